Context: an optimization exercise on an open-source flow, tuned for small area and a short achievable clock period. The choices shown serve that exercise and are no tape-out recipe.
Where RTL was checked, it was by simulation tests only, not by an equivalence proof against the original.
Order is by start time. A run may have started before the one above it ended, and the first run may already hold edits.
The series may have gaps, and a smaller design here may also do less where the tests do not look.
Only the layout flow was run in runs 3, 4, 8 and 15; the RTL was not checked for function there.
Power figures rest on the tool's default switching activity, not on a simulated workload.

## flow/run.sh

```bash
#!/bin/bash
# synth_recipe.tcl (not shown) runs the flow's synth.tcl, then flattens the netlist and writes it again
# the make line also repeats each setting of config.mk as NAME=value (left out here)
make -C /OpenROAD-flow-scripts/flow DESIGN_CONFIG=/design/flow/config.mk WORK_HOME=/design/flow/orfs CLKGATE_MAP_FILE= SYNTH_SCRIPT=/design/flow/synth_recipe.tcl finish
```

## flow/config.mk

```make
export PLATFORM = sky130hd
export DESIGN_NAME = uyvy_to_rgb_pair_converter
export DESIGN_NICKNAME = uyvy_to_rgb_pair_converter
export VERILOG_FILES = /design/flow/design.v
export SDC_FILE = /design/flow/constraint.sdc
export NUM_CORES = 4
export LEC_CHECK = 0
export CAP_MARGIN = 20
export CORE_MARGIN = 2
export CORE_UTILIZATION = 40
export SLEW_MARGIN = 20
```

## flow/design.v

```verilog
package uyvy2rgb_pkg;
    localparam int unsigned YW   = 8;
    localparam int unsigned DW   = 9;
    localparam int unsigned CW   = 18;
    localparam int unsigned PW   = DW + CW;
    localparam int unsigned AW   = 28;
    localparam int unsigned OW   = 16;
    localparam int unsigned FRAC = 17;
    localparam logic signed [CW-1:0] COEF_R_V = 18'sd91881;
    localparam logic signed [CW-1:0] COEF_G_U = 18'sd22554;
    localparam logic signed [CW-1:0] COEF_G_V = 18'sd46802;
    localparam logic signed [CW-1:0] COEF_B_U = 18'sd116130;
    localparam logic [OW-1:0] FULL_SCALE = 16'd65280;
    localparam logic [AW-1:0] ROUND_HALF = 28'd256;
    localparam logic [9:0]    CHROMA_MID = 10'd255;
    typedef struct packed {
        logic                 valid;
        logic [YW-1:0]        luma_first;
        logic [YW-1:0]        luma_second;
        logic signed [PW-1:0] prod_r_v;
        logic signed [PW-1:0] prod_g_u;
        logic signed [PW-1:0] prod_g_v;
        logic signed [PW-1:0] prod_b_u;
    } t_prod_stage;
    typedef struct packed {
        logic                 valid;
        logic signed [AW-1:0] red_first;
        logic signed [AW-1:0] green_first;
        logic signed [AW-1:0] blue_first;
        logic signed [AW-1:0] red_second;
        logic signed [AW-1:0] green_second;
        logic signed [AW-1:0] blue_second;
    } t_acc_stage;
    typedef struct packed {
        logic          valid;
        logic [OW-1:0] red_first;
        logic [OW-1:0] green_first;
        logic [OW-1:0] blue_first;
        logic [OW-1:0] red_second;
        logic [OW-1:0] green_second;
        logic [OW-1:0] blue_second;
    } t_rgb_stage;
    function automatic logic [OW-1:0] clamp_chan(input logic signed [AW-1:0] acc);
        logic [AW-1:0] sum;
        logic [AW-10:0] v;
        sum = $unsigned(acc) + ROUND_HALF;
        v   = sum[AW-1:9];
        if (acc <= 0) begin
            clamp_chan = {OW{1'b0}};
        end else if (v > (AW-9)'(FULL_SCALE)) begin
            clamp_chan = FULL_SCALE;
        end else begin
            clamp_chan = v[OW-1:0];
        end
    endfunction
endpackage
module uyvy2rgb_mul (
    input  logic                               i_clk,
    input  logic                               i_rst_n,
    input  logic                               i_valid,
    input  logic [7:0]                         i_cb_sample,
    input  logic [7:0]                         i_luma_first,
    input  logic [7:0]                         i_cr_sample,
    input  logic [7:0]                         i_luma_second,
    output uyvy2rgb_pkg::t_prod_stage          o_prod
);
    logic                                  r_v1;
    logic signed [uyvy2rgb_pkg::DW-1:0]    r_du;
    logic signed [uyvy2rgb_pkg::DW-1:0]    r_dv;
    logic [uyvy2rgb_pkg::YW-1:0]           r_y1;
    logic [uyvy2rgb_pkg::YW-1:0]           r_y2;
    logic [uyvy2rgb_pkg::DW-1:0]           n_du;
    logic [uyvy2rgb_pkg::DW-1:0]           n_dv;
    uyvy2rgb_pkg::t_prod_stage             r_prod;
    assign n_du = {i_cb_sample, 1'b0} - uyvy2rgb_pkg::CHROMA_MID[uyvy2rgb_pkg::DW-1:0];
    assign n_dv = {i_cr_sample, 1'b0} - uyvy2rgb_pkg::CHROMA_MID[uyvy2rgb_pkg::DW-1:0];
    always_ff @(posedge i_clk) begin
        if (!i_rst_n) begin
            r_v1         <= 1'b0;
            r_prod.valid <= 1'b0;
        end else begin
            r_v1         <= i_valid;
            r_prod.valid <= r_v1;
        end
        r_du <= $signed(n_du);
        r_dv <= $signed(n_dv);
        r_y1 <= i_luma_first;
        r_y2 <= i_luma_second;
        r_prod.luma_first  <= r_y1;
        r_prod.luma_second <= r_y2;
        r_prod.prod_r_v <= uyvy2rgb_pkg::PW'(r_dv) * uyvy2rgb_pkg::PW'(uyvy2rgb_pkg::COEF_R_V);
        r_prod.prod_g_u <= uyvy2rgb_pkg::PW'(r_du) * uyvy2rgb_pkg::PW'(uyvy2rgb_pkg::COEF_G_U);
        r_prod.prod_g_v <= uyvy2rgb_pkg::PW'(r_dv) * uyvy2rgb_pkg::PW'(uyvy2rgb_pkg::COEF_G_V);
        r_prod.prod_b_u <= uyvy2rgb_pkg::PW'(r_du) * uyvy2rgb_pkg::PW'(uyvy2rgb_pkg::COEF_B_U);
    end
    assign o_prod = r_prod;
endmodule
module uyvy2rgb_acc (
    input  logic                       i_clk,
    input  logic                       i_rst_n,
    input  uyvy2rgb_pkg::t_prod_stage  i_prod,
    output uyvy2rgb_pkg::t_acc_stage   o_acc
);
    logic signed [uyvy2rgb_pkg::AW-1:0] n_base1;
    logic signed [uyvy2rgb_pkg::AW-1:0] n_base2;
    logic signed [uyvy2rgb_pkg::AW-1:0] n_rv;
    logic signed [uyvy2rgb_pkg::AW-1:0] n_gu;
    logic signed [uyvy2rgb_pkg::AW-1:0] n_gv;
    logic signed [uyvy2rgb_pkg::AW-1:0] n_bu;
    uyvy2rgb_pkg::t_acc_stage           r_acc;
    assign n_base1 = $signed({3'b000, i_prod.luma_first,
                              {uyvy2rgb_pkg::FRAC{1'b0}}});
    assign n_base2 = $signed({3'b000, i_prod.luma_second,
                              {uyvy2rgb_pkg::FRAC{1'b0}}});
    assign n_rv = uyvy2rgb_pkg::AW'(i_prod.prod_r_v);
    assign n_gu = uyvy2rgb_pkg::AW'(i_prod.prod_g_u);
    assign n_gv = uyvy2rgb_pkg::AW'(i_prod.prod_g_v);
    assign n_bu = uyvy2rgb_pkg::AW'(i_prod.prod_b_u);
    always_ff @(posedge i_clk) begin
        if (!i_rst_n) begin
            r_acc.valid <= 1'b0;
        end else begin
            r_acc.valid <= i_prod.valid;
        end
        r_acc.red_first    <= n_base1 + n_rv;
        r_acc.green_first  <= n_base1 - n_gu - n_gv;
        r_acc.blue_first   <= n_base1 + n_bu;
        r_acc.red_second   <= n_base2 + n_rv;
        r_acc.green_second <= n_base2 - n_gu - n_gv;
        r_acc.blue_second  <= n_base2 + n_bu;
    end
    assign o_acc = r_acc;
endmodule
module uyvy2rgb_clamp (
    input  logic                      i_clk,
    input  logic                      i_rst_n,
    input  uyvy2rgb_pkg::t_acc_stage  i_acc,
    output uyvy2rgb_pkg::t_rgb_stage  o_rgb
);
    uyvy2rgb_pkg::t_rgb_stage r_rgb;
    always_ff @(posedge i_clk) begin
        if (!i_rst_n) begin
            r_rgb.valid <= 1'b0;
        end else begin
            r_rgb.valid <= i_acc.valid;
        end
        r_rgb.red_first    <= uyvy2rgb_pkg::clamp_chan(i_acc.red_first);
        r_rgb.green_first  <= uyvy2rgb_pkg::clamp_chan(i_acc.green_first);
        r_rgb.blue_first   <= uyvy2rgb_pkg::clamp_chan(i_acc.blue_first);
        r_rgb.red_second   <= uyvy2rgb_pkg::clamp_chan(i_acc.red_second);
        r_rgb.green_second <= uyvy2rgb_pkg::clamp_chan(i_acc.green_second);
        r_rgb.blue_second  <= uyvy2rgb_pkg::clamp_chan(i_acc.blue_second);
    end
    assign o_rgb = r_rgb;
endmodule
module uyvy_to_rgb_pair_converter (
    input  logic        i_clk,
    input  logic        i_rst_n,
    input  logic        start,
    output logic        busy,
    input  logic [7:0]  i_cb_sample,
    input  logic [7:0]  i_luma_first,
    input  logic [7:0]  i_cr_sample,
    input  logic [7:0]  i_luma_second,
    output logic        o_valid,
    output logic [15:0] o_red_first,
    output logic [15:0] o_green_first,
    output logic [15:0] o_blue_first,
    output logic [15:0] o_red_second,
    output logic [15:0] o_green_second,
    output logic [15:0] o_blue_second
);
    logic                      accept;
    uyvy2rgb_pkg::t_prod_stage prod;
    uyvy2rgb_pkg::t_acc_stage  acc;
    uyvy2rgb_pkg::t_rgb_stage  rgb;
    assign busy   = ~i_rst_n;
    assign accept = start & ~busy;
    uyvy2rgb_mul u_mul (
        .i_clk         (i_clk),
        .i_rst_n       (i_rst_n),
        .i_valid       (accept),
        .i_cb_sample   (i_cb_sample),
        .i_luma_first  (i_luma_first),
        .i_cr_sample   (i_cr_sample),
        .i_luma_second (i_luma_second),
        .o_prod        (prod)
    );
    uyvy2rgb_acc u_acc (
        .i_clk   (i_clk),
        .i_rst_n (i_rst_n),
        .i_prod  (prod),
        .o_acc   (acc)
    );
    uyvy2rgb_clamp u_clamp (
        .i_clk   (i_clk),
        .i_rst_n (i_rst_n),
        .i_acc   (acc),
        .o_rgb   (rgb)
    );
    assign o_valid        = rgb.valid;
    assign o_red_first    = rgb.red_first;
    assign o_green_first  = rgb.green_first;
    assign o_blue_first   = rgb.blue_first;
    assign o_red_second   = rgb.red_second;
    assign o_green_second = rgb.green_second;
    assign o_blue_second  = rgb.blue_second;
endmodule
```

## flow/constraint.sdc

```tcl
create_clock -name core_clock -period 5.5 [get_ports {i_clk}]
set_input_delay 1.1000 -clock core_clock [delete_from_list [all_inputs] [get_ports {i_clk}]]
set_output_delay 1.1000 -clock core_clock [all_outputs]
set_load 0.01 [all_outputs]
```

==> summary.txt, run 1 <==
* Status: finished clean
* CTS Buf Count at 37
* Bufs on Longest Clock Path at 3
* Syn Area/Cell at a little under 10 um^2
* Most instantiated library cell after synthesis: inv_1
* CP max FO at 7
* Die ar. at 55,920 um^2
* Met2 usage at 29.47%
* Crit path buffers/inverters at 2
* Finish-stage setup viols at 0
* Netlist cell types at 79
* Top cells by area, synth: dfxtp_1 31%, ha_1 20%, fa_1 12%
* # IOs at 133
* Largest delay share family, worst path: adder cells
* Endpoints failing hold at 0
* Cell type with the highest aggregate area in the netlist: dfxtp_1
* Drc violations at 0
* Initial antenna violation count at 0
* Tcrit/Tclk final at a little over nine tenths
* Headroom to the max-slew limit at 40.40%
* Post-Syn Area at 21,620 um^2
* H-tree depth at 2
* Compound-gate portion of the synthesized area at 11.56%
* Most used routing layer: met2
* Met1 Use GR at about a quarter
* Synth top cells by count: 343 x inv_1, 339 x ha_1, 332 x dfxtp_1, 139 x a21oi_1, 132 x fa_1
* RR Startpoint: u_mul.r_du[4]
* Clock Root Buffer: clkbuf_16
* FP Rows at 85
* Routed Antenna Nets at 0
* Share of layout cells above drive strength 1 at 5.213%
* Sink Count at 332
* Syn Nets at 2,731
* Post-synth EDFFs at 0
* Synth top area share at a little under a third
* Clk slew on worst S/H paths at 0.06 ns
* Postcts setup bufs at 0
* Critical path data arrival time at 5.60 ns
* Delay of the slowest cell on the worst path at 0.55 ns
* CTS tree: built
* Yosys warnings at 3
* WL final at 49,730 um
* GRT Overall Usage at 17.88%
* FF+latch count, synth at 332
* Initial DRC count at 662
* Largest net degree at the start of global routing at 15
* Clock Latency Late Sink at 0.55 ns
* HP Start: u_mul.r_prod[10]
* DP HPWL at 41,620 um
* Vias per inst at ~5
* Overflow after GRT at 0
* Slew @ Worst Pin at just under 0.9 ns
* ANT cells at 0
* Simple logic cell fraction of the synthesized area at between 10% and 20%
* Layout fillers at around 5,000
* CP required at around 6.0 ns
* Setup crit end kind: register
* Max Clk Rate at 194.1 MHz
* Die Wd at ~240 um
* GRT met3 Usage at 3.229%
* Worst Setup Start Kind: register
* Initial Utilization at 40.33%
* Tmin final at between 5 and 6 ns
* Asr flop ratio synth at 0%
* XOR/XNOR Fraction of Synth Area at roughly 8.0%
* Vias in the first global route at 15,311
* IO Port Bufs at 132
* Layout Nets at 2,879
* DR WL/cell at ~16 um
* Hold crit path type: reg2reg
* CP cell instances: ha_1 -> inv_1 -> fa_1 -> fa_1 -> fa_1 -> inv_1 -> ha_1 -> ha_1 -> a21oi_1 -> o22ai_1 -> or3_1 -> o31a_1 -> a41o_1 -> o2111ai_1 -> a21boi_1 -> o21a_1 -> o311ai_1
* Max-Cap Viols at 0
* Core area at between 50,000 and 60,000 um^2
* RSZ-0062 raised after global routing: false
* Chip height at 236.5 um
* Clock Skews at 0.01540 ns
* Adder-cell share of the synthesized area at 31.84%
* First drt pass iteration count at 5
* First-pass GRT wire length at 79,720 um
* Setup_tns at 0 ns
* Mux cell area share after synthesis at 0.09260%
* CTS Hold Buffers Added at 0
* Post-synth top flop: dfxtp_1
* Routability cong. at 0.9097
* Critical path's slowest cell: fa_1
* Seq/Total Area, Yosys at 30.74%
* Setup CP Type: reg2reg
* Number of gates resized after cts at 0
* Synth Instances at between 2,000 and 2,500
* Worst setup path startpoint: u_mul.r_du[4]
* Largest family of logic cells by synthesized area: adder cells
* Layout area overhead at 15.86%
* Vias after detailed routing at 15,304
* Fin. max-slew vios at 0
-- per-stage QoR --
stage	cells	hold slack, ns	cell area (um^2)	util [%]	setup slack, ns
2_1_floorplan	2225	0.3096	21620	-	0.2068
3_5_place_dp	3030	0.3121	23740	44.28	0.1618
4_1_cts	3094	0.3255	25000	46.64	0.1303
5_1_grt	3094	0.3307	25050	46.73	0.003833
6_report	3094	0.3238	25050	46.73	0.3471
3_3_place_gp	3030	0.3110	23740	44.28	0.3102
-- layout by cell type (no fill, tap or decap), types with 14 or more instances in the layout --
cell type | synthesis | routed
nor4_1 | 16 | 15
o21ai_0 | 56 | 56
a21o_1 | 47 | 47
a21oi_1 | 139 | 138
nand4_1 | 15 | 15
or3_1 | 14 | 14
ha_1 | 339 | 338
nand3_1 | 53 | 53
o21a_1 | 28 | 28
nand2_1 | 79 | 79
xor2_1 | 75 | 74
dfxtp_1 | 332 | 328
a31oi_1 | 15 | 15
inv_1 | 343 | 342
nand2b_1 | 17 | 17
fa_1 | 132 | 132
nor3_1 | 39 | 39
nor2b_1 | 23 | 23
nor2_1 | 115 | 115
xnor2_1 | 123 | 122
clkdlybuf4s50_1 | 0 | 132
clkbuf_16 | 0 | 37
and3_1 | 27 | 27
-- layout make-up --
cell class | count | area (um^2) | area share, %
multi-input combinational | 1514 | 13550 | 54.11
sequential | 332 | 6651 | 26.55
inverter | 343 | 1287 | 5.140
timing repair buffer | 145 | 1419 | 5.665
tap | 696 | 870.8 | 3.477
clock buffer | 44 | 992.2 | 3.961
clock inverter | 20 | 272.8 | 1.089
-- kinds of logic (layout without fill, tap and decap cells) --
family | Yosys count | count (layout)
AO/OA/AOI/OAI | 386 | 386
flip-flops | 332 | 332
multiplexers | 2 | 2
XOR/XNOR | 198 | 198
AND/OR/NAND/NOR | 457 | 457
buffers and inverters | 379 | 552
adder cells (fa/ha/maj) | 471 | 471
-- state kept, by name (all words and copies together), names as in the netlist --
register	flops
u_mul.r_v1	1
u_mul.r_dv	8
u_mul.r_y2	8
u_mul.r_y1	8
u_clamp.r_rgb	97
u_acc.r_acc	100
u_mul.r_prod	102
u_mul.r_du	8
-- routing by layer --
metal,share of wire (%),vias to the layer above
met3,4.7,75
met5,0,-
li1,-,7757
met2,46,286
met1,47,7186
met4,2.7,0
-- final timing paths --
kind	cells after the start	slack, ns	endpoint
max	17	0.35	u_mul.r_prod[26]
min reg2reg	0	0.32	u_acc.r_acc[94]
max reg2reg	17	0.35	u_mul.r_prod[26]
min	0	0.32	u_acc.r_acc[94]
Power of run 1 is not shown: the default activity estimate is doubtful for this run.
==> run 2, diff against run 1 <==
==> flow/design.v (replaced) <==
package uyvy2rgb_pkg;
    localparam int unsigned OW = 16;
    localparam int unsigned KW = 17;
    localparam logic [OW-1:0] FULL_SCALE = 16'd65280;
    function automatic logic signed [KW-1:0] k_red(input logic [7:0] cr);
        logic signed [26:0] p;
        p = $signed({19'd0, cr}) * 27'sd91881 - 27'sd11714700;
        k_red = KW'(p >>> 8);
    endfunction
    function automatic logic signed [KW-1:0] k_blue(input logic [7:0] cb);
        logic signed [26:0] p;
        p = $signed({19'd0, cb}) * 27'sd58065 - 27'sd7403224;
        k_blue = KW'(p >>> 7);
    endfunction
    function automatic logic signed [KW-1:0] k_green(input logic [7:0] cb,
                                                     input logic [7:0] cr);
        logic signed [26:0] p;
        p = 27'sd4421509 - $signed({19'd0, cb}) * 27'sd11277
                         - $signed({19'd0, cr}) * 27'sd23401;
        k_green = KW'(p >>> 7);
    endfunction
endpackage
module uyvy2rgb_mul (
    input  logic [7:0]                         i_cb_sample,
    input  logic [7:0]                         i_cr_sample,
    output logic signed [uyvy2rgb_pkg::KW-1:0] o_k_red,
    output logic signed [uyvy2rgb_pkg::KW-1:0] o_k_green,
    output logic signed [uyvy2rgb_pkg::KW-1:0] o_k_blue
);
    assign o_k_red   = uyvy2rgb_pkg::k_red(i_cr_sample);
    assign o_k_green = uyvy2rgb_pkg::k_green(i_cb_sample, i_cr_sample);
    assign o_k_blue  = uyvy2rgb_pkg::k_blue(i_cb_sample);
endmodule
module uyvy2rgb_acc (
    input  logic       i_clk,
    input  logic       i_rst_n,
    input  logic       i_valid,
    input  logic [7:0] i_cb_sample,
    input  logic [7:0] i_luma_first,
    input  logic [7:0] i_cr_sample,
    input  logic [7:0] i_luma_second,
    output logic       o_valid,
    output logic [7:0] o_cb_sample,
    output logic [7:0] o_luma_first,
    output logic [7:0] o_cr_sample,
    output logic [7:0] o_luma_second
);
    always_ff @(posedge i_clk) begin
        if (!i_rst_n) begin
            o_valid <= 1'b0;
        end else begin
            o_valid <= i_valid;
        end
        o_cb_sample   <= i_cb_sample;
        o_luma_first  <= i_luma_first;
        o_cr_sample   <= i_cr_sample;
        o_luma_second <= i_luma_second;
    end
endmodule
module uyvy2rgb_clamp (
    input  logic [7:0]                       i_luma,
    input  logic signed [uyvy2rgb_pkg::KW-1:0] i_k,
    output logic [uyvy2rgb_pkg::OW-1:0]      o_chan
);
    logic signed [9:0] n_hi;
    assign n_hi = $signed({2'b00, i_luma}) + $signed(i_k[16:8]);
    always_comb begin
        if (n_hi[9]) begin
            o_chan = '0;
        end else if (n_hi >= 10'sd255) begin
            o_chan = uyvy2rgb_pkg::FULL_SCALE;
        end else begin
            o_chan = {n_hi[7:0], i_k[7:0]};
        end
    end
endmodule
module uyvy_to_rgb_pair_converter (
    input  logic        i_clk,
    input  logic        i_rst_n,
    input  logic        start,
    output logic        busy,
    input  logic [7:0]  i_cb_sample,
    input  logic [7:0]  i_luma_first,
    input  logic [7:0]  i_cr_sample,
    input  logic [7:0]  i_luma_second,
    output logic        o_valid,
    output logic [15:0] o_red_first,
    output logic [15:0] o_green_first,
    output logic [15:0] o_blue_first,
    output logic [15:0] o_red_second,
    output logic [15:0] o_green_second,
    output logic [15:0] o_blue_second
);
    logic                               accept;
    logic [7:0]                         r_cb;
    logic [7:0]                         r_y0;
    logic [7:0]                         r_cr;
    logic [7:0]                         r_y1;
    logic signed [uyvy2rgb_pkg::KW-1:0] k_red;
    logic signed [uyvy2rgb_pkg::KW-1:0] k_green;
    logic signed [uyvy2rgb_pkg::KW-1:0] k_blue;
    assign busy   = ~i_rst_n;
    assign accept = start & ~busy;
    uyvy2rgb_acc u_in (
        .i_clk         (i_clk),
        .i_rst_n       (i_rst_n),
        .i_valid       (accept),
        .i_cb_sample   (i_cb_sample),
        .i_luma_first  (i_luma_first),
        .i_cr_sample   (i_cr_sample),
        .i_luma_second (i_luma_second),
        .o_valid       (o_valid),
        .o_cb_sample   (r_cb),
        .o_luma_first  (r_y0),
        .o_cr_sample   (r_cr),
        .o_luma_second (r_y1)
    );
    uyvy2rgb_mul u_mul (
        .i_cb_sample (r_cb),
        .i_cr_sample (r_cr),
        .o_k_red     (k_red),
        .o_k_green   (k_green),
        .o_k_blue    (k_blue)
    );
    uyvy2rgb_clamp u_r0 (.i_luma(r_y0), .i_k(k_red),   .o_chan(o_red_first));
    uyvy2rgb_clamp u_g0 (.i_luma(r_y0), .i_k(k_green), .o_chan(o_green_first));
    uyvy2rgb_clamp u_b0 (.i_luma(r_y0), .i_k(k_blue),  .o_chan(o_blue_first));
    uyvy2rgb_clamp u_r1 (.i_luma(r_y1), .i_k(k_red),   .o_chan(o_red_second));
    uyvy2rgb_clamp u_g1 (.i_luma(r_y1), .i_k(k_green), .o_chan(o_green_second));
    uyvy2rgb_clamp u_b1 (.i_luma(r_y1), .i_k(k_blue),  .o_chan(o_blue_second));
endmodule
==> summary.txt, run 2 <==
* Status: complete, but fails checks (was finished clean)
* Violated Checks: negative setup slack
* Layout fillers at 2,322 (was 5,024)
* Yosys warnings at 3 (unchanged)
* Crit path buffers/inverters at 9 (was 2)
* Initial antenna violation count at 0 (unchanged)
* Clk slew on worst S/H paths at 0.08 ns (was 0.06 ns)
* CTS Buf Count at 5 (was 37)
* Slew @ Worst Pin at 0.4928 ns (was 0.8858 ns)
* DP HPWL at 33,190 um (was 41,620 um)
* Commonest non-fill, non-tap cells in the layout: 495 x buf_4, 251 x inv_1, 249 x ha_1 (was 342 x inv_1, 338 x ha_1, 328 x dfxtp_1)
* Vias in the first global route at 13,558 (was 15,311)
* WL final at 40,770 um (was 49,730 um)
* Synth Instances at 1,489 (was 2,225)
* Routability cong. at 0.9037 (was 0.9097)
* Asr flop ratio synth at 0% (unchanged)
* Finish-stage setup viols at 96 (was 0)
* Max-Cap Viols at 0 (unchanged)
* CTS Hold Buffers Added at 0 (unchanged)
* Crit path depth at 32 (was 17)
* Routed Antenna Nets at 0 (unchanged)
* Largest family of logic cells by synthesized area: adder cells (unchanged)
* ANT cells at 0 (unchanged)
* Drc violations at 0 (unchanged)
* Tmin final at 8.410 ns (was 5.153 ns)
* Core area at 30,590 um^2 (was 53,600 um^2)
* Most instantiated library cell after synthesis: ha_1 (was inv_1)
* Critical path's slowest cell: fa_1 (unchanged)
* Post-synth top flop: dfxtp_1 (unchanged)
* Top cells by area, synth: ha_1 30%, fa_1 18%, inv_1 8.3% (was dfxtp_1 31%, ha_1 20%, fa_1 12%)
* Crit path to: o_green_first[5] (was u_mul.r_prod[26])
* Synth top area share at 30.15% (was 30.74%)
* Syn Nets at 1,937 (was 2,731)
* Die ar. at 32,550 um^2 (was 55,920 um^2)
* Worst setup path startpoint: u_in.o_cr_sample[3] (was u_mul.r_du[4])
* XOR/XNOR Fraction of Synth Area at 7.177% (was 8.022%)
* Max Clk Rate at 118.9 MHz (was 194.1 MHz)
* Largest net degree at the start of global routing at 12 (was 15)
* RSZ-0062 raised after global routing: true (was false)
* Critical path data arrival time at 7.31 ns (was 5.60 ns)
* Largest delay share family, worst path: adder cells (unchanged)
* Fin. max-slew vios at 0 (unchanged)
* GRT Overall Usage at 24.50% (was 17.88%)
* Setup crit end kind: output pin (was register)
* Overflow after GRT at 0 (unchanged)
* Layout area overhead at 70.56% (was 15.86%)
* Worst Setup Start Kind: register (unchanged)
* Delay of the slowest cell on the worst path at 0.54 ns (was 0.55 ns)
* Most common cell after layout, fill and taps aside: buf_4 (was inv_1)
* Netlist cell types at 73 (was 79)
* # IOs at 133 (unchanged)
* IO Port Bufs at 132 (unchanged)
* Vias after detailed routing at 12,918 (was 15,304)
* Bufs on Longest Clock Path at 2 (was 3)
* Chip height at 180.4 um (was 236.5 um)
* Initial DRC count at 507 (was 662)
* Setup CP Type: reg2out (was reg2reg)
* Clock Root Buffer: clkbuf_16 (unchanged)
* Area taken by multi-input logic gates at 13,080 um^2 (was 13,550 um^2)
* CTS tree: built (unchanged)
* Tcrit/Tclk final at 152.9% (was 93.69%)
* Sink Count at 33 (was 332)
* Post-Syn Area at 12,450 um^2 (was 21,620 um^2)
* Mux cell area share after synthesis at 0.4423% (was 0.09260%)
* DR WL/cell at 15.81 um (was 16.07 um)
* First-pass GRT wire length at 65,090 um (was 79,720 um)
* First drt pass iteration count at 4 (was 5)
* Vias per inst at 5.009 (was 4.946)
* Headroom to the max-slew limit at 66.93% (was 40.40%)
* Hold crit path type: in2reg (was reg2reg)
* Finished Core Util at 69.41% (was 46.73%)
* CP max FO at 8 (was 7)
* Syn Area/Cell at 8.360 um^2 (was 9.716 um^2)
* Worst setup margin at -2.910 ns (was 0.3471 ns)
* FP Rows at 64 (was 85)
* Synth top cells by count: 300 x ha_1, 274 x inv_1, 113 x a21oi_1, 113 x fa_1, 91 x nor2_1 (was 343 x inv_1, 339 x ha_1, 332 x dfxtp_1, 139 x a21oi_1, 132 x fa_1)
* CP required at 4.40 ns (was 5.95 ns)
* H-tree depth at 2 (unchanged)
* Share of layout cells above drive strength 1 at 48.28% (was 5.213%)
* Cell type with the highest aggregate area in the netlist: ha_1 (was dfxtp_1)
* Endpoints failing hold at 0 (unchanged)
* Seq/Total Area, Yosys at 5.307% (was 30.74%)
* Compound-gate portion of the synthesized area at 18.06% (was 11.56%)
* Adder-cell share of the synthesized area at 48.41% (was 31.84%)
* Die Wd at 180.4 um (was 236.5 um)
* Initial Utilization at 40.69% (was 40.33%)
* FF/Latch Area at 703.2 um^2 (was 6651 um^2)
* Simple logic cell fraction of the synthesized area at 11.89% (was 10.99%)
* Post-synth EDFFs at 0 (unchanged)
* FF+latch count, synth at 33 (was 332)
* Layout Nets at 2,630 (was 2,879)
-- run 2: changes by cell type after synthesis, sizes merged, moves of 19 or more --
cell,change
dfxtp,-299
inv,-69
xnor2,-60
ha,-39
nor2,-36
xor2,-36
a21oi,-24
nand3,-24
and3,-22
fa,-19
-- run 2: repair_timing --
action,in CTS,in global routing
setup buffers,86,23
setup endpoints to repair,96,96
gates resized for setup,647,140
pin swaps,154,68
-- run 2: logic make-up after synthesis --
logic type	after synthesis
compound gates	348
xor+xnor	102
fa+ha+maj	414
buf+inv	288
flops	33
mux	5
simple gates	299
-- run 2: how the worst min path moves through the flow --
stage                    from                  end  depth (start not counted)
2_1_floorplan  i_cb_sample[6]  u_in.o_cb_sample[6]                          0
3_3_place_gp   i_cr_sample[0]  u_in.o_cr_sample[0]                          1
3_5_place_dp   i_cb_sample[6]  u_in.o_cb_sample[6]                          1
4_1_cts        i_cr_sample[1]  u_in.o_cr_sample[1]                          1
5_1_grt        i_cr_sample[0]  u_in.o_cr_sample[0]                          1
6_report       i_cr_sample[1]  u_in.o_cr_sample[1]                          1
-- run 2: final cells by class --
| type | instances | share of cell area [%] |
|---|---|---|
| clock buffers | 5 | 0.5893 |
| clock inverters | 3 | 0.07661 |
| flip-flops and latches | 33 | 3.312 |
| well taps | 396 | 2.334 |
| repair buffers | 700 | 27.14 |
| inverters | 274 | 4.938 |
| multi-input cells | 1168 | 61.61 |
-- run 2: per-layer routing --
layer	vias to the layer above	GRT usage, %	part of all wire, %
li1	6481	-	-
met1	6176	29.83	43
met2	202	44.93	52
met3	59	2.445	2.3
met4	0	8.194	2.9
met5	-	0	0
-- run 2: through the flow --
| step | area (um^2) | hold slack, ns | setup slack (ns) | std cells | TNS [ns] |
|---|---|---|---|---|---|
| after global routing | 21230 | 1.201 | -3.135 | 2579 | -261.36 |
| after global placement | 18850 | 1.548 | -3.005 | 2470 | -256.45 |
| final | 21230 | 1.192 | -2.910 | 2579 | -236.91 |
| after floorplan | 13500 | 1.128 | -2.198 | 1489 | -158.32 |
| after CTS | 20420 | 1.185 | -2.807 | 2562 | -233.72 |
| after detailed placement | 18850 | 1.547 | -3.232 | 2470 | -265.28 |
Power of run 2 is not shown: default switching activity piles up to over one toggle a cycle in this logic, so the estimate is an artifact.
==> run 3: too many edits to list; what changed since run 2 <==
flow/design.v: 131 -> 417 lines; modules unchanged: 0
  uyvy2rgb_mul: edited, 11 -> 261 lines, shown in part
  uyvy2rgb_acc: edited, 26 -> 19 lines
  uyvy2rgb_clamp: edited, 17 -> 19 lines
  uyvy_to_rgb_pair_converter: edited, 55 -> 114 lines
  code outside the modules changed too, not shown
==> module uyvy2rgb_mul, changes in run 3, first 27 of 270 lines <==
@@ -1,11 +1,261 @@
 module uyvy2rgb_mul (
-    input  logic [7:0]                         i_cb_sample,
-    input  logic [7:0]                         i_cr_sample,
-    output logic signed [uyvy2rgb_pkg::KW-1:0] o_k_red,
-    output logic signed [uyvy2rgb_pkg::KW-1:0] o_k_green,
-    output logic signed [uyvy2rgb_pkg::KW-1:0] o_k_blue
+    input  logic [7:0]  i_cb_sample,
+    input  logic [7:0]  i_cr_sample,
+    output logic [16:0] o_red_k,
+    output logic [7:0] o_green_lo,
+    output logic        o_green_c,
+    output logic [9:0] o_green_s,
+    output logic [9:0] o_green_t,
+    output logic [16:0] o_blue_k
 );
-    assign o_k_red   = uyvy2rgb_pkg::k_red(i_cr_sample);
-    assign o_k_green = uyvy2rgb_pkg::k_green(i_cb_sample, i_cr_sample);
-    assign o_k_blue  = uyvy2rgb_pkg::k_blue(i_cb_sample);
+    logic [7:0] cb;
+    logic [7:0] cr;
+    assign cb = i_cb_sample;
+    assign cr = i_cr_sample;
+    logic [3:0] a_red_0;
+    logic [24:0] t_red_0;
+    assign a_red_0 = cr[3:0];
+    assign t_red_0[0] = (a_red_0[0] & ~a_red_0[1] & ~a_red_0[2] & ~a_red_0[3]) | (a_red_0[0] & a_red_0[1] & ~a_red_0[2] & ~a_red_0[3]) | (a_red_0[0] & ~a_red_0[1] & a_red_0[2] & ~a_red_0[3]) | (a_red_0[0] & a_red_0[1] & a_red_0[2] & ~a_red_0[3]) | (a_red_0[0] & ~a_red_0[1] & ~a_red_0[2] & a_red_0[3]) | (a_red_0[0] & a_red_0[1] & ~a_red_0[2] & a_red_0[3]) | (a_red_0[0] & ~a_red_0[1] & a_red_0[2] & a_red_0[3]) | (a_red_0[0] & a_red_0[1] & a_red_0[2] & a_red_0[3]);
==> module uyvy2rgb_acc as of run 3 <==
module uyvy2rgb_acc #(
    parameter int unsigned W = 32
) (
    input  logic         i_clk,
    input  logic         i_rst_n,
    input  logic         i_valid,
    input  logic [W-1:0] i_data,
    output logic         o_valid,
    output logic [W-1:0] o_data
);
    always_ff @(posedge i_clk) begin
        if (!i_rst_n) begin
            o_valid <= 1'b0;
        end else begin
            o_valid <= i_valid;
        end
        o_data <= i_data;
    end
endmodule
==> module uyvy2rgb_clamp as of run 3 <==
module uyvy2rgb_clamp #(
    parameter int unsigned HW = 9
) (
    input  logic [7:0]                   i_luma,
    input  logic [HW-1:0]                i_hi_a,
    input  logic [HW-1:0]                i_hi_b,
    input  logic                         i_hi_c,
    input  logic [7:0]                   i_lo,
    output logic [uyvy2rgb_pkg::OW-1:0]  o_chan
);
    logic [10:0] n_h;
    logic        n_low;
    logic        n_high;
    assign n_h = 11'(i_luma) + 11'(i_hi_a) + 11'(i_hi_b) + 11'(i_hi_c);
    assign n_low  = (n_h < 11'd256);
    assign n_high = (n_h >= 11'd511);
    assign o_chan[15:8] = n_low ? 8'h00 : (n_high ? 8'hff : n_h[7:0]);
    assign o_chan[7:0]  = (n_low | n_high) ? 8'h00 : i_lo;
endmodule
==> module uyvy_to_rgb_pair_converter as of run 3 <==
module uyvy_to_rgb_pair_converter (
    input  logic        i_clk,
    input  logic        i_rst_n,
    input  logic        start,
    output logic        busy,
    input  logic [7:0]  i_cb_sample,
    input  logic [7:0]  i_luma_first,
    input  logic [7:0]  i_cr_sample,
    input  logic [7:0]  i_luma_second,
    output logic        o_valid,
    output logic [15:0] o_red_first,
    output logic [15:0] o_green_first,
    output logic [15:0] o_blue_first,
    output logic [15:0] o_red_second,
    output logic [15:0] o_green_second,
    output logic [15:0] o_blue_second
);
    logic        accept;
    logic        v_in;
    logic [7:0]  cb;
    logic [7:0]  y0;
    logic [7:0]  cr;
    logic [7:0]  y1;
    logic [7:0]  q_y0;
    logic [7:0]  q_y1;
    logic [16:0] n_red_k;
    logic [16:0] q_red_k;
    logic [7:0] n_green_lo;
    logic [7:0] q_green_lo;
    logic        n_green_c;
    logic        q_green_c;
    logic [9:0] n_green_s;
    logic [9:0] q_green_s;
    logic [9:0] n_green_t;
    logic [9:0] q_green_t;
    logic [16:0] n_blue_k;
    logic [16:0] q_blue_k;
    assign busy   = ~i_rst_n;
    assign accept = start & ~busy;
    uyvy2rgb_acc #(.W(32)) u_in (
        .i_clk   (i_clk),
        .i_rst_n (i_rst_n),
        .i_valid (accept),
        .i_data  ({i_cb_sample, i_luma_first, i_cr_sample, i_luma_second}),
        .o_valid (v_in),
        .o_data  ({cb, y0, cr, y1})
    );
    uyvy2rgb_mul u_mul (
        .i_cb_sample (cb),
        .i_cr_sample (cr),
        .o_red_k (n_red_k),
        .o_green_lo (n_green_lo),
        .o_green_c (n_green_c),
        .o_green_s (n_green_s),
        .o_green_t (n_green_t),
        .o_blue_k (n_blue_k)
    );
    uyvy2rgb_acc #(.W(79)) u_k (
        .i_clk   (i_clk),
        .i_rst_n (i_rst_n),
        .i_valid (v_in),
        .i_data  ({n_red_k, n_green_lo, n_green_c, n_green_s, n_green_t, n_blue_k, y0, y1}),
        .o_valid (o_valid),
        .o_data  ({q_red_k, q_green_lo, q_green_c, q_green_s, q_green_t, q_blue_k, q_y0, q_y1})
    );
    uyvy2rgb_clamp #(.HW(9)) u_r0 (
        .i_luma (q_y0),
        .i_hi_a (q_red_k[16:8]),
        .i_hi_b (9'd0),
        .i_hi_c (1'b0),
        .i_lo   (q_red_k[7:0]),
        .o_chan (o_red_first)
    );
    uyvy2rgb_clamp #(.HW(10)) u_g0 (
        .i_luma (q_y0),
        .i_hi_a (q_green_s),
        .i_hi_b (q_green_t),
        .i_hi_c (q_green_c),
        .i_lo   (q_green_lo),
        .o_chan (o_green_first)
    );
    uyvy2rgb_clamp #(.HW(9)) u_b0 (
        .i_luma (q_y0),
        .i_hi_a (q_blue_k[16:8]),
        .i_hi_b (9'd0),
        .i_hi_c (1'b0),
        .i_lo   (q_blue_k[7:0]),
        .o_chan (o_blue_first)
    );
    uyvy2rgb_clamp #(.HW(9)) u_r1 (
        .i_luma (q_y1),
        .i_hi_a (q_red_k[16:8]),
        .i_hi_b (9'd0),
        .i_hi_c (1'b0),
        .i_lo   (q_red_k[7:0]),
        .o_chan (o_red_second)
    );
    uyvy2rgb_clamp #(.HW(10)) u_g1 (
        .i_luma (q_y1),
        .i_hi_a (q_green_s),
        .i_hi_b (q_green_t),
        .i_hi_c (q_green_c),
        .i_lo   (q_green_lo),
        .o_chan (o_green_second)
    );
    uyvy2rgb_clamp #(.HW(9)) u_b1 (
        .i_luma (q_y1),
        .i_hi_a (q_blue_k[16:8]),
        .i_hi_b (9'd0),
        .i_hi_c (1'b0),
        .i_lo   (q_blue_k[7:0]),
        .o_chan (o_blue_second)
    );
endmodule
removed: flow/run.sh
==> flow/flow/run.sh (new file) <==
#!/bin/bash
# Own layout flow: the standard ORFS flow (standard.sh), with the input
# and output port buffers made from a plain buffer cell instead of the
# resizer's default choice. Everything else is the standard flow.
# The full make output goes to flow_make.log in the work folder; ORFS keeps
# each step's own log under orfs/logs/.
set -euo pipefail
export BUFFER_PORTS_ARGS="-buffer_cell sky130_fd_sc_hd__buf_1"
bash standard.sh finish > flow_make.log 2>&1
==> flow/standard.sh (new file) <==
#!/bin/bash
# synth_recipe.tcl (not shown) runs the flow's synth.tcl, then flattens the netlist and writes it again
# the make line also repeats each setting of config.mk as NAME=value (left out here)
make -C /OpenROAD-flow-scripts/flow DESIGN_CONFIG=/design/flow/config.mk WORK_HOME=/design/flow/orfs CLKGATE_MAP_FILE= SYNTH_SCRIPT=/design/flow/synth_recipe.tcl "${@:-finish}"
==> summary.txt, run 3 <==
* Chip height at 163.6 um (was 180.4 um)
* Max-Cap Viols at 0 (unchanged)
* Layout fillers at 2,673 (was 2,322)
* Netlist cell types at 69 (was 73)
* Status: finished clean (was complete, but fails checks)
* Critical path data arrival time at 4.12 ns (was 7.31 ns)
* First-pass GRT wire length at 46,070 um (was 65,090 um)
* Finish-stage setup viols at 0 (was 96)
* Core area at 25,110 um^2 (was 30,590 um^2)
* Number of gates resized after cts at 0 (was 647)
* Post-synth top flop: dfxtp_1 (unchanged)
* CP required at 4.40 ns (about the same)
* CTS Buf Count at 9 (was 5)
* Power Dens Cells at 490.9 nW/um^2
* Hold crit path type: reg2reg (was in2reg)
* Worst Setup Start Kind: register (unchanged)
* Setup CP Type: reg2out (unchanged)
* Overflow after GRT at 0 (unchanged)
* Vias per inst at 5.503 (was 5.009)
* Setup_tns at 0 ns (was -236.91 ns)
* Top cells by area, synth: dfxtp_1 22%, ha_1 13%, fa_1 10% (was ha_1 30%, fa_1 18%, inv_1 8.3%)
* Most instantiated library cell after synthesis: nand2_1 (was ha_1)
* Die Wd at 163.6 um (was 180.4 um)
* VDD IR max at 0.3378 mV
* IO Port Bufs at 132 (unchanged)
* Drc violations at 0 (unchanged)
* Setup crit end kind: output pin (unchanged)
* Switching part of the total at approximately half
* Routability cong. at 0.8929 (was 0.9037)
* FP Rows at 58 (was 64)
* Syn Area/Cell at 7.951 um^2 (was 8.360 um^2)
* Flip-flop count of the largest register after layout at between 70 and 80
* Die ar. at 26,780 um^2 (was 32,550 um^2)
* CP cell instances: fa_1 -> fa_1 -> a21o_1 -> a21oi_1 -> xnor2_1 -> or4_1 -> a2111o_1 -> o22ai_2 -> buf_4 -> nor2_1 -> buf_1
* Tmin final at 5.225 ns (was 8.410 ns)
* Post-Layout Inst Area at 11,270 um^2 (was 21,230 um^2)
* Commonest non-fill, non-tap cells in the layout: 132 x buf_1, 131 x nand2_1, 119 x o21ai_0 (was 495 x buf_4, 251 x inv_1, 249 x ha_1)
* Most common cell after layout, fill and taps aside: buf_1 (was buf_4)
* Cell type with the highest aggregate area in the netlist: dfxtp_1 (was ha_1)
* RSZ-0062 raised after global routing: false (was true)
* Asr flop ratio synth at 0% (unchanged)
* Sink Count at 110 (was 33)
* Critical path's slowest cell: fa_1 (unchanged)
* CTS Hold Buffers Added at 0 (unchanged)
* ANT cells at 0 (unchanged)
* Fin. max-slew vios at 0 (unchanged)
* Layout Nets at 1,572 (was 2,630)
* Share of layout cells above drive strength 1 at 3.468% (was 48.28%)
* Vias after detailed routing at 9,432 (was 12,918)
* Synth Instances at 1,282 (was 1,489)
* Layout area overhead at 10.53% (was 70.56%)
* Tcrit/Tclk final at 94.99% (was 152.9%)
* Yosys warnings at 2 (was 3)
* Endpoints failing hold at 0 (unchanged)
* Initial DRC count at 639 (was 507)
* Initial antenna violation count at 0 (unchanged)
* Post-synth EDFFs at 0 (unchanged)
* Largest delay share family, worst path: compound AO/OA/AOI/OAI gates (was adder cells)
* DP Area at 10,970 um^2 (was 18,850 um^2)
* Syn Nets at 1,475 (was 1,937)
* WL final at 29,140 um (was 40,770 um)
* Internal power at 2.747 mW
* H-tree depth at 3 (was 2)
* Seq/Total Area, Yosys at 21.60% (was 5.307%)
* Routed Antenna Nets at 0 (unchanged)
* Sequential fraction of design power at 21.2%
* Crit path buffers/inverters at 2 (was 9)
* Vias in the first global route at 8,838 (was 13,558)
* Top flop regs: u_k.o_data: 76 flops, u_in.o_data: 32 flops
* Post-Syn Area at 10,190 um^2 (was 12,450 um^2)
* Synth top cells by count: 131 x nand2_1, 119 x o21ai_0, 110 x dfxtp_1, 107 x ha_1, 106 x nor2_1 (was 300 x ha_1, 274 x inv_1, 113 x a21oi_1, 113 x fa_1, 91 x nor2_1)
* Clock share of power at 11.8%
* First drt pass iteration count at 7 (was 4)
* Clock Skews at between 0.01 and 0.015 ns
* DP HPWL at 23,710 um (was 33,190 um)
* Most frequent CP cell: fa_1
* # IOs at 133 (unchanged)
* Comb pwr share at 67.0%
* Switch Pwr at 2.784 mW
* Clk slew on worst S/H paths at 0.08 ns (about the same)
* Postcts setup bufs at 0 (was 86)
* Initial Utilization at 40.60% (was 40.69%)
* GRT Overall Usage at 21.93% (was 24.50%)
* Largest net degree at the start of global routing at 45 (was 12)
* Max Clk Rate at 191.4 MHz (was 118.9 MHz)
* FF+latch count, synth at 110 (was 33)
* Slew @ Worst Pin at 0.9031 ns (was 0.4928 ns)
* Clock Latency Late Sink at 0.36 ns
* Delay of the slowest cell on the worst path at 0.52 ns (was 0.54 ns)
* Synth top area share at 21.60% (was 30.15%)
* CTS tree: built (unchanged)
* Largest Register: u_k.o_data
* LEAKAGE at approximately 4.9 nW
* Clock Root Buffer: clkbuf_16 (unchanged)
* Bufs on Longest Clock Path at 2 (unchanged)
* DR WL/cell at 17.00 um (was 15.81 um)
* CP max FO at 7 (was 8)
* Headroom to the max-slew limit at 39.36% (was 66.93%)
==> run 3: power by group through the flow <==
stage          sequential, mW  clock, mW  combinational, mW
2_1_floorplan            1.10          0               2.66
3_3_place_gp             1.19          0               3.65
3_5_place_dp             1.19          0               3.67
4_1_cts                  1.17      0.680               3.69
5_1_grt                  1.19      0.703               4.16
6_report                 1.17      0.655               3.71
==> run 3: layer usage <==
metal | up-vias | GRT usage, % | part of all wire (%)
li1 | 4721 | - | -
met1 | 4368 | 29.48 | 45
met2 | 301 | 35.64 | 46
met3 | 42 | 3.428 | 5.6
met4 | 0 | 7.775 | 2.9
met5 | - | 0 | 0
==> run 3: final timing paths <==
check                  start                 to  slack, ns  depth (start not counted)
max            u_k.o_data[1]  o_green_second[0]       0.28                         11
min          u_in.o_data[22]     u_k.o_data[14]       0.33                          0
max reg2reg  u_in.o_data[25]     u_k.o_data[53]       1.07                         15
min reg2reg  u_in.o_data[22]     u_k.o_data[14]       0.33                          0
==> run 3: worst register-to-register path: stages, from the launching register on <==
cell and delay (ns):
dfxtp_1 0.86, nand2_1 0.18, nor2_1 0.26, nor2_1 0.07
o221ai_1 0.27, fa_1 0.47, fa_1 0.55, inv_1 0.04
ha_1 0.28, o21a_1 0.17, o21a_1 0.17, o21ai_0 0.14
o21bai_1 0.17, a21oi_1 0.27, a21oi_1 0.11, or2_2 0.31
==> run 3: cell families after synthesis <==
logic type / share of synthesized area (%)
flops: 21.60
fa+ha+maj: 23.26
xor+xnor: 8.494
simple gates: 15.80
buf+inv: 5.487
mux: 0.3069
compound gates: 25.05
==> run 3: cell type report <==
class	count	area, um^2	share of cell area (%)
tap	330	412.9	3.665
inverter	88	330.3	2.932
clock inverter	6	52.55	0.4664
clock buffer	10	229.0	2.032
timing repair buffer	145	593.1	5.264
sequential	110	2202	19.54
multi-input combinational	1025	7447	66.10
==> run 3: per-stage QoR <==
step / cells / setup slack, ns / power [mW] / hold slack [ns] / utilization, %
final: 1714 / 0.2754 / 5.531 / 0.3294 / 44.87
after global placement: 1698 / 0.6982 / 4.836 / 0.3110 / 43.69
after detailed placement: 1698 / 0.6444 / 4.861 / 0.3121 / 43.69
after floorplan: 1282 / 1.296 / 3.762 / 0.3096 / -
after CTS: 1714 / 0.2425 / 5.545 / 0.3323 / 44.81
after global routing: 1714 / 0.01957 / 6.056 / 0.3348 / 44.87
==> run 4, diff against run 3 <==
--- a/flow/config.mk
+++ b/flow/config.mk
@@ -7,5 +7,6 @@
 export LEC_CHECK = 0
 export CAP_MARGIN = 20
 export CORE_MARGIN = 2
-export CORE_UTILIZATION = 40
+export CORE_UTILIZATION = 60
+export SETUP_SLACK_MARGIN = 1.0
 export SLEW_MARGIN = 20
==> summary.txt, run 4 <==
* Clock Skews at 0.005563 ns (was 0.01021 ns)
* Largest Register: u_k.o_data (unchanged)
* FF+latch count, synth at 110 (unchanged)
* Max Clk Rate at 214.7 MHz (was 191.4 MHz)
* Critical path's slowest cell: fa_1 (unchanged)
* Setup crit end kind: output pin (unchanged)
* VDD IR max at 0.3964 mV (was 0.3378 mV)
* Commonest non-fill, non-tap cells in the layout: 131 x nand2_1, 124 x buf_1, 116 x o21ai_0 (was 132 x buf_1, 131 x nand2_1, 119 x o21ai_0)
* DP Area at 10,820 um^2 (was 10,970 um^2)
* Clk slew on worst S/H paths at 0.08 ns (about the same)
* Routability cong. at 0.9794 (was 0.8929)
* Dpl cells at 1,586 (was 1,698)
* FP Rows at 47 (was 58)
* Initial Utilization at 61.47% (was 40.60%)
* Hold crit path type: reg2reg (unchanged)
* Crit path buffers/inverters at 9 (was 2)
* Share of layout cells above drive strength 1 at 7.505% (was 3.468%)
* DP HPWL at 22,450 um (was 23,710 um)
* Comb pwr share at 69.4% (was 67.0%)
* Setup CP Type: reg2out (unchanged)
* Vias in the first global route at 8,829 (was 8,838)
* Status: finished clean (unchanged)
* Top flop regs: u_k.o_data: 76 flops, u_in.o_data: 32 flops (unchanged)
* Critical path data arrival time at 3.56 ns (was 4.12 ns)
* Worst Setup Start Kind: register (unchanged)
* Synth Instances at 1,282 (unchanged)
* Post-Layout Inst Area at 11,500 um^2 (was 11,270 um^2)
* Seq/Total Area, Yosys at 21.60% (unchanged)
* Fin. max-slew vios at 0 (unchanged)
* CTS tree: built (unchanged)
* H-tree depth at 3 (unchanged)
* WL final at 28,450 um (was 29,140 um)
* Post-synth EDFFs at 0 (unchanged)
* Top cells by area, synth: dfxtp_1 22%, ha_1 13%, fa_1 10% (unchanged)
* DR WL/cell at 17.57 um (was 17.00 um)
* Internal power at 3.080 mW (was 2.747 mW)
* Largest delay share family, worst path: buffers and inverters (was compound AO/OA/AOI/OAI gates)
* CTS Buf Count at 9 (unchanged)
* Sink Count at 110 (unchanged)
* Headroom to the max-slew limit at 39.45% (was 39.36%)
* Switch Pwr at 2.979 mW (was 2.784 mW)
* Yosys warnings at 2 (unchanged)
* LEAKAGE at 5.058 nW (was 4.904 nW)
* Non-filler cells, final at 1,619 (was 1,714)
* Overflow after GRT at 0 (unchanged)
* Clock Root Buffer: clkbuf_16 (unchanged)
* Reg-to-reg setup timing slack at 1.33 ns (was 1.07 ns)
* Asr flop ratio synth at 0% (unchanged)
* Chip height at 134.3 um (was 163.6 um)
* Routed Antenna Nets at 0 (unchanged)
* Initial DRC count at 893 (was 639)
* RSZ-0062 raised after global routing: true (was false)
* Delay of the slowest cell on the worst path at 0.48 ns (was 0.52 ns)
* Clock Latency Late Sink at 0.36 ns (about the same)
* Finished Core Util at 69.33% (was 44.87%)
* Post-synth top flop: dfxtp_1 (unchanged)
* Syn Nets at 1,475 (unchanged)
* First drt pass iteration count at 7 (unchanged)
* Finish-stage setup viols at 0 (unchanged)
* IO Port Bufs at 132 (unchanged)
* Netlist cell types at 69 (unchanged)
* Die ar. at 18,050 um^2 (was 26,780 um^2)
* Most common cell after layout, fill and taps aside: nand2_1 (was buf_1)
* ANT cells at 0 (unchanged)
* Cell type with the highest aggregate area in the netlist: dfxtp_1 (unchanged)
* Bufs on Longest Clock Path at 2 (unchanged)
* Tmin final at 4.658 ns (was 5.225 ns)
* # IOs at 133 (unchanged)
* Drc violations at 0 (unchanged)
* Vias per inst at 5.981 (was 5.503)
* CP max FO at 3 (was 7)
* Switching part of the total at 49.17% (was 50.34%)
* Flip-flop count of the largest register after layout at 76 (unchanged)
* CP cell instances: fa_1 -> ha_2 -> fa_2 -> a21o_1 -> a21oi_2 -> xnor2_1 -> buf_4 -> buf_4 -> buf_4 -> buf_4 -> buf_4 -> buf_4 -> buf_4 -> buf_4 -> o21ai_2 -> buf_2 (was fa_1 -> fa_1 -> a21o_1 -> a21oi_1 -> xnor2_1 -> or4_1 -> a2111o_1 -> o22ai_2 -> buf_4 -> nor2_1 -> buf_1)
* Clock share of power at 10.9% (was 11.8%)
* Setup_tns at 0 ns (unchanged)
* Most frequent CP cell: buf_4 (was fa_1)
* Post-Syn Area at 10,190 um^2 (unchanged)
* Core area at 16,580 um^2 (was 25,110 um^2)
* Vias after detailed routing at 9,684 (was 9,432)
* Power Dens Cells at 526.9 nW/um^2 (was 490.9 nW/um^2)
* Slew @ Worst Pin at 0.9018 ns (was 0.9031 ns)
* Sequential fraction of design power at 19.7% (was 21.2%)
* Largest net degree at the start of global routing at 32 (was 45)
* First-pass GRT wire length at 45,120 um (was 46,070 um)
* GRT Overall Usage at 31.66% (was 21.93%)
* Most instantiated library cell after synthesis: nand2_1 (unchanged)
* Syn Area/Cell at 7.951 um^2 (unchanged)
* CTS Hold Buffers Added at 0 (unchanged)
* Endpoints failing hold at 0 (unchanged)
* Initial antenna violation count at 0 (unchanged)
* Layout area overhead at 12.79% (was 10.53%)
* Die Wd at 134.3 um (was 163.6 um)
* Layout Nets at 1,587 (was 1,572)
* CP required at 4.40 ns (about the same)
* Max-Cap Viols at 0 (unchanged)
* Synth top area share at 21.60% (unchanged)
* Synth top cells by count: 131 x nand2_1, 119 x o21ai_0, 110 x dfxtp_1, 107 x ha_1, 106 x nor2_1 (unchanged)
* Tcrit/Tclk final at 84.68% (was 94.99%)
run 4: worst reg2reg max path: cells and delay by family, from the launching register on:
family	cells	cell delay (ns)
AND/OR/NAND/NOR	3	0.60
AO/OA/AOI/OAI	7	1.19
flip-flops	1	0.68
adder cells (fa/ha/maj)	3	1.26
buffers and inverters	2	0.33
run 4: per-stage QoR:
step           power, mW  setup slack (ns)  hold WS (ns)
2_1_floorplan      3.762             1.296        0.3096
3_3_place_gp       4.752            0.7981        0.3100
3_5_place_dp       4.808            0.7199        0.3128
4_1_cts            5.825            0.8889        0.3323
5_1_grt            6.520            0.7798        0.3400
6_report           6.058            0.8424        0.3293
run 4: power groups by stage:
stage / clock network, mW / logic [mW] / registers (mW)
global placement: 0 / 3.56 / 1.20
finish: 0.660 / 4.21 / 1.19
global route: 0.701 / 4.61 / 1.21
floorplan: 0 / 2.66 / 1.10
CTS: 0.673 / 3.97 / 1.18
detailed placement: 0 / 3.61 / 1.20
run 4: final cells by class:
| type | instances | area [um^2] |
|---|---|---|
| flip-flops and latches | 110 | 2221 |
| repair buffers | 160 | 754.5 |
| inverters | 88 | 330.3 |
| clock inverters | 7 | 76.32 |
| multi-input cells | 1025 | 7615 |
| clock buffers | 9 | 225.2 |
| well taps | 220 | 275.3 |
| fillers | 1441 | 5086 |
run 4: cell families after synthesis:
logic type	count (synthesis)	share of synthesized area [%]
AO/OA/AOI/OAI	404	25.05
AND/OR/NAND/NOR	361	15.80
adder cells (fa/ha/maj)	159	23.26
buffers and inverters	147	5.487
flip-flops	110	21.60
XOR/XNOR	98	8.494
multiplexers	3	0.3069
run 4: metal layers:
layer | GRT usage, % | part of all wire, %
met1 | 43.90 | 44
met5 | 0 | 0
met3 | 5.026 | 7.0
met4 | 10.88 | 3.3
met2 | 50.40 | 46
run 4: repair_timing:
item | in CTS | in global routing
hold endpoints to repair | 0 | 0
setup buffers | 12 | 5
resized for setup | 30 | 32
setup endpoints to repair | 56 | 81
pin swaps | 10 | 12
gates cloned | 0 | 0
run 4: path summary, 6_finish.rpt:
check                             to  depth (start not counted)       startpoint
setup reg to reg      u_k.o_data[53]                         15   u_in.o_data[8]
hold / removal        u_k.o_data[13]                          0  u_in.o_data[21]
hold reg to reg       u_k.o_data[13]                          0  u_in.o_data[21]
setup / recovery  o_green_second[12]                         16   u_k.o_data[53]
==> run 5, diff against run 4 <==
--- a/flow/design.v
+++ b/flow/design.v
@@ -6,10 +6,7 @@
     input  logic [7:0]  i_cb_sample,
     input  logic [7:0]  i_cr_sample,
     output logic [16:0] o_red_k,
-    output logic [7:0] o_green_lo,
-    output logic        o_green_c,
-    output logic [9:0] o_green_s,
-    output logic [9:0] o_green_t,
+    output logic [16:0] o_green_k,
     output logic [16:0] o_blue_k
 );
     logic [7:0] cb;
@@ -195,16 +192,9 @@
     assign r_green_s1 = r_green_s0 ^ r_green_c0 ^ {1'b0, t_green_3};
     assign r_green_m1 = (r_green_s0 & r_green_c0) | (r_green_s0 & {1'b0, t_green_3}) | (r_green_c0 & {1'b0, t_green_3});
     assign r_green_c1 = {r_green_m1[23:0], 1'b0};
-    logic [24:0] q_green_s;
-    logic [24:0] q_green_t;
-    assign q_green_s = r_green_s1;
-    assign q_green_t = r_green_c1;
-    logic [15:0] n_green_lo;
-    assign n_green_lo = {1'b0, q_green_s[14:0]} + {1'b0, q_green_t[14:0]};
-    assign o_green_lo = n_green_lo[14:7];
-    assign o_green_c = n_green_lo[15];
-    assign o_green_s = q_green_s[24:15];
-    assign o_green_t = q_green_t[24:15];
+    logic [24:0] n_green;
+    assign n_green = r_green_s1 + r_green_c1;
+    assign o_green_k = n_green[23:7];
     logic [3:0] a_blue_0;
     logic [23:0] t_blue_0;
     assign a_blue_0 = cb[3:0];
@@ -282,8 +272,26 @@
         o_data <= i_data;
     end
 endmodule
-module uyvy2rgb_clamp #(
-    parameter int unsigned HW = 9
+module uyvy2rgb_clamp (
+    input  logic [7:0]                   i_luma,
+    input  logic [8:0]                   i_hi,
+    input  logic [7:0]                   i_lo,
+    output logic [uyvy2rgb_pkg::OW-1:0]  o_chan
+);
+    logic       n_carry;
+    logic [7:0] n_sum;
+    logic       n_all_prop;
+    logic       n_low;
+    logic       n_high;
+    assign {n_carry, n_sum} = {1'b0, i_luma} + {1'b0, i_hi[7:0]};
+    assign n_all_prop = &(i_luma ^ i_hi[7:0]);
+    assign n_low  = ~i_hi[8] & ~n_carry;
+    assign n_high = i_hi[8] & (n_carry | n_all_prop);
+    assign o_chan[15:8] = n_low ? 8'h00 : (n_high ? 8'hff : n_sum);
+    assign o_chan[7:0]  = (n_low | n_high) ? 8'h00 : i_lo;
+endmodule
+module uyvy2rgb_clamp_cs #(
+    parameter int unsigned HW = 10
 ) (
     input  logic [7:0]                   i_luma,
     input  logic [HW-1:0]                i_hi_a,
@@ -292,10 +300,20 @@
     input  logic [7:0]                   i_lo,
     output logic [uyvy2rgb_pkg::OW-1:0]  o_chan
 );
+    logic [10:0] n_x;
+    logic [10:0] n_y;
+    logic [10:0] n_z;
+    logic [10:0] n_s;
+    logic [10:0] n_m;
     logic [10:0] n_h;
     logic        n_low;
     logic        n_high;
-    assign n_h = 11'(i_luma) + 11'(i_hi_a) + 11'(i_hi_b) + 11'(i_hi_c);
+    assign n_x = 11'(i_luma);
+    assign n_y = 11'(i_hi_a);
+    assign n_z = 11'(i_hi_b);
+    assign n_s = n_x ^ n_y ^ n_z;
+    assign n_m = (n_x & n_y) | (n_x & n_z) | (n_y & n_z);
+    assign n_h = n_s + {n_m[9:0], 1'b0} + 11'(i_hi_c);
     assign n_low  = (n_h < 11'd256);
     assign n_high = (n_h >= 11'd511);
     assign o_chan[15:8] = n_low ? 8'h00 : (n_high ? 8'hff : n_h[7:0]);
@@ -328,14 +346,8 @@
     logic [7:0]  q_y1;
     logic [16:0] n_red_k;
     logic [16:0] q_red_k;
-    logic [7:0] n_green_lo;
-    logic [7:0] q_green_lo;
-    logic        n_green_c;
-    logic        q_green_c;
-    logic [9:0] n_green_s;
-    logic [9:0] q_green_s;
-    logic [9:0] n_green_t;
-    logic [9:0] q_green_t;
+    logic [16:0] n_green_k;
+    logic [16:0] q_green_k;
     logic [16:0] n_blue_k;
     logic [16:0] q_blue_k;
     assign busy   = ~i_rst_n;
@@ -352,65 +364,50 @@
         .i_cb_sample (cb),
         .i_cr_sample (cr),
         .o_red_k (n_red_k),
-        .o_green_lo (n_green_lo),
-        .o_green_c (n_green_c),
-        .o_green_s (n_green_s),
-        .o_green_t (n_green_t),
+        .o_green_k (n_green_k),
         .o_blue_k (n_blue_k)
     );
-    uyvy2rgb_acc #(.W(79)) u_k (
+    uyvy2rgb_acc #(.W(67)) u_k (
         .i_clk   (i_clk),
         .i_rst_n (i_rst_n),
         .i_valid (v_in),
-        .i_data  ({n_red_k, n_green_lo, n_green_c, n_green_s, n_green_t, n_blue_k, y0, y1}),
+        .i_data  ({n_red_k, n_green_k, n_blue_k, y0, y1}),
         .o_valid (o_valid),
-        .o_data  ({q_red_k, q_green_lo, q_green_c, q_green_s, q_green_t, q_blue_k, q_y0, q_y1})
+        .o_data  ({q_red_k, q_green_k, q_blue_k, q_y0, q_y1})
     );
-    uyvy2rgb_clamp #(.HW(9)) u_r0 (
+    uyvy2rgb_clamp u_r0 (
         .i_luma (q_y0),
-        .i_hi_a (q_red_k[16:8]),
-        .i_hi_b (9'd0),
-        .i_hi_c (1'b0),
+        .i_hi   (q_red_k[16:8]),
         .i_lo   (q_red_k[7:0]),
         .o_chan (o_red_first)
     );
-    uyvy2rgb_clamp #(.HW(10)) u_g0 (
+    uyvy2rgb_clamp u_g0 (
         .i_luma (q_y0),
-        .i_hi_a (q_green_s),
-        .i_hi_b (q_green_t),
-        .i_hi_c (q_green_c),
-        .i_lo   (q_green_lo),
+        .i_hi   (q_green_k[16:8]),
+        .i_lo   (q_green_k[7:0]),
         .o_chan (o_green_first)
     );
-    uyvy2rgb_clamp #(.HW(9)) u_b0 (
+    uyvy2rgb_clamp u_b0 (
         .i_luma (q_y0),
-        .i_hi_a (q_blue_k[16:8]),
-        .i_hi_b (9'd0),
-        .i_hi_c (1'b0),
+        .i_hi   (q_blue_k[16:8]),
         .i_lo   (q_blue_k[7:0]),
         .o_chan (o_blue_first)
     );
-    uyvy2rgb_clamp #(.HW(9)) u_r1 (
+    uyvy2rgb_clamp u_r1 (
         .i_luma (q_y1),
-        .i_hi_a (q_red_k[16:8]),
-        .i_hi_b (9'd0),
-        .i_hi_c (1'b0),
+        .i_hi   (q_red_k[16:8]),
         .i_lo   (q_red_k[7:0]),
         .o_chan (o_red_second)
     );
-    uyvy2rgb_clamp #(.HW(10)) u_g1 (
+    uyvy2rgb_clamp u_g1 (
         .i_luma (q_y1),
-        .i_hi_a (q_green_s),
-        .i_hi_b (q_green_t),
-        .i_hi_c (q_green_c),
-        .i_lo   (q_green_lo),
+        .i_hi   (q_green_k[16:8]),
+        .i_lo   (q_green_k[7:0]),
         .o_chan (o_green_second)
     );
-    uyvy2rgb_clamp #(.HW(9)) u_b1 (
+    uyvy2rgb_clamp u_b1 (
         .i_luma (q_y1),
-        .i_hi_a (q_blue_k[16:8]),
-        .i_hi_b (9'd0),
-        .i_hi_c (1'b0),
+        .i_hi   (q_blue_k[16:8]),
         .i_lo   (q_blue_k[7:0]),
         .o_chan (o_blue_second)
     );
--- a/flow/config.mk
+++ b/flow/config.mk
@@ -7,6 +7,5 @@
 export LEC_CHECK = 0
 export CAP_MARGIN = 20
 export CORE_MARGIN = 2
-export CORE_UTILIZATION = 60
-export SETUP_SLACK_MARGIN = 1.0
+export CORE_UTILIZATION = 40
 export SLEW_MARGIN = 20
==> summary.txt, run 5 <==
* Critical path's slowest cell: dfxtp_1 (was fa_1)
* Setup CP Type: reg2reg (was reg2out)
* Setup crit end kind: register (was output pin)
* Sequential fraction of design power at 22.0% (was 19.7%)
* Syn Nets at 1,385 (was 1,475)
* Core area at 23,610 um^2 (was 16,580 um^2)
* Switching part of the total at 47.68% (was 49.17%)
* Clock Latency Late Sink at 0.37 ns (was 0.36 ns)
* Switch Pwr at 2.303 mW (was 2.979 mW)
* Headroom to the max-slew limit at 46.90% (was 39.45%)
* Post-synth EDFFs at 0 (unchanged)
* Clock Root Buffer: clkbuf_16 (unchanged)
* Cell type with the highest aggregate area in the netlist: dfxtp_1 (unchanged)
* Synth Instances at 1,202 (was 1,282)
* Endpoints failing hold at 0 (unchanged)
* Layout fillers at 2,411 (was 1,441)
* Worst Hold Path Cells at 0 (unchanged)
* VDD IR max at 0.2727 mV (was 0.3964 mV)
* First drt pass iteration count at 5 (was 7)
* H-tree depth at 3 (unchanged)
* Clk slew on worst S/H paths at 0.09 ns (was 0.08 ns)
* Initial Utilization at 40.88% (was 61.47%)
* Critical path data arrival time at 5.11 ns (was 3.56 ns)
* Vias per inst at 5.308 (was 5.981)
* Initial DRC count at 735 (was 893)
* Netlist cell types at 70 (was 69)
* Slew @ Worst Pin at 0.7865 ns (was 0.9018 ns)
* Synth top area share at 20.95% (was 21.60%)
* Most used routing layer: met2 (unchanged)
* FP Rows at 56 (was 47)
* Worst setup margin at 0.6799 ns (was 0.8424 ns)
* Top flop regs: u_k.o_data: 67 flops, u_in.o_data: 32 flops (was u_k.o_data: 76 flops, u_in.o_data: 32 flops)
* Delay of the slowest cell on the worst path at 0.71 ns (was 0.48 ns)
* Sink Count at 101 (was 110)
* Number of gates resized after cts at 0 (was 30)
* Overflow after GRT at 0 (unchanged)
* Power Dens Cells at 450.4 nW/um^2 (was 526.9 nW/um^2)
* Seq/Total Area, Yosys at 20.95% (was 21.60%)
* Status: finished clean (unchanged)
* # IOs at 133 (unchanged)
* Tcrit/Tclk final at 87.64% (was 84.68%)
* Clock share of power at 13.5% (was 10.9%)
* Die Wd at 159.3 um (was 134.3 um)
* DR WL/cell at 15.97 um (was 17.57 um)
* FF/Latch Area at 2022 um^2 (was 2221 um^2)
* Finish-stage setup viols at 0 (unchanged)
* Yosys warnings at 2 (unchanged)
* Fin. max-slew vios at 0 (unchanged)
* GRT met3 Usage at 2.761% (was 5.026%)
* CP max FO at 17 (was 3)
* First-pass GRT wire length at 41,460 um (was 45,120 um)
* CTS tree: built (unchanged)
* GRT Overall Usage at 20.28% (was 31.66%)
* Chip height at 159.3 um (was 134.3 um)
* WL final at 26,000 um (was 28,450 um)
* Share of layout cells above drive strength 1 at 3.972% (was 7.505%)
* DP Area at 10,430 um^2 (was 10,820 um^2)
* CTS Buf Count at 9 (unchanged)
* Max-Cap Viols at 0 (unchanged)
* Met1 Use GR at 28.45% (was 43.90%)
* Die ar. at 25,390 um^2 (was 18,050 um^2)
* R2r worst-path depth at 15 (unchanged)
* RSZ-0062 raised after global routing: false (was true)
* CP required at 5.79 ns (was 4.40 ns)
* CTS Hold Buffers Added at 0 (unchanged)
* Synth top cells by count: 137 x a21oi_1, 113 x ha_1, 101 x dfxtp_1, 86 x nand2_1, 85 x nor2_1 (was 131 x nand2_1, 119 x o21ai_0, 110 x dfxtp_1, 107 x ha_1, 106 x nor2_1)
* Max Clk Rate at 207.5 MHz (was 214.7 MHz)
* Routability cong. at 0.8980 (was 0.9794)
* Asr flop ratio synth at 0% (unchanged)
* Layout area overhead at 11.08% (was 12.79%)
* Layout Nets at 1,487 (was 1,587)
* Commonest non-fill, non-tap cells in the layout: 137 x a21oi_1, 132 x buf_1, 113 x ha_1 (was 131 x nand2_1, 124 x buf_1, 116 x o21ai_0)
* Postcts setup bufs at 0 (was 12)
* CP cell instances: inv_2 -> nor2_1 -> o21ai_0 -> a22oi_1 -> a21boi_0 -> inv_1 -> fa_1 -> inv_1 -> fa_1 -> ha_1 -> nand3_1 -> a2111oi_0 -> o21ai_0 -> a21o_1 -> a21oi_1 (was fa_1 -> ha_2 -> fa_2 -> a21o_1 -> a21oi_2 -> xnor2_1 -> buf_4 -> buf_4 -> buf_4 -> buf_4 -> buf_4 -> buf_4 -> buf_4 -> buf_4 -> o21ai_2 -> buf_2)
* Setup_tns at 0 ns (unchanged)
* Hold Worst Slack at 0.3310 ns (was 0.3293 ns)
* Largest delay share family, worst path: compound AO/OA/AOI/OAI gates (was buffers and inverters)
* Top cells by area, synth: dfxtp_1 21%, ha_1 15%, fa_1 7.3% (was dfxtp_1 22%, ha_1 13%, fa_1 10%)
* Largest net degree at the start of global routing at 35 (was 32)
* Worst Setup Start Kind: register (unchanged)
* Dpl cells at 1,612 (was 1,586)
* Routed Antenna Nets at 0 (unchanged)
* Most common cell after layout, fill and taps aside: a21oi_1 (was nand2_1)
* Vias in the first global route at 7,879 (was 8,829)
* LEAKAGE at 4.655 nW (was 5.058 nW)
* IO Port Bufs at 132 (unchanged)
* Syn Area/Cell at 8.031 um^2 (was 7.951 um^2)
* Largest Register: u_k.o_data (unchanged)
* Drc violations at 0 (unchanged)
* Post-Layout Inst Area at 10,720 um^2 (was 11,500 um^2)
* DP HPWL at 21,170 um (was 22,450 um)
* Crit path buffers/inverters at 3 (was 9)
* Crit path depth at 15 (was 16)
* Most instantiated library cell after synthesis: a21oi_1 (was nand2_1)
* Clock Skews at 0.01332 ns (was 0.005563 ns)
* DP Worst Slack at 0.8912 ns (was 0.7199 ns)
* Vias after detailed routing at 8,642 (was 9,684)
* FF+latch count, synth at 101 (was 110)
* Initial antenna violation count at 0 (unchanged)
* Hold crit path type: reg2reg (unchanged)
* Tmin final at 4.820 ns (was 4.658 ns)
* Post-Syn Area at 9653 um^2 (was 10,190 um^2)
* Post-synth top flop: dfxtp_1 (unchanged)
* Internal power at 2.527 mW (was 3.080 mW)
* Met2 usage at 32.57% (was 50.40%)
* Flip-flop count of the largest register after layout at 67 (was 76)
* Area taken by multi-input logic gates at 7123 um^2 (was 7615 um^2)
* Non-filler cells, final at 1,628 (was 1,619)
* Comb pwr share at 64.5% (was 69.4%)
* ANT cells at 0 (unchanged)
* Bufs on Longest Clock Path at 2 (unchanged)
[run 5: changes by cell type after synthesis, moves of 13 or more]
cell / previous run / this run
nand2_1: 131 / 86
and2_1: 9 / 53
o21ai_0: 119 / 80
a21oi_1: 99 / 137
nor3_1: 48 / 16
nor2_1: 106 / 85
fa_1: 51 / 35
nand4_1: 4 / 19
xor2_1: 24 / 39
o211ai_1: 18 / 4
o21bai_1: 10 / 23
[run 5: metal layers]
metal / wire length, um / vias to the layer above
met5: 0 / -
met4: 533 / 0
met3: 1131 / 29
met2: 11690 / 237
met1: 12640 / 3941
li1: - / 4435
[run 5: kinds of logic after synthesis]
logic type,after synthesis,share of synthesized area (%)
compound gates,383,25.02
simple gates,325,16.57
fa+ha+maj,149,22.02
buf+inv,133,5.262
xor+xnor,108,9.877
flops,101,20.95
mux,3,0.3111
[run 5: power groups by stage]
| stage | clock network (mW) | registers [mW] | logic, mW |
|---|---|---|---|
| floorplan | 0 | 0.997 | 2.34 |
| global placement | 0 | 1.08 | 3.07 |
| detailed placement | 0 | 1.08 | 3.10 |
| CTS | 0.673 | 1.06 | 3.12 |
| global route | 0.702 | 1.08 | 3.49 |
| finish | 0.650 | 1.06 | 3.11 |
[run 5: final timing paths]
kind / startpoint / end / slack (ns)
hold reg to reg: u_in.o_data[20] / u_k.o_data[12] / 0.33
hold / removal: u_in.o_data[20] / u_k.o_data[12] / 0.33
setup reg to reg: u_in.o_data[9] / u_k.o_data[48] / 0.68
setup / recovery: u_in.o_data[9] / u_k.o_data[48] / 0.68
[run 5: cell type report]
| cell class | count | share of cell area, % |
|---|---|---|
| clock inverter | 7 | 0.6301 |
| sequential | 101 | 18.86 |
| tap | 319 | 3.722 |
| timing repair buffer | 144 | 5.461 |
| inverter | 80 | 2.800 |
| clock buffer | 9 | 2.100 |
| multi-input combinational | 968 | 66.43 |
[run 5: through the flow]
step / util (%) / power, mW
after CTS: 45.41 / 4.855
after global routing: 45.41 / 5.279
after detailed placement: 44.17 / 4.182
final: 45.41 / 4.829
after floorplan: - / 3.336
after global placement: 44.17 / 4.148
==> run 6, diff against run 5 <==
--- a/flow/config.mk
+++ b/flow/config.mk
@@ -7,5 +7,6 @@
 export LEC_CHECK = 0
 export CAP_MARGIN = 20
 export CORE_MARGIN = 2
-export CORE_UTILIZATION = 40
+export CORE_UTILIZATION = 55
+export SETUP_SLACK_MARGIN = 0.8
 export SLEW_MARGIN = 20
==> summary.txt, run 6 <==
* Sink Count at 101 (unchanged)
* Worst setup margin at 1.150 ns (was 0.6799 ns)
* Largest Register: u_k.o_data (unchanged)
* Vias in the first global route at 7,565 (was 7,879)
* WL final at 24,350 um (was 26,000 um)
* Yosys warnings at 2 (unchanged)
* VDD IR max at 0.3168 mV (was 0.2727 mV)
* Flip-flop count of the largest register after layout at 67 (unchanged)
* Syn Area/Cell at 8.031 um^2 (unchanged)
* LEAKAGE at 4.646 nW (was 4.655 nW)
* Initial DRC count at 630 (was 735)
* Fin. max-slew vios at 0 (unchanged)
* Met2 wire len at 10,570 um (was 11,690 um)
* Clock Root Buffer: clkbuf_16 (unchanged)
* Largest net degree at the start of global routing at 29 (was 35)
* Clk slew on worst S/H paths at 0.08 ns (was 0.09 ns)
* Reg-to-reg setup timing slack at 1.15 ns (was 0.68 ns)
* Initial Utilization at 56.00% (was 40.88%)
* Worst reg2reg path endpoint: u_k.o_data[42] (was u_k.o_data[48])
* Post-synth EDFFs at 0 (unchanged)
* DP Worst Slack at 0.7709 ns (was 0.8912 ns)
* Post-synth top flop: dfxtp_1 (unchanged)
* First-pass GRT wire length at 38,500 um (was 41,460 um)
* Asr flop ratio synth at 0% (unchanged)
* Syn Nets at 1,385 (unchanged)
* Tcrit/Tclk final at 79.09% (was 87.64%)
* Die Wd at 136.5 um (was 159.3 um)
* Max-Cap Viols at 0 (unchanged)
* ANT cells at 0 (unchanged)
* Slew @ Worst Pin at 0.8188 ns (was 0.7865 ns)
* Critical path data arrival time at 4.63 ns (was 5.11 ns)
* Share of layout cells above drive strength 1 at 4.361% (was 3.972%)
* Area taken by multi-input logic gates at 7129 um^2 (was 7123 um^2)
* RR Startpoint: u_in.o_data[9] (unchanged)
* Setup_tns at 0 ns (unchanged)
* DP Area at 10,300 um^2 (was 10,430 um^2)
* Tmin final at 4.350 ns (was 4.820 ns)
* Vias after detailed routing at 8,658 (was 8,642)
* FF+latch count, synth at 101 (unchanged)
* HP Start: u_in.o_data[20] (unchanged)
* Power Dens Cells at 452.4 nW/um^2 (was 450.4 nW/um^2)
* Netlist cell types at 70 (unchanged)
* Post-Layout Inst Area at 10,600 um^2 (was 10,720 um^2)
* Synth Instances at 1,202 (unchanged)
* CP max FO at 17 (unchanged)
* Routed Antenna Nets at 0 (unchanged)
* Initial antenna violation count at 0 (unchanged)
* Vias per inst at 5.651 (was 5.308)
* Top cells by area, synth: dfxtp_1 21%, ha_1 15%, fa_1 7.3% (unchanged)
* Cell type with the highest aggregate area in the netlist: dfxtp_1 (unchanged)
* Most instantiated library cell after synthesis: a21oi_1 (unchanged)
* Metal3 WL at 1364 um (was 1131 um)
* Core area at 17,240 um^2 (was 23,610 um^2)
* Setup crit end kind: register (unchanged)
* Routability cong. at 0.9123 (was 0.8980)
* FF/Latch Area at 2029 um^2 (was 2022 um^2)
* First drt pass iteration count at 7 (was 5)
* Worst Setup Start Kind: register (unchanged)
* Final Total Pwr at 4.797 mW (was 4.829 mW)
* Layout fillers at 1,639 (was 2,411)
* Overflow after GRT at 0 (unchanged)
* Most common cell after layout, fill and taps aside: a21oi_1 (unchanged)
* DR WL/cell at 15.89 um (was 15.97 um)
* Post-Syn Area at 9653 um^2 (unchanged)
* Status: finished clean (unchanged)
* Top flop regs: u_k.o_data: 67 flops, u_in.o_data: 32 flops (unchanged)
* Commonest non-fill, non-tap cells in the layout: 137 x a21oi_1, 132 x buf_1, 113 x ha_1 (unchanged)
* GRT Overall Usage at 26.46% (was 20.28%)
* Finish-stage setup viols at 0 (unchanged)
* Synth top area share at 20.95% (unchanged)
* Clock Skews at 0.01472 ns (was 0.01332 ns)
* Synth top cells by count: 137 x a21oi_1, 113 x ha_1, 101 x dfxtp_1, 86 x nand2_1, 85 x nor2_1 (unchanged)
* Met1 WL at 11,710 um (was 12,640 um)
* Layout Nets at 1,485 (was 1,487)
* CTS Buf Count at 9 (unchanged)
* R2r worst-path depth at 15 (unchanged)
* Hold crit path type: reg2reg (unchanged)
* Seq/Total Area, Yosys at 20.95% (unchanged)
* CTS tree: built (unchanged)
* RSZ-0062 raised after global routing: false (unchanged)
* Worst Hold Path Cells at 0 (unchanged)
* Drc violations at 0 (unchanged)
* Bufs on Longest Clock Path at 2 (unchanged)
* Postcts setup bufs at 0 (unchanged)
* Endpoints failing hold at 0 (unchanged)
* CP required at 5.78 ns (was 5.79 ns)
* DP HPWL at 19,840 um (was 21,170 um)
* Layout area overhead at 9.851% (was 11.08%)
* Max Clk Rate at 229.9 MHz (was 207.5 MHz)
* # IOs at 133 (unchanged)
* Die ar. at 18,630 um^2 (was 25,390 um^2)
* FP Rows at 48 (was 56)
* Clock Latency Late Sink at 0.37 ns (about the same)
* Setup CP Type: reg2reg (unchanged)
* Hold endpoint: u_k.o_data[12] (unchanged)
* IO Port Bufs at 132 (unchanged)
* H-tree depth at 3 (unchanged)
* Headroom to the max-slew limit at 44.72% (was 46.90%)
* Top Metal Used: met4 (unchanged)
* Chip height at 136.5 um (was 159.3 um)
## run 6: changes by cell type in the layout (fill, tap and decap cells not counted), sizes merged
cell	change
buf	-2
## run 6: cell families (layout without fill, tap and decap cells)
| family | Yosys count | after routing | synth area share (%) |
|---|---|---|---|
| AOI/OAI and AO/OA | 383 | 383 | 25.02 |
| and+or+nand+nor | 325 | 325 | 16.57 |
| adders and majority gates | 149 | 149 | 22.02 |
| buffers and inverters | 133 | 238 | 5.262 |
| xor gates and xnor gates | 108 | 108 | 9.877 |
| DFF | 101 | 101 | 20.95 |
| muxes | 3 | 3 | 0.3111 |
## run 6: critical path, stage by stage (launching register included)
cell      delay, ns
dfxtp_2        0.52
inv_2          0.16
nor2_1         0.19
o21ai_0        0.14
a22oi_1        0.21
a21boi_0       0.44
inv_1          0.12
fa_1           0.49
inv_1          0.05
fa_1           0.45
ha_1           0.34
a22o_1         0.21
nor4_1         0.39
a21oi_1        0.19
a21oi_1        0.20
xnor2_1        0.15
## run 6: layer usage
| metal | global-route usage (%) | up-vias |
|---|---|---|
| met5 | 0 | - |
| met4 | 8.738 | 0 |
| met3 | 4.362 | 42 |
| met2 | 40.75 | 273 |
| met1 | 37.54 | 3908 |
| li1 | - | 4435 |
## run 6: worst max-delay path by stage
stage,startpoint,end,slack [ns],cells after the start
2_1_floorplan,u_in.o_data[24],u_k.o_data[48],1.45,16
3_3_place_gp,u_in.o_data[9],u_k.o_data[48],0.92,15
3_5_place_dp,u_in.o_data[10],u_k.o_data[48],0.77,15
4_1_cts,u_in.o_data[8],u_k.o_data[48],0.87,14
5_1_grt,u_in.o_data[9],u_k.o_data[48],0.85,16
6_report,u_in.o_data[9],u_k.o_data[42],1.15,15
## run 6: what timing repair did
item / 4_1_cts / 5_1_grt
gates resized for setup: 2 / 6
hold buffers: 0 / 0
hold endpoints to repair: 0 / 0
setup endpoints to repair: 2 / 9
## run 6: power breakdown
part	leakage [nW]	total [mW]	internal [mW]	switching [mW]
combinational	3.65	3.09	1.28	1.80
clock	0.145	0.643	0.319	0.325
sequential	0.852	1.07	0.921	0.148
total	4.65	4.80	2.52	2.28
## run 6: layout make-up
type	count	share of cell area, %
Multi-Input combinational cell	968	67.23
Sequential cell	101	19.14
Timing Repair Buffer	142	5.381
Inverter	80	2.832
Tap cell	225	2.655
Clock buffer	9	2.124
Clock inverter	7	0.6372
## run 6: through the flow
step           utilization (%)  hold slack [ns]  instances
2_1_floorplan                -           0.3096       1202
3_3_place_gp             59.74           0.3097       1516
3_5_place_dp             59.74           0.3138       1516
4_1_cts                  61.45           0.3309       1532
5_1_grt                  61.52           0.3332       1532
6_report                 61.52           0.3282       1532
==> run 7, diff against run 6 <==
--- a/flow/config.mk
+++ b/flow/config.mk
@@ -8,5 +8,5 @@
 export CAP_MARGIN = 20
 export CORE_MARGIN = 2
 export CORE_UTILIZATION = 55
-export SETUP_SLACK_MARGIN = 0.8
+export SETUP_SLACK_MARGIN = 2.2
 export SLEW_MARGIN = 20
==> summary.txt, run 7 <==
* Tmin final at 3.713 ns (was 4.350 ns)
* Asr flop ratio synth at 0% (unchanged)
* Initial antenna violation count at 0 (unchanged)
* Internal power at 3.534 mW (was 2.522 mW)
* GRT Overall Usage at 30.45% (was 26.46%)
* Hold crit path type: reg2reg (unchanged)
* First drt pass iteration count at 6 (was 7)
* Routability cong. at 0.9241 (was 0.9123)
* CTS Buf Count at 9 (unchanged)
* CP cell instances: inv_8 -> nor2_4 -> o21ai_2 -> a22oi_2 -> o31ai_2 -> fa_1 -> inv_2 -> fa_1 -> ha_4 -> and3_4 -> nand4_1 -> a2111oi_4 -> o21ai_1 -> a21o_1 -> a21oi_1 (was inv_2 -> nor2_1 -> o21ai_0 -> a22oi_1 -> a21boi_0 -> inv_1 -> fa_1 -> inv_1 -> fa_1 -> ha_1 -> a22o_1 -> nor4_1 -> a21oi_1 -> a21oi_1 -> xnor2_1)
* Share of layout cells above drive strength 1 at 38.68% (was 4.361%)
* Switching part of the total at 44.90% (was 47.43%)
* Finish-stage setup viols at 0 (unchanged)
* Power Dens Cells at 471.3 nW/um^2 (was 452.4 nW/um^2)
* Seq/Total Area, Yosys at 20.95% (unchanged)
* CTS Hold Buffers Added at 0 (unchanged)
* Cell type with the highest aggregate area in the netlist: dfxtp_1 (unchanged)
* Yosys warnings at 2 (unchanged)
* Initial DRC count at 787 (was 630)
* Reg-to-reg setup timing slack at 1.79 ns (was 1.15 ns)
* Chip height at 136.5 um (unchanged)
* Clock share of power at 10.3% (was 13.4%)
* Post-Syn Area at 9653 um^2 (unchanged)
* Max Clk Rate at 269.3 MHz (was 229.9 MHz)
* H-tree depth at 3 (unchanged)
* Sequential fraction of design power at 17.3% (was 22.3%)
* Top flop regs: u_k.o_data: 67 flops, u_in.o_data: 32 flops (unchanged)
* Most instantiated library cell after synthesis: a21oi_1 (unchanged)
* Status: finished clean (unchanged)
* Vias after detailed routing at 9,838 (was 8,658)
* FF+latch count, synth at 101 (unchanged)
* Layout area overhead at 41.00% (was 9.851%)
* Max-Cap Viols at 0 (unchanged)
* LEAKAGE at 5.899 nW (was 4.646 nW)
* Endpoints failing hold at 0 (unchanged)
* Switch Pwr at 2.880 mW (was 2.275 mW)
* Critical path data arrival time at 4.01 ns (was 4.63 ns)
* VDD IR max at 0.4433 mV (was 0.3168 mV)
* CP max FO at 6 (was 17)
* First-pass GRT wire length at 44,260 um (was 38,500 um)
* FP Rows at 48 (unchanged)
* Post-synth top flop: dfxtp_1 (unchanged)
* Top cells by area, synth: dfxtp_1 21%, ha_1 15%, fa_1 7.3% (unchanged)
* Flip-flop count of the largest register after layout at 67 (unchanged)
* Setup_tns at 0 ns (unchanged)
* Layout Nets at 1,605 (was 1,485)
* Initial Utilization at 56.00% (unchanged)
* Bufs on Longest Clock Path at 2 (unchanged)
* Syn Area/Cell at 8.031 um^2 (unchanged)
* # IOs at 133 (unchanged)
* Headroom to the max-slew limit at 59.79% (was 44.72%)
* DR WL/cell at 19.02 um (was 15.89 um)
* Overflow after GRT at 0 (unchanged)
* Delay of the slowest cell on the worst path at 0.51 ns (was 0.52 ns)
* Die Wd at 136.5 um (unchanged)
* FF/Latch Area at 2102 um^2 (was 2029 um^2)
* Drc violations at 0 (unchanged)
* Hold Worst Slack at 0.3277 ns (was 0.3282 ns)
* Most common cell after layout, fill and taps aside: buf_4 (was a21oi_1)
* DP HPWL at 19,990 um (was 19,840 um)
* Layout fillers at 1,113 (was 1,639)
* Synth top cells by count: 137 x a21oi_1, 113 x ha_1, 101 x dfxtp_1, 86 x nand2_1, 85 x nor2_1 (unchanged)
* Clock Latency Late Sink at 0.37 ns (about the same)
* IO Port Bufs at 132 (unchanged)
* Most frequent CP cell: fa_1
* Clock Skews at 0.01524 ns (was 0.01472 ns)
* Largest net degree at the start of global routing at 23 (was 29)
* Comb pwr share at 72.4% (was 64.3%)
* Setup CP Type: reg2reg (unchanged)
* Setup crit end kind: register (unchanged)
* Post-synth EDFFs at 0 (unchanged)
* Vias in the first global route at 8,581 (was 7,565)
* Final Total Pwr at 6.414 mW (was 4.797 mW)
* Die ar. at 18,630 um^2 (unchanged)
* Clk slew on worst S/H paths at 0.08 ns (about the same)
* Vias per inst at 5.955 (was 5.651)
* Routed Antenna Nets at 0 (unchanged)
* Largest Register: u_k.o_data (unchanged)
* Commonest non-fill, non-tap cells in the layout: 91 x buf_4, 86 x ha_1, 75 x dfxtp_1 (was 137 x a21oi_1, 132 x buf_1, 113 x ha_1)
* Core area at 17,240 um^2 (unchanged)
* Tcrit/Tclk final at 67.51% (was 79.09%)
* Syn Nets at 1,385 (unchanged)
* ANT cells at 0 (unchanged)
* CP required at 5.79 ns (was 5.78 ns)
* WL final at 31,430 um (was 24,350 um)
* Worst Setup Start Kind: register (unchanged)
* Critical path's slowest cell: fa_1 (was dfxtp_2)
* Slew @ Worst Pin at 0.6024 ns (was 0.8188 ns)
* Fin. max-slew vios at 0 (unchanged)
* CTS tree: built (unchanged)
* Synth Instances at 1,202 (unchanged)
* Netlist cell types at 70 (unchanged)
* RSZ-0062 raised after global routing: true (was false)
* Synth top area share at 20.95% (unchanged)
* Clock Root Buffer: clkbuf_16 (unchanged)
* Sink Count at 101 (unchanged)
* Finished Core Util at 78.96% (was 61.52%)
* Area taken by multi-input logic gates at 8620 um^2 (was 7129 um^2)
[run 7: cell count changes in the layout (fill, tap and decap cells not counted), sizes merged]
cell | previous run | this run
buf | 142 | 260
bufbuf | 0 | 1
clkbuf | 9 | 12
clkinv | 7 | 3
clkinvlp | 0 | 4
inv | 80 | 78
[run 7: path summary, 6_finish.rpt]
path | from | endpoint | cells after the start
worst min register to register | u_in.o_data[0] | u_k.o_data[0] | 0
worst max register to register | u_in.o_data[9] | u_k.o_data[48] | 15
worst max-delay path | u_in.o_data[9] | u_k.o_data[48] | 15
worst min-delay path | u_in.o_data[0] | u_k.o_data[0] | 0
[run 7: logic make-up after synthesis]
logic type               Yosys count  share of synthesized area [%]
AO/OA/AOI/OAI                    383                          25.02
multiplexers                       3                         0.3111
flip-flops                       101                          20.95
adder cells (fa/ha/maj)          149                          22.02
AND/OR/NAND/NOR                  325                          16.57
buffers and inverters            133                          5.262
XOR/XNOR                         108                          9.877
[run 7: repair_timing]
action | CTS | global route
resized for setup | 353 | 191
pin swaps | 80 | 104
cloned | 1 | 0
setup buffers | 77 | 46
setup endpoints to repair | 131 | 125
[run 7: per-layer routing]
| metal | wire [um] | share of wire (%) | up-vias | track usage, % |
|---|---|---|---|---|
| li1 | - | - | 4676 | - |
| met1 | 13430 | 43 | 4646 | 40.53 |
| met2 | 14930 | 48 | 428 | 51.00 |
| met3 | 1950 | 6.2 | 88 | 4.735 |
| met4 | 1118 | 3.6 | 0 | 8.738 |
| met5 | 0 | 0 | - | 0 |
[run 7: final cells by class]
class	count	area share, %
Clock inverter	5	0.3309
Tap cell	225	2.068
Timing Repair Buffer	262	14.44
Sequential cell	101	15.44
Clock buffer	11	1.866
Multi-Input combinational cell	968	63.33
Inverter	80	2.519
[run 7: power by group through the flow]
stage / sequential (mW) / clock [mW] / combinational, mW
after floorplan: 0.998 / 0 / 2.41
after global placement: 1.08 / 0 / 3.10
after detailed placement: 1.09 / 0 / 3.13
after CTS: 1.09 / 0.678 / 3.84
after global routing: 1.12 / 0.702 / 5.02
final: 1.11 / 0.661 / 4.65
[run 7: through the flow]
| stage | cell area [um^2] | cells | setup slack (ns) |
|---|---|---|---|
| finish | 13610 | 1652 | 1.787 |
| global placement | 10430 | 1512 | 1.306 |
| floorplan | 9926 | 1202 | 2.081 |
| detailed placement | 10430 | 1512 | 1.224 |
| CTS | 12470 | 1606 | 1.902 |
| global route | 13610 | 1652 | 1.666 |
[run 7: critical path: cells and delay by family (launching register included)]
kind | cells | cell delay [ns]
buffers and inverters | 2 | 0.11
adder cells (fa/ha/maj) | 3 | 1.32
flip-flops | 1 | 0.43
AND/OR/NAND/NOR | 3 | 0.55
AO/OA/AOI/OAI | 7 | 1.21
==> run 8, diff against run 7 <==
--- a/flow/design.v
+++ b/flow/design.v
@@ -352,14 +352,8 @@
     logic [16:0] q_blue_k;
     assign busy   = ~i_rst_n;
     assign accept = start & ~busy;
-    uyvy2rgb_acc #(.W(32)) u_in (
-        .i_clk   (i_clk),
-        .i_rst_n (i_rst_n),
-        .i_valid (accept),
-        .i_data  ({i_cb_sample, i_luma_first, i_cr_sample, i_luma_second}),
-        .o_valid (v_in),
-        .o_data  ({cb, y0, cr, y1})
-    );
+    assign v_in = accept;
+    assign {cb, y0, cr, y1} = {i_cb_sample, i_luma_first, i_cr_sample, i_luma_second};
     uyvy2rgb_mul u_mul (
         .i_cb_sample (cb),
         .i_cr_sample (cr),
--- a/flow/config.mk
+++ b/flow/config.mk
@@ -8,5 +8,5 @@
 export CAP_MARGIN = 20
 export CORE_MARGIN = 2
 export CORE_UTILIZATION = 55
-export SETUP_SLACK_MARGIN = 2.2
+export SETUP_SLACK_MARGIN = 1.5
 export SLEW_MARGIN = 20
==> summary.txt, run 8 <==
* Status: finished clean (unchanged)
* Netlist cell types at 69 (was 70)
* Commonest non-fill, non-tap cells in the layout: 123 x a21oi_1, 120 x buf_1, 100 x ha_1 (was 91 x buf_4, 86 x ha_1, 75 x dfxtp_1)
* Yosys warnings at 1 (was 2)
* Sink Count at 68 (was 101)
* DP Worst Slack at 0.5921 ns (was 1.224 ns)
* Bufs on Longest Clock Path at 2 (unchanged)
* LEAKAGE at 4.873 nW (was 5.899 nW)
* DP HPWL at 20,150 um (was 19,990 um)
* Routability cong. at 0.9188 (was 0.9241)
* Flip-flop count of the largest register after layout at 67 (unchanged)
* Top cells by area, synth: ha_1 16%, dfxtp_1 15%, a21oi_1 7.9% (was dfxtp_1 21%, ha_1 15%, fa_1 7.3%)
* First drt pass iteration count at 5 (was 6)
* CP required at 5.77 ns (was 5.79 ns)
* Tcrit/Tclk final at 75.73% (was 67.51%)
* Largest net degree at the start of global routing at 20 (was 23)
* Synth top area share at 15.67% (was 20.95%)
* Critical path data arrival time at 4.43 ns (was 4.01 ns)
* FP Rows at 46 (was 48)
* H-tree depth at 3 (unchanged)
* VDD IR max at 0.2627 mV (was 0.4433 mV)
* Metal3 WL at 1611 um (was 1950 um)
* Max-Cap Viols at 0 (unchanged)
* Synth top cells by count: 143 x a21oi_1, 113 x ha_1, 103 x o21ai_0, 90 x nor2_1, 87 x nand2_1 (was 137 x a21oi_1, 113 x ha_1, 101 x dfxtp_1, 86 x nand2_1, 85 x nor2_1)
* Max Clk Rate at 240.1 MHz (was 269.3 MHz)
* Post-synth top flop: dfxtp_1 (unchanged)
* # IOs at 133 (unchanged)
* Headroom to the max-slew limit at 55.15% (was 59.79%)
* Most common cell after layout, fill and taps aside: a21oi_1 (was buf_4)
* Most instantiated library cell after synthesis: a21oi_1 (unchanged)
* Largest Register: u_k.o_data (unchanged)
* Post-Syn Area at 9021 um^2 (was 9653 um^2)
* ANT cells at 0 (unchanged)
* Worst setup margin at 1.335 ns (was 1.787 ns)
* Synth Instances at 1,192 (was 1,202)
* First-pass GRT wire length at 42,000 um (was 44,260 um)
* Asr flop ratio synth at 0% (unchanged)
* Drc violations at 0 (unchanged)
* Setup CP Type: in2reg (was reg2reg)
* Finish-stage setup viols at 0 (unchanged)
* Vias in the first global route at 8,212 (was 8,581)
* Hold crit path type: in2reg (was reg2reg)
* Syn Area/Cell at 7.568 um^2 (was 8.031 um^2)
* Fin. max-slew vios at 0 (unchanged)
* Clk slew on worst S/H paths at 0.05 ns (was 0.08 ns)
* Initial antenna violation count at 0 (unchanged)
* Post-synth EDFFs at 0 (unchanged)
* Layout Nets at 1,544 (was 1,605)
* Met1 WL at 12,310 um (was 13,430 um)
* Layout area overhead at 25.78% (was 41.00%)
* Power Dens Cells at 432.4 nW/um^2 (was 471.3 nW/um^2)
* Slew @ Worst Pin at 0.6676 ns (was 0.6024 ns)
* Clock Root Buffer: clkbuf_16 (unchanged)
* CTS Buf Count at 9 (unchanged)
* Initial DRC count at 646 (was 787)
* CP max FO at 4 (was 6)
* Routed Antenna Nets at 0 (unchanged)
* Top Metal Used: met4 (unchanged)
* Initial Utilization at 56.58% (was 56.00%)
* Top flop regs: u_k.o_data: 67 flops, u_k.o_valid: 1 flops (was u_k.o_data: 67 flops, u_in.o_data: 32 flops)
* Setup crit end kind: register (unchanged)
* RSZ-0062 raised after global routing: true (unchanged)
* Tmin final at 4.165 ns (was 3.713 ns)
* Die ar. at 17,440 um^2 (was 18,630 um^2)
* Crit path to: u_k.o_data[40] (was u_k.o_data[48])
* Setup_tns at 0 ns (unchanged)
* Overflow after GRT at 0 (unchanged)
* Die Wd at 132.1 um (was 136.5 um)
* Chip height at 132.1 um (was 136.5 um)
* Vias per inst at 5.778 (was 5.955)
* IO Port Bufs at 132 (unchanged)
* Seq/Total Area, Yosys at 15.09% (was 20.95%)
* CTS tree: built (unchanged)
* WL final at 26,630 um (was 31,430 um)
* GRT Overall Usage at 29.70% (was 30.45%)
* DR WL/cell at 16.85 um (was 19.02 um)
* Core area at 15,940 um^2 (was 17,240 um^2)
* Cell type with the highest aggregate area in the netlist: ha_1 (was dfxtp_1)
* FF+latch count, synth at 68 (was 101)
* Worst Setup Start Kind: primary input (was register)
* Met2 wire len at 11,860 um (was 14,930 um)
* Syn Nets at 1,375 (was 1,385)
* Share of layout cells above drive strength 1 at 17.38% (was 38.68%)
* Worst setup path startpoint: i_cb_sample[3] (was u_in.o_data[9])
* Vias after detailed routing at 9,130 (was 9,838)
* Endpoints failing hold at 0 (unchanged)
## run 8: cell types whose count changed in the layout (fill, tap and decap cells not counted), moves of 12 or more
| cell | previous run | this run |
|---|---|---|
| a21oi_1 | 70 | 123 |
| a21oi_2 | 63 | 17 |
| and2_1 | 18 | 53 |
| and2_4 | 35 | 1 |
| buf_1 | 50 | 120 |
| buf_2 | 51 | 8 |
| buf_4 | 91 | 59 |
| buf_6 | 63 | 11 |
| dfxtp_4 | 19 | 0 |
| ha_1 | 86 | 100 |
| nor2_1 | 62 | 74 |
| o21ai_0 | 40 | 93 |
| o21ai_1 | 29 | 7 |
## run 8: timing repair
item | 4_1_cts | 5_1_grt
resized for setup | 96 | 53
setup endpoints to repair | 42 | 62
gates cloned | 5 | 1
hold buffers | 0 | 0
pin swaps | 44 | 44
setup buffers | 35 | 14
## run 8: per-stage QoR
step	power (mW)	hold slack (ns)	utilization, %	instance area [um^2]	std cells
finish	4.907	0.8506	71.17	11350	1580
global route	5.340	0.8487	71.17	11350	1580
CTS	4.761	0.8327	68.93	10990	1565
detailed placement	3.951	1.193	62.74	10000	1511
global placement	3.919	1.191	62.74	10000	1511
floorplan	3.141	1.128	-	9427	1192
## run 8: layout make-up
type | instances | area (um^2)
clock buffer | 12 | 256.5
fill | 1328 | 4596
sequential | 68 | 1361
tap | 216 | 270.3
inverter | 78 | 325.3
timing repair buffer | 207 | 1230
clock inverter | 2 | 35.03
multi-input combinational | 997 | 7869
## run 8: how the worst min path moves through the flow
stage	startpoint	endpoint	slack, ns	cells past startpoint
2_1_floorplan	i_luma_second[0]	u_k.o_data[0]	1.13	0
3_3_place_gp	i_luma_first[6]	u_k.o_data[14]	1.19	1
3_5_place_dp	i_luma_second[3]	u_k.o_data[3]	1.19	1
4_1_cts	i_luma_second[6]	u_k.o_data[6]	0.83	1
5_1_grt	i_luma_second[7]	u_k.o_data[7]	0.85	1
6_report	i_luma_first[6]	u_k.o_data[14]	0.85	1
## run 8: kinds of logic (layout without fill, tap and decap cells)
kind of cell | after synthesis | in the layout | share of synthesized area [%]
and+or+nand+nor | 341 | 341 | 18.22
AOI/OAI and AO/OA | 399 | 399 | 27.10
muxes | 2 | 2 | 0.2358
DFF | 68 | 68 | 15.09
adders and majority gates | 150 | 150 | 23.68
xor gates and xnor gates | 105 | 105 | 10.28
buffers and inverters | 127 | 299 | 5.395
## run 8: worst max-delay path, cell delays in order
cell	delay, ns
buf_2	0.14
clkinvlp_4	0.14
nand2_1	0.12
o22ai_2	0.10
a21oi_2	0.15
fa_1	0.45
fa_1	0.54
ha_4	0.21
buf_4	0.14
a21oi_4	0.14
nor3_2	0.09
o31ai_2	0.32
a21boi_2	0.11
or3_1	0.32
a31oi_1	0.21
xnor2_1	0.14
## run 8: per-layer routing
metal  GRT usage [%]  up-vias
met5               0        -
met4           10.81        0
met3           3.960       51
met2           46.53      340
met1           41.81     4161
li1                -     4578
## run 8: power breakdown
| part | switching, mW | internal (mW) | total, mW |
|---|---|---|---|
| clock network | 0.203 | 0.369 | 0.572 |
| registers | 0.126 | 0.671 | 0.797 |
| logic | 1.98 | 1.55 | 3.54 |
| total | 2.31 | 2.59 | 4.91 |
==> run 9, diff against run 8 <==
--- a/flow/design.v
+++ b/flow/design.v
@@ -352,8 +352,14 @@
     logic [16:0] q_blue_k;
     assign busy   = ~i_rst_n;
     assign accept = start & ~busy;
-    assign v_in = accept;
-    assign {cb, y0, cr, y1} = {i_cb_sample, i_luma_first, i_cr_sample, i_luma_second};
+    uyvy2rgb_acc #(.W(32)) u_in (
+        .i_clk   (i_clk),
+        .i_rst_n (i_rst_n),
+        .i_valid (accept),
+        .i_data  ({i_cb_sample, i_luma_first, i_cr_sample, i_luma_second}),
+        .o_valid (v_in),
+        .o_data  ({cb, y0, cr, y1})
+    );
     uyvy2rgb_mul u_mul (
         .i_cb_sample (cb),
         .i_cr_sample (cr),
==> summary.txt, run 9 <==
* Synth top area share at 20.95% (was 15.67%)
* CP cell instances: buf_4 -> or2_2 -> o22ai_1 -> a21oi_2 -> fa_1 -> fa_1 -> inv_1 -> ha_1 -> a21o_1 -> a21oi_1 -> o21bai_1 -> a221o_1 -> nand2_1 -> nand3b_1 -> xor2_1 (was buf_2 -> clkinvlp_4 -> nand2_1 -> o22ai_2 -> a21oi_2 -> fa_1 -> fa_1 -> ha_4 -> buf_4 -> a21oi_4 -> nor3_2 -> o31ai_2 -> a21boi_2 -> or3_1 -> a31oi_1 -> xnor2_1)
* Post-synth EDFFs at 0 (unchanged)
* Die ar. at 18,630 um^2 (was 17,440 um^2)
* Post-Syn Area at 9653 um^2 (was 9021 um^2)
* Tmin final at 3.848 ns (was 4.165 ns)
* Status: finished clean (unchanged)
* Routability cong. at 0.9200 (was 0.9188)
* Top flop regs: u_k.o_data: 67 flops, u_in.o_data: 32 flops (was u_k.o_data: 67 flops, u_k.o_valid: 1 flops)
* Power Dens Cells at 445.8 nW/um^2 (was 432.4 nW/um^2)
* Dpl cells at 1,515 (was 1,511)
* Synth top cells by count: 137 x a21oi_1, 113 x ha_1, 101 x dfxtp_1, 86 x nand2_1, 85 x nor2_1 (was 143 x a21oi_1, 113 x ha_1, 103 x o21ai_0, 90 x nor2_1, 87 x nand2_1)
* Syn Nets at 1,385 (was 1,375)
* CP max FO at 13 (was 4)
* Fin. max-slew vios at 0 (unchanged)
* Bufs on Longest Clock Path at 2 (unchanged)
* ANT cells at 0 (unchanged)
* Slew @ Worst Pin at 0.6310 ns (was 0.6676 ns)
* Most common cell after layout, fill and taps aside: buf_1 (was a21oi_1)
* RSZ-0062 raised after global routing: true (unchanged)
* Headroom to the max-slew limit at 57.93% (was 55.15%)
* WL final at 25,250 um (was 26,630 um)
* Vias after detailed routing at 8,859 (was 9,130)
* Overflow after GRT at 0 (unchanged)
* Largest Register: u_k.o_data (unchanged)
* Worst setup path startpoint: u_in.o_data[25] (was i_cb_sample[3])
* CTS Buf Count at 9 (unchanged)
* Routed Antenna Nets at 0 (unchanged)
* Seq/Total Area, Yosys at 20.95% (was 15.09%)
* Setup_tns at 0 ns (unchanged)
* First-pass GRT wire length at 39,640 um (was 42,000 um)
* Critical path data arrival time at 4.10 ns (was 4.43 ns)
* CP required at 5.76 ns (was 5.77 ns)
* Clock Root Buffer: clkbuf_16 (unchanged)
* Share of layout cells above drive strength 1 at 10.16% (was 17.38%)
* Delay of the slowest cell on the worst path at 0.54 ns (about the same)
* FF+latch count, synth at 101 (was 68)
* Crit path to: u_k.o_data[49] (was u_k.o_data[40])
* Most frequent CP cell: fa_1 (unchanged)
* Worst reg2reg path endpoint: u_k.o_data[49]
* DR WL/cell at 16.14 um (was 16.85 um)
* Asr flop ratio synth at 0% (unchanged)
* Largest net degree at the start of global routing at 28 (was 20)
* Reg-to-reg setup timing slack at 1.65 ns
* First drt pass iteration count at 6 (was 5)
* Post-synth top flop: dfxtp_1 (unchanged)
* Non-filler cells, final at 1,564 (was 1,580)
* Netlist cell types at 70 (was 69)
* # IOs at 133 (unchanged)
* Most instantiated library cell after synthesis: a21oi_1 (unchanged)
* Clk slew on worst S/H paths at 0.08 ns (was 0.05 ns)
* Critical path's slowest cell: fa_1 (unchanged)
* RR Startpoint: u_in.o_data[25]
* Initial antenna violation count at 0 (unchanged)
* Tcrit/Tclk final at 69.96% (was 75.73%)
* Hold crit path type: reg2reg (was in2reg)
* Sink Count at 101 (was 68)
* Layout area overhead at 14.84% (was 25.78%)
* Initial DRC count at 559 (was 646)
* R2r worst-path depth at 15
* Clock Latency Late Sink at 0.37 ns
* Setup crit end kind: register (unchanged)
* Max-Cap Viols at 0 (unchanged)
* Cell type with the highest aggregate area in the netlist: dfxtp_1 (was ha_1)
* VDD IR max at 0.3294 mV (was 0.2627 mV)
* Synth Instances at 1,202 (was 1,192)
* IO Port Bufs at 132 (unchanged)
* Flip-flop count of the largest register after layout at 67 (unchanged)
* Top cells by area, synth: dfxtp_1 21%, ha_1 15%, fa_1 7.3% (was ha_1 16%, dfxtp_1 15%, a21oi_1 7.9%)
* Die Wd at 136.5 um (was 132.1 um)
* Layout fillers at 1,526 (was 1,328)
* Vias in the first global route at 7,946 (was 8,212)
* GRT Overall Usage at 27.06% (was 29.70%)
* Clock Skews at between 0.009 and 0.01 ns
* Core area at 17,240 um^2 (was 15,940 um^2)
* Initial Utilization at 56.00% (was 56.58%)
* Chip height at 136.5 um (was 132.1 um)
* DP HPWL at 19,990 um (was 20,150 um)
* Setup CP Type: reg2reg (was in2reg)
* Endpoints failing hold at 0 (unchanged)
* Max Clk Rate at 259.9 MHz (was 240.1 MHz)
* Drc violations at 0 (unchanged)
* Finish-stage setup viols at 0 (unchanged)
* Commonest non-fill, non-tap cells in the layout: 132 x buf_1, 131 x a21oi_1, 113 x ha_1 (was 123 x a21oi_1, 120 x buf_1, 100 x ha_1)
* FP Rows at 48 (was 46)
* Syn Area/Cell at 8.031 um^2 (was 7.568 um^2)
* Layout Nets at 1,517 (was 1,544)
* Vias per inst at 5.664 (was 5.778)
* CTS tree: built (unchanged)
* LEAKAGE at 4.837 nW (was 4.873 nW)
* Worst Setup Start Kind: register (was primary input)
* H-tree depth at 3 (unchanged)
* Yosys warnings at 2 (was 1)
## run 9: report_power, final
group | switching [mW] | leakage, nW | internal (mW) | total [mW]
Combinational | 1.87 | 3.83 | 1.35 | 3.22
Sequential | 0.150 | 0.854 | 0.919 | 1.07
Clock | 0.332 | 0.148 | 0.323 | 0.654
Total | 2.35 | 4.84 | 2.59 | 4.94
## run 9: final cells by class
class / count / area, um^2 / area share (%)
multi-input cells: 968 / 7288 / 65.75
flip-flops and latches: 101 / 2052 / 18.51
repair buffers: 174 / 838.3 / 7.562
inverters: 80 / 325.3 / 2.935
well taps: 225 / 281.5 / 2.540
clock buffers: 9 / 225.2 / 2.032
clock inverters: 7 / 75.07 / 0.6772
## run 9: layer usage
layer	share of wire (%)	global-route usage (%)	vias to the layer above
met5	0	0	-
met4	3.2	10.94	0
met3	5.5	3.840	36
met2	44	42.08	299
met1	48	37.65	4035
li1	-	-	4489
## run 9: worst max-delay path: cells and delay by family, from the launching register on
family                     cells  cell delay (ns)
buffers and inverters          2             0.19
DFF                            1             0.40
xor gates and xnor gates       1             0.14
and+or+nand+nor                3             0.49
adders and majority gates      3             1.39
AOI/OAI and AO/OA              6             1.12
## run 9: worst min-delay path by stage
stage                     from             end  slack (ns)  cells past startpoint
3_3_place_gp   u_in.o_data[20]  u_k.o_data[12]        0.31                      0
2_1_floorplan   u_in.o_data[0]   u_k.o_data[0]        0.31                      0
3_5_place_dp   u_in.o_data[20]  u_k.o_data[12]        0.31                      0
6_report       u_in.o_data[20]  u_k.o_data[12]        0.33                      0
4_1_cts        u_in.o_data[20]  u_k.o_data[12]        0.33                      0
5_1_grt         u_in.o_data[4]   u_k.o_data[4]        0.33                      0
## run 9: kinds of logic after synthesis
kind of cell	after synthesis	share of synthesized area, %
AO/OA/AOI/OAI	383	25.02
adder cells (fa/ha/maj)	149	22.02
multiplexers	3	0.3111
buffers and inverters	133	5.262
AND/OR/NAND/NOR	325	16.57
flip-flops	101	20.95
XOR/XNOR	108	9.877
## run 9: metrics by stage
step	hold slack, ns	power, mW	area (um^2)	setup slack, ns	utilization, %
final	0.3290	4.942	11090	1.652	64.31
after CTS	0.3320	4.863	10740	1.467	62.28
after global routing	0.3337	5.408	11090	1.391	64.31
after global placement	0.3099	4.121	10290	1.006	59.70
after detailed placement	0.3143	4.157	10290	0.9149	59.70
after floorplan	0.3096	3.336	9654	1.536	-
## run 9: timing repair
| action | CTS | global route |
|---|---|---|
| setup buffers | 5 | 28 |
| cloned | 0 | 0 |
| gates resized for setup | 41 | 45 |
| pin swaps | 1 | 10 |
| hold endpoints to repair | 0 | 0 |
| hold buffers | 0 | 0 |
| setup endpoints to repair | 59 | 65 |
==> run 10, diff against run 9 <==
--- a/flow/config.mk
+++ b/flow/config.mk
@@ -5,6 +5,7 @@
 export SDC_FILE = /design/flow/constraint.sdc
 export NUM_CORES = 4
 export LEC_CHECK = 0
+export ABC_AREA = 1
 export CAP_MARGIN = 20
 export CORE_MARGIN = 2
 export CORE_UTILIZATION = 55
==> summary.txt, run 10 <==
* Status: finished clean (unchanged)
* Final Total Pwr at 5.106 mW (was 4.942 mW)
* Seq/Total Area, Yosys at 19.74% (was 20.95%)
* Top cells by area, synth: dfxtp_1 20%, ha_1 14%, nand2_1 9.7% (was dfxtp_1 21%, ha_1 15%, fa_1 7.3%)
* Vias per inst at 5.640 (was 5.664)
* Layout fillers at 1,698 (was 1,526)
* Finish-stage setup viols at 0 (unchanged)
* Bufs on Longest Clock Path at 2 (unchanged)
* Setup CP Type: reg2reg (unchanged)
* Routed Antenna Nets at 0 (unchanged)
* Synth top area share at 19.74% (was 20.95%)
* Synth top cells by count: 265 x nand2_1, 210 x inv_1, 206 x nor2_1, 141 x a21oi_1, 113 x ha_1 (was 137 x a21oi_1, 113 x ha_1, 101 x dfxtp_1, 86 x nand2_1, 85 x nor2_1)
* DR WL/cell at 15.82 um (was 16.14 um)
* Post-synth top flop: dfxtp_1 (unchanged)
* Slew @ Worst Pin at 0.5973 ns (was 0.6310 ns)
* Routability cong. at 1.002 (was 0.9200)
* CTS Buf Count at 9 (unchanged)
* First drt pass iteration count at 6 (unchanged)
* Most used routing layer: met2 (unchanged)
* Critical path data arrival time at 4.05 ns (was 4.10 ns)
* Layout area overhead at 11.53% (was 14.84%)
* Met1 Use GR at 39.84% (was 37.65%)
* Most common cell after layout, fill and taps aside: nand2_1 (was buf_1)
* Overflow after GRT at 0 (unchanged)
* Synth Instances at 1,512 (was 1,202)
* H-tree depth at 3 (unchanged)
* Max Clk Rate at 262.7 MHz (was 259.9 MHz)
* Power Dens Cells at 446.9 nW/um^2 (was 445.8 nW/um^2)
* Tcrit/Tclk final at 69.21% (was 69.96%)
* Die ar. at 19,730 um^2 (was 18,630 um^2)
* Headroom to the max-slew limit at 59.67% (was 57.93%)
* Clock Skews at 0.01276 ns (was 0.009930 ns)
* Finished Core Util at 62.96% (was 64.31%)
* WL final at 29,590 um (was 25,250 um)
* Max-Cap Viols at 0 (unchanged)
* Share of layout cells above drive strength 1 at 7.800% (was 10.16%)
* Largest net degree at the start of global routing at 22 (was 28)
* Syn Nets at 1,695 (was 1,385)
* Sink Count at 101 (unchanged)
* Initial antenna violation count at 0 (unchanged)
* Hold crit path type: reg2reg (unchanged)
* IO Port Bufs at 132 (unchanged)
* Vias in the first global route at 9,467 (was 7,946)
* Initial DRC count at 919 (was 559)
* DP HPWL at 24,520 um (was 19,990 um)
* Tmin final at 3.806 ns (was 3.848 ns)
* Met2 usage at 48.76% (was 42.08%)
* FP Rows at 49 (was 48)
* CTS tree: built (unchanged)
* Endpoints failing hold at 0 (unchanged)
* Setup crit end kind: register (unchanged)
* DP Worst Slack at 1.258 ns (was 0.9149 ns)
* Reg-to-reg setup timing slack at 1.69 ns (was 1.65 ns)
* DP Area at 10,910 um^2 (was 10,290 um^2)
* Cell type with the highest aggregate area in the netlist: dfxtp_1 (unchanged)
* Core area at 18,150 um^2 (was 17,240 um^2)
* Layout Nets at 1,819 (was 1,517)
* Clock Root Buffer: clkbuf_16 (unchanged)
* Dpl cells at 1,849 (was 1,515)
* Worst Setup Start Kind: register (unchanged)
* # IOs at 133 (unchanged)
* Clk slew on worst S/H paths at 0.08 ns (about the same)
* Largest Register: u_k.o_data (unchanged)
* Netlist cell types at 50 (was 70)
* Fin. max-slew vios at 0 (unchanged)
* VDD IR max at 0.2549 mV (was 0.3294 mV)
* CP required at 5.74 ns (was 5.76 ns)
* Yosys warnings at 2 (unchanged)
* First-pass GRT wire length at 46,960 um (was 39,640 um)
* Drc violations at 0 (unchanged)
* GRT Overall Usage at 29.69% (was 27.06%)
* LEAKAGE at 5.704 nW (was 4.837 nW)
* CP max FO at 7 (was 13)
* Syn Area/Cell at 6.776 um^2 (was 8.031 um^2)
* Post-Layout Inst Area at 11,430 um^2 (was 11,090 um^2)
* Hold Worst Slack at 0.3300 ns (was 0.3290 ns)
* Chip height at 140.5 um (was 136.5 um)
* Top flop regs: u_k.o_data: 67 flops, u_in.o_data: 32 flops (unchanged)
* Asr flop ratio synth at 0% (unchanged)
* Flip-flop count of the largest register after layout at 67 (unchanged)
* CTS Hold Buffers Added at 0 (unchanged)
* Most instantiated library cell after synthesis: nand2_1 (was a21oi_1)
* ANT cells at 0 (unchanged)
* Vias after detailed routing at 10,547 (was 8,859)
* Clock Latency Late Sink at 0.36 ns (was 0.37 ns)
* Die Wd at 140.5 um (was 136.5 um)
* Commonest non-fill, non-tap cells in the layout: 258 x nand2_1, 206 x inv_1, 198 x nor2_1 (was 132 x buf_1, 131 x a21oi_1, 113 x ha_1)
* GRT met3 Usage at 5.573% (was 3.840%)
* Post-Syn Area at 10,240 um^2 (was 9653 um^2)
* Post-synth EDFFs at 0 (unchanged)
* Initial Utilization at 56.45% (was 56.00%)
* RSZ-0062 raised after global routing: true (unchanged)
* Non-filler cells, final at 1,870 (was 1,564)
* Setup_tns at 0 ns (unchanged)
* FF+latch count, synth at 101 (unchanged)
* Worst setup margin at 1.694 ns (was 1.652 ns)
==> run 10: repair_timing <==
item                       CTS  global route
resized for setup            8            55
pin swaps                    0             2
setup endpoints to repair   12            65
gates cloned                 0             0
setup buffers                0             5
==> run 10: logic make-up (layout without fill, tap and decap cells) <==
family	Yosys count	after routing	synth area share (%)
simple gates	638	638	26.82
compound gates	303	303	17.10
buf+inv	248	377	9.379
fa+ha+maj	148	148	20.64
flops	101	101	19.74
xor+xnor	74	74	6.326
==> run 10: path summary, 6_finish.rpt <==
| check | end | cells after the start | start |
|---|---|---|---|
| worst min register to register | u_k.o_data[13] | 0 | u_in.o_data[21] |
| worst max register to register | u_k.o_data[43] | 16 | u_in.o_data[9] |
| worst min-delay path | u_k.o_data[13] | 0 | u_in.o_data[21] |
| worst max-delay path | u_k.o_data[43] | 16 | u_in.o_data[9] |
==> run 10: routing by layer <==
metal	part of all wire [%]	up-vias
met5	0	-
met4	2.7	0
met3	7.9	72
met2	44	499
met1	45	4725
li1	-	5251
==> run 10: final cells by class <==
| class | instances | area (um^2) | area share, % |
|---|---|---|---|
| repair buffers | 137 | 533.0 | 4.665 |
| well taps | 229 | 286.5 | 2.508 |
| inverters | 224 | 849.6 | 7.435 |
| flip-flops and latches | 101 | 2056 | 17.99 |
| multi-input cells | 1163 | 7403 | 64.79 |
| clock buffers | 9 | 225.2 | 1.971 |
| clock inverters | 7 | 72.57 | 0.6351 |
==> run 10: critical path, cell delays in order (launching register included) <==
cell,delay [ns]
dfxtp_2,0.36
inv_2,0.18
nand2_2,0.12
nor2_1,0.28
nor2_2,0.09
o211ai_1,0.12
nor2_1,0.10
fa_1,0.48
inv_1,0.06
fa_1,0.48
ha_1,0.38
a21oi_1,0.22
o21ai_0,0.15
a21o_1,0.20
a21oi_1,0.19
o21bai_1,0.11
xor2_1,0.16
==> run 10: report_power, final <==
part	internal, mW	switching, mW
logic	1.25	2.16
registers	0.922	0.132
clock network	0.319	0.328
==> run 11, diff against run 10 <==
--- a/flow/config.mk
+++ b/flow/config.mk
@@ -5,9 +5,8 @@
 export SDC_FILE = /design/flow/constraint.sdc
 export NUM_CORES = 4
 export LEC_CHECK = 0
-export ABC_AREA = 1
 export CAP_MARGIN = 20
 export CORE_MARGIN = 2
 export CORE_UTILIZATION = 55
-export SETUP_SLACK_MARGIN = 1.5
+export SETUP_SLACK_MARGIN = 1.8
 export SLEW_MARGIN = 20
==> summary.txt, run 11 <==
* Status: finished clean (unchanged)
* Initial Utilization at 56.00% (was 56.45%)
* Crit path buffers/inverters at 4 (was 2)
* Clock Latency Late Sink at 0.38 ns (was 0.36 ns)
* Vias per inst at 5.754 (was 5.640)
* VDD IR max at 0.3683 mV (was 0.2549 mV)
* Hold crit path type: reg2reg (unchanged)
* Synth top area share at 20.95% (was 19.74%)
* Bufs on Longest Clock Path at 2 (unchanged)
* Critical path data arrival time at 4.05 ns (about the same)
* Chip height at 136.5 um (was 140.5 um)
* Initial DRC count at 690 (was 919)
* Top flop regs: u_k.o_data: 67 flops, u_in.o_data: 32 flops (unchanged)
* FP Rows at 48 (was 49)
* LEAKAGE at 5.183 nW (was 5.704 nW)
* Vias after detailed routing at 9,252 (was 10,547)
* Clk slew on worst S/H paths at 0.07 ns (was 0.08 ns)
* CTS Buf Count at 9 (unchanged)
* Switching part of the total at 47.09% (was 51.22%)
* RSZ-0062 raised after global routing: true (unchanged)
* Initial antenna violation count at 0 (unchanged)
* Clock share of power at 12.0% (was 12.7%)
* Setup crit end kind: register (unchanged)
* Routability cong. at 0.9633 (was 1.002)
* Yosys warnings at 2 (unchanged)
* Synth Instances at 1,202 (was 1,512)
* WL final at 27,610 um (was 29,590 um)
* CTS Hold Buffers Added at 0 (unchanged)
* Routed Antenna Nets at 0 (unchanged)
* Clock Root Buffer: clkbuf_16 (unchanged)
* First drt pass iteration count at 7 (was 6)
* CP max FO at 3 (was 7)
* Most instantiated library cell after synthesis: a21oi_1 (was nand2_1)
* Die ar. at 18,630 um^2 (was 19,730 um^2)
* Worst Setup Start Kind: register (unchanged)
* Flip-flop count of the largest register after layout at 67 (unchanged)
* Largest delay share family, worst path: adder cells (unchanged)
* Top cells by area, synth: dfxtp_1 21%, ha_1 15%, fa_1 7.3% (was dfxtp_1 20%, ha_1 14%, nand2_1 9.7%)
* Endpoints failing hold at 0 (unchanged)
* Largest Register: u_k.o_data (unchanged)
* Final Total Pwr at 5.425 mW (was 5.106 mW)
* DR WL/cell at 17.17 um (was 15.82 um)
* Headroom to the max-slew limit at 58.61% (was 59.67%)
* Finish-stage setup viols at 0 (unchanged)
* Syn Nets at 1,385 (was 1,695)
* Commonest non-fill, non-tap cells in the layout: 127 x buf_1, 116 x a21oi_1, 104 x ha_1 (was 258 x nand2_1, 206 x inv_1, 198 x nor2_1)
* Overflow after GRT at 0 (unchanged)
* Layout area overhead at 25.30% (was 11.53%)
* Asr flop ratio synth at 0% (unchanged)
* Share of layout cells above drive strength 1 at 19.81% (was 7.800%)
* Sequential fraction of design power at 19.7% (was 20.6%)
* Largest net degree at the start of global routing at 24 (was 22)
* DP HPWL at 19,780 um (was 24,520 um)
* Internal power at 2.870 mW (was 2.491 mW)
* Netlist cell types at 70 (was 50)
* ANT cells at 0 (unchanged)
* Core area at 17,240 um^2 (was 18,150 um^2)
* GRT Overall Usage at 28.19% (was 29.69%)
* Setup_tns at 0 ns (unchanged)
* FF+latch count, synth at 101 (unchanged)
* CP required at 5.80 ns (was 5.74 ns)
* DP Worst Slack at 0.9333 ns (was 1.258 ns)
* First-pass GRT wire length at 41,360 um (was 46,960 um)
* Clock Skews at 0.01924 ns (was 0.01276 ns)
* Fin. max-slew vios at 0 (unchanged)
* Most frequent CP cell: fa_1
* IO Port Bufs at 132 (unchanged)
* Max Clk Rate at 266.1 MHz (was 262.7 MHz)
* Critical path's slowest cell: fa_1 (unchanged)
* Tcrit/Tclk final at 68.32% (was 69.21%)
* Layout Nets at 1,561 (was 1,819)
* H-tree depth at 3 (unchanged)
* Setup CP Type: reg2reg (unchanged)
* Switch Pwr at 2.555 mW (was 2.616 mW)
* Post-synth top flop: dfxtp_1 (unchanged)
* Max-Cap Viols at 0 (unchanged)
* Layout fillers at 1,419 (was 1,698)
* Slew @ Worst Pin at 0.6113 ns (was 0.5973 ns)
* Power Dens Cells at 448.5 nW/um^2 (was 446.9 nW/um^2)
* Seq/Total Area, Yosys at 20.95% (was 19.74%)
* Delay of the slowest cell on the worst path at 0.51 ns (was 0.48 ns)
* Synth top cells by count: 137 x a21oi_1, 113 x ha_1, 101 x dfxtp_1, 86 x nand2_1, 85 x nor2_1 (was 265 x nand2_1, 210 x inv_1, 206 x nor2_1, 141 x a21oi_1, 113 x ha_1)
* Drc violations at 0 (unchanged)
* Comb pwr share at 68.2% (was 66.7%)
* Worst setup margin at 1.742 ns (was 1.694 ns)
* Post-synth EDFFs at 0 (unchanged)
* Most common cell after layout, fill and taps aside: buf_1 (was nand2_1)
* Post-Syn Area at 9653 um^2 (was 10,240 um^2)
* Syn Area/Cell at 8.031 um^2 (was 6.776 um^2)
* Vias in the first global route at 8,218 (was 9,467)
* Cell type with the highest aggregate area in the netlist: dfxtp_1 (unchanged)
* CP cell instances: buf_12 -> clkinvlp_4 -> nor2_4 -> nand2_1 -> o21ai_4 -> nor2_2 -> fa_1 -> inv_1 -> fa_1 -> ha_4 -> and3_4 -> nand4_1 -> buf_6 -> a2111oi_4 -> o21ai_2 -> a21o_1 -> a21oi_1 (was inv_2 -> nand2_2 -> nor2_1 -> nor2_2 -> o211ai_1 -> nor2_1 -> fa_1 -> inv_1 -> fa_1 -> ha_1 -> a21oi_1 -> o21ai_0 -> a21o_1 -> a21oi_1 -> o21bai_1 -> xor2_1)
* Sink Count at 101 (unchanged)
* Finished Core Util at 70.17% (was 62.96%)
* # IOs at 133 (unchanged)
* Die Wd at 136.5 um (was 140.5 um)
* CTS tree: built (unchanged)
* Tmin final at 3.758 ns (was 3.806 ns)
run 11: area by class of cell:
type                            instances  area (um^2)  share of cell area (%)
Multi-Input combinational cell        968         7828                   64.71
Clock buffer                            9        225.2                   1.862
Sequential cell                       101         2069                   17.11
Timing Repair Buffer                  218         1280                   10.58
Inverter                               80        339.1                   2.803
Tap cell                              225        281.5                   2.327
Clock inverter                          7        72.57                  0.6000
run 11: power by group through the flow:
| stage | clock network (mW) | registers (mW) | logic [mW] |
|---|---|---|---|
| after detailed placement | 0 | 1.08 | 3.07 |
| after global routing | 0.686 | 1.09 | 4.11 |
| final | 0.654 | 1.07 | 3.70 |
| after global placement | 0 | 1.08 | 3.05 |
| after floorplan | 0 | 0.997 | 2.35 |
| after CTS | 0.663 | 1.06 | 3.29 |
run 11: kinds of logic after synthesis:
kind of cell	count (synthesis)	synth area share, %
AOI/OAI and AO/OA	383	25.02
and+or+nand+nor	325	16.57
DFF	101	20.95
muxes	3	0.3111
adders and majority gates	149	22.02
buffers and inverters	133	5.262
xor gates and xnor gates	108	9.877
run 11: final timing paths:
path / from / to / slack [ns] / cells after the start
min: u_in.o_data[1] / u_k.o_data[1] / 0.33 / 0
min reg2reg: u_in.o_data[1] / u_k.o_data[1] / 0.33 / 0
max reg2reg: u_in.o_data[28] / u_k.o_data[48] / 1.74 / 17
max: u_in.o_data[28] / u_k.o_data[48] / 1.74 / 17
run 11: metrics by stage:
step | hold slack (ns) | area (um^2) | std cells
finish | 0.3289 | 12100 | 1608
global route | 0.3332 | 12100 | 1608
CTS | 0.3305 | 11410 | 1578
detailed placement | 0.3121 | 10290 | 1514
global placement | 0.3097 | 10290 | 1514
floorplan | 0.3096 | 9678 | 1202
run 11: worst register-to-register path: cells and delay by family (launching register included):
kind                       cells  cell delay (ns)
DFF                            1             0.34
adders and majority gates      3             1.33
and+or+nand+nor                5             0.67
AOI/OAI and AO/OA              5             0.86
buffers and inverters          4             0.47
run 11: metal layers:
layer | share of wire (%) | GRT usage [%]
met5 | 0 | 0
met4 | 2.4 | 9.028
met3 | 5.2 | 4.027
met2 | 47 | 46.14
met1 | 46 | 38.22
run 11: timing repair:
action	in CTS	in global routing
pin swaps	28	30
resized for setup	128	106
gates cloned	1	0
setup endpoints to repair	87	111
setup buffers	47	30
==> run 12, diff against run 11 <==
--- a/flow/config.mk
+++ b/flow/config.mk
@@ -5,8 +5,9 @@
 export SDC_FILE = /design/flow/constraint.sdc
 export NUM_CORES = 4
 export LEC_CHECK = 0
+export ABC_AREA = 1
 export CAP_MARGIN = 20
 export CORE_MARGIN = 2
 export CORE_UTILIZATION = 55
-export SETUP_SLACK_MARGIN = 1.8
+export SETUP_SLACK_MARGIN = 2.0
 export SLEW_MARGIN = 20
==> summary.txt, run 12 <==
* Clock Latency Late Sink at 0.37 ns (was 0.38 ns)
* Post-Layout Inst Area at 13,270 um^2 (was 12,100 um^2)
* Core area at 18,150 um^2 (was 17,240 um^2)
* Top cells by area, synth: dfxtp_1 20%, ha_1 14%, nand2_1 9.7% (was dfxtp_1 21%, ha_1 15%, fa_1 7.3%)
* Cell type with the highest aggregate area in the netlist: dfxtp_1 (unchanged)
* Worst reg2reg path endpoint: u_k.o_data[43] (was u_k.o_data[48])
* Clk slew on worst S/H paths at 0.08 ns (was 0.07 ns)
* Reg-to-reg setup timing slack at 1.91 ns (was 1.74 ns)
* Synth top cells by count: 265 x nand2_1, 210 x inv_1, 206 x nor2_1, 141 x a21oi_1, 113 x ha_1 (was 137 x a21oi_1, 113 x ha_1, 101 x dfxtp_1, 86 x nand2_1, 85 x nor2_1)
* Bufs on Longest Clock Path at 2 (unchanged)
* Crit path to: u_k.o_data[43] (was u_k.o_data[48])
* Most common cell after layout, fill and taps aside: nand2_1 (was buf_1)
* Vias in the first global route at 9,754 (was 8,218)
* Largest Register: u_k.o_data (unchanged)
* Max-Cap Viols at 0 (unchanged)
* Hold crit path type: reg2reg (unchanged)
* Worst Setup Start Kind: register (unchanged)
* Setup_tns at 0 ns (unchanged)
* CP cell instances: buf_8 -> nor3_4 -> inv_2 -> nor2_1 -> inv_1 -> nand2_2 -> nor4_4 -> fa_1 -> inv_1 -> fa_1 -> ha_4 -> nand2_1 -> o21ai_2 -> a21o_1 -> a21oi_2 -> o21bai_1 -> xor2_1 (was buf_12 -> clkinvlp_4 -> nor2_4 -> nand2_1 -> o21ai_4 -> nor2_2 -> fa_1 -> inv_1 -> fa_1 -> ha_4 -> and3_4 -> nand4_1 -> buf_6 -> a2111oi_4 -> o21ai_2 -> a21o_1 -> a21oi_1)
* Headroom to the max-slew limit at 56.90% (was 58.61%)
* Die ar. at 19,730 um^2 (was 18,630 um^2)
* RSZ-0062 raised after global routing: true (unchanged)
* Yosys warnings at 2 (unchanged)
* Finish-stage setup viols at 0 (unchanged)
* Layout area overhead at 29.51% (was 25.30%)
* First-pass GRT wire length at 49,450 um (was 41,360 um)
* Tcrit/Tclk final at 65.25% (was 68.32%)
* Sink Count at 101 (unchanged)
* Netlist cell types at 50 (was 70)
* Worst setup margin at 1.911 ns (was 1.742 ns)
* Delay of the slowest cell on the worst path at 0.50 ns (was 0.51 ns)
* DP Worst Slack at 1.258 ns (was 0.9333 ns)
* Dpl cells at 1,849 (was 1,514)
* CP required at 5.79 ns (was 5.80 ns)
* DP Area at 10,910 um^2 (was 10,290 um^2)
* Die Wd at 140.5 um (was 136.5 um)
* Clock share of power at 10.8% (was 12.0%)
* CTS tree: built (unchanged)
* Slew @ Worst Pin at 0.6385 ns (was 0.6113 ns)
* R2r worst-path depth at 17 (unchanged)
* Endpoints failing hold at 0 (unchanged)
* First drt pass iteration count at 6 (was 7)
* Chip height at 140.5 um (was 136.5 um)
* Top flop regs: u_k.o_data: 67 flops, u_in.o_data: 32 flops (unchanged)
* CTS Buf Count at 9 (unchanged)
* H-tree depth at 3 (unchanged)
* RR Startpoint: u_in.o_data[28] (unchanged)
* Drc violations at 0 (unchanged)
* Clock Root Buffer: clkbuf_16 (unchanged)
* Internal power at 2.984 mW (was 2.870 mW)
* Routability cong. at 1.002 (was 0.9633)
* CTS Hold Buffers Added at 0 (unchanged)
* Setup CP Type: reg2reg (unchanged)
* Finished Core Util at 73.11% (was 70.17%)
* Layout Nets at 1,901 (was 1,561)
* Sequential fraction of design power at 17.9% (was 19.7%)
* DR WL/cell at 17.62 um (was 17.17 um)
* GRT Overall Usage at 31.18% (was 28.19%)
* FF+latch count, synth at 101 (unchanged)
* Clock Skews at 0.01389 ns (was 0.01924 ns)
* Syn Nets at 1,695 (was 1,385)
* Comb pwr share at 71.3% (was 68.2%)
* Largest net degree at the start of global routing at 20 (was 24)
* ANT cells at 0 (unchanged)
* Commonest non-fill, non-tap cells in the layout: 234 x nand2_1, 185 x inv_1, 146 x nor2_1 (was 127 x buf_1, 116 x a21oi_1, 104 x ha_1)
* Fin. max-slew vios at 0 (unchanged)
* Routed Antenna Nets at 0 (unchanged)
* Vias after detailed routing at 11,415 (was 9,252)
* Setup crit end kind: register (unchanged)
* Critical path data arrival time at 3.88 ns (was 4.05 ns)
* Final Total Pwr at 6.022 mW (was 5.425 mW)
* WL final at 34,400 um (was 27,610 um)
* Initial antenna violation count at 0 (unchanged)
* Worst setup path startpoint: u_in.o_data[28] (unchanged)
* Syn Area/Cell at 6.776 um^2 (was 8.031 um^2)
* Asr flop ratio synth at 0% (unchanged)
* LEAKAGE at 6.395 nW (was 5.183 nW)
* Flip-flop count of the largest register after layout at 67 (unchanged)
* Seq/Total Area, Yosys at 19.74% (was 20.95%)
* Initial DRC count at 1,071 (was 690)
* DP HPWL at 24,520 um (was 19,780 um)
* Post-synth top flop: dfxtp_1 (unchanged)
* VDD IR max at 0.2483 mV (was 0.3683 mV)
* Critical path's slowest cell: fa_1 (unchanged)
* Tmin final at 3.589 ns (was 3.758 ns)
* CP max FO at 8 (was 3)
* Switch Pwr at 3.038 mW (was 2.555 mW)
* Non-filler cells, final at 1,952 (was 1,608)
* Status: finished clean (unchanged)
* Synth top area share at 19.74% (was 20.95%)
* FP Rows at 49 (was 48)
* Post-synth EDFFs at 0 (unchanged)
* # IOs at 133 (unchanged)
* Power Dens Cells at 453.9 nW/um^2 (was 448.5 nW/um^2)
* IO Port Bufs at 132 (unchanged)
* Max Clk Rate at 278.7 MHz (was 266.1 MHz)
* Share of layout cells above drive strength 1 at 26.93% (was 19.81%)
* Vias per inst at 5.848 (was 5.754)
* Initial Utilization at 56.45% (was 56.00%)
* Post-Syn Area at 10,240 um^2 (was 9653 um^2)
* Most instantiated library cell after synthesis: nand2_1 (was a21oi_1)
* Hold Worst Slack at 0.3257 ns (was 0.3289 ns)
* Synth Instances at 1,512 (was 1,202)
* Switching part of the total at 50.45% (was 47.09%)
* Overflow after GRT at 0 (unchanged)
[run 12: changes by cell type after synthesis, sizes merged, moves of 37 or more]
cell,before,now
nand2,86,283
inv,77,223
nor2,85,214
and2,53,0
xnor2,69,17
nand3,16,53
[run 12: power groups by stage]
stage	Sequential (mW)	Clock, mW	Combinational [mW]
global placement	1.06	0	3.27
CTS	1.05	0.663	3.60
finish	1.08	0.649	4.30
detailed placement	1.07	0	3.31
floorplan	1.00	0	2.47
global route	1.09	0.689	4.70
[run 12: cell families (layout without fill, tap and decap cells)]
kind of cell	count (synthesis)	after routing	synth area share [%]
compound gates	303	305	17.10
xor+xnor	74	74	6.326
simple gates	638	639	26.82
buf+inv	248	456	9.379
fa+ha+maj	148	148	20.64
flops	101	101	19.74
[run 12: per-layer routing]
metal	vias up	global-route usage [%]	share of wire, %
li1	5437	-	-
met1	5252	41.68	42
met2	608	52.66	47
met3	118	4.957	7.4
met4	0	8.368	3.7
met5	-	0	0
[run 12: cell type report]
type / instances / area [um^2]
Multi-Input combinational cell: 1166 / 8463
Fill cell: 1411 / 4880
Sequential cell: 101 / 2101
Timing Repair Buffer: 216 / 1232
Inverter: 224 / 887.1
Tap cell: 229 / 286.5
Clock buffer: 9 / 225.2
Clock inverter: 7 / 72.57
[run 12: timing repair]
item | 4_1_cts | 5_1_grt
setup buffers | 18 | 66
gates cloned | 1 | 2
pin swaps | 14 | 64
gates resized for setup | 201 | 228
endpoints found under the setup margin | 113 | 113
[run 12: how the worst min path moves through the flow]
stage	start	to	slack, ns	depth (start not counted)
3_5_place_dp	u_in.o_data[21]	u_k.o_data[13]	0.31	0
5_1_grt	u_in.o_data[17]	u_k.o_data[9]	0.33	0
3_3_place_gp	u_in.o_data[20]	u_k.o_data[12]	0.31	0
4_1_cts	u_in.o_data[21]	u_k.o_data[13]	0.33	0
2_1_floorplan	u_in.o_data[0]	u_k.o_data[0]	0.31	0
6_report	u_in.o_data[21]	u_k.o_data[13]	0.33	0
[run 12: worst max-delay path, delay by kind of cell (launching register included)]
kind	cells	cell delay [ns]
fa+ha+maj	3	1.34
compound gates	4	0.63
simple gates	5	0.54
flops	1	0.40
buf+inv	4	0.38
xor+xnor	1	0.19
==> run 13, diff against run 12 <==
--- a/flow/config.mk
+++ b/flow/config.mk
@@ -5,9 +5,8 @@
 export SDC_FILE = /design/flow/constraint.sdc
 export NUM_CORES = 4
 export LEC_CHECK = 0
-export ABC_AREA = 1
 export CAP_MARGIN = 20
 export CORE_MARGIN = 2
 export CORE_UTILIZATION = 55
-export SETUP_SLACK_MARGIN = 2.0
+export SETUP_SLACK_MARGIN = 1.2
 export SLEW_MARGIN = 20
==> summary.txt, run 13 <==
* Layout Nets at 1,496 (was 1,901)
* Cell type with the highest aggregate area in the netlist: dfxtp_1 (unchanged)
* Netlist cell types at 70 (was 50)
* DR WL/cell at 16.00 um (was 17.62 um)
* Layout area overhead at 11.82% (was 29.51%)
* Initial Utilization at 56.00% (was 56.45%)
* Most common cell after layout, fill and taps aside: a21oi_1 (was nand2_1)
* Syn Area/Cell at 8.031 um^2 (was 6.776 um^2)
* Worst reg2reg path endpoint: u_k.o_data[49] (was u_k.o_data[43])
* CTS tree: built (unchanged)
* Die Wd at 136.5 um (was 140.5 um)
* Top flop regs: u_k.o_data: 67 flops, u_in.o_data: 32 flops (unchanged)
* Internal power at 2.542 mW (was 2.984 mW)
* Clock Root Buffer: clkbuf_16 (unchanged)
* Sequential fraction of design power at 22.1% (was 17.9%)
* H-tree depth at 3 (unchanged)
* GRT Overall Usage at 26.47% (was 31.18%)
* Sink Count at 101 (unchanged)
* Vias after detailed routing at 8,720 (was 11,415)
* Switching part of the total at 47.52% (was 50.45%)
* Clock Skews at 0.01545 ns (was 0.01389 ns)
* Initial antenna violation count at 0 (unchanged)
* Max-Cap Viols at 0 (unchanged)
* HP Start: u_in.o_data[20] (was u_in.o_data[21])
* Final Total Pwr at 4.844 mW (was 6.022 mW)
* Syn Nets at 1,385 (was 1,695)
* Power Dens Cells at 448.8 nW/um^2 (was 453.9 nW/um^2)
* VDD IR max at 0.3172 mV (was 0.2483 mV)
* Overflow after GRT at 0 (unchanged)
* CP max FO at 16 (was 8)
* Fin. max-slew vios at 0 (unchanged)
* Post-Syn Area at 9653 um^2 (was 10,240 um^2)
* Hold crit path type: reg2reg (unchanged)
* Asr flop ratio synth at 0% (unchanged)
* Initial DRC count at 578 (was 1,071)
* Finish-stage setup viols at 0 (unchanged)
* Clock Latency Late Sink at 0.37 ns (about the same)
* Top cells by area, synth: dfxtp_1 21%, ha_1 15%, fa_1 7.3% (was dfxtp_1 20%, ha_1 14%, nand2_1 9.7%)
* Synth top area share at 20.95% (was 19.74%)
* Setup_tns at 0 ns (unchanged)
* Clock share of power at 13.3% (was 10.8%)
* Vias per inst at 5.651 (was 5.848)
* Tcrit/Tclk final at 73.66% (was 65.25%)
* Reg-to-reg setup timing slack at 1.45 ns (was 1.91 ns)
* IO Port Bufs at 132 (unchanged)
* Flip-flop count of the largest register after layout at 67 (unchanged)
* Switch Pwr at 2.302 mW (was 3.038 mW)
* RR Startpoint: u_in.o_data[27] (was u_in.o_data[28])
* Headroom to the max-slew limit at 60.14% (was 56.90%)
* Post-synth EDFFs at 0 (unchanged)
* Yosys warnings at 2 (unchanged)
* Synth top cells by count: 137 x a21oi_1, 113 x ha_1, 101 x dfxtp_1, 86 x nand2_1, 85 x nor2_1 (was 265 x nand2_1, 210 x inv_1, 206 x nor2_1, 141 x a21oi_1, 113 x ha_1)
* First-pass GRT wire length at 38,500 um (was 49,450 um)
* Worst setup margin at 1.449 ns (was 1.911 ns)
* Seq/Total Area, Yosys at 20.95% (was 19.74%)
* Hold endpoint: u_k.o_data[12] (was u_k.o_data[13])
* Post-synth top flop: dfxtp_1 (unchanged)
* Vias in the first global route at 7,568 (was 9,754)
* Core area at 17,240 um^2 (was 18,150 um^2)
* Routed Antenna Nets at 0 (unchanged)
* Layout fillers at 1,623 (was 1,411)
* Largest Register: u_k.o_data (unchanged)
* RSZ-0062 raised after global routing: false (was true)
* Commonest non-fill, non-tap cells in the layout: 136 x a21oi_1, 132 x buf_1, 113 x ha_1 (was 234 x nand2_1, 185 x inv_1, 146 x nor2_1)
* Max Clk Rate at 246.8 MHz (was 278.7 MHz)
* DP HPWL at 19,840 um (was 24,520 um)
* Synth Instances at 1,202 (was 1,512)
* CP required at 5.76 ns (was 5.79 ns)
* Most instantiated library cell after synthesis: a21oi_1 (was nand2_1)
* Worst setup path startpoint: u_in.o_data[27] (was u_in.o_data[28])
* Critical path data arrival time at 4.31 ns (was 3.88 ns)
* Comb pwr share at 64.6% (was 71.3%)
* Endpoints failing hold at 0 (unchanged)
* ANT cells at 0 (unchanged)
* Die ar. at 18,630 um^2 (was 19,730 um^2)
* DP Worst Slack at 0.7709 ns (was 1.258 ns)
* Worst Setup Start Kind: register (unchanged)
* # IOs at 133 (unchanged)
* Tmin final at 4.051 ns (was 3.589 ns)
* Setup crit end kind: register (unchanged)
* FP Rows at 48 (was 49)
* Bufs on Longest Clock Path at 2 (unchanged)
* Status: finished clean (unchanged)
* FF+latch count, synth at 101 (unchanged)
* Drc violations at 0 (unchanged)
* CTS Buf Count at 9 (unchanged)
* Finished Core Util at 62.62% (was 73.11%)
* Routability cong. at 0.9123 (was 1.002)
* Worst Hold Path Cells at 0 (unchanged)
* First drt pass iteration count at 5 (was 6)
* Chip height at 136.5 um (was 140.5 um)
* Setup CP Type: reg2reg (unchanged)
* LEAKAGE at 4.703 nW (was 6.395 nW)
* Share of layout cells above drive strength 1 at 6.904% (was 26.93%)
* Largest net degree at the start of global routing at 29 (was 20)
* R2r worst-path depth at 15 (was 17)
* Clk slew on worst S/H paths at 0.08 ns (about the same)
* Slew @ Worst Pin at 0.5978 ns (was 0.6385 ns)
* WL final at 24,690 um (was 34,400 um)
==> run 13: cell types whose count changed in the layout (fill, tap and decap cells not counted), sizes merged, moves of 17 or more <==
cell	previous run	this run
a21o	9	32
nor2	214	85
o21bai	7	24
and2	0	53
xor2	57	39
nand3	53	16
nor3	36	16
nand2b	0	18
inv	223	78
buf	205	153
xnor2	17	69
nand2	284	86
==> run 13: cells by family (layout without fill, tap and decap cells) <==
logic type                 after synthesis  after routing  share of synthesized area [%]
xor gates and xnor gates               108            108                          9.877
buffers and inverters                  133            249                          5.262
muxes                                    3              3                         0.3111
and+or+nand+nor                        325            325                          16.57
AOI/OAI and AO/OA                      383            383                          25.02
DFF                                    101            101                          20.95
adders and majority gates              149            149                          22.02
==> run 13: how the worst max path moves through the flow <==
stage | end | slack [ns] | depth (start not counted)
global route | u_k.o_data[48] | 1.16 | 15
detailed placement | u_k.o_data[48] | 0.77 | 15
global placement | u_k.o_data[48] | 0.92 | 15
CTS | u_k.o_data[48] | 1.29 | 16
floorplan | u_k.o_data[48] | 1.45 | 16
finish | u_k.o_data[49] | 1.45 | 15
==> run 13: worst max-delay path: stages, from the launching register on <==
cell	delay [ns]
dfxtp_1	0.47
buf_4	0.25
nand2b_1	0.24
o22ai_1	0.14
a21oi_1	0.32
fa_1	0.48
fa_1	0.54
inv_1	0.04
ha_1	0.35
a21o_1	0.21
a21oi_1	0.14
o21bai_1	0.11
a221o_1	0.33
nand2_1	0.08
nand3b_1	0.09
xor2_1	0.14
==> run 13: power by group through the flow <==
| stage | combinational [mW] | sequential (mW) | clock, mW |
|---|---|---|---|
| 2_1_floorplan | 2.34 | 0.997 | 0 |
| 3_3_place_gp | 3.04 | 1.08 | 0 |
| 3_5_place_dp | 3.07 | 1.08 | 0 |
| 4_1_cts | 3.09 | 1.07 | 0.663 |
| 5_1_grt | 3.55 | 1.09 | 0.688 |
| 6_report | 3.13 | 1.07 | 0.646 |
==> run 13: cell type report <==
cell class	instances	area, um^2	share of cell area, %
Inverter	80	315.3	2.921
Tap cell	225	281.5	2.608
Clock buffer	9	225.2	2.086
Clock inverter	7	67.56	0.6259
Multi-Input combinational cell	968	7209	66.79
Sequential cell	101	2042	18.92
Timing Repair Buffer	153	653.1	6.051
==> run 13: per-stage QoR <==
stage                     instance area [um^2]  hold slack (ns)  instances
final                                    10790           0.3281       1543
after global routing                     10790           0.3332       1543
after CTS                                10610           0.3309       1532
after detailed placement                 10300           0.3138       1516
after global placement                   10300           0.3097       1516
after floorplan                           9653           0.3096       1202
==> run 13: what timing repair did <==
action                                  CTS  global route
setup buffers                             0            11
endpoints found under the hold margin     0             0
hold buffers                              0             0
endpoints found under the setup margin   10            42
gates resized for setup                  10            30
pin swaps                                 0             3
==> run 13: layer usage <==
metal / track usage, % / part of all wire (%)
met1: 37.61 / 48
met2: 40.67 / 43
met3: 4.362 / 5.9
met4: 8.796 / 3.1
met5: 0 / 0
==> run 14, diff against run 13 <==
--- a/flow/config.mk
+++ b/flow/config.mk
@@ -7,6 +7,6 @@
 export LEC_CHECK = 0
 export CAP_MARGIN = 20
 export CORE_MARGIN = 2
-export CORE_UTILIZATION = 55
-export SETUP_SLACK_MARGIN = 1.2
+export CORE_UTILIZATION = 70
+export SETUP_SLACK_MARGIN = 1.5
 export SLEW_MARGIN = 20
==> summary.txt, run 14 <==
* CTS tree: built (unchanged)
* FF+latch count, synth at 101 (unchanged)
* First drt pass iteration count at 7 (was 5)
* Max-Cap Viols at 0 (unchanged)
* Seq/Total Area, Yosys at 20.95% (unchanged)
* ANT cells at 0 (unchanged)
* Hold crit path type: reg2reg (unchanged)
* First-pass GRT wire length at 39,730 um (was 38,500 um)
* Core area at 13,350 um^2 (was 17,240 um^2)
* DP HPWL at 19,600 um (was 19,840 um)
* Status: finished clean (unchanged)
* Sink Count at 101 (unchanged)
* Largest net degree at the start of global routing at 29 (unchanged)
* Hold Worst Slack at 0.3282 ns (was 0.3281 ns)
* Comb pwr share at 66.5% (was 64.6%)
* Vias in the first global route at 8,237 (was 7,568)
* CP required at 5.74 ns (was 5.76 ns)
* Die Wd at 121.4 um (was 136.5 um)
* Tcrit/Tclk final at 71.14% (was 73.66%)
* IO Port Bufs at 132 (unchanged)
* RSZ-0062 raised after global routing: true (was false)
* Vias after detailed routing at 9,391 (was 8,720)
* Flip-flop count of the largest register after layout at 67 (unchanged)
* CP max FO at 4 (was 16)
* Setup CP Type: reg2reg (unchanged)
* Die ar. at 14,750 um^2 (was 18,630 um^2)
* Clk slew on worst S/H paths at 0.07 ns (was 0.08 ns)
* Share of layout cells above drive strength 1 at 12.02% (was 6.904%)
* Chip height at 121.4 um (was 136.5 um)
* Critical path data arrival time at 4.16 ns (was 4.31 ns)
* Initial Utilization at 72.32% (was 56.00%)
* Internal power at 2.645 mW (was 2.542 mW)
* Routability cong. at 0.9428 (was 0.9123)
* Slew @ Worst Pin at 0.6225 ns (was 0.5978 ns)
* Post-synth EDFFs at 0 (unchanged)
* Worst Setup Start Kind: register (unchanged)
* Drc violations at 0 (unchanged)
* Top flop regs: u_k.o_data: 67 flops, u_in.o_data: 32 flops (unchanged)
* WL final at 26,400 um (was 24,690 um)
* Clock Latency Late Sink at 0.36 ns (was 0.37 ns)
* Post-synth top flop: dfxtp_1 (unchanged)
* Endpoints failing hold at 0 (unchanged)
* Asr flop ratio synth at 0% (unchanged)
* Clock share of power at 12.3% (was 13.3%)
* Routed Antenna Nets at 0 (unchanged)
* Setup_tns at 0 ns (unchanged)
* Sequential fraction of design power at 21.1% (was 22.1%)
* Initial DRC count at 947 (was 578)
* Layout area overhead at 15.90% (was 11.82%)
* Bufs on Longest Clock Path at 2 (unchanged)
* Headroom to the max-slew limit at 57.84% (was 60.14%)
* DR WL/cell at 17.42 um (was 16.00 um)
* Most instantiated library cell after synthesis: a21oi_1 (unchanged)
* Synth Instances at 1,202 (unchanged)
* Syn Area/Cell at 8.031 um^2 (unchanged)
* FP Rows at 42 (was 48)
* Yosys warnings at 2 (unchanged)
* Vias per inst at 6.199 (was 5.651)
* Largest Register: u_k.o_data (unchanged)
* Max Clk Rate at 255.6 MHz (was 246.8 MHz)
* Top cells by area, synth: dfxtp_1 21%, ha_1 15%, fa_1 7.3% (unchanged)
* Most common cell after layout, fill and taps aside: buf_1 (was a21oi_1)
* Post-Syn Area at 9653 um^2 (unchanged)
* CTS Buf Count at 9 (unchanged)
* Clock Root Buffer: clkbuf_16 (unchanged)
* Power Dens Cells at 452.9 nW/um^2 (was 448.8 nW/um^2)
* Syn Nets at 1,385 (unchanged)
* Initial antenna violation count at 0 (unchanged)
* Switch Pwr at 2.422 mW (was 2.302 mW)
* Non-filler cells, final at 1,515 (was 1,543)
* Netlist cell types at 70 (unchanged)
* Finish-stage setup viols at 0 (unchanged)
* Overflow after GRT at 0 (unchanged)
* Synth top area share at 20.95% (unchanged)
* Setup crit end kind: register (unchanged)
* Layout Nets at 1,517 (was 1,496)
* Dpl cells at 1,465 (was 1,516)
* Cell type with the highest aggregate area in the netlist: dfxtp_1 (unchanged)
* GRT Overall Usage at 34.15% (was 26.47%)
* H-tree depth at 3 (unchanged)
* # IOs at 133 (unchanged)
* Tmin final at 3.913 ns (was 4.051 ns)
* Commonest non-fill, non-tap cells in the layout: 132 x buf_1, 128 x a21oi_1, 109 x ha_1 (was 136 x a21oi_1, 132 x buf_1, 113 x ha_1)
* Switching part of the total at 47.80% (was 47.52%)
* Fin. max-slew vios at 0 (unchanged)
* Clock Skews at 0.01012 ns (was 0.01545 ns)
* Synth top cells by count: 137 x a21oi_1, 113 x ha_1, 101 x dfxtp_1, 86 x nand2_1, 85 x nor2_1 (unchanged)
* VDD IR max at 0.2411 mV (was 0.3172 mV)
* LEAKAGE at 4.861 nW (was 4.703 nW)
run 14: path summary, 6_finish.rpt:
check / from / end / slack (ns) / cells past startpoint
max: u_in.o_data[28] / u_k.o_data[43] / 1.59 / 17
min: u_in.o_data[21] / u_k.o_data[13] / 0.33 / 0
max reg2reg: u_in.o_data[28] / u_k.o_data[43] / 1.59 / 17
min reg2reg: u_in.o_data[21] / u_k.o_data[13] / 0.33 / 0
run 14: routing by layer:
metal / up-vias / global-route usage [%] / part of all wire, %
li1: 4489 / - / -
met1: 4340 / 44.33 / 42
met2: 474 / 54.32 / 46
met3: 88 / 6.767 / 7.4
met4: 0 / 16.81 / 4.9
met5: - / 0 / 0
run 14: cell type report:
class / count / area [um^2]
flip-flops and latches: 101 / 2057
repair buffers: 174 / 860.8
clock buffers: 10 / 229.0
inverters: 80 / 330.3
clock inverters: 6 / 52.55
well taps: 176 / 220.2
multi-input cells: 968 / 7438
fillers: 910 / 2160
run 14: power by group through the flow:
stage | combinational [mW] | clock [mW] | sequential, mW
finish | 3.37 | 0.625 | 1.07
global route | 3.72 | 0.662 | 1.09
global placement | 3.00 | 0 | 1.07
CTS | 3.13 | 0.635 | 1.06
floorplan | 2.34 | 0 | 0.997
detailed placement | 3.08 | 0 | 1.08
run 14: through the flow:
stage	utilization (%)	worst slack (ns)	area [um^2]	total power, mW
final	83.82	1.587	11190	5.067
after global routing	83.82	1.385	11190	5.473
after CTS	80.02	1.502	10680	4.832
after detailed placement	76.57	0.9400	10220	4.158
after global placement	76.57	1.067	10220	4.071
after floorplan	-	1.536	9654	3.336
run 14: timing repair:
item / 4_1_cts / 5_1_grt
resized for setup: 49 / 78
pin swaps: 1 / 9
setup buffers: 7 / 27
setup endpoints to repair: 46 / 69
hold buffers: 0 / 0
run 14: kinds of logic after synthesis:
group,synth area share [%]
mux,0.3111
xor+xnor,9.877
flops,20.95
fa+ha+maj,22.02
simple gates,16.57
buf+inv,5.262
compound gates,25.02
run 14: critical path: stages, from the launching register on:
cell and delay, ns:
dfxtp_1 0.33, buf_12 0.13, clkinvlp_4 0.13, buf_4 0.14, nand3_1 0.12, a21oi_1 0.23, nor2_2 0.08, fa_1 0.51
inv_1 0.06, fa_1 0.47, ha_1 0.33, and3_1 0.21, nand4_1 0.16, buf_4 0.19, a2111oi_4 0.35, nor2_1 0.11
buf_4 0.15, xnor2_1 0.11
==> run 15, diff against run 14 <==
--- a/flow/design.v
+++ b/flow/design.v
@@ -278,15 +278,14 @@
     input  logic [7:0]                   i_lo,
     output logic [uyvy2rgb_pkg::OW-1:0]  o_chan
 );
-    logic       n_carry;
     logic [7:0] n_sum;
-    logic       n_all_prop;
+    logic [7:0] n_lim;
     logic       n_low;
     logic       n_high;
-    assign {n_carry, n_sum} = {1'b0, i_luma} + {1'b0, i_hi[7:0]};
-    assign n_all_prop = &(i_luma ^ i_hi[7:0]);
-    assign n_low  = ~i_hi[8] & ~n_carry;
-    assign n_high = i_hi[8] & (n_carry | n_all_prop);
+    assign n_sum  = i_luma + i_hi[7:0];
+    assign n_lim  = ~i_hi[7:0];
+    assign n_low  = ~i_hi[8] & (i_luma <= n_lim);
+    assign n_high = i_hi[8] & (i_luma >= n_lim);
     assign o_chan[15:8] = n_low ? 8'h00 : (n_high ? 8'hff : n_sum);
     assign o_chan[7:0]  = (n_low | n_high) ? 8'h00 : i_lo;
 endmodule
--- a/flow/config.mk
+++ b/flow/config.mk
@@ -7,6 +7,6 @@
 export LEC_CHECK = 0
 export CAP_MARGIN = 20
 export CORE_MARGIN = 2
-export CORE_UTILIZATION = 70
+export CORE_UTILIZATION = 55
 export SETUP_SLACK_MARGIN = 1.5
 export SLEW_MARGIN = 20
==> summary.txt, run 15 <==
* Status: finished clean (unchanged)
* DP Area at 10,310 um^2 (was 10,220 um^2)
* Synth top cells by count: 151 x a21oi_1, 119 x ha_1, 101 x dfxtp_1, 101 x nor2_1, 77 x inv_1 (was 137 x a21oi_1, 113 x ha_1, 101 x dfxtp_1, 86 x nand2_1, 85 x nor2_1)
* Routability cong. at 0.9005 (was 0.9428)
* Post-Syn Area at 9563 um^2 (was 9653 um^2)
* Setup CP Type: reg2reg (unchanged)
* Core area at 17,180 um^2 (was 13,350 um^2)
* Post-synth top flop: dfxtp_1 (unchanged)
* Netlist cell types at 68 (was 70)
* CTS Buf Count at 9 (unchanged)
* ANT cells at 0 (unchanged)
* Internal power at 2.780 mW (was 2.645 mW)
* Finish-stage setup viols at 0 (unchanged)
* H-tree depth at 3 (unchanged)
* Switch Pwr at 2.411 mW (was 2.422 mW)
* Final Total Pwr at 5.191 mW (was 5.067 mW)
* Crit path to: u_k.o_data[47] (was u_k.o_data[43])
* Worst setup path startpoint: u_in.o_data[29] (was u_in.o_data[28])
* Endpoints failing hold at 0 (unchanged)
* RR Startpoint: u_in.o_data[29] (was u_in.o_data[28])
* Cell type with the highest aggregate area in the netlist: dfxtp_1 (unchanged)
* Sink Count at 101 (unchanged)
* CP max FO at 13 (was 4)
* Largest net degree at the start of global routing at 35 (was 29)
* Clock Latency Late Sink at 0.37 ns (was 0.36 ns)
* Tcrit/Tclk final at 74.32% (was 71.14%)
* Hold Worst Slack at 0.3215 ns (was 0.3282 ns)
* Comb pwr share at 67.0% (was 66.5%)
* Sequential fraction of design power at 20.2% (was 21.1%)
* Share of layout cells above drive strength 1 at 14.23% (was 12.02%)
* Critical path data arrival time at 4.36 ns (was 4.16 ns)
* Largest Register: u_k.o_data (unchanged)
* Headroom to the max-slew limit at 65.16% (was 57.84%)
* Layout Nets at 1,547 (was 1,517)
* Worst Setup Start Kind: register (unchanged)
* Slew @ Worst Pin at 0.5225 ns (was 0.6225 ns)
* Yosys warnings at 2 (unchanged)
* Asr flop ratio synth at 0% (unchanged)
* Delay of the slowest cell on the worst path at 0.52 ns (was 0.51 ns)
* Tmin final at 4.088 ns (was 3.913 ns)
* First drt pass iteration count at 5 (was 7)
* Max Clk Rate at 244.6 MHz (was 255.6 MHz)
* Power Dens Cells at 447.3 nW/um^2 (was 452.9 nW/um^2)
* DP HPWL at 19,460 um (was 19,600 um)
* Clock Skews at 0.01337 ns (was 0.01012 ns)
* Switching part of the total at 46.44% (was 47.80%)
* Largest delay share family, worst path: compound AO/OA/AOI/OAI gates (was adder cells)
* Syn Area/Cell at 8.036 um^2 (was 8.031 um^2)
* Syn Nets at 1,379 (was 1,385)
* Post-Layout Inst Area at 11,600 um^2 (was 11,190 um^2)
* DR WL/cell at 16.08 um (was 17.42 um)
* Post-synth EDFFs at 0 (unchanged)
* Critical path's slowest cell: fa_1 (unchanged)
* Vias per inst at 5.577 (was 6.199)
* Seq/Total Area, Yosys at 21.14% (was 20.95%)
* Synth top area share at 21.14% (was 20.95%)
* CP cell instances: buf_8 -> nand2_4 -> o21ai_0 -> a222oi_1 -> fa_1 -> inv_2 -> fa_1 -> ha_4 -> nand2_4 -> o31ai_4 -> o311a_4 -> a31oi_4 -> o211ai_1 -> nand2_1 -> o311ai_1 (was buf_12 -> clkinvlp_4 -> buf_4 -> nand3_1 -> a21oi_1 -> nor2_2 -> fa_1 -> inv_1 -> fa_1 -> ha_1 -> and3_1 -> nand4_1 -> buf_4 -> a2111oi_4 -> nor2_1 -> buf_4 -> xnor2_1)
* Synth Instances at 1,190 (was 1,202)
* Setup_tns at 0 ns (unchanged)
* Clk slew on worst S/H paths at 0.08 ns (was 0.07 ns)
* Chip height at 135.9 um (was 121.4 um)
* Max-Cap Viols at 0 (unchanged)
* Crit path depth at 15 (was 17)
* # IOs at 133 (unchanged)
* Vias in the first global route at 7,906 (was 8,237)
* Non-filler cells, final at 1,588 (was 1,515)
* Dpl cells at 1,514 (was 1,465)
* Die ar. at 18,460 um^2 (was 14,750 um^2)
* Drc violations at 0 (unchanged)
* CTS tree: built (unchanged)
* Setup crit end kind: register (unchanged)
* Layout area overhead at 21.35% (was 15.90%)
* Fin. max-slew vios at 0 (unchanged)
* Top flop regs: u_k.o_data: 67 flops, u_in.o_data: 32 flops (unchanged)
* Die Wd at 135.9 um (was 121.4 um)
* Initial Utilization at 55.67% (was 72.32%)
* FF+latch count, synth at 101 (unchanged)
* Bufs on Longest Clock Path at 2 (unchanged)
* Worst reg2reg path endpoint: u_k.o_data[47] (was u_k.o_data[43])
* Worst Hold Path Cells at 0 (unchanged)
* Overflow after GRT at 0 (unchanged)
* Top cells by area, synth: dfxtp_1 21%, ha_1 16%, a21oi_1 7.9% (was dfxtp_1 21%, ha_1 15%, fa_1 7.3%)
* Reg-to-reg setup timing slack at 1.41 ns (was 1.59 ns)
* Flip-flop count of the largest register after layout at 67 (unchanged)
* GRT Overall Usage at 27.32% (was 34.15%)
* Clock share of power at 12.8% (was 12.3%)
* IO Port Bufs at 132 (unchanged)
* RSZ-0062 raised after global routing: true (unchanged)
* Vias after detailed routing at 8,857 (was 9,391)
* First-pass GRT wire length at 39,300 um (was 39,730 um)
* CP required at 5.77 ns (was 5.74 ns)
* DP Worst Slack at 0.8028 ns (was 0.9400 ns)
* WL final at 25,540 um (was 26,400 um)
* Initial antenna violation count at 0 (unchanged)
* Most common cell after layout, fill and taps aside: a21oi_1 (was buf_1)
* Worst setup margin at 1.412 ns (was 1.587 ns)
* Initial DRC count at 668 (was 947)
* Clock Root Buffer: clkbuf_16 (unchanged)
* Commonest non-fill, non-tap cells in the layout: 139 x a21oi_1, 132 x buf_1, 115 x ha_1 (was 132 x buf_1, 128 x a21oi_1, 109 x ha_1)
* LEAKAGE at 5.114 nW (was 4.861 nW)
* FP Rows at 48 (was 42)
* VDD IR max at 0.3386 mV (was 0.2411 mV)
* Hold crit path type: reg2reg (unchanged)
* Routed Antenna Nets at 0 (unchanged)
* Most instantiated library cell after synthesis: a21oi_1 (unchanged)
* R2r worst-path depth at 15 (was 17)
* Finished Core Util at 67.56% (was 83.82%)
* Crit path buffers/inverters at 2 (was 6)
-- run 15: changes by cell type in the layout (fill, tap and decap cells not counted), moves of 7 or more --
cell and delta:
o21ai_2 -7, nor2_1 +10, buf_4 +27, a21oi_1 +11
o21ai_0 -17, a21o_1 +8, nand2_1 -13
-- run 15: power by group through the flow --
stage	Clock [mW]	Combinational [mW]	Sequential [mW]
3_3_place_gp	0	3.08	1.06
5_1_grt	0.706	3.88	1.07
4_1_cts	0.682	3.29	1.05
3_5_place_dp	0	3.11	1.07
6_report	0.666	3.48	1.05
2_1_floorplan	0	2.36	0.999
-- run 15: worst min-delay path by stage --
stage / start / end
after CTS: u_in.o_data[0] / u_k.o_data[0]
after detailed placement: u_in.o_data[0] / u_k.o_data[0]
after floorplan: u_in.o_data[0] / u_k.o_data[0]
after global placement: u_in.o_data[3] / u_k.o_data[3]
final: u_in.o_data[0] / u_k.o_data[0]
after global routing: u_in.o_data[0] / u_k.o_data[0]
-- run 15: cell type report --
| type | count | area [um^2] |
|---|---|---|
| clock buffer | 9 | 225.2 |
| timing repair buffer | 205 | 1152 |
| multi-input combinational | 954 | 7455 |
| inverter | 87 | 350.3 |
| fill | 1497 | 5572 |
| clock inverter | 7 | 77.57 |
| sequential | 101 | 2063 |
| tap | 225 | 281.5 |
-- run 15: logic make-up (layout without fill, tap and decap cells) --
kind of cell	after synthesis	after routing	share of synthesized area [%]
compound gates	369	369	24.24
simple gates	317	317	15.83
fa+ha+maj	155	155	23.00
buf+inv	135	308	5.378
xor+xnor	109	109	9.983
flops	101	101	21.14
mux	4	4	0.4187
-- run 15: routing by layer --
| layer | part of all wire [%] | GRT usage (%) |
|---|---|---|
| met5 | 0 | 0 |
| met4 | 3.2 | 10.01 |
| met3 | 5.1 | 4.288 |
| met2 | 47 | 45.34 |
| met1 | 45 | 36.01 |
-- run 15: timing repair --
item / in CTS / in global routing
pin swaps: 22 / 42
cloned: 1 / 1
endpoints found under the setup margin: 65 / 62
hold buffers: 0 / 0
endpoints found under the hold margin: 0 / 0
setup buffers: 28 / 28
gates resized for setup: 90 / 51
==> run 16, diff against run 15 <==
--- a/flow/design.v
+++ b/flow/design.v
@@ -278,14 +278,15 @@
     input  logic [7:0]                   i_lo,
     output logic [uyvy2rgb_pkg::OW-1:0]  o_chan
 );
+    logic       n_carry;
     logic [7:0] n_sum;
-    logic [7:0] n_lim;
+    logic       n_all_prop;
     logic       n_low;
     logic       n_high;
-    assign n_sum  = i_luma + i_hi[7:0];
-    assign n_lim  = ~i_hi[7:0];
-    assign n_low  = ~i_hi[8] & (i_luma <= n_lim);
-    assign n_high = i_hi[8] & (i_luma >= n_lim);
+    assign {n_carry, n_sum} = {1'b0, i_luma} + {1'b0, i_hi[7:0]};
+    assign n_all_prop = &(i_luma ^ i_hi[7:0]);
+    assign n_low  = ~i_hi[8] & ~n_carry;
+    assign n_high = i_hi[8] & (n_carry | n_all_prop);
     assign o_chan[15:8] = n_low ? 8'h00 : (n_high ? 8'hff : n_sum);
     assign o_chan[7:0]  = (n_low | n_high) ? 8'h00 : i_lo;
 endmodule
--- a/flow/config.mk
+++ b/flow/config.mk
@@ -5,8 +5,8 @@
 export SDC_FILE = /design/flow/constraint.sdc
 export NUM_CORES = 4
 export LEC_CHECK = 0
-export CAP_MARGIN = 20
+export CAP_MARGIN = 0
 export CORE_MARGIN = 2
 export CORE_UTILIZATION = 55
 export SETUP_SLACK_MARGIN = 1.5
-export SLEW_MARGIN = 20
+export SLEW_MARGIN = 0
==> summary.txt, run 16 <==
* Post-synth EDFFs at 0 (unchanged)
* Die Wd at 136.5 um (was 135.9 um)
* Most used routing layer: met2 (unchanged)
* Setup crit end kind: register (unchanged)
* FF+latch count, synth at 101 (unchanged)
* Netlist cell types at 70 (was 68)
* Cell type with the highest aggregate area in the netlist: dfxtp_1 (unchanged)
* Yosys warnings at 2 (unchanged)
* IO Port Bufs at 132 (unchanged)
* Clock Skews at 0.009930 ns (was 0.01337 ns)
* Fin. max-slew vios at 0 (unchanged)
* Clock Root Buffer: clkbuf_16 (unchanged)
* Setup_tns at 0 ns (unchanged)
* Vias after detailed routing at 8,859 (was 8,857)
* RSZ-0062 raised after global routing: true (unchanged)
* Power Dens Cells at 445.8 nW/um^2 (was 447.3 nW/um^2)
* Asr flop ratio synth at 0% (unchanged)
* Initial antenna violation count at 0 (unchanged)
* Routability cong. at 0.9200 (was 0.9005)
* Most common cell after layout, fill and taps aside: buf_1 (was a21oi_1)
* GRT Overall Usage at 27.06% (was 27.32%)
* Max Clk Rate at 259.9 MHz (was 244.6 MHz)
* Slew @ Worst Pin at 0.6310 ns (was 0.5225 ns)
* WL final at 25,250 um (was 25,540 um)
* Synth Instances at 1,202 (was 1,190)
* Post-Layout Inst Area at 11,090 um^2 (was 11,600 um^2)
* Commonest non-fill, non-tap cells in the layout: 132 x buf_1, 131 x a21oi_1, 113 x ha_1 (was 139 x a21oi_1, 132 x buf_1, 115 x ha_1)
* Core area at 17,240 um^2 (was 17,180 um^2)
* Endpoints failing hold at 0 (unchanged)
* Clk slew on worst S/H paths at 0.08 ns (about the same)
* Status: finished clean (unchanged)
* Vias per inst at 5.664 (was 5.577)
* Layout area overhead at 14.84% (was 21.35%)
* Met1 Use GR at 37.65% (was 36.01%)
* R2r worst-path depth at 15 (unchanged)
* DP HPWL at 19,990 um (was 19,460 um)
* Top flop regs: u_k.o_data: 67 flops, u_in.o_data: 32 flops (unchanged)
* Worst Hold Path Cells at 0 (unchanged)
* Seq/Total Area, Yosys at 20.95% (was 21.14%)
* CP required at 5.76 ns (was 5.77 ns)
* Chip height at 136.5 um (was 135.9 um)
* Top cells by area, synth: dfxtp_1 21%, ha_1 15%, fa_1 7.3% (was dfxtp_1 21%, ha_1 16%, a21oi_1 7.9%)
* Vias in the first global route at 7,946 (was 7,906)
* ANT cells at 0 (unchanged)
* Syn Area/Cell at 8.031 um^2 (was 8.036 um^2)
* Hold Worst Slack at 0.3290 ns (was 0.3215 ns)
* Largest Register: u_k.o_data (unchanged)
* Layout Nets at 1,517 (was 1,547)
* Met2 usage at 42.08% (was 45.34%)
* Bufs on Longest Clock Path at 2 (unchanged)
* Most instantiated library cell after synthesis: a21oi_1 (unchanged)
* CTS Hold Buffers Added at 0 (unchanged)
* Worst setup margin at 1.652 ns (was 1.412 ns)
* Tcrit/Tclk final at 69.96% (was 74.32%)
* Overflow after GRT at 0 (unchanged)
* CP max FO at 13 (unchanged)
* Largest net degree at the start of global routing at 28 (was 35)
* CTS Buf Count at 9 (unchanged)
* Share of layout cells above drive strength 1 at 10.16% (was 14.23%)
* Clock Latency Late Sink at 0.37 ns (about the same)
* DR WL/cell at 16.14 um (was 16.08 um)
* # IOs at 133 (unchanged)
* H-tree depth at 3 (unchanged)
* Tmin final at 3.848 ns (was 4.088 ns)
* DP Area at 10,290 um^2 (was 10,310 um^2)
* Syn Nets at 1,385 (was 1,379)
* DP Worst Slack at 0.9149 ns (was 0.8028 ns)
* GRT met3 Usage at 3.840% (was 4.288%)
* Post-Syn Area at 9653 um^2 (was 9563 um^2)
* First drt pass iteration count at 6 (was 5)
* Headroom to the max-slew limit at 57.93% (was 65.16%)
* Initial DRC count at 559 (was 668)
* Drc violations at 0 (unchanged)
* Synth top area share at 20.95% (was 21.14%)
* Routed Antenna Nets at 0 (unchanged)
* First-pass GRT wire length at 39,640 um (was 39,300 um)
* VDD IR max at 0.3294 mV (was 0.3386 mV)
* Hold crit path type: reg2reg (unchanged)
* Initial Utilization at 56.00% (was 55.67%)
* Flip-flop count of the largest register after layout at 67 (unchanged)
* Die ar. at 18,630 um^2 (was 18,460 um^2)
* Synth top cells by count: 137 x a21oi_1, 113 x ha_1, 101 x dfxtp_1, 86 x nand2_1, 85 x nor2_1 (was 151 x a21oi_1, 119 x ha_1, 101 x dfxtp_1, 101 x nor2_1, 77 x inv_1)
* FP Rows at 48 (unchanged)
* Critical path data arrival time at 4.10 ns (was 4.36 ns)
* Max-Cap Viols at 0 (unchanged)
* Sink Count at 101 (unchanged)
* Worst Setup Start Kind: register (unchanged)
* Finish-stage setup viols at 0 (unchanged)
* LEAKAGE at 4.837 nW (was 5.114 nW)
* Setup CP Type: reg2reg (unchanged)
* CTS tree: built (unchanged)
* Post-synth top flop: dfxtp_1 (unchanged)
## run 16: cell count changes after synthesis, moves of 6 or more
cell,previous run,this run
nor2b_1,21,12
xnor2_1,75,68
o21ai_1,7,13
nand4_1,13,19
nor2_1,101,85
a21oi_1,151,137
clkinv_1,10,3
o21ai_0,63,80
clkbuf_1,36,44
a21o_1,39,32
ha_1,119,113
nand2_1,76,86
## run 16: critical path, cell delays in order (launching register included)
cell,delay [ns]
dfxtp_4,0.40
buf_4,0.15
or2_2,0.32
o22ai_1,0.22
a21oi_2,0.09
fa_1,0.51
fa_1,0.54
inv_1,0.04
ha_1,0.34
a21o_1,0.20
a21oi_1,0.14
o21bai_1,0.13
a221o_1,0.34
nand2_1,0.08
nand3b_1,0.09
xor2_1,0.14
## run 16: logic make-up (layout without fill, tap and decap cells)
kind of cell,count (synthesis),in the layout,share of synthesized area (%)
flops,101,101,20.95
fa+ha+maj,149,149,22.02
compound gates,383,383,25.02
buf+inv,133,270,5.262
mux,3,3,0.3111
xor+xnor,108,108,9.877
simple gates,325,325,16.57
## run 16: what timing repair did
action                     CTS  global route
cloned                       0             0
pin swaps                    1            10
setup endpoints to repair   59            65
resized for setup           41            45
setup buffers                5            28
## run 16: cell type report
class,instances,area [um^2]
clock inverter,7,75.07
sequential,101,2052
inverter,80,325.3
fill,1526,6151
timing repair buffer,174,838.3
multi-input combinational,968,7288
clock buffer,9,225.2
tap,225,281.5
## run 16: metrics by stage
step / utilization (%) / std cells / power, mW
4_1_cts: 62.28 / 1536 / 4.863
3_5_place_dp: 59.70 / 1515 / 4.157
3_3_place_gp: 59.70 / 1515 / 4.121
6_report: 64.31 / 1564 / 4.942
5_1_grt: 64.31 / 1564 / 5.408
2_1_floorplan: - / 1202 / 3.336
## run 16: power by group
part,switching [mW],leakage (nW),internal (mW)
registers,0.150,0.854,0.919
clock network,0.332,0.148,0.323
logic,1.87,3.83,1.35
## run 16: final timing paths
path	from	end	slack, ns
max	u_in.o_data[25]	u_k.o_data[49]	1.65
min	u_in.o_data[20]	u_k.o_data[12]	0.33
max reg2reg	u_in.o_data[25]	u_k.o_data[49]	1.65
min reg2reg	u_in.o_data[20]	u_k.o_data[12]	0.33
## run 16: routing by layer
layer | routed length (um) | vias up
met4 | 816 | 0
met1 | 12070 | 4035
met3 | 1376 | 36
met2 | 10980 | 299
li1 | - | 4489
met5 | 0 | -
==> run 17, diff against run 16 <==
--- a/flow/config.mk
+++ b/flow/config.mk
@@ -5,8 +5,8 @@
 export SDC_FILE = /design/flow/constraint.sdc
 export NUM_CORES = 4
 export LEC_CHECK = 0
-export CAP_MARGIN = 0
+export CAP_MARGIN = 20
 export CORE_MARGIN = 2
 export CORE_UTILIZATION = 55
-export SETUP_SLACK_MARGIN = 1.5
-export SLEW_MARGIN = 0
+export SETUP_SLACK_MARGIN = 1.4
+export SLEW_MARGIN = 20
==> summary.txt, run 17 <==
* Compound-gate portion of the synthesized area at 25.02% (unchanged)
* Syn Nets at 1,385 (unchanged)
* Bufs on Longest Clock Path at 2 (unchanged)
* Drc violations at 0 (unchanged)
* Endpoints failing hold at 0 (unchanged)
* FP Rows at 48 (unchanged)
* Tmin final at 3.907 ns (was 3.848 ns)
* Finish-stage setup viols at 0 (unchanged)
* CP required at 4.40 ns (was 5.76 ns)
* Finished Core Util at 63.92% (was 64.31%)
* H-tree depth at 3 (unchanged)
* VDD IR max at 0.3222 mV (was 0.3294 mV)
* Commonest non-fill, non-tap cells in the layout: 132 x buf_1, 131 x a21oi_1, 113 x ha_1 (unchanged)
* Overflow after GRT at 0 (unchanged)
* Chip height at 136.5 um (unchanged)
* CP cell instances: inv_1 -> fa_1 -> inv_1 -> a21o_1 -> a21oi_1 -> a21oi_1 -> o21ai_2 -> o21a_2 -> and2_1 -> buf_1 (was buf_4 -> or2_2 -> o22ai_1 -> a21oi_2 -> fa_1 -> fa_1 -> inv_1 -> ha_1 -> a21o_1 -> a21oi_1 -> o21bai_1 -> a221o_1 -> nand2_1 -> nand3b_1 -> xor2_1)
* FF+latch count, synth at 101 (unchanged)
* Layout fillers at 1,569 (was 1,526)
* Share of layout cells above drive strength 1 at 9.760% (was 10.16%)
* Layout Nets at 1,510 (was 1,517)
* Post-synth top flop: dfxtp_1 (unchanged)
* Die ar. at 18,630 um^2 (unchanged)
* Asr flop ratio synth at 0% (unchanged)
* Max Clk Rate at 255.9 MHz (was 259.9 MHz)
* Synth Instances at 1,202 (unchanged)
* Post-synth EDFFs at 0 (unchanged)
* Status: finished clean (unchanged)
* ANT cells at 0 (unchanged)
* Most instantiated library cell after synthesis: a21oi_1 (unchanged)
* Post-Syn Area at 9653 um^2 (unchanged)
* Clock Latency Late Sink at 0.37 ns (about the same)
* Routed Antenna Nets at 0 (unchanged)
* Met2 usage at 41.28% (was 42.08%)
* Initial Utilization at 56.00% (unchanged)
* Initial DRC count at 616 (was 559)
* Top flop regs: u_k.o_data: 67 flops, u_in.o_data: 32 flops (unchanged)
* LEAKAGE at 4.785 nW (was 4.837 nW)
* Setup_tns at 0 ns (unchanged)
* Netlist cell types at 70 (unchanged)
* GRT met3 Usage at 4.586% (was 3.840%)
* CP max FO at 8 (was 13)
* Adder-cell share of the synthesized area at 22.02% (unchanged)
* DR WL/cell at 16.15 um (was 16.14 um)
* Fin. max-slew vios at 0 (unchanged)
* Clock Root Buffer: clkbuf_16 (unchanged)
* RR Startpoint: u_in.o_data[31] (was u_in.o_data[25])
* Yosys warnings at 2 (unchanged)
* Met1 Use GR at 37.40% (was 37.65%)
* Cell type with the highest aggregate area in the netlist: dfxtp_1 (unchanged)
* Simple logic cell fraction of the synthesized area at 16.57% (unchanged)
* Layout area overhead at 14.14% (was 14.84%)
* Worst reg2reg path endpoint: u_k.o_data[48] (was u_k.o_data[49])
* Largest net degree at the start of global routing at 29 (was 28)
* Critical path's slowest cell: dfxtp_1 (was fa_1)
* Setup crit end kind: output pin (was register)
* Worst Setup Start Kind: register (unchanged)
* Mux cell area share after synthesis at 0.3111% (unchanged)
* Largest Register: u_k.o_data (unchanged)
* XOR/XNOR Fraction of Synth Area at 9.877% (unchanged)
* Max-Cap Viols at 0 (unchanged)
* Core area at 17,240 um^2 (unchanged)
* CTS tree: built (unchanged)
* WL final at 25,150 um (was 25,250 um)
* HP Start: u_in.o_data[20] (unchanged)
* Worst Hold Path Cells at 0 (unchanged)
* Synth top cells by count: 137 x a21oi_1, 113 x ha_1, 101 x dfxtp_1, 86 x nand2_1, 85 x nor2_1 (unchanged)
* DP HPWL at 19,840 um (was 19,990 um)
* Power Dens Cells at 445.3 nW/um^2 (was 445.8 nW/um^2)
* Hold endpoint: u_k.o_data[12] (unchanged)
* R2r worst-path depth at 14 (was 15)
* Delay of the slowest cell on the worst path at 0.37 ns (was 0.54 ns)
* Setup CP Type: reg2out (was reg2reg)
* IO Port Bufs at 132 (unchanged)
* Sink Count at 101 (unchanged)
* GRT Overall Usage at 26.54% (was 27.06%)
* Clock Skews at 0.01631 ns (was 0.009930 ns)
* Synth top area share at 20.95% (unchanged)
* # IOs at 133 (unchanged)
* First-pass GRT wire length at 38,610 um (was 39,640 um)
* Vias after detailed routing at 8,832 (was 8,859)
* Largest family of logic cells by synthesized area: compound AO/OA/AOI/OAI gates (unchanged)
* Tcrit/Tclk final at 71.04% (was 69.96%)
* Initial antenna violation count at 0 (unchanged)
* CTS Buf Count at 9 (unchanged)
* Flip-flop count of the largest register after layout at 67 (unchanged)
* Clk slew on worst S/H paths at 0.07 ns (was 0.08 ns)
* Reg-to-reg setup timing slack at 1.61 ns (was 1.65 ns)
* Headroom to the max-slew limit at 56.88% (was 57.93%)
* First drt pass iteration count at 6 (unchanged)
* RSZ-0062 raised after global routing: true (unchanged)
* Most used routing layer: met2 (unchanged)
* Vias per inst at 5.672 (was 5.664)
* Seq/Total Area, Yosys at 20.95% (unchanged)
* Slew @ Worst Pin at 0.6469 ns (was 0.6310 ns)
* Hold crit path type: reg2reg (unchanged)
* Routability cong. at 0.9123 (was 0.9200)
* Vias in the first global route at 7,579 (was 7,946)
* Critical path data arrival time at 2.81 ns (was 4.10 ns)
* Top cells by area, synth: dfxtp_1 21%, ha_1 15%, fa_1 7.3% (unchanged)
* Syn Area/Cell at 8.031 um^2 (unchanged)
* Most common cell after layout, fill and taps aside: buf_1 (unchanged)
* Die Wd at 136.5 um (unchanged)
## run 17: cell counts after synthesis
No cell type changed its count.
## run 17: kinds of logic (layout without fill, tap and decap cells)
logic type	count (synthesis)	in the layout
AOI/OAI and AO/OA	383	383
xor gates and xnor gates	108	108
adders and majority gates	149	149
buffers and inverters	133	263
DFF	101	101
muxes	3	3
and+or+nand+nor	325	325
## run 17: layout make-up
type / instances / area [um^2] / share of cell area, %
clock buffer: 9 / 225.2 / 2.044
clock inverter: 7 / 67.56 / 0.6132
inverter: 80 / 321.6 / 2.918
multi-input combinational: 968 / 7281 / 66.08
sequential: 101 / 2051 / 18.61
tap: 225 / 281.5 / 2.555
timing repair buffer: 166 / 785.8 / 7.131
timing repair inverter: 1 / 5.005 / 0.04542
## run 17: what timing repair did
item,CTS,global route
gates cloned,0,1
resized for setup,24,57
setup buffers,2,22
pin swaps,0,6
setup endpoints to repair,41,66
hold buffers,0,0
## run 17: worst max-delay path, delay by kind of cell (launching register included)
kind	cells	cell delay (ns)
buf+inv	3	0.44
flops	1	0.37
simple gates	1	0.15
compound gates	5	1.23
fa+ha+maj	1	0.26
## run 17: layer usage
layer	routed length, um	up-vias
met5	0	-
met4	699	0
met3	1464	42
met2	11110	286
met1	11880	4017
li1	-	4487
## run 17: worst max path at each step
stage,cells after the start,endpoint,start
after floorplan,16,u_k.o_data[48],u_in.o_data[24]
after global placement,15,u_k.o_data[48],u_in.o_data[9]
after detailed placement,15,u_k.o_data[48],u_in.o_data[10]
after CTS,15,u_k.o_data[48],u_in.o_data[10]
after global routing,13,u_k.o_data[48],u_in.o_data[25]
final,10,o_blue_second[2],u_k.o_data[1]
## run 17: per-stage QoR
step                      instance area, um^2  hold WS (ns)  cells  power [mW]  setup slack, ns
after floorplan                          9653        0.3096   1202       3.336            1.447
after CTS                               10660        0.3309   1534       4.830            1.394
after global routing                    11020        0.3332   1557       5.383            1.361
final                                   11020        0.3283   1557       4.907            1.593
after global placement                  10300        0.3097   1516       4.119           0.9227
after detailed placement                10300        0.3138   1516       4.148           0.7709
## run 17: power breakdown
part           internal [mW]  total, mW  switching [mW]
sequential             0.920       1.07           0.149
combinational           1.33       3.19            1.85
clock                  0.319      0.649           0.330
==> run 18, diff against run 17 <==
--- a/flow/config.mk
+++ b/flow/config.mk
@@ -8,5 +8,5 @@
 export CAP_MARGIN = 20
 export CORE_MARGIN = 2
 export CORE_UTILIZATION = 55
-export SETUP_SLACK_MARGIN = 1.4
+export SETUP_SLACK_MARGIN = 1.65
 export SLEW_MARGIN = 20
==> summary.txt, run 18 <==
* Most common cell after layout, fill and taps aside: buf_1 (unchanged)
* Hold endpoint: u_k.o_data[5] (was u_k.o_data[12])
* R2r worst-path depth at 16 (was 14)
* LEAKAGE at 5.108 nW (was 4.785 nW)
* Clock Root Buffer: clkbuf_16 (unchanged)
* Worst Hold Path Cells at 0 (unchanged)
* Largest Register: u_k.o_data (unchanged)
* CP cell instances: buf_6 -> nand2b_4 -> o21ai_0 -> a21oi_2 -> fa_1 -> inv_1 -> fa_2 -> ha_1 -> a211oi_4 -> o21bai_2 -> a21oi_2 -> buf_4 -> a2111oi_4 -> o21ai_2 -> a21o_1 -> a21oi_2 (was inv_1 -> fa_1 -> inv_1 -> a21o_1 -> a21oi_1 -> a21oi_1 -> o21ai_2 -> o21a_2 -> and2_1 -> buf_1)
* Die ar. at 18,630 um^2 (unchanged)
* Die Wd at 136.5 um (unchanged)
* Hold crit path type: reg2reg (unchanged)
* Power Dens Cells at 438.7 nW/um^2 (was 445.3 nW/um^2)
* Status: finished clean (unchanged)
* Post-synth top flop: dfxtp_1 (unchanged)
* Drc violations at 0 (unchanged)
* Slew @ Worst Pin at 0.6649 ns (was 0.6469 ns)
* Max Clk Rate at 263.4 MHz (was 255.9 MHz)
* Tmin final at 3.797 ns (was 3.907 ns)
* Post-synth EDFFs at 0 (unchanged)
* Reg-to-reg setup timing slack at 1.70 ns (was 1.61 ns)
* WL final at 26,980 um (was 25,150 um)
* Setup_tns at 0 ns (unchanged)
* Initial Utilization at 56.00% (unchanged)
* Vias in the first global route at 7,945 (was 7,579)
* Cell type with the highest aggregate area in the netlist: dfxtp_1 (unchanged)
* Asr flop ratio synth at 0% (unchanged)
* ANT cells at 0 (unchanged)
* Layout area overhead at 22.24% (was 14.14%)
* CTS Buf Count at 9 (unchanged)
* Synth top area share at 20.95% (unchanged)
* Top flop regs: u_k.o_data: 67 flops, u_in.o_data: 32 flops (unchanged)
* HP Start: u_in.o_data[5] (was u_in.o_data[20])
* DP Worst Slack at 0.7880 ns (was 0.7709 ns)
* CP required at 5.79 ns (was 4.40 ns)
* Clock Latency Late Sink at 0.36 ns (was 0.37 ns)
* Worst setup margin at 1.703 ns (was 1.593 ns)
* Initial antenna violation count at 0 (unchanged)
* Vias per inst at 5.769 (was 5.672)
* Endpoints failing hold at 0 (unchanged)
* Routed Antenna Nets at 0 (unchanged)
* First drt pass iteration count at 5 (was 6)
* Core area at 17,240 um^2 (unchanged)
* Max-Cap Viols at 0 (unchanged)
* Largest delay share family, worst path: compound AO/OA/AOI/OAI gates (unchanged)
* Crit path buffers/inverters at 3 (unchanged)
* Synth top cells by count: 137 x a21oi_1, 113 x ha_1, 101 x dfxtp_1, 86 x nand2_1, 85 x nor2_1 (unchanged)
* Post-Syn Area at 9653 um^2 (unchanged)
* Syn Nets at 1,385 (unchanged)
* Initial DRC count at 707 (was 616)
* Headroom to the max-slew limit at 55.67% (was 56.88%)
* Finish-stage setup viols at 0 (unchanged)
* Commonest non-fill, non-tap cells in the layout: 132 x buf_1, 122 x a21oi_1, 106 x ha_1 (was 132 x buf_1, 131 x a21oi_1, 113 x ha_1)
* FP Rows at 48 (unchanged)
* Sink Count at 101 (unchanged)
* Tcrit/Tclk final at 69.03% (was 71.04%)
* Share of layout cells above drive strength 1 at 17.50% (was 9.760%)
* Largest net degree at the start of global routing at 28 (was 29)
* Overflow after GRT at 0 (unchanged)
* Critical path's slowest cell: fa_2 (was dfxtp_1)
* Fin. max-slew vios at 0 (unchanged)
* Most instantiated library cell after synthesis: a21oi_1 (unchanged)
* Syn Area/Cell at 8.031 um^2 (unchanged)
* Worst Setup Start Kind: register (unchanged)
* Critical path data arrival time at 4.09 ns (was 2.81 ns)
* DR WL/cell at 16.78 um (was 16.15 um)
* CTS tree: built (unchanged)
* RR Startpoint: u_in.o_data[25] (was u_in.o_data[31])
* H-tree depth at 3 (unchanged)
* VDD IR max at 0.3580 mV (was 0.3222 mV)
* Clk slew on worst S/H paths at 0.07 ns (about the same)
* FF+latch count, synth at 101 (unchanged)
* # IOs at 133 (unchanged)
* Chip height at 136.5 um (unchanged)
* Vias after detailed routing at 9,276 (was 8,832)
* Flip-flop count of the largest register after layout at 67 (unchanged)
* Netlist cell types at 70 (unchanged)
* DP HPWL at 20,050 um (was 19,840 um)
* Delay of the slowest cell on the worst path at 0.56 ns (was 0.37 ns)
* Layout Nets at 1,561 (was 1,510)
* Worst reg2reg path endpoint: u_k.o_data[48] (unchanged)
* IO Port Bufs at 132 (unchanged)
* RSZ-0062 raised after global routing: true (unchanged)
* Synth Instances at 1,202 (unchanged)
* Setup CP Type: reg2reg (was reg2out)
* Yosys warnings at 2 (unchanged)
* Setup crit end kind: register (was output pin)
* CP max FO at 13 (was 8)
* Top cells by area, synth: dfxtp_1 21%, ha_1 15%, fa_1 7.3% (unchanged)
* GRT Overall Usage at 27.48% (was 26.54%)
* Seq/Total Area, Yosys at 20.95% (unchanged)
* Most frequent CP cell: a21oi_2
* Routability cong. at 0.9126 (was 0.9123)
* First-pass GRT wire length at 40,140 um (was 38,610 um)
* Bufs on Longest Clock Path at 2 (unchanged)
* Clock Skews at 0.01682 ns (was 0.01631 ns)
-- run 18: cell type report --
class	instances	area, um^2
repair buffers	217	1214
flip-flops and latches	101	2062
clock buffers	10	239.0
well taps	225	281.5
repair inverters	1	5.005
multi-input cells	968	7585
clock inverters	6	82.58
inverters	80	331.6
fillers	1436	5436
-- run 18: per-layer routing --
layer  vias up  wire [um]  global-route usage [%]  part of all wire (%)
li1       4584          -                       -                     -
met1      4301      12220                   38.15                    45
met2       352      12440                   44.81                    46
met3        39       1791                   4.512                   6.6
met4         0        531                   6.076                   2.0
met5         -          0                       0                     0
-- run 18: how the worst max path moves through the flow --
stage,startpoint,endpoint,slack [ns],cells after the start
6_report,u_in.o_data[25],u_k.o_data[48],1.70,16
2_1_floorplan,u_in.o_data[30],u_k.o_data[48],1.68,17
3_3_place_gp,u_in.o_data[24],u_k.o_data[48],0.86,15
5_1_grt,u_in.o_data[25],u_k.o_data[48],1.46,16
3_5_place_dp,u_in.o_data[24],u_k.o_data[46],0.79,15
4_1_cts,u_in.o_data[30],u_k.o_data[48],1.65,16
-- run 18: kinds of logic (layout without fill, tap and decap cells) --
family,after synthesis,count (layout),synth area share (%)
compound gates,383,383,25.02
flops,101,101,20.95
fa+ha+maj,149,149,22.02
buf+inv,133,314,5.262
simple gates,325,325,16.57
mux,3,3,0.3111
xor+xnor,108,108,9.877
-- run 18: stage by stage --
step / power [mW] / hold slack (ns) / util (%) / instance area (um^2) / std cells
global placement: 4.123 / 0.3097 / 59.66 / 10280 / 1514
global route: 5.664 / 0.3331 / 68.46 / 11800 / 1608
floorplan: 3.338 / 0.3096 / - / 9659 / 1202
CTS: 4.931 / 0.3292 / 63.44 / 10930 / 1548
finish: 5.177 / 0.3288 / 68.46 / 11800 / 1608
detailed placement: 4.151 / 0.3121 / 59.66 / 10280 / 1514
-- run 18: repair_timing --
action / CTS / global route
pin swaps: 8 / 31
setup buffers: 18 / 58
endpoints found under the hold margin: 0 / 0
hold buffers: 0 / 0
cloned: 0 / 2
setup endpoints to repair: 69 / 84
gates resized for setup: 73 / 92
-- run 18: report_power, final --
part           switching, mW  internal [mW]  total [mW]  leakage, nW
Sequential             0.148          0.919        1.07        0.855
Clock                  0.313          0.374       0.688        0.154
Combinational           1.94           1.48        3.42         4.10
Total                   2.40           2.77        5.18         5.11
==> run 19, diff against run 18 <==
--- a/flow/config.mk
+++ b/flow/config.mk
@@ -8,5 +8,6 @@
 export CAP_MARGIN = 20
 export CORE_MARGIN = 2
 export CORE_UTILIZATION = 55
-export SETUP_SLACK_MARGIN = 1.65
+export CTS_BUF_LIST = sky130_fd_sc_hd__clkbuf_8
+export SETUP_SLACK_MARGIN = 1.5
 export SLEW_MARGIN = 20
==> summary.txt, run 19 <==
* Status: finished clean (unchanged)
* Vias per inst at 5.689 (was 5.769)
* Critical path data arrival time at 4.15 ns (was 4.09 ns)
* Compound-gate portion of the synthesized area at 25.02% (unchanged)
* H-tree depth at 3 (unchanged)
* LEAKAGE at 4.802 nW (was 5.108 nW)
* Crit path buffers/inverters at 2 (was 3)
* CP required at 5.84 ns (was 5.79 ns)
* Tmin final at 3.812 ns (was 3.797 ns)
* Simple logic cell fraction of the synthesized area at 16.57% (unchanged)
* Layout fillers at 1,529 (was 1,436)
* WL final at 25,310 um (was 26,980 um)
* Critical path's slowest cell: fa_1 (was fa_2)
* Clock share of power at 10.2% (was 13.3%)
* XOR/XNOR Fraction of Synth Area at 9.877% (unchanged)
* Flip-flop count of the largest register after layout at 67 (unchanged)
* Sequential fraction of design power at 22.3% (was 20.6%)
* First drt pass iteration count at 6 (was 5)
* Fin. max-slew vios at 0 (unchanged)
* Share of layout cells above drive strength 1 at 11.02% (was 17.50%)
* Sink Count at 101 (unchanged)
* Headroom to the max-slew limit at 58.84% (was 55.67%)
* ANT cells at 0 (unchanged)
* Initial antenna violation count at 0 (unchanged)
* Routed Antenna Nets at 0 (unchanged)
* Hold crit path type: reg2reg (unchanged)
* Met1 Use GR at 37.67% (was 38.15%)
* Asr flop ratio synth at 0% (unchanged)
* Post-synth EDFFs at 0 (unchanged)
* Comb pwr share at 67.5% (was 66.1%)
* Commonest non-fill, non-tap cells in the layout: 132 x buf_1, 128 x a21oi_1, 111 x ha_1 (was 132 x buf_1, 122 x a21oi_1, 106 x ha_1)
* Max Clk Rate at 262.3 MHz (was 263.4 MHz)
* Finish-stage setup viols at 0 (unchanged)
* Yosys warnings at 2 (unchanged)
* HP Start: u_in.o_data[18] (was u_in.o_data[5])
* Worst Hold Path Cells at 0 (unchanged)
* Clock Root Buffer: clkbuf_8 (was clkbuf_16)
* Setup CP Type: reg2reg (unchanged)
* Reg-to-reg setup timing slack at 1.69 ns (was 1.70 ns)
* Power Dens Cells at 433.6 nW/um^2 (was 438.7 nW/um^2)
* Hold endpoint: u_k.o_data[10] (was u_k.o_data[5])
* Cell type with the highest aggregate area in the netlist: dfxtp_1 (unchanged)
* Initial Utilization at 56.00% (unchanged)
* Adder-cell share of the synthesized area at 22.02% (unchanged)
* Max-Cap Viols at 0 (unchanged)
* Synth Instances at 1,202 (unchanged)
* DP HPWL at 19,990 um (was 20,050 um)
* Die Wd at 136.5 um (unchanged)
* Largest net degree at the start of global routing at 28 (unchanged)
* Dpl cells at 1,515 (was 1,514)
* Vias in the first global route at 7,903 (was 7,945)
* # IOs at 133 (unchanged)
* Syn Area/Cell at 8.031 um^2 (unchanged)
* Vias after detailed routing at 8,921 (was 9,276)
* Met2 usage at 41.75% (was 44.81%)
* CTS Buf Count at 9 (unchanged)
* R2r worst-path depth at 16 (unchanged)
* Chip height at 136.5 um (unchanged)
* Worst Setup Start Kind: register (unchanged)
* CP max FO at 9 (was 13)
* FF+latch count, synth at 101 (unchanged)
* Most instantiated library cell after synthesis: a21oi_1 (unchanged)
* RSZ-0062 raised after global routing: true (unchanged)
* Die ar. at 18,630 um^2 (unchanged)
* Top cells by area, synth: dfxtp_1 21%, ha_1 15%, fa_1 7.3% (unchanged)
* Internal power at 2.458 mW (was 2.772 mW)
* DR WL/cell at 16.14 um (was 16.78 um)
* Overflow after GRT at 0 (unchanged)
* Layout Nets at 1,521 (was 1,561)
* Largest Register: u_k.o_data (unchanged)
* Bufs on Longest Clock Path at 2 (unchanged)
* Setup_tns at 0 ns (unchanged)
* Post-synth top flop: dfxtp_1 (unchanged)
* Routability cong. at 0.9200 (was 0.9126)
* Largest delay share family, worst path: adder cells (was compound AO/OA/AOI/OAI gates)
* Clock Latency Late Sink at 0.41 ns (was 0.36 ns)
* Core area at 17,240 um^2 (unchanged)
* Synth top cells by count: 137 x a21oi_1, 113 x ha_1, 101 x dfxtp_1, 86 x nand2_1, 85 x nor2_1 (unchanged)
* Most used routing layer: met2 (unchanged)
* GRT Overall Usage at 26.89% (was 27.48%)
* Most common cell after layout, fill and taps aside: buf_1 (unchanged)
* Non-filler cells, final at 1,568 (was 1,608)
* Worst reg2reg path endpoint: u_k.o_data[49] (was u_k.o_data[48])
* Clk slew on worst S/H paths at 0.11 ns (was 0.07 ns)
* Slew @ Worst Pin at 0.6174 ns (was 0.6649 ns)
* Top flop regs: u_k.o_data: 67 flops, u_in.o_data: 32 flops (unchanged)
* Initial DRC count at 638 (was 707)
* Netlist cell types at 70 (unchanged)
* Syn Nets at 1,385 (unchanged)
* VDD IR max at 0.3293 mV (was 0.3580 mV)
* CTS tree: built (unchanged)
* Endpoints failing hold at 0 (unchanged)
* Post-Syn Area at 9653 um^2 (unchanged)
* First-pass GRT wire length at 39,450 um (was 40,140 um)
* Mux cell area share after synthesis at 0.3111% (unchanged)
* RR Startpoint: u_in.o_data[26] (was u_in.o_data[25])
* CP cell instances: buf_4 -> nor2_4 -> nand2b_1 -> o22ai_1 -> a21oi_2 -> fa_1 -> fa_1 -> ha_1 -> nand2b_1 -> o21ai_1 -> nand4_1 -> buf_4 -> a21o_1 -> a211o_1 -> nand3b_1 -> xor2_1 (was buf_6 -> nand2b_4 -> o21ai_0 -> a21oi_2 -> fa_1 -> inv_1 -> fa_2 -> ha_1 -> a211oi_4 -> o21bai_2 -> a21oi_2 -> buf_4 -> a2111oi_4 -> o21ai_2 -> a21o_1 -> a21oi_2)
* Synth top area share at 20.95% (unchanged)
* Setup crit end kind: register (unchanged)
* Switch Pwr at 2.327 mW (was 2.404 mW)
* IO Port Bufs at 132 (unchanged)
* Hold Worst Slack at 0.3358 ns (was 0.3288 ns)
* Drc violations at 0 (unchanged)
* Delay of the slowest cell on the worst path at 0.50 ns (was 0.56 ns)
* FP Rows at 48 (unchanged)
* Switching part of the total at 48.63% (was 46.44%)
* Clock Skews at 0.01327 ns (was 0.01682 ns)
* GRT met3 Usage at 3.654% (was 4.512%)
* Largest family of logic cells by synthesized area: compound AO/OA/AOI/OAI gates (unchanged)
* Layout area overhead at 14.32% (was 22.24%)
* Tcrit/Tclk final at 69.31% (was 69.03%)
* CTS Hold Buffers Added at 0 (unchanged)
* Seq/Total Area, Yosys at 20.95% (unchanged)
[run 19: timing repair]
item / CTS / global route
resized for setup: 43 / 51
setup buffers: 3 / 34
pin swaps: 0 / 11
endpoints found under the setup margin: 62 / 69
[run 19: layout make-up]
cell class,instances,area [um^2],share of cell area [%]
tap,225,281.5,2.551
inverter,80,325.3,2.948
multi-input combinational,968,7306,66.20
sequential,101,2053,18.61
clock inverter,7,75.07,0.6803
clock buffer,9,123.9,1.122
timing repair buffer,178,870.8,7.891
[run 19: routing by layer]
metal | wire (um) | vias to the layer above
met5 | 0 | -
met4 | 845 | 0
met3 | 1411 | 41
met2 | 11050 | 322
met1 | 11990 | 4057
li1 | - | 4501
[run 19: power by group through the flow]
stage / logic, mW / clock network, mW / registers, mW
2_1_floorplan: 2.34 / 0 / 0.997
3_3_place_gp: 3.04 / 0 / 1.08
3_5_place_dp: 3.07 / 0 / 1.08
4_1_cts: 3.12 / 0.509 / 1.07
5_1_grt: 3.64 / 0.529 / 1.09
6_report: 3.23 / 0.489 / 1.07
[run 19: cell families after synthesis]
| family | count (synthesis) |
|---|---|
| simple gates | 325 |
| flops | 101 |
| buf+inv | 133 |
| fa+ha+maj | 149 |
| mux | 3 |
| compound gates | 383 |
| xor+xnor | 108 |
[run 19: metrics by stage]
step	cell area (um^2)	setup WS (ns)	power (mW)	util (%)
2_1_floorplan	9654	1.536	3.336	-
3_3_place_gp	10290	1.006	4.121	59.70
3_5_place_dp	10290	0.9149	4.157	59.70
4_1_cts	10620	1.457	4.699	61.64
5_1_grt	11040	1.456	5.254	64.02
6_report	11040	1.688	4.785	64.02
[run 19: worst max path at each step]
stage / start / to / cells past startpoint
2_1_floorplan: u_in.o_data[24] / u_k.o_data[48] / 16
3_3_place_gp: u_in.o_data[9] / u_k.o_data[48] / 15
3_5_place_dp: u_in.o_data[9] / u_k.o_data[48] / 15
4_1_cts: u_in.o_data[9] / u_k.o_data[48] / 16
5_1_grt: u_in.o_data[9] / u_k.o_data[48] / 16
6_report: u_in.o_data[26] / u_k.o_data[49] / 16
==> run 20, diff against run 19 <==
--- a/flow/config.mk
+++ b/flow/config.mk
@@ -8,6 +8,6 @@
 export CAP_MARGIN = 20
 export CORE_MARGIN = 2
 export CORE_UTILIZATION = 55
-export CTS_BUF_LIST = sky130_fd_sc_hd__clkbuf_8
 export SETUP_SLACK_MARGIN = 1.5
 export SLEW_MARGIN = 20
+export TNS_END_PERCENT = 0
==> summary.txt, run 20 <==
* Worst setup margin at 1.582 ns (was 1.688 ns)
* CP max FO at 8 (was 9)
* Comb pwr share at 64.7% (was 67.5%)
* Most common cell after layout, fill and taps aside: a21oi_1 (was buf_1)
* LEAKAGE at 4.753 nW (was 4.802 nW)
* Most used routing layer: met2 (unchanged)
* Largest net degree at the start of global routing at 28 (unchanged)
* FF/Latch Area at 2052 um^2 (was 2053 um^2)
* Seq/Total Area, Yosys at 20.95% (unchanged)
* Largest delay share family, worst path: compound AO/OA/AOI/OAI gates (was adder cells)
* Synth top cells by count: 137 x a21oi_1, 113 x ha_1, 101 x dfxtp_1, 86 x nand2_1, 85 x nor2_1 (unchanged)
* Max-Cap Viols at 0 (unchanged)
* Hold crit path type: reg2reg (unchanged)
* Headroom to the max-slew limit at 57.80% (was 58.84%)
* IO Port Bufs at 132 (unchanged)
* WL final at 24,950 um (was 25,310 um)
* Drc violations at 0 (unchanged)
* Vias in the first global route at 7,911 (was 7,903)
* Crit path buffers/inverters at 3 (was 2)
* Worst Setup Start Kind: register (unchanged)
* Fin. max-slew vios at 0 (unchanged)
* Flip-flop count of the largest register after layout at 67 (unchanged)
* Setup crit end kind: output pin (was register)
* DR WL/cell at 16.10 um (was 16.14 um)
* Met1 Use GR at 37.65% (was 37.67%)
* CTS tree: built (unchanged)
* Post-synth EDFFs at 0 (unchanged)
* DP Area at 10,290 um^2 (unchanged)
* Post-Layout Inst Area at 10,920 um^2 (was 11,040 um^2)
* Switching part of the total at 47.62% (was 48.63%)
* Met2 usage at 42.33% (was 41.75%)
* CTS Hold Buffers Added at 0 (unchanged)
* Tcrit/Tclk final at 71.23% (was 69.31%)
* Overflow after GRT at 0 (unchanged)
* Initial DRC count at 598 (was 638)
* Hold Worst Slack at 0.3290 ns (was 0.3358 ns)
* Critical path data arrival time at 2.82 ns (was 4.15 ns)
* Layout area overhead at 13.10% (was 14.32%)
* Setup CP Type: reg2out (was reg2reg)
* Most instantiated library cell after synthesis: a21oi_1 (unchanged)
* H-tree depth at 3 (unchanged)
* Initial antenna violation count at 0 (unchanged)
* Cell type with the highest aggregate area in the netlist: dfxtp_1 (unchanged)
* FF+latch count, synth at 101 (unchanged)
* Clock Root Buffer: clkbuf_16 (was clkbuf_8)
* Tmin final at 3.918 ns (was 3.812 ns)
* Internal power at 2.560 mW (was 2.458 mW)
* First-pass GRT wire length at 39,460 um (was 39,450 um)
* Routability cong. at 0.9200 (unchanged)
* Clock Latency Late Sink at 0.37 ns (was 0.41 ns)
* RSZ-0062 raised after global routing: true (unchanged)
* Endpoints failing hold at 0 (unchanged)
* Finish-stage setup viols at 0 (unchanged)
* Area taken by multi-input logic gates at 7242 um^2 (was 7306 um^2)
* Setup_tns at 0 ns (unchanged)
* Non-filler cells, final at 1,550 (was 1,568)
* First drt pass iteration count at 6 (unchanged)
* Syn Nets at 1,385 (unchanged)
* Routed Antenna Nets at 0 (unchanged)
* Commonest non-fill, non-tap cells in the layout: 135 x a21oi_1, 132 x buf_1, 113 x ha_1 (was 132 x buf_1, 128 x a21oi_1, 111 x ha_1)
* Reg-to-reg setup timing slack at 1.59 ns (was 1.69 ns)
* Clock Skews at 0.009001 ns (was 0.01327 ns)
* Layout Nets at 1,503 (was 1,521)
* Synth Instances at 1,202 (unchanged)
* Die Wd at 136.5 um (unchanged)
* Finished Core Util at 63.34% (was 64.02%)
* Largest Register: u_k.o_data (unchanged)
* Post-synth top flop: dfxtp_1 (unchanged)
* GRT met3 Usage at 3.691% (was 3.654%)
* Core area at 17,240 um^2 (unchanged)
* CTS Buf Count at 9 (unchanged)
* Clk slew on worst S/H paths at 0.07 ns (was 0.11 ns)
* Asr flop ratio synth at 0% (unchanged)
* Layout fillers at 1,555 (was 1,529)
* ANT cells at 0 (unchanged)
* Share of layout cells above drive strength 1 at 8.604% (was 11.02%)
* Switch Pwr at 2.328 mW (was 2.327 mW)
* Synth top area share at 20.95% (unchanged)
* Syn Area/Cell at 8.031 um^2 (unchanged)
* Top flop regs: u_k.o_data: 67 flops, u_in.o_data: 32 flops (unchanged)
* Bufs on Longest Clock Path at 2 (unchanged)
* Final Total Pwr at 4.889 mW (was 4.785 mW)
* Post-Syn Area at 9653 um^2 (unchanged)
* Yosys warnings at 2 (unchanged)
* Max Clk Rate at 255.3 MHz (was 262.3 MHz)
* DP Worst Slack at 0.9149 ns (unchanged)
* VDD IR max at 0.3133 mV (was 0.3293 mV)
* Vias per inst at 5.686 (was 5.689)
* # IOs at 133 (unchanged)
* Dpl cells at 1,515 (unchanged)
* Vias after detailed routing at 8,814 (was 8,921)
* Top cells by area, synth: dfxtp_1 21%, ha_1 15%, fa_1 7.3% (unchanged)
* Critical path's slowest cell: dfxtp_1 (was fa_1)
* CP required at 4.40 ns (was 5.84 ns)
* Initial Utilization at 56.00% (unchanged)
* FP Rows at 48 (unchanged)
* Slew @ Worst Pin at 0.6330 ns (was 0.6174 ns)
* Clock share of power at 13.4% (was 10.2%)
* GRT Overall Usage at 26.94% (was 26.89%)
* CP cell instances: inv_1 -> fa_1 -> inv_1 -> a21o_1 -> a21oi_1 -> a21oi_1 -> o21ai_2 -> o21a_2 -> and2_1 -> buf_1 (was buf_4 -> nor2_4 -> nand2b_1 -> o22ai_1 -> a21oi_2 -> fa_1 -> fa_1 -> ha_1 -> nand2b_1 -> o21ai_1 -> nand4_1 -> buf_4 -> a21o_1 -> a211o_1 -> nand3b_1 -> xor2_1)
* Netlist cell types at 70 (unchanged)
* Status: finished clean (unchanged)
* DP HPWL at 19,990 um (unchanged)
* Sequential fraction of design power at 21.9% (was 22.3%)
* Die ar. at 18,630 um^2 (unchanged)
* Chip height at 136.5 um (unchanged)
* Sink Count at 101 (unchanged)
* Delay of the slowest cell on the worst path at 0.37 ns (was 0.50 ns)
* Power Dens Cells at 447.7 nW/um^2 (was 433.6 nW/um^2)
-- run 20: cell counts after synthesis --
Identical to the previous run, type by type.
-- run 20: cells by family after synthesis --
group           share of synthesized area [%]
flops                                   20.95
mux                                    0.3111
xor+xnor                                9.877
fa+ha+maj                               22.02
compound gates                          25.02
simple gates                            16.57
buf+inv                                 5.262
-- run 20: worst register-to-register path, delay by kind of cell (launching register included) --
family	cells	cell delay, ns
buf+inv	2	0.34
fa+ha+maj	3	1.28
flops	1	0.35
compound gates	7	1.31
simple gates	4	0.54
-- run 20: final cells by class --
cell class                 count  area share (%)
multi-input combinational    968           66.33
tap                          225           2.578
inverter                      80           2.934
timing repair buffer         160           6.612
clock buffer                   9           2.063
sequential                   101           18.79
clock inverter                 7          0.6876
-- run 20: path summary, 6_finish.rpt --
kind,endpoint,startpoint,cells past startpoint
max reg2reg,u_k.o_data[48],u_in.o_data[24],16
min reg2reg,u_k.o_data[12],u_in.o_data[20],0
max,o_red_second[6],u_k.o_data[1],10
min,u_k.o_data[12],u_in.o_data[20],0
-- run 20: routing by layer --
layer | share of wire [%] | wire length, um
met5 | 0 | 0
met4 | 3.0 | 739
met3 | 5.4 | 1348
met2 | 44 | 10880
met1 | 48 | 11990
-- run 20: what timing repair did --
| action | CTS | global route |
|---|---|---|
| gates resized for setup | 28 | 42 |
| setup endpoints to repair | 59 | 68 |
| setup buffers | 5 | 14 |
| pin swaps | 0 | 6 |
-- run 20: power groups by stage --
stage / registers (mW) / clock network, mW / logic (mW)
final: 1.07 / 0.653 / 3.16
after global routing: 1.09 / 0.695 / 3.57
after CTS: 1.07 / 0.672 / 3.11
after detailed placement: 1.08 / 0 / 3.07
after global placement: 1.08 / 0 / 3.04
after floorplan: 0.997 / 0 / 2.34
==> run 21, diff against run 20 <==
--- a/flow/config.mk
+++ b/flow/config.mk
@@ -10,4 +10,4 @@
 export CORE_UTILIZATION = 55
 export SETUP_SLACK_MARGIN = 1.5
 export SLEW_MARGIN = 20
-export TNS_END_PERCENT = 0
+export TNS_END_PERCENT = 25
==> summary.txt, run 21 <==
* Layout area overhead at 14.26% (was 13.10%)
* First drt pass iteration count at 7 (was 6)
* First-pass GRT wire length at 39,610 um (was 39,460 um)
* Fin. max-slew vios at 0 (unchanged)
* Vias after detailed routing at 8,809 (was 8,814)
* CTS tree: built (unchanged)
* Synth Instances at 1,202 (unchanged)
* Synth top cells by count: 137 x a21oi_1, 113 x ha_1, 101 x dfxtp_1, 86 x nand2_1, 85 x nor2_1 (unchanged)
* Clock Root Buffer: clkbuf_16 (unchanged)
* Max Clk Rate at 255.4 MHz (was 255.3 MHz)
* CTS Hold Buffers Added at 0 (unchanged)
* Asr flop ratio synth at 0% (unchanged)
* H-tree depth at 3 (unchanged)
* Largest net degree at the start of global routing at 28 (unchanged)
* RSZ-0062 raised after global routing: true (unchanged)
* Critical path data arrival time at 2.82 ns (about the same)
* # IOs at 133 (unchanged)
* Routed Antenna Nets at 0 (unchanged)
* Hold crit path type: reg2reg (unchanged)
* Vias in the first global route at 7,935 (was 7,911)
* Post-synth EDFFs at 0 (unchanged)
* Slew @ Worst Pin at 0.6286 ns (was 0.6330 ns)
* Cell type with the highest aggregate area in the netlist: dfxtp_1 (unchanged)
* Endpoints failing hold at 0 (unchanged)
* DR WL/cell at 16.08 um (was 16.10 um)
* Syn Nets at 1,385 (unchanged)
* Headroom to the max-slew limit at 58.09% (was 57.80%)
* Layout Nets at 1,511 (was 1,503)
* Share of layout cells above drive strength 1 at 9.527% (was 8.604%)
* Largest Register: u_k.o_data (unchanged)
* Initial antenna violation count at 0 (unchanged)
* LEAKAGE at 4.809 nW (was 4.753 nW)
* Netlist cell types at 70 (unchanged)
* IO Port Bufs at 132 (unchanged)
* CP required at 4.40 ns (about the same)
* VDD IR max at 0.3135 mV (was 0.3133 mV)
* Power Dens Cells at 445.6 nW/um^2 (was 447.7 nW/um^2)
* Post-Syn Area at 9653 um^2 (unchanged)
* Top flop regs: u_k.o_data: 67 flops, u_in.o_data: 32 flops (unchanged)
* Post-synth top flop: dfxtp_1 (unchanged)
* Top cells by area, synth: dfxtp_1 21%, ha_1 15%, fa_1 7.3% (unchanged)
* Routability cong. at 0.9200 (unchanged)
* Vias per inst at 5.654 (was 5.686)
* Max-Cap Viols at 0 (unchanged)
* CTS Buf Count at 9 (unchanged)
* Clock Latency Late Sink at 0.37 ns (about the same)
* Most instantiated library cell after synthesis: a21oi_1 (unchanged)
* Status: finished clean (unchanged)
* WL final at 25,050 um (was 24,950 um)
* Setup_tns at 0 ns (unchanged)
* Setup CP Type: reg2out (unchanged)
* CP max FO at 8 (unchanged)
* Clk slew on worst S/H paths at 0.07 ns (about the same)
* Initial DRC count at 556 (was 598)
* Worst Setup Start Kind: register (unchanged)
* Most common cell after layout, fill and taps aside: a21oi_1 (unchanged)
* GRT Overall Usage at 27.04% (was 26.94%)
* Initial Utilization at 56.00% (unchanged)
* Finish-stage setup viols at 0 (unchanged)
* Dpl cells at 1,515 (unchanged)
* Die ar. at 18,630 um^2 (unchanged)
* Tcrit/Tclk final at 71.19% (was 71.23%)
* Core area at 17,240 um^2 (unchanged)
* Tmin final at 3.915 ns (was 3.918 ns)
* Yosys warnings at 2 (unchanged)
* Sink Count at 101 (unchanged)
* Clock Skews at 0.01138 ns (was 0.009001 ns)
* Layout fillers at 1,529 (was 1,555)
* Drc violations at 0 (unchanged)
* Flip-flop count of the largest register after layout at 67 (unchanged)
* FF+latch count, synth at 101 (unchanged)
* Seq/Total Area, Yosys at 20.95% (unchanged)
* Non-filler cells, final at 1,558 (was 1,550)
* Chip height at 136.5 um (unchanged)
* ANT cells at 0 (unchanged)
* Commonest non-fill, non-tap cells in the layout: 134 x a21oi_1, 132 x buf_1, 113 x ha_1 (was 135 x a21oi_1, 132 x buf_1, 113 x ha_1)
* Bufs on Longest Clock Path at 2 (unchanged)
* Die Wd at 136.5 um (unchanged)
* Synth top area share at 20.95% (unchanged)
* Syn Area/Cell at 8.031 um^2 (unchanged)
* DP HPWL at 19,990 um (unchanged)
* Overflow after GRT at 0 (unchanged)
* FP Rows at 48 (unchanged)
* Setup crit end kind: output pin (unchanged)
==> run 21: critical path: stages, from the launching register on <==
cell and delay [ns]:
dfxtp_1 0.37, inv_1 0.23, fa_1 0.25, inv_1 0.05, a21o_1 0.16, a21oi_1 0.34
a21oi_1 0.13, o21ai_2 0.29, o21a_2 0.31, and2_1 0.16, buf_1 0.16
==> run 21: routing by layer <==
metal | track usage, % | vias up | wire length [um]
met3 | 3.840 | 39 | 1389
met1 | 37.65 | 3994 | 12010
met5 | 0 | - | 0
met2 | 42.42 | 295 | 10870
li1 | - | 4481 | -
met4 | 10.13 | 0 | 775
==> run 21: layout make-up <==
class	count	area (um^2)	area share, %
clock buffer	9	225.2	2.042
clock inverter	7	75.07	0.6807
inverter	80	325.3	2.950
multi-input combinational	968	7277	65.98
sequential	101	2052	18.60
tap	225	281.5	2.552
timing repair buffer	168	793.3	7.192
==> run 21: logic make-up after synthesis <==
family | share of synthesized area [%]
xor+xnor | 9.877
compound gates | 25.02
mux | 0.3111
buf+inv | 5.262
flops | 20.95
fa+ha+maj | 22.02
simple gates | 16.57
==> run 21: worst paths after layout <==
path	from	to	slack (ns)	depth (start not counted)
max	u_k.o_data[1]	o_red_second[6]	1.58	10
min	u_in.o_data[20]	u_k.o_data[12]	0.33	0
max reg2reg	u_in.o_data[24]	u_k.o_data[48]	1.66	16
min reg2reg	u_in.o_data[20]	u_k.o_data[12]	0.33	0
==> run 21: stage by stage <==
stage / power, mW / hold WS (ns) / setup WS (ns) / utilization, % / area (um^2)
2_1_floorplan: 3.336 / 0.3096 / 1.536 / - / 9654
3_3_place_gp: 4.121 / 0.3099 / 1.006 / 59.70 / 10290
3_5_place_dp: 4.157 / 0.3143 / 0.9149 / 59.70 / 10290
4_1_cts: 4.856 / 0.3320 / 1.391 / 62.20 / 10720
5_1_grt: 5.379 / 0.3337 / 1.375 / 63.99 / 11030
6_report: 4.915 / 0.3290 / 1.585 / 63.99 / 11030
==> run 21: report_power, final <==
part | leakage, nW | internal, mW | switching (mW) | total [mW]
logic | 3.81 | 1.33 | 1.86 | 3.19
registers | 0.854 | 0.919 | 0.150 | 1.07
clock network | 0.148 | 0.323 | 0.332 | 0.655
total | 4.81 | 2.57 | 2.34 | 4.91
==> run 21: what timing repair did <==
action                     in CTS  in global routing
setup buffers                   5                 22
pin swaps                       1                  8
cloned                          0                  0
setup endpoints to repair      59                 68
resized for setup              37                 46

port drivers added, routing unchanged:
In the flow no input, the clock included, has a driving cell. The finished layouts below were timed again as built, in two steps. Step 1: set_driving_cell puts a clkbuf_16 on i_clk and a buf_2 on each other input, an assumption about the parent block. Step 2 moves the port delays by t, midway between the first and last clock arrival at a register: inputs arrive t later, outputs are due t later. That takes back most of the time a late clock gives input paths. Three values: no drivers, after step 1, after step 2; two values: the first two.
| run | t, ns | slack for setup (ns) | cell pins on the clock port's net |
|---|---|---|---|
| run 1 | 0.597 | 0.347 / 0.347 / 0.347 | 1 |
| run 2 | 0.372 | -2.910 / -2.955 / -2.583 | 1 |
| run 3 | 0.404 | 0.275 / 0.229 / 0.633 | 1 |
| run 4 | 0.406 | 0.842 / 0.798 / 1.204 | 1 |
| run 5 | 0.406 | 0.680 / 0.680 / 0.680 | 1 |
| run 6 | 0.405 | 1.150 / 1.150 / 1.150 | 1 |
| run 7 | 0.408 | 1.787 / 1.787 / 1.787 | 1 |
| run 8 | 0.383 | 1.335 / 1.348 / 0.965 | 1 |
| run 9 | 0.405 | 1.652 / 1.640 / 1.652 | 1 |
| run 10 | 0.405 | 1.694 / 1.674 / 1.694 | 1 |
| run 11 | 0.412 | 1.742 / 1.742 / 1.742 | 1 |
| run 12 | 0.408 | 1.911 / 1.911 / 1.911 | 1 |
| run 13 | 0.407 | 1.449 / 1.431 / 1.449 | 1 |
| run 14 | 0.404 | 1.587 / 1.587 / 1.587 | 1 |
| run 15 | 0.411 | 1.412 / 1.412 / 1.412 | 1 |
| run 16 | 0.405 | 1.652 / 1.640 / 1.652 | 1 |
| run 17 | 0.406 | 1.593 / 1.549 / 1.608 | 1 |
| run 18 | 0.398 | 1.703 / 1.703 / 1.703 | 1 |
| run 19 | 0.441 | 1.688 / 1.674 / 1.688 | 1 |
| run 20 | 0.404 | 1.582 / 1.538 / 1.588 | 1 |
| run 21 | 0.406 | 1.585 / 1.541 / 1.662 | 1 |
The setup slack of run 8, which loses most, moves by +0.013 ns with the drivers and by -0.370 ns with both steps.
